Source: an optimization exercise on an open RTL-to-GDS flow (aim: small area, a short achievable clock period and few clock cycles per item). Production flows keep margins and buffers that such runs may drop.
At most, simulation tests tie the RTL to the original design; equivalence was not proved.
Order is by start time. A run may have started before the one above it ended, and the first run may already hold edits.
Some runs may be left out. An edit can pass the tests and still lose a function that they never use.
Function not checked in runs 1, 2, 7, 14 and 19: the RTL went through the layout flow alone.
No activity file was given, so power comes from the tool's default toggle rates.

## design.v

```verilog
`default_nettype none
module rename_unit (
    input  wire logic                                      clock,
    input  wire logic                                      reset,
    input  wire logic                                      squash,
    input  wire logic                                      request_valid,
    output logic                                           request_ready,
    input  wire logic [2*15-1:0]      request,
    output logic                                           result_valid,
    input  wire logic                                      result_ready,
    output logic [2*18-1:0]           result,
    input  wire logic [2*12-1:0]      retire
);
    localparam int NA = 32;
    localparam int PW = 6;
    localparam int AW = 5;
    localparam int RQ = 2*15;
    localparam int RS = 2*18;
    logic [NA-1:0][PW-1:0] spec_q;        
    logic [NA-1:0][PW-1:0] commit_q;      
    logic [NA-1:0][PW-1:0] ring_q;
    logic [4:0]  head_q;                  
    logic [4:0]  ch_q;                    
    logic [5:0]  count_q;                 
    logic        ge1_q, ge2_q;            
    logic [1:0]  rv_q;
    logic [AW-1:0] rarn_q [2];
    logic [PW-1:0] rprn_q [2];
    logic [4:0]  wp_q;                    
    logic        sq_q;                    
    logic          hv_q, sv_q;
    logic [RQ-1:0] hd_q, sd_q;
    logic          ov_q, kv_q;
    logic [RS-1:0] od_q, kd_q;
    logic [PW-1:0] old0, old1;            
    logic [PW-1:0] pend0, pend1;          
    logic          pend0_v, pend1_v;
    always_comb begin
        old0 = commit_q[rarn_q[0]];
        old1 = (rv_q[0] && rarn_q[1] == rarn_q[0]) ? rprn_q[0] : commit_q[rarn_q[1]];
        pend0   = rv_q[0] ? old0 : old1;
        pend1   = old1;
        pend0_v = rv_q[0] || rv_q[1];
        pend1_v = rv_q[0] && rv_q[1];
    end
    logic [AW-1:0] a0, b0, d0, a1, b1, d1;
    logic          live0, live1;
    logic          enough, adv;
    logic [PW-1:0] alloc0, alloc1, first, second;
    logic [RS-1:0] renamed;
    logic [1:0]    popped;
    logic [4:0]    head1, wp1;
    assign wp1 = wp_q + 5'd1;
    always_comb begin
        {a1, b1, d1, a0, b0, d0} = hd_q;
        live0 = d0 != '0;
        live1 = d1 != '0;
        enough = (live0 && live1) ? ge2_q : ((live0 || live1) ? ge1_q : 1'b1);
        adv = hv_q && enough && !kv_q && !sq_q;
        popped = adv ? 2'({1'b0, live0} + {1'b0, live1}) : 2'd0;
        head1 = head_q + 5'd1;
        if (pend0_v && head_q == wp_q)
            first = pend0;
        else if (pend1_v && head_q == wp1)
            first = pend1;
        else
            first = ring_q[head_q];
        if (pend0_v && head1 == wp_q)
            second = pend0;
        else if (pend1_v && head1 == wp1)
            second = pend1;
        else
            second = ring_q[head1];
        alloc0 = first;
        alloc1 = live0 ? second : first;
        renamed[35:30] = (live0 && a1 == d0) ? alloc0 : spec_q[a1];
        renamed[29:24] = (live0 && b1 == d0) ? alloc0 : spec_q[b1];
        renamed[23:18] = live1 ? alloc1 : '0;
        renamed[17:12] = spec_q[a0];
        renamed[11:6]  = spec_q[b0];
        renamed[5:0]   = live0 ? alloc0 : '0;
    end
    logic accept_in, deliver;
    assign request_ready = !sv_q;
    assign accept_in     = request_valid && !sv_q;
    assign result_valid  = ov_q;
    assign result        = od_q;
    assign deliver       = ov_q && result_ready;
    logic [1:0] nret;
    logic [5:0] count_next;
    logic [4:0] ch_next;
    always_comb begin
        nret = reset ? 2'd0 : 2'({1'b0, retire[11]} + {1'b0, retire[23]});
        ch_next = ch_q + 5'(nret);
        count_next = squash ? 6'd32 : 6'(count_q - 6'(popped) + 6'(nret));
    end
    always_ff @(posedge clock) begin
        if (reset) begin
            head_q  <= '0;
            ch_q    <= '0;
            count_q <= 6'd32;
            ge1_q   <= 1'b1;
            ge2_q   <= 1'b1;
            rv_q    <= '0;
            sq_q    <= 1'b0;
            hv_q    <= 1'b0;
            sv_q    <= 1'b0;
            ov_q    <= 1'b0;
            kv_q    <= 1'b0;
        end else begin
            ch_q    <= ch_next;
            count_q <= count_next;
            ge1_q   <= count_next >= 6'd1;
            ge2_q   <= count_next >= 6'd2;
            rv_q    <= {retire[23], retire[11]};
            sq_q    <= squash;
            if (squash) begin
                head_q <= ch_next;
                hv_q   <= 1'b0;
                sv_q   <= 1'b0;
                ov_q   <= 1'b0;
                kv_q   <= 1'b0;
            end else begin
                head_q <= head_q + 5'(popped);
                if (adv || !hv_q) begin
                    hv_q <= sv_q || accept_in;
                    sv_q <= 1'b0;
                end else if (accept_in) begin
                    sv_q <= 1'b1;
                end
                if (deliver || !ov_q) begin
                    ov_q <= kv_q || adv;
                    kv_q <= 1'b0;
                end else if (adv) begin
                    kv_q <= 1'b1;
                end
            end
        end
    end
    always_ff @(posedge clock) begin
        wp_q <= ch_q;
        rarn_q[0] <= retire[10:6];
        rprn_q[0] <= retire[5:0];
        rarn_q[1] <= retire[22:18];
        rprn_q[1] <= retire[17:12];
        if (adv || !hv_q) hd_q <= sv_q ? sd_q : request;
        if (!sv_q) sd_q <= request;
        if (deliver || !ov_q) od_q <= kv_q ? kd_q : renamed;
        if (!kv_q) kd_q <= renamed;
    end
    always_ff @(posedge clock) begin
        if (reset) begin
            for (int i = 0; i < NA; i++) begin
                spec_q[i]   <= PW'(i);
                commit_q[i] <= PW'(i);
                ring_q[i]   <= PW'(i + NA);
            end
        end else begin
            for (int i = 1; i < NA; i++) begin
                if (rv_q[1] && rarn_q[1] == AW'(i))
                    commit_q[i] <= rprn_q[1];
                else if (rv_q[0] && rarn_q[0] == AW'(i))
                    commit_q[i] <= rprn_q[0];
            end
            for (int i = 1; i < NA; i++) begin
                if (sq_q) begin
                    if (rv_q[1] && rarn_q[1] == AW'(i))
                        spec_q[i] <= rprn_q[1];
                    else if (rv_q[0] && rarn_q[0] == AW'(i))
                        spec_q[i] <= rprn_q[0];
                    else
                        spec_q[i] <= commit_q[i];
                end else if (adv && live1 && d1 == AW'(i))
                    spec_q[i] <= alloc1;
                else if (adv && live0 && d0 == AW'(i))
                    spec_q[i] <= alloc0;
            end
            for (int i = 0; i < NA; i++) begin
                if (pend0_v && wp_q == 5'(i))
                    ring_q[i] <= pend0;
                else if (pend1_v && wp1 == 5'(i))
                    ring_q[i] <= pend1;
            end
        end
    end
endmodule
`default_nettype wire
```

## run.sh

```bash
#!/bin/bash
# synth_recipe.tcl (not shown) runs the flow's synth.tcl, then flattens the netlist and writes it again
# the make line also repeats each setting of config.mk as NAME=value (left out here)
make -C /OpenROAD-flow-scripts/flow DESIGN_CONFIG=/design/flow/config.mk WORK_HOME=/design/flow/orfs CLKGATE_MAP_FILE= SYNTH_SCRIPT=/design/flow/synth_recipe.tcl finish
```

## config.mk

```make
export PLATFORM = sky130hd
export DESIGN_NAME = rename_unit
export DESIGN_NICKNAME = rename_unit
export VERILOG_FILES = /design/flow/design.v
export SDC_FILE = /design/flow/constraint.sdc
export NUM_CORES = 4
export LEC_CHECK = 0
export CAP_MARGIN = 20
export CORE_MARGIN = 2
export CORE_UTILIZATION = 25
export GPL_ROUTABILITY_DRIVEN = 1
export PLACE_DENSITY = 0.35
export SLEW_MARGIN = 20
```

## constraint.sdc

```tcl
create_clock -name core_clock -period 7.0 [get_ports {clock}]
set_input_delay 1.4000 -clock core_clock [delete_from_list [all_inputs] [get_ports {clock}]]
set_output_delay 1.4000 -clock core_clock [all_outputs]
set_load 0.01 [all_outputs]
```

==> flow_summary.json, run 1 <==
{
  "status": "no timing/DRC/antenna violations",
  "fill_cells": 20023,
  "ff_latch_area_um2": 15700,
  "grt_pass1_vias": 41226,
  "synthesis.area_um2": 47600,
  "finish.instance_area_um2": 54200,
  "p_per_area_nw_per_um2": 248,
  "drive_gt1_frac": 0.182,
  "crit_top_cell": "sky130_fd_sc_hd__buf_4",
  "grt_pass1_wl_um": 353000,
  "timing.hold.worst.start": "ch_q[3]$_SDFF_PP0_",
  "critPathBufInv": 2,
  "wire_per_inst_um": 34.1,
  "worst_hold_path_type": "flip-flop to flip-flop",
  "final_period_minus_worst_setup_slack_ns": 5.48,
  "power.share.sequential": 0.370,
  "grtUsageTotal": 0.259,
  "stdcell_count": 7578,
  "tot_pwr_w": 0.0134,
  "seq_area_frac_synth": 0.328,
  "path_clk_slew_ns": 0.06,
  "drt_iter0_drc": 4794,
  "power_switching_share": 0.333,
  "worstReg2RegEnd": "spec_q[72]$_SDFFE_PP0P_",
  "power_report.internal_total_w": 0.00895,
  "cts.htree.levels": 3,
  "setup_viol": 0,
  "cts_tree": "built",
  "place_area_um2": 50600,
  "vdd_drop_max_mv": 0.173,
  "slowest_stage": "sky130_fd_sc_hd__nor4_2",
  "tns_ns": 0,
  "detailroute.via_count": 43706,
  "io_buffer_count": 96,
  "clk-insertion-delay-late_ns": 0.77,
  "total_detailed_routing_wirelength_um": 258000,
  "final_weighted_congestion_in_routability_driven_placement": 0.969,
  "fp.dieArea_um2": 194000,
  "multi_input_comb_area_um2": 29600,
  "synthFlopType": "sky130_fd_sc_hd__dfxtp_1",
  "dp.cells": 7386,
  "antenna_left": 0,
  "drv_slew": 0,
  "leakagePower_nw": 18.6,
  "effective_utilization_at_floorplan": 0.251,
  "clock_sink_count": 748,
  "netlist_instances": 5142,
  "grt.overflow.total": 0,
  "placeable_core_region_um2": 190000,
  "signed_area_change_from_the_synthesized_netlist_to_the_final_layout_pct": 13.8,
  "postSynthNetCount": 5225,
  "finalHoldViolations": 0,
  "timing_worst_setup_path_type": "flip-flop to flip-flop",
  "vias_per_cell": 5.77,
  "avgSynthCellArea_um2": 9.26,
  "drc": 0,
  "io_pins": 97,
  "die-width_um": 440,
  "worst_setup_path_startpoint": "rarn_q[1][1]$_DFF_P_",
  "core.rowCount": 160,
  "worst_reg2reg_path_depth": 11,
  "slew_headroom": 0.126,
  "cp_data_required_time_ns": 7.65,
  "cts_root_buf": "sky130_fd_sc_hd__clkbuf_16",
  "worst_r2r_setup_slack_ns": 1.52,
  "final_core_util": 0.286,
  "critical_path.top_delay_family": "simple AND/OR/NAND/NOR gates",
  "critical_path_arrival_ns": 6.14,
  "clk_path_buf_depth": 3,
  "pin_count_of_the_biggest_net_entering_global_routing": 129,
  "detailedPlacementHpwl_um": 189000,
  "fin_worst_skew_ns": 0.0383,
  "timing.critical_path.to_type": "flip-flop",
  "clock.fmax_mhz": 182,
  "cp_cell_sequence": "nor2b_1 > a221oi_1 > nor4_2 > nor2_1 > mux2_2 > buf_4 > o221a_1 > buf_4 > nand2_1 > nand2_2 > a2111oi_1",
  "reg2reg_from": "rarn_q[1][1]$_DFF_P_",
  "register_bit_count_reported_by_yosys": 748,
  "synth_cell_types": 123,
  "die_height_um": 440,
  "postCtsSetupRepairBufs": 0,
  "holdPathEnd": "wp_q[3]$_DFF_P_",
  "synth_edf_count": 66,
  "cts_made_buffers": 99,
  "critical_path.max_fanout": 40,
  "number_of_cells_on_the_worst_hold_path": 0,
  "cap_violations": 0,
  "antenna_found_initial": 10,
  "comb_power_share": 0.215,
  "crit_path_start_kind": "flip-flop",
  "ctsHoldBuffers": 0,
  "finalCritPeriodShare": 0.783,
  "async_flop_share": 0,
  "nets": 5060,
  "p_clk_frac": 0.416,
  "switchingPower_w": 0.00448,
  "drt-pass1-iter-count": 7,
  "rsz0062_at_grt": "no",
  "ctsResizeCount": 0,
  "slew_at_the_pin_closest_to_its_max_slew_limit_ns": 1.30,
  "critical_path_max_stage_delay_ns": 1.02,
  "synth-warning-count": 3
}
## power by group through the flow
stage	clock, W	sequential, W	combinational, W
2_1_floorplan	0	0.00483	0.00170
3_3_place_gp	0	0.00505	0.00284
3_5_place_dp	0	0.00505	0.00283
4_1_cts	0.00570	0.00496	0.00284
5_1_grt	0.00586	0.00498	0.00298
6_report	0.00558	0.00496	0.00288
## logic make-up after synthesis
kind of cell             after synthesis  synth area share
XOR/XNOR                              52            0.0103
adder cells (fa/ha/maj)               24           0.00694
buffers and inverters                543            0.0516
flip-flops                           748             0.328
AND/OR/NAND/NOR                     1682             0.159
AO/OA/AOI/OAI                       1406             0.197
multiplexers                         687             0.247
## layout make-up
type                       instances  area share
sequential                       748       0.289
tap                             2511      0.0580
timing repair buffer             232      0.0382
antenna                            4    0.000185
inverter                          45     0.00326
clock buffer                     138      0.0518
multi-input combinational       3851       0.547
clock inverter                    49      0.0126
## synth_stat cells (all sizes together), types with 7 or more instances
library cell    n  area, um^2
a21boi          9        67.6
nor3b           9        67.6
nand3         151         773
o32ai           7        61.3
a22o           36         315
o221ai         49         448
nand3b         11        86.3
a211o           8        70.1
nor3           96         500
o31ai          17         138
and3           20         130
nand2         594        2230
mux4          370        8370
mux2i         165        1680
a32o            8        80.1
a22oi          47         372
o211ai         44         335
mux2          152        1720
a221o          18         180
nand2b         88         551
xor2           22         200
and2           68         425
nor2b          32         200
xnor2          30         289
or3            24         160
ha             20         250
a31o            7        61.3
dfxtp         682       13700
a221oi         77         706
a2111oi        18         174
o22a            7        61.3
a211oi        208        1580
buf           132         912
nor2          536        2010
a21o           15         113
o21ai         345        1750
edfxtp         66        1980
a21oi         346        1740
inv            45         169
or2            16         100
a31oi          44         275
nor4           10        81.3
o22ai          55         377
clkbuf        366        1380
nand4          10        62.6
## state kept, by name, indices dropped and copies added (netlist names), 10 cells and up
signal / count
ring_q: 192
rarn_q: 10
od_q: 36
spec_q: 186
commit_q: 186
rprn_q: 12
kd_q: 36
hd_q: 30
sd_q: 30
## layer usage
layer / share of wire / GRT usage / up-vias
li1: - / - / 19026
met1: 0.40 / 0.319 / 22393
met2: 0.47 / 0.424 / 1810
met3: 0.058 / 0.0425 / 471
met4: 0.072 / 0.158 / 6
met5: 0.00011 / 0 / -
## stage by stage
stage               setup slack, ns  hold slack, ns
global placement               1.67           0.393
CTS                            1.64           0.394
finish                         1.52           0.390
detailed placement             1.66           0.385
global route                   1.45           0.404
floorplan                      2.06           0.337
## worst max-delay path by stage
stage | end | slack [ns] | cells after the start
6_report | spec_q[72]$_SDFFE_PP0P_ | 1.52 | 11
5_1_grt | spec_q[137]$_SDFFE_PP0P_ | 1.45 | 12
4_1_cts | spec_q[137]$_SDFFE_PP0P_ | 1.64 | 12
3_5_place_dp | spec_q[137]$_SDFFE_PP0P_ | 1.66 | 12
3_3_place_gp | spec_q[137]$_SDFFE_PP0P_ | 1.67 | 12
2_1_floorplan | ge1_q$_SDFF_PP1_ | 2.06 | 20
## placed cells by master, fill, tap and decap left out, drive strengths merged, types with 16 or more instances in the layout
cell type      instances
a22o                  36
o211ai                44
nor2                 536
a31oi                 44
or2                   16
a2111oi               18
clkdlybuf4s50         95
nand2                594
xor2                  22
nand2b                88
nor3                  96
xnor2                 30
clkbuf               138
and3                  20
a221oi                77
nand3                151
nor2b                 32
inv                   47
o221ai                49
mux2i                165
dfxtp                682
mux2                 152
and2                  68
clkinv                29
ha                    20
a22oi                 47
a21oi                346
mux4                 370
edfxtp                66
o31ai                 17
o21ai                345
a211oi               208
or3                   24
a221o                 18
buf                  137
o22ai                 55
==> run 2: changes to the inputs <==
--- a/config.mk
+++ b/config.mk
@@ -9,5 +9,5 @@
 export CORE_MARGIN = 2
-export CORE_UTILIZATION = 25
-export GPL_ROUTABILITY_DRIVEN = 1
-export PLACE_DENSITY = 0.35
+export CORE_UTILIZATION = 50
+export PLACE_DENSITY = 0.6
+export SETUP_SLACK_MARGIN = 4
 export SLEW_MARGIN = 20
==> run 2 against run 1 <==
Compared with the run above: critical path depth down 3; flip-flop and latch count unchanged; via count up 16%; routed wire length down 1.4%; die area down 50%; clock power down 12%; non-clock buffer count up 535; power up 9.8%; cell area up 18%; the layout now fails its checks (max-capacitance violations, max-slew violations); critical endpoint is now spec_q[118]$_SDFFE_PP1P_; clock-buffer cell count down 22.
==> flow_summary.json, run 2 <==
{
  "seq_area_frac_synth": 0.328,
  "finalHoldViolations": 0,
  "clock_sink_count": 748,
  "cts_root_buf": "sky130_fd_sc_hd__clkbuf_16",
  "final_core_util": 0.675,
  "io_buffer_count": 96,
  "total_detailed_routing_wirelength_um": 255000,
  "slew_at_the_pin_closest_to_its_max_slew_limit_ns": 1.59,
  "routed-wl-met3_um": 37400,
  "effective_utilization_at_floorplan": 0.502,
  "die-width_um": 313,
  "io_pins": 97,
  "cts_made_buffers": 87,
  "highest_metal_layer_with_signal_wires": "met5",
  "drv_slew": 6,
  "final_cell_mix": "662 x sky130_fd_sc_hd__dfxtp_1, 542 x sky130_fd_sc_hd__nand2_1, 403 x sky130_fd_sc_hd__nor2_1, 366 x sky130_fd_sc_hd__mux4_2, 338 x sky130_fd_sc_hd__buf_4",
  "p_per_area_nw_per_um2": 231,
  "synth_cell_types": 123,
  "status": "failed layout checks",
  "final_period_minus_worst_setup_slack_ns": 3.78,
  "postSynthNetCount": 5225,
  "final_weighted_congestion_in_routability_driven_placement": 1.06,
  "pin_count_of_the_biggest_net_entering_global_routing": 144,
  "vdd_drop_max_mv": 0.258,
  "cts.htree.levels": 3,
  "grtUsageTotal": 0.488,
  "crit_path_start_kind": "flip-flop",
  "tns_ns": 0,
  "detailedPlacementHpwl_um": 157000,
  "grt_pass1_vias": 45109,
  "placeable_core_region_um2": 94700,
  "critical_path.max_fanout": 21,
  "worst_hold_path_type": "flip-flop to flip-flop",
  "antenna_found_initial": 12,
  "cap_violations": 2,
  "synth.top_cells.by_count": "682 x sky130_fd_sc_hd__dfxtp_1, 592 x sky130_fd_sc_hd__nand2_1, 535 x sky130_fd_sc_hd__nor2_1, 364 x sky130_fd_sc_hd__clkbuf_1, 361 x sky130_fd_sc_hd__mux4_2",
  "clock.fmax_mhz": 265,
  "synth_edf_count": 66,
  "ff_latch_area_um2": 15700,
  "largestRegisters": "ring_q (192), commit_q (186), spec_q (186)",
  "nets": 5594,
  "avgSynthCellArea_um2": 9.26,
  "synthFlopType": "sky130_fd_sc_hd__dfxtp_1",
  "largest_register_ffs": 192,
  "multi_input_comb_area_um2": 34500,
  "clk_path_buf_depth": 3,
  "synth.area.top_cells": "sky130_fd_sc_hd__dfxtp_1 29%, sky130_fd_sc_hd__mux4_2 17%, sky130_fd_sc_hd__nand2_1 4.7%",
  "grt.overflow.total": 0,
  "ctsHoldBuffers": 0,
  "clk-insertion-delay-late_ns": 0.75,
  "fin_worst_skew_ns": 0.0365,
  "cp_data_required_time_ns": 7.67,
  "met2_wirelength_um": 103000,
  "finalCritPeriodShare": 0.540,
  "fp.dieArea_um2": 97700,
  "layout_commonest_cell": "sky130_fd_sc_hd__dfxtp_1",
  "max_flop_register": "ring_q",
  "die_height_um": 313,
  "violatedChecks": "max-capacitance violations, max-slew violations",
  "fill_cells": 7283,
  "netlist_instances": 5142,
  "detailroute.via_count": 50527,
  "slew_headroom": -0.0572,
  "cts_tree": "built",
  "path_clk_slew_ns": 0.06,
  "drt_iter0_drc": 9432,
  "m1WireLength_um": 82600,
  "wire_per_inst_um": 37.1,
  "setup_viol": 0,
  "rsz0062_at_grt": "yes",
  "synth-warning-count": 3,
  "drc": 0,
  "drive_gt1_frac": 0.381,
  "critical_path_arrival_ns": 4.45,
  "vias_per_cell": 7.37,
  "timing.critical_path.to_type": "flip-flop",
  "timing_worst_setup_path_type": "flip-flop to flip-flop",
  "antenna_left": 0,
  "leakagePower_nw": 23.4,
  "grt_pass1_wl_um": 342000,
  "yosys.cell_count.top_type": "sky130_fd_sc_hd__dfxtp_1",
  "yosysTopAreaCellShare": 0.287,
  "drt-pass1-iter-count": 7,
  "synthesis.area_um2": 47600,
  "netlist.top_cell.by_area": "sky130_fd_sc_hd__dfxtp_1",
  "register_bit_count_reported_by_yosys": 748,
  "async_flop_share": 0,
  "core.rowCount": 113,
  "signed_area_change_from_the_synthesized_netlist_to_the_final_layout_pct": 34.3
}
[run 2: metrics by stage]
stage | cell area (um^2) | std cells | total power, W | hold slack (ns) | worst slack (ns)
final | 63900 | 6860 | 0.0147 | 0.358 | 3.22
after global routing | 63900 | 6850 | 0.0149 | 0.366 | 3.14
after CTS | 60100 | 6660 | 0.0139 | 0.360 | 3.44
after detailed placement | 49600 | 6101 | 0.00767 | 0.351 | 2.03
after global placement | 49600 | 6101 | 0.00766 | 0.349 | 2.09
after floorplan | 48700 | 5142 | 0.00661 | 0.332 | 2.91
[run 2: worst max-delay path: stages (launching register included)]
cell and delay [ns]:
sky130_fd_sc_hd__dfxtp_1 0.31, sky130_fd_sc_hd__buf_4 0.36, sky130_fd_sc_hd__and2_1 0.31, sky130_fd_sc_hd__nand3_2 0.38, sky130_fd_sc_hd__nor3_4 0.55, sky130_fd_sc_hd__mux2i_1 0.14
sky130_fd_sc_hd__a21oi_1 1.24, sky130_fd_sc_hd__a221oi_4 0.13, sky130_fd_sc_hd__a21oi_1 0.23
[run 2: where the power goes]
group	internal, W	switching [W]
registers	0.00459	0.000358
clock network	0.00278	0.00212
logic	0.00230	0.00258
total	0.00968	0.00506
[run 2: worst paths after layout]
kind	from	endpoint	slack, ns	depth (start not counted)
worst max-delay path	rv_q[0]$_SDFF_PP0_	spec_q[118]$_SDFFE_PP1P_	3.22	8
worst min-delay path	ch_q[4]$_SDFF_PP0_	wp_q[4]$_DFF_P_	0.36	0
worst max register to register	rv_q[0]$_SDFF_PP0_	spec_q[118]$_SDFFE_PP1P_	3.22	8
worst min register to register	ch_q[4]$_SDFF_PP0_	wp_q[4]$_DFF_P_	0.36	0
[run 2: per-layer routing]
layer,track usage,vias up
li1,-,20167
met1,0.577,24280
met2,0.702,4576
met3,0.178,1490
met4,0.418,14
met5,0.000967,-
[run 2: area by class of cell]
type                    instances  area share
repair buffers                767       0.141
flip-flops and latches        748       0.246
inverters                      45     0.00292
clock buffers                 116      0.0376
repair inverters                1    0.000137
well taps                    1265      0.0248
multi-input cells            3861       0.539
diodes                         11    0.000431
clock inverters                46     0.00896
[run 2: logic make-up after synthesis]
| kind of cell | count (synthesis) | share of synthesized area |
|---|---|---|
| muxes | 687 | 0.247 |
| and+or+nand+nor | 1682 | 0.159 |
| DFF | 748 | 0.328 |
| xor gates and xnor gates | 52 | 0.0103 |
| AOI/OAI and AO/OA | 1406 | 0.197 |
| adders and majority gates | 24 | 0.00694 |
| buffers and inverters | 543 | 0.0516 |
[run 2: repair_timing]
action | in CTS | in global routing
pin swaps | 215 | 238
setup endpoints to repair | 619 | 449
setup buffers | 365 | 174
gates resized for setup | 788 | 452
cloned | 32 | 13
==> run 3: changes to the inputs <==
==> design.v (replaced) <==
`default_nettype none
module rename_unit (
    input  wire logic                                      clock,
    input  wire logic                                      reset,
    input  wire logic                                      squash,
    input  wire logic                                      request_valid,
    output logic                                           request_ready,
    input  wire logic [2*15-1:0]      request,
    output logic                                           result_valid,
    input  wire logic                                      result_ready,
    output logic [2*18-1:0]           result,
    input  wire logic [2*12-1:0]      retire
);
    localparam int NA = 32;
    localparam int PW = 6;
    localparam int AW = 5;
    localparam int RQ = 2*15;
    localparam int RS = 2*18;
    logic [NA-1:0][PW-1:0] spec_q;        
    logic [NA-1:0][PW-1:0] commit_q;      
    logic [NA-1:0][PW-1:0] ring_q;
    logic [4:0]  head_q;                  
    logic [4:0]  ch_q;                    
    logic [5:0]  count_q;                 
    logic        ge1_q, ge2_q;            
    logic [1:0]    rv_q;
    logic [AW-1:0] rarn0_q, rarn1_q;
    logic [PW-1:0] rprn0_q, rprn1_q;
    logic          sq_q;
    logic          hv_q, sv_q;
    logic [RQ-1:0] hd_q, sd_q;
    logic [1:0]    hl_q;
    logic          ov_q, kv_q;
    logic [RS-1:0] od_q, kd_q;
    logic [PW-1:0] old0, old1;            
    logic [PW-1:0] push0, push1;          
    logic [4:0]    ch1;
    logic [1:0]    nret;
    always_comb begin
        old0  = commit_q[rarn0_q];
        old1  = (rv_q[0] && rarn1_q == rarn0_q) ? rprn0_q : commit_q[rarn1_q];
        push0 = rv_q[0] ? old0 : old1;
        push1 = old1;
        ch1   = ch_q + 5'd1;
        nret  = 2'({1'b0, rv_q[0]} + {1'b0, rv_q[1]});
    end
    logic [AW-1:0] a0, b0, d0, a1, b1, d1;
    logic          live0, live1;
    logic          enough, adv;
    logic [PW-1:0] first, second, alloc0, alloc1;
    logic [RS-1:0] renamed;
    logic [1:0]    popped;
    always_comb begin
        {a1, b1, d1, a0, b0, d0} = hd_q;
        live0  = hl_q[0];
        live1  = hl_q[1];
        enough = ge2_q || (ge1_q && !(live0 && live1)) || !(live0 || live1);
        adv    = hv_q && enough && !kv_q && !sq_q;
        popped = adv ? 2'({1'b0, live0} + {1'b0, live1}) : 2'd0;
        first  = ring_q[head_q];
        second = ring_q[5'(head_q + 5'd1)];
        alloc0 = first;
        alloc1 = live0 ? second : first;
        renamed[35:30] = (live0 && a1 == d0) ? alloc0 : spec_q[a1];
        renamed[29:24] = (live0 && b1 == d0) ? alloc0 : spec_q[b1];
        renamed[23:18] = live1 ? alloc1 : '0;
        renamed[17:12] = spec_q[a0];
        renamed[11:6]  = spec_q[b0];
        renamed[5:0]   = live0 ? alloc0 : '0;
    end
    logic          accept_in, deliver, hload;
    logic [RQ-1:0] hnext;
    assign request_ready = !sv_q;
    assign accept_in     = request_valid && !sv_q;
    assign result_valid  = ov_q;
    assign result        = od_q;
    assign deliver       = ov_q && result_ready;
    assign hload         = adv || !hv_q;
    assign hnext         = sv_q ? sd_q : request;
    logic [5:0] base;
    logic [5:0] count_next;
    logic       ge1_next, ge2_next;
    always_comb begin
        base = count_q + 6'(nret);
        case (popped)
            2'd0: begin
                count_next = base;
                ge1_next   = base >= 6'd1;
                ge2_next   = base >= 6'd2;
            end
            2'd1: begin
                count_next = base - 6'd1;
                ge1_next   = base >= 6'd2;
                ge2_next   = base >= 6'd3;
            end
            default: begin
                count_next = base - 6'd2;
                ge1_next   = base >= 6'd3;
                ge2_next   = base >= 6'd4;
            end
        endcase
    end
    always_ff @(posedge clock) begin
        if (reset) begin
            head_q  <= '0;
            ch_q    <= '0;
            count_q <= 6'd32;
            ge1_q   <= 1'b1;
            ge2_q   <= 1'b1;
            rv_q    <= '0;
            sq_q    <= 1'b0;
            hv_q    <= 1'b0;
            sv_q    <= 1'b0;
            ov_q    <= 1'b0;
            kv_q    <= 1'b0;
        end else begin
            rv_q <= {retire[23], retire[11]};
            sq_q <= squash;
            ch_q <= ch_q + 5'(nret);
            if (sq_q) begin
                head_q  <= ch_q + 5'(nret);
                count_q <= 6'd32;
                ge1_q   <= 1'b1;
                ge2_q   <= 1'b1;
            end else begin
                head_q  <= head_q + 5'(popped);
                count_q <= count_next;
                ge1_q   <= ge1_next;
                ge2_q   <= ge2_next;
            end
            if (squash) begin
                hv_q <= 1'b0;
                sv_q <= 1'b0;
                ov_q <= 1'b0;
                kv_q <= 1'b0;
            end else begin
                if (hload) begin
                    hv_q <= sv_q || accept_in;
                    sv_q <= 1'b0;
                end else if (accept_in) begin
                    sv_q <= 1'b1;
                end
                if (deliver || !ov_q) begin
                    ov_q <= kv_q || adv;
                    kv_q <= 1'b0;
                end else if (adv) begin
                    kv_q <= 1'b1;
                end
            end
        end
    end
    always_ff @(posedge clock) begin
        rarn0_q <= retire[10:6];
        rprn0_q <= retire[5:0];
        rarn1_q <= retire[22:18];
        rprn1_q <= retire[17:12];
        if (hload) begin
            hd_q    <= hnext;
            hl_q[0] <= hnext[4:0] != '0;
            hl_q[1] <= hnext[19:15] != '0;
        end
        if (!sv_q) sd_q <= request;
        if (deliver || !ov_q) od_q <= kv_q ? kd_q : renamed;
        if (!kv_q) kd_q <= renamed;
    end
    always_ff @(posedge clock) begin
        if (reset) begin
            for (int i = 0; i < NA; i++) begin
                spec_q[i]   <= PW'(i);
                commit_q[i] <= PW'(i);
                ring_q[i]   <= PW'(i + NA);
            end
        end else begin
            for (int i = 1; i < NA; i++) begin
                if (rv_q[1] && rarn1_q == AW'(i))
                    commit_q[i] <= rprn1_q;
                else if (rv_q[0] && rarn0_q == AW'(i))
                    commit_q[i] <= rprn0_q;
            end
            for (int i = 1; i < NA; i++) begin
                if (sq_q) begin
                    if (rv_q[1] && rarn1_q == AW'(i))
                        spec_q[i] <= rprn1_q;
                    else if (rv_q[0] && rarn0_q == AW'(i))
                        spec_q[i] <= rprn0_q;
                    else
                        spec_q[i] <= commit_q[i];
                end else if (adv && live1 && d1 == AW'(i))
                    spec_q[i] <= alloc1;
                else if (adv && live0 && d0 == AW'(i))
                    spec_q[i] <= alloc0;
            end
            for (int i = 0; i < NA; i++) begin
                if ((rv_q[0] || rv_q[1]) && ch_q == 5'(i))
                    ring_q[i] <= push0;
                else if (rv_q[0] && rv_q[1] && ch1 == 5'(i))
                    ring_q[i] <= push1;
            end
        end
    end
endmodule
`default_nettype wire
--- a/config.mk
+++ b/config.mk
@@ -7,7 +7,7 @@
 export LEC_CHECK = 0
-export CAP_MARGIN = 20
+export CAP_MARGIN = 35
 export CORE_MARGIN = 2
-export CORE_UTILIZATION = 50
-export PLACE_DENSITY = 0.6
-export SETUP_SLACK_MARGIN = 4
-export SLEW_MARGIN = 20
+export CORE_UTILIZATION = 40
+export PLACE_DENSITY = 0.5
+export SETUP_SLACK_MARGIN = 2
+export SLEW_MARGIN = 35
==> run 3 against run 2 <==
Compared with the run above: fmax shrank 15%; clock-buffer cell count grew 2; synthesized cell count shrank 5.9%; cell area shrank 19%; global-route usage shrank 14 points; via count shrank 16%; largest power group is now clock; the run now finishes clean; area after synthesis shrank 2.8%.
==> flow_summary.json, run 3 <==
{
  "clk-insertion-delay-late_ns": 0.72,
  "crit_path_start_kind": "flip-flop",
  "place_area_um2": 48500,
  "timing_worst_setup_path_type": "flip-flop to flip-flop",
  "total_detailed_routing_wirelength_um": 213000,
  "antenna_left": 0,
  "final_period_minus_worst_setup_slack_ns": 4.45,
  "drc": 0,
  "cts.htree.levels": 3,
  "netlist.top_cell.by_area": "sky130_fd_sc_hd__dfxtp_1",
  "hold_ws_ns": 0.459,
  "vias_per_cell": 6.73,
  "drt-pass1-iter-count": 9,
  "worst_setup_path_startpoint": "rv_q[0]$_SDFF_PP0_",
  "synth_edf_count": 68,
  "critical_path.endpoint": "count_q[5]$_SDFF_PP1_",
  "worst_reg2reg_path_depth": 16,
  "cts_root_buf": "sky130_fd_sc_hd__clkbuf_16",
  "signed_area_change_from_the_synthesized_netlist_to_the_final_layout_pct": 11.5,
  "rsz0062_at_grt": "no",
  "wire_per_inst_um": 33.7,
  "critical_path_arrival_ns": 5.02,
  "drive_gt1_frac": 0.165,
  "final_core_util": 0.450,
  "leakagePower_nw": 17.5,
  "layout_commonest_cell": "sky130_fd_sc_hd__dfxtp_1",
  "seq_area_frac_synth": 0.337,
  "io_buffer_count": 96,
  "timing.critical_path.to_type": "flip-flop",
  "placeable_core_region_um2": 115000,
  "async_flop_share": 0,
  "fin_worst_skew_ns": 0.0567,
  "pin_count_of_the_biggest_net_entering_global_routing": 85,
  "netlist_instances": 4841,
  "yosysTopAreaCellShare": 0.293,
  "status": "no timing/DRC/antenna violations",
  "groute.layer.met3.usage": 0.0768,
  "synth.area.top_cells": "sky130_fd_sc_hd__dfxtp_1 29%, sky130_fd_sc_hd__mux4_2 17%, sky130_fd_sc_hd__mux2i_1 6.9%",
  "cp_data_required_time_ns": 7.58,
  "grt_pass1_vias": 39505,
  "detailroute.via_count": 42463,
  "cap_violations": 0,
  "final_cell_mix": "669 x sky130_fd_sc_hd__dfxtp_1, 601 x sky130_fd_sc_hd__nand2_1, 422 x sky130_fd_sc_hd__nor2_1, 381 x sky130_fd_sc_hd__a21oi_1, 354 x sky130_fd_sc_hd__mux4_2",
  "synth_cell_types": 92,
  "postCtsSetupRepairBufs": 0,
  "io_pins": 97,
  "cts_tree": "built",
  "core.rowCount": 124,
  "worst_hold_path_type": "flip-flop to flip-flop",
  "grt.met1_usage": 0.442,
  "die-width_um": 344,
  "ctsHoldBuffers": 0,
  "drt_iter0_drc": 5482,
  "grt.overflow.total": 0,
  "setup_viol": 0,
  "yosys.cell_count.top_type": "sky130_fd_sc_hd__dfxtp_1",
  "finish.instance_area_um2": 51600,
  "path_clk_slew_ns": 0.07,
  "final_weighted_congestion_in_routability_driven_placement": 1.04,
  "tns_ns": 0,
  "slew_at_the_pin_closest_to_its_max_slew_limit_ns": 1.04,
  "post_placement_setup_slack_ns": 2.55,
  "slew_headroom": 0.299,
  "register_bit_count_reported_by_yosys": 745,
  "largestRegisters": "ring_q (192), commit_q (186), spec_q (186)",
  "reg2reg_from": "rv_q[0]$_SDFF_PP0_",
  "p_per_area_nw_per_um2": 240,
  "nets": 4806,
  "antenna_found_initial": 3,
  "gr-usage-met2": 0.536,
  "die_height_um": 344,
  "critical_path.max_fanout": 15,
  "finalCritPeriodShare": 0.635,
  "grt_pass1_wl_um": 301000,
  "clk_path_buf_depth": 3,
  "worst_slack_ns": 2.55,
  "worstReg2RegEnd": "count_q[5]$_SDFF_PP1_",
  "synthesis.area_um2": 46300,
  "vdd_drop_max_mv": 0.184,
  "fp.dieArea_um2": 118000,
  "clock_sink_count": 745,
  "largest_register_ffs": 192,
  "postSynthNetCount": 4921,
  "synth.top_cells.by_count": "677 x sky130_fd_sc_hd__dfxtp_1, 601 x sky130_fd_sc_hd__nand2_1, 424 x sky130_fd_sc_hd__nor2_1, 382 x sky130_fd_sc_hd__a21oi_1, 354 x sky130_fd_sc_hd__mux4_2",
  "max_flop_register": "ring_q",
  "synth-warning-count": 1,
  "drv_slew": 0,
  "finalHoldViolations": 0,
  "avgSynthCellArea_um2": 9.56,
  "cts_made_buffers": 89,
  "gr-max-usage-layer": "met2",
  "ctsResizeCount": 0,
  "detailedPlacementHpwl_um": 151000,
  "synthFlopType": "sky130_fd_sc_hd__dfxtp_1",
  "clock.fmax_mhz": 225,
  "grtUsageTotal": 0.352,
  "worst_r2r_setup_slack_ns": 2.55,
  "effective_utilization_at_floorplan": 0.404
}
-- run 3: cell count changes after synthesis, sizes merged, moves of 40 or more --
cell	previous run	this run
a211oi	208	48
o21ai	345	189
mux2i	165	319
a221oi	77	220
nor2	536	424
nand3	151	45
a22oi	47	118
clkbuf	366	295
mux2	152	95
o22ai	55	13
o221ai	49	9
-- run 3: worst min path at each step --
stage | start | to | slack (ns) | cells after the start
floorplan | kd_q[24]$_DFF_P_ | kd_q[24]$_DFF_P_ | 0.43 | 2
global placement | kd_q[24]$_DFF_P_ | kd_q[24]$_DFF_P_ | 0.45 | 2
detailed placement | kd_q[28]$_DFF_P_ | kd_q[28]$_DFF_P_ | 0.45 | 2
CTS | kd_q[28]$_DFF_P_ | kd_q[28]$_DFF_P_ | 0.46 | 2
global route | kd_q[28]$_DFF_P_ | kd_q[28]$_DFF_P_ | 0.48 | 2
finish | kd_q[24]$_DFF_P_ | kd_q[24]$_DFF_P_ | 0.46 | 2
-- run 3: worst max-delay path, stage by stage, from the launching register on --
cell	delay (ns)
sky130_fd_sc_hd__dfxtp_1	0.75
sky130_fd_sc_hd__inv_2	0.32
sky130_fd_sc_hd__ha_1	0.69
sky130_fd_sc_hd__ha_1	0.27
sky130_fd_sc_hd__ha_1	0.15
sky130_fd_sc_hd__a21oi_1	0.05
sky130_fd_sc_hd__nor2b_1	0.18
sky130_fd_sc_hd__nor2_1	0.14
sky130_fd_sc_hd__inv_1	0.11
sky130_fd_sc_hd__ha_1	0.19
sky130_fd_sc_hd__nand2_1	0.10
sky130_fd_sc_hd__o2111ai_1	0.18
sky130_fd_sc_hd__a21boi_0	0.53
sky130_fd_sc_hd__mux2i_1	0.14
sky130_fd_sc_hd__o31a_1	0.30
sky130_fd_sc_hd__xor2_1	0.12
sky130_fd_sc_hd__nand2_1	0.07
-- run 3: cell type report --
type	instances	area, um^2
fill	11032	62900
multi-input combinational	3634	28900
sequential	745	15600
clock buffer	118	2480
timing repair buffer	219	1920
tap	1512	1890
clock inverter	47	622
inverter	37	144
antenna	1	2.50
-- run 3: power by group --
| part | internal, W | leakage (nW) | total, W | switching, W |
|---|---|---|---|---|
| Sequential | 0.00456 | 6.25 | 0.00485 | 0.000293 |
| Combinational | 0.000936 | 9.75 | 0.00249 | 0.00156 |
| Clock | 0.00292 | 1.49 | 0.00503 | 0.00211 |
| Total | 0.00841 | 17.5 | 0.0124 | 0.00396 |
-- run 3: logic make-up (layout without fill, tap and decap cells) --
| group | count (synthesis) | in the layout | synth area share |
|---|---|---|---|
| buffers and inverters | 462 | 421 | 0.0417 |
| XOR/XNOR | 31 | 31 | 0.00628 |
| flip-flops | 745 | 745 | 0.337 |
| multiplexers | 774 | 774 | 0.268 |
| other | 0 | 1 | 0 |
| adder cells (fa/ha/maj) | 21 | 21 | 0.00584 |
| AND/OR/NAND/NOR | 1512 | 1512 | 0.148 |
| AO/OA/AOI/OAI | 1296 | 1296 | 0.193 |
-- run 3: metal layers --
metal / wire length (um) / part of all wire
met3: 19600 / 0.092
met1: 80800 / 0.38
met2: 93400 / 0.44
met4: 18700 / 0.088
met5: 37 / 0.00017
-- run 3: stage by stage --
stage | power [W] | instances
floorplan | 0.00629 | 4841
global placement | 0.00734 | 6143
detailed placement | 0.00735 | 6147
CTS | 0.0123 | 6312
global route | 0.0127 | 6312
finish | 0.0124 | 6313
Testbench counts for the RTL of run 3, summed over its fixed seeds: cycles 29,607, bundles 20,000.
==> run 4: changes to the inputs <==
--- a/config.mk
+++ b/config.mk
@@ -11,3 +11,3 @@
 export PLACE_DENSITY = 0.5
-export SETUP_SLACK_MARGIN = 2
+export SETUP_SLACK_MARGIN = 4
 export SLEW_MARGIN = 35
==> run 4 against run 3 <==
Compared with the run above: clock-buffer cell count up 5; core utilization up 5.3 points; critical endpoint is now spec_q[6]$_SDFFE_PP1P_; largest cell class unchanged; via count up 6.7%; still clean.
==> flow_summary.json, run 4 <==
{
  "synth.top_cells.by_count": "677 x sky130_fd_sc_hd__dfxtp_1, 601 x sky130_fd_sc_hd__nand2_1, 424 x sky130_fd_sc_hd__nor2_1, 382 x sky130_fd_sc_hd__a21oi_1, 354 x sky130_fd_sc_hd__mux4_2",
  "tns_ns": 0,
  "io_pins": 97,
  "critical_path_max_stage_delay_ns": 0.49,
  "pin_count_of_the_biggest_net_entering_global_routing": 152,
  "place_area_um2": 48500,
  "grt.met1_usage": 0.483,
  "drc": 0,
  "io_buffer_count": 96,
  "placeable_core_region_um2": 115000,
  "crit_top_cell": "sky130_fd_sc_hd__buf_12",
  "critical_path.endpoint": "spec_q[6]$_SDFFE_PP1P_",
  "worstReg2RegEnd": "spec_q[6]$_SDFFE_PP1P_",
  "final_cell_mix": "658 x sky130_fd_sc_hd__dfxtp_1, 582 x sky130_fd_sc_hd__nand2_1, 374 x sky130_fd_sc_hd__nor2_1, 356 x sky130_fd_sc_hd__mux4_2, 335 x sky130_fd_sc_hd__a21oi_1",
  "cts_made_buffers": 91,
  "cts_tree": "built",
  "avgSynthCellArea_um2": 9.56,
  "clock_sink_count": 745,
  "rsz0062_at_grt": "yes",
  "post_placement_setup_slack_ns": 2.68,
  "cp_cell_sequence": "ha_4 > xnor2_4 > buf_12 > mux4_2 > mux2_4 > a2111o_2 > buf_12 > mux2_4 > buf_12 > o211ai_1 > nand2_1",
  "seq_area_frac_synth": 0.337,
  "grtUsageTotal": 0.376,
  "nets": 5065,
  "register_bit_count_reported_by_yosys": 745,
  "gr-usage-met2": 0.557,
  "wire_per_inst_um": 35.6,
  "detailroute.via_count": 45300,
  "netlist.top_cell.by_area": "sky130_fd_sc_hd__dfxtp_1",
  "cp_data_required_time_ns": 7.59,
  "fp.dieArea_um2": 118000,
  "worstSetupPathDepth": 11,
  "gr-max-usage-layer": "met2",
  "die_height_um": 344,
  "layout_commonest_cell": "sky130_fd_sc_hd__dfxtp_1",
  "reg2reg_from": "head_q[0]$_SDFF_PP0_",
  "synthFlopType": "sky130_fd_sc_hd__dfxtp_1",
  "drive_gt1_frac": 0.273,
  "critical_path_arrival_ns": 3.74,
  "drv_slew": 0,
  "yosysTopAreaCellShare": 0.293,
  "critical_path.max_fanout": 7,
  "total_detailed_routing_wirelength_um": 234000,
  "worst_reg2reg_path_depth": 11,
  "clk-insertion-delay-late_ns": 0.71,
  "synth.area.top_cells": "sky130_fd_sc_hd__dfxtp_1 29%, sky130_fd_sc_hd__mux4_2 17%, sky130_fd_sc_hd__mux2i_1 6.9%",
  "worst_slack_ns": 3.85,
  "finalCritPeriodShare": 0.450,
  "async_flop_share": 0,
  "critical_path.top_delay_family": "multiplexers",
  "vdd_drop_max_mv": 0.168,
  "groute.layer.met3.usage": 0.106,
  "synthesis.area_um2": 46300,
  "antenna_left": 0,
  "grt.overflow.total": 0,
  "status": "no timing/DRC/antenna violations",
  "cap_violations": 0,
  "worst_r2r_setup_slack_ns": 3.85,
  "slowest_stage": "sky130_fd_sc_hd__mux4_2",
  "fin_worst_skew_ns": 0.0246,
  "effective_utilization_at_floorplan": 0.404,
  "fill_cells": 10584,
  "core.rowCount": 124,
  "slew_at_the_pin_closest_to_its_max_slew_limit_ns": 1.09,
  "synth_edf_count": 68,
  "critPathBufInv": 3,
  "max_flop_register": "ring_q",
  "cts_root_buf": "sky130_fd_sc_hd__clkbuf_16",
  "drt-pass1-iter-count": 6,
  "clk_path_buf_depth": 3,
  "timing_worst_setup_path_type": "flip-flop to flip-flop",
  "postSynthNetCount": 4921,
  "clock.fmax_mhz": 317,
  "final_weighted_congestion_in_routability_driven_placement": 1.00,
  "grt_pass1_vias": 41333,
  "largestRegisters": "ring_q (192), commit_q (186), spec_q (186)",
  "final_period_minus_worst_setup_slack_ns": 3.15,
  "antenna_found_initial": 8,
  "netlist_instances": 4841,
  "detailedPlacementHpwl_um": 154000,
  "die-width_um": 344,
  "number_of_cells_on_the_worst_hold_path": 2,
  "signed_area_change_from_the_synthesized_netlist_to_the_final_layout_pct": 24.6,
  "yosys.cell_count.top_type": "sky130_fd_sc_hd__dfxtp_1",
  "largest_register_ffs": 192,
  "cts.htree.levels": 3,
  "tot_pwr_w": 0.0132,
  "drt_iter0_drc": 6404,
  "leakagePower_nw": 20.0,
  "timing.critical_path.to_type": "flip-flop",
  "path_clk_slew_ns": 0.07,
  "ctsHoldBuffers": 0,
  "p_per_area_nw_per_um2": 229,
  "grt_pass1_wl_um": 319000,
  "vias_per_cell": 6.89,
  "worst_setup_path_startpoint": "head_q[0]$_SDFF_PP0_",
  "crit_path_start_kind": "flip-flop",
  "synth_cell_types": 92,
  "slew_headroom": 0.273,
  "worst_hold_path_type": "flip-flop to flip-flop",
  "finalHoldViolations": 0,
  "finish.instance_area_um2": 57600,
  "setup_viol": 0,
  "synth-warning-count": 1
}
-- run 4: worst min-delay path by stage --
stage / startpoint / slack (ns) / endpoint
6_report: kd_q[24]$_DFF_P_ / 0.45 / kd_q[24]$_DFF_P_
5_1_grt: kd_q[24]$_DFF_P_ / 0.48 / kd_q[24]$_DFF_P_
4_1_cts: kd_q[28]$_DFF_P_ / 0.45 / kd_q[28]$_DFF_P_
3_5_place_dp: kd_q[28]$_DFF_P_ / 0.45 / kd_q[28]$_DFF_P_
3_3_place_gp: kd_q[28]$_DFF_P_ / 0.45 / kd_q[28]$_DFF_P_
2_1_floorplan: kd_q[24]$_DFF_P_ / 0.43 / kd_q[24]$_DFF_P_
-- run 4: power by group --
part | leakage, nW | switching (W) | internal (W) | total (W)
logic | 12.3 | 0.00200 | 0.00148 | 0.00348
registers | 6.26 | 0.000292 | 0.00456 | 0.00485
clock network | 1.48 | 0.00211 | 0.00277 | 0.00488
total | 20.0 | 0.00440 | 0.00880 | 0.0132
-- run 4: timing repair --
item                                    in CTS  in global routing
gates resized for setup                    377                382
pin swaps                                   40                 84
setup buffers                              111                124
cloned                                      20                 13
endpoints found under the setup margin     609                396
-- run 4: routing by layer --
metal / share of wire / vias up
met5: 0.00021 / -
met4: 0.085 / 10
met3: 0.12 / 855
met2: 0.42 / 3253
met1: 0.37 / 22364
li1: - / 18818
-- run 4: layout make-up --
class | instances | area (um^2) | area share
tap | 1512 | 1890 | 0.0328
sequential | 745 | 15700 | 0.272
timing repair buffer | 475 | 5880 | 0.102
antenna | 4 | 10.0 | 0.000174
clock inverter | 44 | 439 | 0.00762
inverter | 37 | 184 | 0.00319
clock buffer | 123 | 2560 | 0.0444
multi-input combinational | 3635 | 31000 | 0.538
-- run 4: kinds of logic after synthesis --
group           count (synthesis)  synth area share
fa+ha+maj                      21           0.00584
mux                           774             0.268
xor+xnor                       31           0.00628
flops                         745             0.337
buf+inv                       462            0.0417
simple gates                 1512             0.148
compound gates               1296             0.193
-- run 4: per-stage QoR --
step / std cells / utilization / hold WS (ns)
4_1_cts: 6434 / 0.476 / 0.455
6_report: 6575 / 0.503 / 0.455
5_1_grt: 6573 / 0.503 / 0.478
3_5_place_dp: 6136 / 0.423 / 0.446
3_3_place_gp: 6131 / 0.422 / 0.446
2_1_floorplan: 4841 / - / 0.430
-- run 4: worst register-to-register path: cells and delay by family, from the launching register on --
| kind | cells | cell delay (ns) |
|---|---|---|
| compound gates | 2 | 0.63 |
| xor+xnor | 1 | 0.13 |
| fa+ha+maj | 1 | 0.20 |
| buf+inv | 3 | 0.47 |
| flops | 1 | 0.43 |
| mux | 3 | 1.12 |
| simple gates | 1 | 0.08 |
==> run 5: changes to the inputs <==
--- a/design.v
+++ b/design.v
@@ -18,6 +18,9 @@
     localparam int RS = 2*18;
-    logic [NA-1:0][PW-1:0] spec_q;        
-    logic [NA-1:0][PW-1:0] commit_q;      
-    logic [NA-1:0][PW-1:0] ring_q;
+    logic [NA-1:1][PW-1:0]   spec_st;     
+    logic [NA-1:1][PW-1:0]   commit_st;   
+    logic [NA-1:0][PW-1:0]   spec_q, commit_q;
+    logic [NA/2-1:0][PW-1:0] even_q;      
+    logic [NA/2-1:0][PW-1:0] odd_q;       
     logic [4:0]  head_q;                  
+    logic [3:0]  he_q;                    
     logic [4:0]  ch_q;                    
@@ -32,7 +35,9 @@
     logic [1:0]    hl_q;
-    logic          ov_q, kv_q;
-    logic [RS-1:0] od_q, kd_q;
+    logic          ov_q;
+    logic [RS-1:0] od_q;
     logic [PW-1:0] old0, old1;            
     logic [PW-1:0] push0, push1;          
-    logic [4:0]    ch1;
+    logic [PW-1:0] push_e, push_o;        
+    logic          we_e, we_o;
+    logic [3:0]    row_e, row_o;
     logic [1:0]    nret;
@@ -43,4 +48,17 @@
         push1 = old1;
-        ch1   = ch_q + 5'd1;
         nret  = 2'({1'b0, rv_q[0]} + {1'b0, rv_q[1]});
+        row_o = ch_q[4:1];
+        if (ch_q[0]) begin
+            push_o = push0;
+            we_o   = rv_q[0] || rv_q[1];
+            push_e = push1;
+            we_e   = rv_q[0] && rv_q[1];
+            row_e  = 4'(ch_q[4:1] + 4'd1);
+        end else begin
+            push_e = push0;
+            we_e   = rv_q[0] || rv_q[1];
+            push_o = push1;
+            we_o   = rv_q[0] && rv_q[1];
+            row_e  = ch_q[4:1];
+        end
     end
@@ -48,4 +66,4 @@
     logic          live0, live1;
-    logic          enough, adv;
-    logic [PW-1:0] first, second, alloc0, alloc1;
+    logic          enough, out_room, adv;
+    logic [PW-1:0] erow, orow, first, second, alloc0, alloc1;
     logic [RS-1:0] renamed;
@@ -54,9 +72,12 @@
         {a1, b1, d1, a0, b0, d0} = hd_q;
-        live0  = hl_q[0];
-        live1  = hl_q[1];
-        enough = ge2_q || (ge1_q && !(live0 && live1)) || !(live0 || live1);
-        adv    = hv_q && enough && !kv_q && !sq_q;
-        popped = adv ? 2'({1'b0, live0} + {1'b0, live1}) : 2'd0;
-        first  = ring_q[head_q];
-        second = ring_q[5'(head_q + 5'd1)];
+        live0    = hl_q[0];
+        live1    = hl_q[1];
+        enough   = ge2_q || (ge1_q && !(live0 && live1)) || !(live0 || live1);
+        out_room = !ov_q || result_ready;
+        adv      = hv_q && enough && out_room && !sq_q;
+        popped   = adv ? 2'({1'b0, live0} + {1'b0, live1}) : 2'd0;
+        erow   = even_q[he_q];
+        orow   = odd_q[head_q[4:1]];
+        first  = head_q[0] ? orow : erow;
+        second = head_q[0] ? erow : orow;
         alloc0 = first;
@@ -70,3 +91,3 @@
     end
-    logic          accept_in, deliver, hload;
+    logic          accept_in, hload;
     logic [RQ-1:0] hnext;
@@ -76,3 +97,2 @@
     assign result        = od_q;
-    assign deliver       = ov_q && result_ready;
     assign hload         = adv || !hv_q;
@@ -82,2 +102,3 @@
     logic       ge1_next, ge2_next;
+    logic [4:0] head_next;
     always_comb begin
@@ -101,2 +122,6 @@
         endcase
+        if (sq_q)
+            head_next = ch_q + 5'(nret);
+        else
+            head_next = head_q + 5'(popped);
     end
@@ -105,2 +130,3 @@
             head_q  <= '0;
+            he_q    <= '0;
             ch_q    <= '0;
@@ -110,3 +136,3 @@
             rv_q    <= '0;
-            sq_q    <= 1'b0;
+            sq_q    <= 1'b1;
             hv_q    <= 1'b0;
@@ -114,9 +140,9 @@
             ov_q    <= 1'b0;
-            kv_q    <= 1'b0;
         end else begin
-            rv_q <= {retire[23], retire[11]};
-            sq_q <= squash;
-            ch_q <= ch_q + 5'(nret);
+            rv_q   <= {retire[23], retire[11]};
+            sq_q   <= squash;
+            ch_q   <= ch_q + 5'(nret);
+            head_q <= head_next;
+            he_q   <= 4'(head_next[4:1] + {3'd0, head_next[0]});
             if (sq_q) begin
-                head_q  <= ch_q + 5'(nret);
                 count_q <= 6'd32;
@@ -125,3 +151,2 @@
             end else begin
-                head_q  <= head_q + 5'(popped);
                 count_q <= count_next;
@@ -134,3 +159,2 @@
                 ov_q <= 1'b0;
-                kv_q <= 1'b0;
             end else begin
@@ -142,8 +166,3 @@
                 end
-                if (deliver || !ov_q) begin
-                    ov_q <= kv_q || adv;
-                    kv_q <= 1'b0;
-                end else if (adv) begin
-                    kv_q <= 1'b1;
-                end
+                if (out_room) ov_q <= adv;
             end
@@ -162,4 +181,18 @@
         if (!sv_q) sd_q <= request;
-        if (deliver || !ov_q) od_q <= kv_q ? kd_q : renamed;
-        if (!kv_q) kd_q <= renamed;
+        if (out_room) od_q <= renamed;
+    end
+    always_ff @(posedge clock) begin
+        for (int i = 1; i < NA; i++) begin
+            if (sq_q) begin
+                if (rv_q[1] && rarn1_q == AW'(i))
+                    spec_st[i] <= rprn1_q;
+                else if (rv_q[0] && rarn0_q == AW'(i))
+                    spec_st[i] <= rprn0_q;
+                else
+                    spec_st[i] <= commit_q[i];
+            end else if (adv && live1 && d1 == AW'(i))
+                spec_st[i] <= alloc1;
+            else if (adv && live0 && d0 == AW'(i))
+                spec_st[i] <= alloc0;
+        end
     end
@@ -167,6 +200,8 @@
         if (reset) begin
-            for (int i = 0; i < NA; i++) begin
-                spec_q[i]   <= PW'(i);
-                commit_q[i] <= PW'(i);
-                ring_q[i]   <= PW'(i + NA);
+            for (int i = 1; i < NA; i++) begin
+                commit_st[i] <= PW'(i);
+            end
+            for (int i = 0; i < NA/2; i++) begin
+                even_q[i] <= PW'(NA + 2*i);
+                odd_q[i]  <= PW'(NA + 2*i + 1);
             end
@@ -175,27 +210,14 @@
                 if (rv_q[1] && rarn1_q == AW'(i))
-                    commit_q[i] <= rprn1_q;
+                    commit_st[i] <= rprn1_q;
                 else if (rv_q[0] && rarn0_q == AW'(i))
-                    commit_q[i] <= rprn0_q;
-            end
-            for (int i = 1; i < NA; i++) begin
-                if (sq_q) begin
-                    if (rv_q[1] && rarn1_q == AW'(i))
-                        spec_q[i] <= rprn1_q;
-                    else if (rv_q[0] && rarn0_q == AW'(i))
-                        spec_q[i] <= rprn0_q;
-                    else
-                        spec_q[i] <= commit_q[i];
-                end else if (adv && live1 && d1 == AW'(i))
-                    spec_q[i] <= alloc1;
-                else if (adv && live0 && d0 == AW'(i))
-                    spec_q[i] <= alloc0;
-            end
-            for (int i = 0; i < NA; i++) begin
-                if ((rv_q[0] || rv_q[1]) && ch_q == 5'(i))
-                    ring_q[i] <= push0;
-                else if (rv_q[0] && rv_q[1] && ch1 == 5'(i))
-                    ring_q[i] <= push1;
-            end
-        end
-    end
+                    commit_st[i] <= rprn0_q;
+            end
+            for (int i = 0; i < NA/2; i++) begin
+                if (we_e && row_e == 4'(i)) even_q[i] <= push_e;
+                if (we_o && row_o == 4'(i)) odd_q[i]  <= push_o;
+            end
+        end
+    end
+    assign spec_q   = {spec_st, PW'(0)};
+    assign commit_q = {commit_st, PW'(0)};
 endmodule
--- a/config.mk
+++ b/config.mk
@@ -10,4 +10,6 @@
 export CORE_UTILIZATION = 40
+export CTS_CLUSTER_DIAMETER = 60
+export CTS_CLUSTER_SIZE = 30
 export PLACE_DENSITY = 0.5
-export SETUP_SLACK_MARGIN = 4
+export SETUP_SLACK_MARGIN = 4.3
 export SLEW_MARGIN = 35
==> run 5 against run 4 <==
Compared with the run above: critical path depth fell by 3; critical endpoint is now spec_st[163]$_DFFE_PP_; combinational power fell by 15%; critical path type is now input pin to flip-flop; first-iteration DRC count fell by 18%; register-to-register slack improved by 0.29 ns; still clean; synthesized cell count fell by 19%; clock-buffer cell count fell by 28; die area fell by 8.0%.
==> flow_summary.json, run 5 <==
{
  "area_fraction_in_and_or_nand_and_nor_cells_after_synthesis": 0.124,
  "grt_pass1_wl_um": 252000,
  "drt_iter0_drc": 5222,
  "core.rowCount": 119,
  "p_per_area_nw_per_um2": 234,
  "status": "no timing/DRC/antenna violations",
  "antenna_found_initial": 5,
  "gr-usage-met2": 0.459,
  "drt-pass1-iter-count": 19,
  "critical_path.max_fanout": 13,
  "path_clk_slew_ns": 0.07,
  "synth_compound_area_frac": 0.155,
  "final_weighted_congestion_in_routability_driven_placement": 0.976,
  "largestRegisters": "commit_st (186), spec_st (186)",
  "detailedPlacementHpwl_um": 121000,
  "yosys.cell_count.top_type": "sky130_fd_sc_hd__dfxtp_1",
  "cp_cell_sequence": "buf_8 > nand2b_4 > o311a_4 > buf_4 > buf_12 > nand3_4 > nor2_2 > a211o_1",
  "detailroute.via_count": 36307,
  "worst_r2r_setup_slack_ns": 4.14,
  "finalHoldViolations": 0,
  "ctsHoldBuffers": 0,
  "rsz0062_at_grt": "yes",
  "drv_slew": 0,
  "final_period_minus_worst_setup_slack_ns": 2.87,
  "timing_worst_setup_path_type": "input pin to flip-flop",
  "fp.dieArea_um2": 109000,
  "clk_path_buf_depth": 3,
  "critPathBufInv": 3,
  "finalCritPeriodShare": 0.410,
  "cts_root_buf": "sky130_fd_sc_hd__clkbuf_16",
  "io_pins": 97,
  "worst_setup_path_startpoint": "result_ready",
  "groute.layer.met3.usage": 0.0772,
  "vias_per_cell": 6.61,
  "cp_data_required_time_ns": 7.38,
  "synth.top_cells.by_count": "458 x sky130_fd_sc_hd__dfxtp_1, 326 x sky130_fd_sc_hd__o21ai_0, 315 x sky130_fd_sc_hd__mux4_2, 302 x sky130_fd_sc_hd__nor2_1, 276 x sky130_fd_sc_hd__mux2i_1",
  "slowest_stage": "sky130_fd_sc_hd__nor2_2",
  "timing.critical_path.to_type": "flip-flop",
  "fill_cells": 9419,
  "grt.overflow.total": 0,
  "postSynthNetCount": 4024,
  "timing.hold.worst.start": "even_q[30]$_SDFFE_PP0P_",
  "grtUsageTotal": 0.327,
  "leakagePower_nw": 18.6,
  "setup_viol": 0,
  "drc": 0,
  "synth_cell_types": 91,
  "reg2reg_from": "rarn1_q[1]$_DFF_P_",
  "yosys.area_share.xor_xnor": 0.00700,
  "die-width_um": 330,
  "ff_latch_area_um2": 16900,
  "yosysTopAreaCellShare": 0.216,
  "signed_area_change_from_the_synthesized_netlist_to_the_final_layout_pct": 24.3,
  "synth.area.top_cells": "sky130_fd_sc_hd__dfxtp_1 22%, sky130_fd_sc_hd__edfxtp_1 18%, sky130_fd_sc_hd__mux4_2 17%",
  "layout_commonest_cell": "sky130_fd_sc_hd__dfxtp_1",
  "vdd_drop_max_mv": 0.157,
  "wire_per_inst_um": 34.2,
  "synth_adder_area_share": 0.00789,
  "critical_path_max_stage_delay_ns": 0.55,
  "synth_edf_count": 254,
  "register_bit_count_reported_by_yosys": 712,
  "die_height_um": 330,
  "crit_path_start_kind": "input pin",
  "critical_path_arrival_ns": 3.25,
  "worst_hold_path_type": "flip-flop to flip-flop",
  "synth-warning-count": 1,
  "placeable_core_region_um2": 105000,
  "clock.fmax_mhz": 348,
  "netlist.top_cell.by_area": "sky130_fd_sc_hd__dfxtp_1",
  "gr-max-usage-layer": "met1",
  "async_flop_share": 0,
  "antenna_left": 0,
  "clk-insertion-delay-late_ns": 0.70,
  "cts_made_buffers": 80,
  "cts_tree": "built",
  "critical_path.top_delay_family": "simple AND/OR/NAND/NOR gates",
  "tns_ns": 0,
  "pin_count_of_the_biggest_net_entering_global_routing": 222,
  "cap_violations": 0,
  "fin_worst_skew_ns": 0.0328,
  "slew_at_the_pin_closest_to_its_max_slew_limit_ns": 0.901,
  "seq_area_frac_synth": 0.395,
  "hold_ws_ns": 0.452,
  "drive_gt1_frac": 0.350,
  "grt_pass1_vias": 32208,
  "synthesis.area_um2": 42500,
  "io_buffer_count": 96,
  "final_cell_mix": "438 x sky130_fd_sc_hd__dfxtp_1, 320 x sky130_fd_sc_hd__mux4_2, 261 x sky130_fd_sc_hd__mux2i_1, 254 x sky130_fd_sc_hd__edfxtp_1, 239 x sky130_fd_sc_hd__nor2_1",
  "slew_headroom": 0.399,
  "clock_sink_count": 712,
  "grt.met1_usage": 0.480,
  "multi_input_comb_area_um2": 26700,
  "synth_comb_area_leader": "multiplexers",
  "synthFlopType": "sky130_fd_sc_hd__dfxtp_1",
  "effective_utilization_at_floorplan": 0.403,
  "cts.htree.levels": 3,
  "total_detailed_routing_wirelength_um": 188000,
  "avgSynthCellArea_um2": 10.8,
  "nets": 4117,
  "post_synth_mux_area_share": 0.268,
  "netlist_instances": 3940
}
-- run 5: changes by cell type after synthesis, moves of 40 or more --
| cell | change |
|---|---|
| sky130_fd_sc_hd__and2_1 | +40 |
| sky130_fd_sc_hd__a221oi_1 | -206 |
| sky130_fd_sc_hd__nor3_1 | -47 |
| sky130_fd_sc_hd__nand2_1 | -366 |
| sky130_fd_sc_hd__o21ai_0 | +148 |
| sky130_fd_sc_hd__mux2i_1 | -43 |
| sky130_fd_sc_hd__edfxtp_1 | +186 |
| sky130_fd_sc_hd__a31oi_1 | -75 |
| sky130_fd_sc_hd__nor2_1 | -122 |
| sky130_fd_sc_hd__a21oi_1 | -185 |
| sky130_fd_sc_hd__dfxtp_1 | -219 |
-- run 5: metrics by stage --
stage | setup WS, ns | std cells | power [W] | utilization | area (um^2)
2_1_floorplan | 3.28 | 3940 | 0.00610 | - | 42900
3_3_place_gp | 2.37 | 5097 | 0.00700 | 0.420 | 44300
3_5_place_dp | 2.36 | 5100 | 0.00701 | 0.421 | 44400
4_1_cts | 4.14 | 5383 | 0.0120 | 0.476 | 50200
5_1_grt | 4.09 | 5490 | 0.0126 | 0.501 | 52800
6_report | 4.13 | 5492 | 0.0124 | 0.501 | 52800
-- run 5: report_power, final --
part	leakage (nW)	switching (W)	internal (W)
sequential	6.35	0.000290	0.00456
clock	1.34	0.00209	0.00244
combinational	10.9	0.00160	0.00137
total	18.6	0.00398	0.00838
-- run 5: worst paths after layout --
check                                          endpoint  cells past startpoint
worst max register to register   spec_st[116]$_DFFE_PP_                      7
worst min register to register  even_q[30]$_SDFFE_PP0P_                      2
worst min-delay path            even_q[30]$_SDFFE_PP0P_                      2
worst max-delay path             spec_st[163]$_DFFE_PP_                      8
-- run 5: metal layers --
layer	vias to the layer above	wire length, um
li1	15325	-
met3	443	21100
met5	-	41
met1	18188	78500
met2	2345	78300
met4	6	9930
-- run 5: what timing repair did --
action / CTS / global route
endpoints found under the setup margin: 860 / 547
pin swaps: 54 / 127
resized for setup: 494 / 476
gates cloned: 24 / 22
setup buffers: 111 / 84
-- run 5: worst register-to-register path, delay by kind of cell, from the launching register on --
family,cells,cell delay (ns)
simple gates,2,1.17
buf+inv,2,0.36
flops,1,0.39
compound gates,3,0.72
-- run 5: cell families (layout without fill, tap and decap cells) --
| logic type | Yosys count | count (layout) |
|---|---|---|
| and+or+nand+nor | 1043 | 1062 |
| AOI/OAI and AO/OA | 994 | 995 |
| muxes | 715 | 715 |
| DFF | 712 | 712 |
| buffers and inverters | 417 | 556 |
| xor gates and xnor gates | 34 | 34 |
| adders and majority gates | 25 | 25 |
| other | 0 | 2 |
-- run 5: layout make-up --
class / instances / share of cell area
Inverter: 26 / 0.00230
Timing Repair Buffer: 382 / 0.0871
Tap cell: 1391 / 0.0329
Sequential cell: 712 / 0.319
Clock buffer: 95 / 0.0407
Antenna cell: 2 / 0.0000947
Clock inverter: 53 / 0.0121
Multi-Input combinational cell: 2831 / 0.506
Testbench counts for the RTL of run 5, summed over its fixed seeds: cycles 29,607, bundles 20,000.
==> run 6: changes to the inputs <==
--- a/design.v
+++ b/design.v
@@ -28,6 +28,6 @@
     logic        ge1_q, ge2_q;            
-    logic [1:0]    rv_q;
-    logic [AW-1:0] rarn0_q, rarn1_q;
-    logic [PW-1:0] rprn0_q, rprn1_q;
-    logic          sq_q;
+    logic        sq_q;                    
+    logic          pwe_q, pwo_q;
+    logic [3:0]    pre_q, pro_q;
+    logic [PW-1:0] pde_q, pdo_q;
     logic          hv_q, sv_q;
@@ -35,6 +35,9 @@
     logic [1:0]    hl_q;
+    logic          fwd_a_q, fwd_b_q;      
     logic          ov_q;
     logic [RS-1:0] od_q;
+    logic          rv0, rv1;
+    logic [AW-1:0] rarn0, rarn1;
+    logic [PW-1:0] rprn0, rprn1;
     logic [PW-1:0] old0, old1;            
-    logic [PW-1:0] push0, push1;          
     logic [PW-1:0] push_e, push_o;        
@@ -44,21 +47,12 @@
     always_comb begin
-        old0  = commit_q[rarn0_q];
-        old1  = (rv_q[0] && rarn1_q == rarn0_q) ? rprn0_q : commit_q[rarn1_q];
-        push0 = rv_q[0] ? old0 : old1;
-        push1 = old1;
-        nret  = 2'({1'b0, rv_q[0]} + {1'b0, rv_q[1]});
-        row_o = ch_q[4:1];
-        if (ch_q[0]) begin
-            push_o = push0;
-            we_o   = rv_q[0] || rv_q[1];
-            push_e = push1;
-            we_e   = rv_q[0] && rv_q[1];
-            row_e  = 4'(ch_q[4:1] + 4'd1);
-        end else begin
-            push_e = push0;
-            we_e   = rv_q[0] || rv_q[1];
-            push_o = push1;
-            we_o   = rv_q[0] && rv_q[1];
-            row_e  = ch_q[4:1];
-        end
+        {rv1, rarn1, rprn1, rv0, rarn0, rprn0} = retire;
+        old0  = commit_q[rarn0];
+        old1  = (rv0 && rarn1 == rarn0) ? rprn0 : commit_q[rarn1];
+        nret  = 2'({1'b0, rv0} + {1'b0, rv1});
+        push_e = (rv0 && !ch_q[0]) ? old0 : old1;
+        push_o = (rv0 &&  ch_q[0]) ? old0 : old1;
+        row_o  = ch_q[4:1];
+        row_e  = 4'(ch_q[4:1] + {3'd0, ch_q[0]});
+        we_e   = ch_q[0] ? (rv0 && rv1) : (rv0 || rv1);
+        we_o   = ch_q[0] ? (rv0 || rv1) : (rv0 && rv1);
     end
@@ -67,3 +61,4 @@
     logic          enough, out_room, adv;
-    logic [PW-1:0] erow, orow, first, second, alloc0, alloc1;
+    logic [PW-1:0] erow, orow, alloc0, alloc1;
+    logic          odd0, odd1;
     logic [RS-1:0] renamed;
@@ -78,10 +73,10 @@
         popped   = adv ? 2'({1'b0, live0} + {1'b0, live1}) : 2'd0;
-        erow   = even_q[he_q];
-        orow   = odd_q[head_q[4:1]];
-        first  = head_q[0] ? orow : erow;
-        second = head_q[0] ? erow : orow;
-        alloc0 = first;
-        alloc1 = live0 ? second : first;
-        renamed[35:30] = (live0 && a1 == d0) ? alloc0 : spec_q[a1];
-        renamed[29:24] = (live0 && b1 == d0) ? alloc0 : spec_q[b1];
+        erow   = (pwe_q && pre_q == he_q)        ? pde_q : even_q[he_q];
+        orow   = (pwo_q && pro_q == head_q[4:1]) ? pdo_q : odd_q[head_q[4:1]];
+        odd0   = head_q[0];
+        odd1   = head_q[0] ^ live0;
+        alloc0 = odd0 ? orow : erow;
+        alloc1 = odd1 ? orow : erow;
+        renamed[35:30] = fwd_a_q ? alloc0 : spec_q[a1];
+        renamed[29:24] = fwd_b_q ? alloc0 : spec_q[b1];
         renamed[23:18] = live1 ? alloc1 : '0;
@@ -102,3 +97,4 @@
     logic       ge1_next, ge2_next;
-    logic [4:0] head_next;
+    logic [4:0] head_next, h1, h2;
+    logic [3:0] he_next;
     always_comb begin
@@ -122,6 +118,14 @@
         endcase
-        if (sq_q)
-            head_next = ch_q + 5'(nret);
-        else
-            head_next = head_q + 5'(popped);
+        h1 = head_q + 5'd1;
+        h2 = head_q + 5'd2;
+        if (sq_q) begin
+            head_next = ch_q;
+            he_next   = 4'(ch_q[4:1] + {3'd0, ch_q[0]});
+        end else begin
+            case (popped)
+                2'd0:    begin head_next = head_q; he_next = he_q; end
+                2'd1:    begin head_next = h1;     he_next = 4'(h1[4:1] + {3'd0, h1[0]}); end
+                default: begin head_next = h2;     he_next = 4'(h2[4:1] + {3'd0, h2[0]}); end
+            endcase
+        end
     end
@@ -135,3 +139,4 @@
             ge2_q   <= 1'b1;
-            rv_q    <= '0;
+            pwe_q   <= 1'b0;
+            pwo_q   <= 1'b0;
             sq_q    <= 1'b1;
@@ -141,3 +146,4 @@
         end else begin
-            rv_q   <= {retire[23], retire[11]};
+            pwe_q  <= we_e;
+            pwo_q  <= we_o;
             sq_q   <= squash;
@@ -145,3 +151,3 @@
             head_q <= head_next;
-            he_q   <= 4'(head_next[4:1] + {3'd0, head_next[0]});
+            he_q   <= he_next;
             if (sq_q) begin
@@ -171,6 +177,6 @@
     always_ff @(posedge clock) begin
-        rarn0_q <= retire[10:6];
-        rprn0_q <= retire[5:0];
-        rarn1_q <= retire[22:18];
-        rprn1_q <= retire[17:12];
+        pre_q <= row_e;
+        pro_q <= row_o;
+        pde_q <= push_e;
+        pdo_q <= push_o;
         if (hload) begin
@@ -179,2 +185,4 @@
             hl_q[1] <= hnext[19:15] != '0;
+            fwd_a_q <= hnext[4:0] != '0 && hnext[29:25] == hnext[4:0];
+            fwd_b_q <= hnext[4:0] != '0 && hnext[24:20] == hnext[4:0];
         end
@@ -185,13 +193,10 @@
         for (int i = 1; i < NA; i++) begin
-            if (sq_q) begin
-                if (rv_q[1] && rarn1_q == AW'(i))
-                    spec_st[i] <= rprn1_q;
-                else if (rv_q[0] && rarn0_q == AW'(i))
-                    spec_st[i] <= rprn0_q;
+            if (sq_q)
+                spec_st[i] <= commit_st[i];
+            else if (adv && ((live1 && d1 == AW'(i)) || (live0 && d0 == AW'(i)))) begin
+                if ((live1 && d1 == AW'(i)) ? odd1 : odd0)
+                    spec_st[i] <= orow;
                 else
-                    spec_st[i] <= commit_q[i];
-            end else if (adv && live1 && d1 == AW'(i))
-                spec_st[i] <= alloc1;
-            else if (adv && live0 && d0 == AW'(i))
-                spec_st[i] <= alloc0;
+                    spec_st[i] <= erow;
+            end
         end
@@ -209,10 +214,10 @@
             for (int i = 1; i < NA; i++) begin
-                if (rv_q[1] && rarn1_q == AW'(i))
-                    commit_st[i] <= rprn1_q;
-                else if (rv_q[0] && rarn0_q == AW'(i))
-                    commit_st[i] <= rprn0_q;
+                if (rv1 && rarn1 == AW'(i))
+                    commit_st[i] <= rprn1;
+                else if (rv0 && rarn0 == AW'(i))
+                    commit_st[i] <= rprn0;
             end
             for (int i = 0; i < NA/2; i++) begin
-                if (we_e && row_e == 4'(i)) even_q[i] <= push_e;
-                if (we_o && row_o == 4'(i)) odd_q[i]  <= push_o;
+                if (pwe_q && pre_q == 4'(i)) even_q[i] <= pde_q;
+                if (pwo_q && pro_q == 4'(i)) odd_q[i]  <= pdo_q;
             end
==> run 6 against run 5 <==
Compared with the run above: non-clock buffer count down 62; setup slack better by 0.013 ns; sequential power up 4%; via count up 0.61%; power about the same; core utilization down 2.6 points; area after synthesis up 1.2%; hold slack worse by 0.0056 ns; combinational power down 2%.
==> flow_summary.json, run 6 <==
{
  "critical_path.max_fanout": 33,
  "num_antenna_cells": 0,
  "power_switching_share": 0.335,
  "core.rowCount": 120,
  "crit_top_cell": "sky130_fd_sc_hd__buf_12",
  "comb_power_share": 0.234,
  "leakagePower_nw": 18.2,
  "synth.area.top_cells": "sky130_fd_sc_hd__dfxtp_1 21%, sky130_fd_sc_hd__edfxtp_1 18%, sky130_fd_sc_hd__mux4_2 14%",
  "synth.top_cells.by_count": "456 x sky130_fd_sc_hd__dfxtp_1, 416 x sky130_fd_sc_hd__nand2_1, 371 x sky130_fd_sc_hd__nor2_1, 366 x sky130_fd_sc_hd__mux2i_1, 272 x sky130_fd_sc_hd__mux4_2",
  "crit_path_start_kind": "flip-flop",
  "vdd_drop_max_mv": 0.189,
  "worst_reg2reg_path_depth": 8,
  "reg2reg_from": "head_q[1]$_SDFFE_PP0P_",
  "worst_setup_path_startpoint": "head_q[1]$_SDFFE_PP0P_",
  "power.share.sequential": 0.406,
  "slew_at_the_pin_closest_to_its_max_slew_limit_ns": 0.971,
  "worstSetupPathDepth": 8,
  "cts_made_buffers": 78,
  "die-width_um": 332,
  "power_report.internal_total_w": 0.00822,
  "postSynthNetCount": 4187,
  "drive_gt1_frac": 0.261,
  "largestRegisters": "commit_st (186), spec_st (186)",
  "synth_edf_count": 256,
  "detailedPlacementHpwl_um": 122000,
  "register_bit_count_reported_by_yosys": 712,
  "effective_utilization_at_floorplan": 0.402,
  "critical_path_arrival_ns": 3.21,
  "synthFlopType": "sky130_fd_sc_hd__dfxtp_1",
  "final_cell_mix": "439 x sky130_fd_sc_hd__dfxtp_1, 363 x sky130_fd_sc_hd__mux2i_1, 356 x sky130_fd_sc_hd__nand2_1, 356 x sky130_fd_sc_hd__nor2_1, 280 x sky130_fd_sc_hd__mux4_2",
  "cp_cell_sequence": "buf_12 > xnor2_2 > nand2_2 > or2_4 > buf_4 > mux2i_4 > buf_12 > a222oi_1",
  "signed_area_change_from_the_synthesized_netlist_to_the_final_layout_pct": 18.0,
  "final_period_minus_worst_setup_slack_ns": 2.86,
  "slew_headroom": 0.353,
  "async_flop_share": 0,
  "ctsHoldBuffers": 0,
  "p_per_area_nw_per_um2": 243,
  "layout_commonest_cell": "sky130_fd_sc_hd__dfxtp_1",
  "clk_path_buf_depth": 3,
  "grt_pass1_wl_um": 249000,
  "seq_area_frac_synth": 0.391,
  "cts_tree": "built",
  "netlist.top_cell.by_area": "sky130_fd_sc_hd__dfxtp_1",
  "worstReg2RegEnd": "spec_st[13]$_DFFE_PP_",
  "nets": 4176,
  "vias_per_cell": 6.57,
  "timing.hold.worst.start": "ch_q[4]$_SDFF_PP0_",
  "drt_iter0_drc": 6760,
  "clock.fmax_mhz": 350,
  "finalCritPeriodShare": 0.408,
  "placeable_core_region_um2": 107000,
  "die_height_um": 332,
  "path_clk_slew_ns": 0.07,
  "fin_worst_skew_ns": 0.0338,
  "drt-pass1-iter-count": 20,
  "drv_slew": 0,
  "finalHoldViolations": 0,
  "yosys.cell_count.top_type": "sky130_fd_sc_hd__dfxtp_1",
  "clock_sink_count": 712,
  "detailroute.via_count": 36528,
  "yosysTopAreaCellShare": 0.212,
  "worst_hold_path_type": "flip-flop to flip-flop",
  "p_clk_frac": 0.360,
  "pin_count_of_the_biggest_net_entering_global_routing": 183,
  "dp.cells": 5261,
  "critical_path.top_delay_family": "compound AO/OA/AOI/OAI gates",
  "synth_cell_types": 99,
  "worst_r2r_setup_slack_ns": 4.14,
  "grtUsageTotal": 0.310,
  "io_pins": 97,
  "status": "no timing/DRC/antenna violations",
  "switchingPower_w": 0.00414,
  "timing_worst_setup_path_type": "flip-flop to flip-flop",
  "grt_pass1_vias": 33111,
  "timing.critical_path.to_type": "flip-flop",
  "synthesis.area_um2": 43000,
  "rsz0062_at_grt": "yes",
  "critical_path.endpoint": "spec_st[13]$_DFFE_PP_",
  "antenna_found_initial": 6,
  "clk-insertion-delay-late_ns": 0.70,
  "io_buffer_count": 96,
  "avgSynthCellArea_um2": 10.5,
  "synth-warning-count": 1,
  "slowest_stage": "sky130_fd_sc_hd__a222oi_1",
  "netlist_instances": 4106,
  "fp.dieArea_um2": 110000,
  "critical_path_max_stage_delay_ns": 0.83,
  "cts_root_buf": "sky130_fd_sc_hd__clkbuf_16",
  "tns_ns": 0,
  "cts.htree.levels": 3,
  "cap_violations": 0,
  "setup_viol": 0,
  "stdcell_count": 5563,
  "cp_data_required_time_ns": 7.36,
  "wire_per_inst_um": 32.4,
  "critPathBufInv": 3,
  "antenna_left": 0,
  "total_detailed_routing_wirelength_um": 180000,
  "drc": 0,
  "final_weighted_congestion_in_routability_driven_placement": 0.982,
  "grt.overflow.total": 0
}
-- run 6: power by group through the flow --
stage,Sequential (W),Combinational [W],Clock [W]
after CTS,0.00500,0.00246,0.00451
after global placement,0.00511,0.00232,0
after floorplan,0.00486,0.00158,0
final,0.00502,0.00290,0.00445
after global routing,0.00503,0.00297,0.00468
after detailed placement,0.00511,0.00232,0
-- run 6: routing by layer --
metal,global-route usage,vias up,part of all wire
met2,0.442,2364,0.42
met5,0,-,0.00018
li1,-,15570,-
met1,0.449,18201,0.42
met3,0.0794,387,0.11
met4,0.121,6,0.049
-- run 6: kinds of logic after synthesis --
logic type                 after synthesis  synth area share
and+or+nand+nor                       1167             0.126
AOI/OAI and AO/OA                      756             0.137
xor gates and xnor gates                74            0.0152
buffers and inverters                  631            0.0640
DFF                                    712             0.391
adders and majority gates               22           0.00640
muxes                                  744             0.260
-- run 6: through the flow --
step / area (um^2) / power [W] / hold slack [ns] / util / worst slack (ns)
floorplan: 44000 / 0.00644 / 0.380 / - / 3.57
global placement: 45000 / 0.00743 / 0.439 / 0.421 / 2.39
detailed placement: 45100 / 0.00744 / 0.447 / 0.422 / 2.37
CTS: 49200 / 0.0120 / 0.449 / 0.460 / 4.22
global route: 50800 / 0.0127 / 0.460 / 0.475 / 4.11
finish: 50800 / 0.0124 / 0.446 / 0.475 / 4.14
-- run 6: how the worst min path moves through the flow --
stage / endpoint / slack (ns) / cells after the start
after floorplan: pro_q[3]$_DFF_P_ / 0.38 / 0
after global placement: odd_q[29]$_SDFFE_PP1P_ / 0.44 / 1
after detailed placement: pro_q[3]$_DFF_P_ / 0.45 / 0
after CTS: pro_q[3]$_DFF_P_ / 0.45 / 0
after global routing: pro_q[3]$_DFF_P_ / 0.46 / 0
final: pro_q[3]$_DFF_P_ / 0.45 / 0
-- run 6: cell type report --
| type | count | area [um^2] |
|---|---|---|
| repair buffers | 320 | 3800 |
| clock buffers | 86 | 2020 |
| fillers | 9835 | 56100 |
| flip-flops and latches | 712 | 16900 |
| multi-input cells | 2764 | 24700 |
| well taps | 1403 | 1760 |
| inverters | 219 | 858 |
| clock inverters | 59 | 746 |
-- run 6: worst register-to-register path: stages (launching register included) --
cell and delay, ns:
sky130_fd_sc_hd__dfxtp_4 0.43, sky130_fd_sc_hd__buf_12 0.16, sky130_fd_sc_hd__xnor2_2 0.11, sky130_fd_sc_hd__nand2_2 0.09, sky130_fd_sc_hd__or2_4 0.30, sky130_fd_sc_hd__buf_4 0.16, sky130_fd_sc_hd__mux2i_4 0.18, sky130_fd_sc_hd__buf_12 0.21
sky130_fd_sc_hd__a222oi_1 0.88
-- run 6: timing repair --
action                                 CTS  global route
endpoints found under the hold margin    0             0
pin swaps                               27            54
gates resized for setup                350           110
cloned                                   9            14
setup buffers                           53            79
setup endpoints to repair              697           317
Testbench counts for the RTL of run 6, summed over its fixed seeds: cycles 28,688, bundles 20,000.
==> run 7: changes to the inputs <==
--- a/design.v
+++ b/design.v
@@ -32,2 +32,3 @@
     logic [PW-1:0] pde_q, pdo_q;
+    logic          hite_q, hito_q;        
     logic          hv_q, sv_q;
@@ -73,4 +74,4 @@
         popped   = adv ? 2'({1'b0, live0} + {1'b0, live1}) : 2'd0;
-        erow   = (pwe_q && pre_q == he_q)        ? pde_q : even_q[he_q];
-        orow   = (pwo_q && pro_q == head_q[4:1]) ? pdo_q : odd_q[head_q[4:1]];
+        erow   = hite_q ? pde_q : even_q[he_q];
+        orow   = hito_q ? pdo_q : odd_q[head_q[4:1]];
         odd0   = head_q[0];
@@ -94,5 +95,6 @@
     assign hnext         = sv_q ? sd_q : request;
-    logic [5:0] base;
     logic [5:0] count_next;
     logic       ge1_next, ge2_next;
+    logic [2:0] delta;                    
+    logic [5:0] cand [5];
     logic [4:0] head_next, h1, h2;
@@ -100,19 +102,11 @@
     always_comb begin
-        base = count_q + 6'(nret);
-        case (popped)
-            2'd0: begin
-                count_next = base;
-                ge1_next   = base >= 6'd1;
-                ge2_next   = base >= 6'd2;
-            end
-            2'd1: begin
-                count_next = base - 6'd1;
-                ge1_next   = base >= 6'd2;
-                ge2_next   = base >= 6'd3;
-            end
-            default: begin
-                count_next = base - 6'd2;
-                ge1_next   = base >= 6'd3;
-                ge2_next   = base >= 6'd4;
-            end
+        for (int k = 0; k < 5; k++) cand[k] = 6'(count_q + 6'(k) - 6'd2);
+        delta = 3'(3'd2 + 3'(nret) - 3'(popped));
+        count_next = cand[delta];
+        case (delta)
+            3'd0:    begin ge1_next = count_q >= 6'd3; ge2_next = count_q >= 6'd4; end
+            3'd1:    begin ge1_next = count_q >= 6'd2; ge2_next = count_q >= 6'd3; end
+            3'd2:    begin ge1_next = count_q >= 6'd1; ge2_next = count_q >= 6'd2; end
+            3'd3:    begin ge1_next = 1'b1;            ge2_next = count_q >= 6'd1; end
+            default: begin ge1_next = 1'b1;            ge2_next = 1'b1;            end
         endcase
@@ -141,2 +135,4 @@
             pwo_q   <= 1'b0;
+            hite_q  <= 1'b0;
+            hito_q  <= 1'b0;
             sq_q    <= 1'b1;
@@ -148,2 +144,4 @@
             pwo_q  <= we_o;
+            hite_q <= we_e && row_e == he_next;
+            hito_q <= we_o && row_o == head_next[4:1];
             sq_q   <= squash;
--- a/config.mk
+++ b/config.mk
@@ -13,3 +13,3 @@
 export PLACE_DENSITY = 0.5
-export SETUP_SLACK_MARGIN = 4.3
+export SETUP_SLACK_MARGIN = 4.5
 export SLEW_MARGIN = 35
==> run 7 against run 6 <==
Compared with the run above: still clean; hold slack better by 0.0011 ns; clock power down 5.2%; routed wire length up 1.5%; setup slack worse by 0.13 ns; combinational power up 32%; area after synthesis down 1.2%; largest cell class unchanged; largest power group unchanged.
==> flow_summary.json, run 7 <==
{
  "antenna_found_initial": 5,
  "layout_commonest_cell": "sky130_fd_sc_hd__nand2_1",
  "cts_made_buffers": 70,
  "clk-insertion-delay-late_ns": 0.67,
  "netlist_instances": 3976,
  "clock_sink_count": 714,
  "total_detailed_routing_wirelength_um": 183000,
  "io_buffer_count": 96,
  "reg2reg_from": "hl_q[0]$_DFFE_PP_",
  "number_of_cells_on_the_worst_hold_path": 0,
  "async_flop_share": 0,
  "placeable_core_region_um2": 105000,
  "leakagePower_nw": 19.3,
  "seq_area_frac_synth": 0.397,
  "yosysTopAreaCellShare": 0.216,
  "vias_per_cell": 6.53,
  "status": "no timing/DRC/antenna violations",
  "signed_area_change_from_the_synthesized_netlist_to_the_final_layout_pct": 32.3,
  "synth_compound_area_frac": 0.116,
  "slew_headroom": 0.361,
  "drive_gt1_frac": 0.371,
  "timing_worst_setup_path_type": "flip-flop to flip-flop",
  "synth_adder_area_share": 0.00754,
  "worst_reg2reg_path_depth": 15,
  "worst_setup_path_startpoint": "hl_q[0]$_DFFE_PP_",
  "antenna_left": 0,
  "final_period_minus_worst_setup_slack_ns": 2.99,
  "die-width_um": 330,
  "synthesis.area_um2": 42500,
  "synth-warning-count": 2,
  "area_fraction_in_and_or_nand_and_nor_cells_after_synthesis": 0.128,
  "worstReg2RegEnd": "count_q[4]$_SDFF_PP0_",
  "synth_edf_count": 256,
  "grt_pass1_wl_um": 257000,
  "critical_path.max_fanout": 7,
  "largestRegisters": "commit_st (186), spec_st (186)",
  "rsz0062_at_grt": "yes",
  "postSynthNetCount": 4060,
  "synth.area.top_cells": "sky130_fd_sc_hd__dfxtp_1 22%, sky130_fd_sc_hd__mux4_2 19%, sky130_fd_sc_hd__edfxtp_1 18%",
  "critical_path_arrival_ns": 3.51,
  "synth.top_cells.by_count": "648 x sky130_fd_sc_hd__nand2_1, 458 x sky130_fd_sc_hd__dfxtp_1, 356 x sky130_fd_sc_hd__mux4_2, 337 x sky130_fd_sc_hd__nor2_1, 307 x sky130_fd_sc_hd__mux2i_1",
  "cts_root_buf": "sky130_fd_sc_hd__clkbuf_16",
  "worst_r2r_setup_slack_ns": 4.01,
  "drc": 0,
  "clk_path_buf_depth": 3,
  "finalCritPeriodShare": 0.427,
  "cts_tree": "built",
  "worst_hold_path_type": "flip-flop to flip-flop",
  "drt-pass1-iter-count": 8,
  "yosys.cell_count.top_type": "sky130_fd_sc_hd__nand2_1",
  "grt.overflow.total": 0,
  "detailroute.via_count": 36139,
  "fp.dieArea_um2": 109000,
  "post_placement_setup_slack_ns": 2.13,
  "wire_per_inst_um": 33.1,
  "io_pins": 97,
  "fin_worst_skew_ns": 0.0382,
  "synth_cell_types": 70,
  "yosys.area_share.xor_xnor": 0.0150,
  "grt_pass1_vias": 33384,
  "register_bit_count_reported_by_yosys": 714,
  "final_weighted_congestion_in_routability_driven_placement": 0.888,
  "slew_at_the_pin_closest_to_its_max_slew_limit_ns": 0.958,
  "clock.fmax_mhz": 334,
  "drv_slew": 0,
  "setup_viol": 0,
  "detailedPlacementHpwl_um": 113000,
  "netlist.top_cell.by_area": "sky130_fd_sc_hd__dfxtp_1",
  "p_per_area_nw_per_um2": 232,
  "vdd_drop_max_mv": 0.235,
  "cts.htree.levels": 3,
  "ctsHoldBuffers": 0,
  "tns_ns": 0,
  "drt_iter0_drc": 5149,
  "worst_slack_ns": 4.01,
  "nets": 4176,
  "critical_path.endpoint": "count_q[4]$_SDFF_PP0_",
  "cap_violations": 0,
  "pin_count_of_the_biggest_net_entering_global_routing": 102,
  "synth_comb_area_leader": "multiplexers",
  "core.rowCount": 119,
  "avgSynthCellArea_um2": 10.7,
  "path_clk_slew_ns": 0.07,
  "synthFlopType": "sky130_fd_sc_hd__dfxtp_1",
  "timing.critical_path.to_type": "flip-flop",
  "cp_data_required_time_ns": 7.51,
  "final_cell_mix": "583 x sky130_fd_sc_hd__nand2_1, 442 x sky130_fd_sc_hd__dfxtp_1, 364 x sky130_fd_sc_hd__mux4_2, 293 x sky130_fd_sc_hd__nor2_1, 288 x sky130_fd_sc_hd__mux2i_1",
  "die_height_um": 330,
  "post_synth_mux_area_share": 0.294,
  "grtUsageTotal": 0.331,
  "crit_path_start_kind": "flip-flop",
  "effective_utilization_at_floorplan": 0.404,
  "finalHoldViolations": 0
}
==> run 7: cell types whose count changed after synthesis, moves of 52 or more <==
cell,before,now
sky130_fd_sc_hd__inv_1,212,31
sky130_fd_sc_hd__o22ai_1,66,5
sky130_fd_sc_hd__o21ai_0,82,138
sky130_fd_sc_hd__a222oi_1,186,0
sky130_fd_sc_hd__o221ai_1,6,190
sky130_fd_sc_hd__mux4_2,272,356
sky130_fd_sc_hd__clkbuf_1,228,280
sky130_fd_sc_hd__nand2_1,416,648
sky130_fd_sc_hd__mux2i_1,366,307
==> run 7: cells by family (layout without fill, tap and decap cells) <==
group | Yosys count | after routing
simple gates | 1266 | 1272
other cells | 0 | 1
mux | 777 | 777
fa+ha+maj | 25 | 25
compound gates | 677 | 677
flops | 714 | 714
xor+xnor | 73 | 73
buf+inv | 444 | 607
==> run 7: stage by stage <==
stage	instances	power [W]	hold slack (ns)	instance area, um^2	utilization
after floorplan	3976	0.00641	0.329	44000	-
after global placement	5107	0.00735	0.441	44800	0.426
after detailed placement	5110	0.00736	0.445	44900	0.427
after CTS	5440	0.0126	0.458	53800	0.511
after global routing	5536	0.0134	0.468	56200	0.534
final	5537	0.0131	0.447	56200	0.534
==> run 7: per-layer routing <==
layer	wire length, um	global-route usage	vias up
met2	78400	0.487	2322
met5	13	0	-
met4	11600	0.161	2
met3	19000	0.0670	499
met1	74200	0.465	17979
li1	-	-	15337
==> run 7: what timing repair did <==
action / in CTS / in global routing
gates cloned: 60 / 8
setup endpoints to repair: 707 / 555
pin swaps: 51 / 72
setup buffers: 145 / 86
gates resized for setup: 836 / 282
==> run 7: final cells by class <==
cell class | instances | area (um^2)
multi-input cells | 2824 | 28700
fillers | 8731 | 49000
inverters | 34 | 155
clock inverters | 49 | 661
clock buffers | 76 | 1860
diodes | 1 | 2.50
flip-flops and latches | 714 | 16900
well taps | 1391 | 1740
repair buffers | 448 | 6210
==> run 7: worst max-delay path, stage by stage (launching register included) <==
cell and delay (ns):
sky130_fd_sc_hd__edfxtp_1 0.38, sky130_fd_sc_hd__buf_6 0.12, sky130_fd_sc_hd__clkinvlp_4 0.15, sky130_fd_sc_hd__ha_4 0.19, sky130_fd_sc_hd__or2_4 0.23, sky130_fd_sc_hd__o211a_4 0.26
sky130_fd_sc_hd__nand2_4 0.08, sky130_fd_sc_hd__inv_2 0.04, sky130_fd_sc_hd__ha_4 0.25, sky130_fd_sc_hd__inv_2 0.04, sky130_fd_sc_hd__ha_4 0.31, sky130_fd_sc_hd__nor2b_4 0.05
sky130_fd_sc_hd__or4_1 0.39, sky130_fd_sc_hd__o21ai_1 0.11, sky130_fd_sc_hd__xnor2_1 0.15, sky130_fd_sc_hd__a211oi_2 0.09
==> run 7: power breakdown <==
part,leakage [nW],internal [W],total (W),switching (W)
clock,1.22,0.00225,0.00422,0.00196
sequential,6.37,0.00461,0.00501,0.000406
combinational,11.7,0.00175,0.00383,0.00208
total,19.3,0.00861,0.0131,0.00444
==> run 7: worst min path at each step <==
stage | startpoint | to | slack (ns)
6_report | ch_q[1]$_SDFF_PP0_ | pro_q[0]$_DFF_P_ | 0.45
5_1_grt | ch_q[1]$_SDFF_PP0_ | pro_q[0]$_DFF_P_ | 0.47
4_1_cts | ch_q[1]$_SDFF_PP0_ | pro_q[0]$_DFF_P_ | 0.46
3_5_place_dp | ch_q[1]$_SDFF_PP0_ | pro_q[0]$_DFF_P_ | 0.45
3_3_place_gp | odd_q[53]$_SDFFE_PP1P_ | odd_q[53]$_SDFFE_PP1P_ | 0.44
2_1_floorplan | ch_q[3]$_SDFF_PP0_ | pro_q[2]$_DFF_P_ | 0.33
==> run 8: changes to the inputs <==
--- a/design.v
+++ b/design.v
@@ -97,4 +97,6 @@
     logic       ge1_next, ge2_next;
-    logic [2:0] delta;                    
     logic [5:0] cand [5];
+    logic [4:0] cge1, cge2;
+    logic [5:0] byp_c [3];
+    logic [2:0] byp_1, byp_2;
     logic [4:0] head_next, h1, h2;
@@ -102,11 +104,18 @@
     always_comb begin
-        for (int k = 0; k < 5; k++) cand[k] = 6'(count_q + 6'(k) - 6'd2);
-        delta = 3'(3'd2 + 3'(nret) - 3'(popped));
-        count_next = cand[delta];
-        case (delta)
-            3'd0:    begin ge1_next = count_q >= 6'd3; ge2_next = count_q >= 6'd4; end
-            3'd1:    begin ge1_next = count_q >= 6'd2; ge2_next = count_q >= 6'd3; end
-            3'd2:    begin ge1_next = count_q >= 6'd1; ge2_next = count_q >= 6'd2; end
-            3'd3:    begin ge1_next = 1'b1;            ge2_next = count_q >= 6'd1; end
-            default: begin ge1_next = 1'b1;            ge2_next = 1'b1;            end
+        for (int k = 0; k < 5; k++) begin
+            cand[k] = 6'(count_q + 6'(k) - 6'd2);
+            cge1[k] = (k >= 3) || count_q >= 6'(3 - k);      
+            cge2[k] = (k >= 4) || count_q >= 6'(4 - k);      
+        end
+        for (int p = 0; p < 3; p++) begin
+            case (nret)
+                2'd0:    begin byp_c[p] = cand[2-p]; byp_1[p] = cge1[2-p]; byp_2[p] = cge2[2-p]; end
+                2'd1:    begin byp_c[p] = cand[3-p]; byp_1[p] = cge1[3-p]; byp_2[p] = cge2[3-p]; end
+                default: begin byp_c[p] = cand[4-p]; byp_1[p] = cge1[4-p]; byp_2[p] = cge2[4-p]; end
+            endcase
+        end
+        case (popped)
+            2'd0:    begin count_next = byp_c[0]; ge1_next = byp_1[0]; ge2_next = byp_2[0]; end
+            2'd1:    begin count_next = byp_c[1]; ge1_next = byp_1[1]; ge2_next = byp_2[1]; end
+            default: begin count_next = byp_c[2]; ge1_next = byp_1[2]; ge2_next = byp_2[2]; end
         endcase
--- a/config.mk
+++ b/config.mk
@@ -13,3 +13,3 @@
 export PLACE_DENSITY = 0.5
-export SETUP_SLACK_MARGIN = 4.5
+export SETUP_SLACK_MARGIN = 4.3
 export SLEW_MARGIN = 35
==> run 8 against run 7 <==
Compared with the run above: flip-flop and latch count unchanged; routed wire length down 3.0%; sequential share of layout area up 3.6 points; synthesized cell count up 2.9%; register-to-register slack better by 0.27 ns; hold slack better by 0.012 ns; combinational power down 26%; power down 8.7%; critical path type unchanged; critical endpoint is now spec_st[9]$_DFFE_PP_.
==> flow_summary.json, run 8 <==
{
  "synth.area.top_cells": "sky130_fd_sc_hd__dfxtp_1 21%, sky130_fd_sc_hd__mux4_2 18%, sky130_fd_sc_hd__edfxtp_1 18%",
  "cts_tree": "built",
  "drt_iter0_drc": 5240,
  "timing.critical_path.to_type": "flip-flop",
  "io_pins": 97,
  "clock_sink_count": 714,
  "seq_area_frac_synth": 0.395,
  "cts.htree.levels": 3,
  "drv_slew": 0,
  "grt_pass1_wl_um": 245000,
  "timing_worst_setup_path_type": "flip-flop to flip-flop",
  "signed_area_change_from_the_synthesized_netlist_to_the_final_layout_pct": 17.6,
  "cts_made_buffers": 68,
  "synth_comb_area_leader": "multiplexers",
  "tns_ns": 0,
  "multi_input_comb_area_um2": 25300,
  "cap_violations": 0,
  "core.rowCount": 119,
  "detailedPlacementHpwl_um": 117000,
  "finish.instance_area_um2": 50200,
  "slew_at_the_pin_closest_to_its_max_slew_limit_ns": 0.965,
  "nets": 4121,
  "reg2reg_from": "hl_q[0]$_DFFE_PP_",
  "register_bit_count_reported_by_yosys": 714,
  "fin_worst_skew_ns": 0.0373,
  "finalCritPeriodShare": 0.389,
  "layout_commonest_cell": "sky130_fd_sc_hd__nand2_1",
  "cp_data_required_time_ns": 7.32,
  "area_fraction_in_and_or_nand_and_nor_cells_after_synthesis": 0.136,
  "grtUsageTotal": 0.310,
  "dp.cells": 5221,
  "avgSynthCellArea_um2": 10.4,
  "worst_hold_path_type": "flip-flop to flip-flop",
  "antenna_found_initial": 4,
  "synth_adder_area_share": 0.00692,
  "ctsHoldBuffers": 0,
  "total_detailed_routing_wirelength_um": 178000,
  "postSynthNetCount": 4172,
  "synthFlopType": "sky130_fd_sc_hd__dfxtp_1",
  "vdd_drop_max_mv": 0.180,
  "synth.top_cells.by_count": "663 x sky130_fd_sc_hd__nand2_1, 458 x sky130_fd_sc_hd__dfxtp_1, 349 x sky130_fd_sc_hd__mux4_2, 345 x sky130_fd_sc_hd__nor2_1, 327 x sky130_fd_sc_hd__mux2i_1",
  "post_synth_mux_area_share": 0.280,
  "leakagePower_nw": 17.3,
  "synth_compound_area_frac": 0.125,
  "number_of_cells_on_the_worst_hold_path": 2,
  "worstReg2RegEnd": "spec_st[9]$_DFFE_PP_",
  "worst_reg2reg_path_depth": 8,
  "final_period_minus_worst_setup_slack_ns": 2.73,
  "hold_ws_ns": 0.460,
  "drt-pass1-iter-count": 6,
  "pin_count_of_the_biggest_net_entering_global_routing": 220,
  "rsz0062_at_grt": "yes",
  "setup_viol": 0,
  "yosys.area_share.xor_xnor": 0.0125,
  "ff_latch_area_um2": 16900,
  "synthesis.area_um2": 42700,
  "effective_utilization_at_floorplan": 0.404,
  "status": "no timing/DRC/antenna violations",
  "timing.hold.worst.start": "odd_q[2]$_SDFFE_PP0P_",
  "final_weighted_congestion_in_routability_driven_placement": 1.02,
  "cts_root_buf": "sky130_fd_sc_hd__clkbuf_16",
  "clock.fmax_mhz": 367,
  "path_clk_slew_ns": 0.08,
  "clk_path_buf_depth": 3,
  "holdPathEnd": "odd_q[2]$_SDFFE_PP0P_",
  "die_height_um": 331,
  "wire_per_inst_um": 32.4,
  "worst_r2r_setup_slack_ns": 4.27,
  "clk-insertion-delay-late_ns": 0.67,
  "drive_gt1_frac": 0.252,
  "placeable_core_region_um2": 106000,
  "largestRegisters": "commit_st (186), spec_st (186)",
  "place_area_um2": 44600,
  "critical_path.max_fanout": 13,
  "netlist.top_cell.by_area": "sky130_fd_sc_hd__dfxtp_1",
  "critical_path_arrival_ns": 3.05,
  "finalHoldViolations": 0,
  "grt.overflow.total": 0,
  "async_flop_share": 0,
  "die-width_um": 331,
  "crit_path_start_kind": "flip-flop",
  "worst_setup_path_startpoint": "hl_q[0]$_DFFE_PP_",
  "io_buffer_count": 96,
  "vias_per_cell": 6.58,
  "detailroute.via_count": 36068,
  "synth_cell_types": 77,
  "p_per_area_nw_per_um2": 238,
  "stdcell_count": 5483,
  "antenna_left": 0,
  "yosysTopAreaCellShare": 0.215,
  "drc": 0,
  "fp.dieArea_um2": 109000,
  "synth-warning-count": 3,
  "slew_headroom": 0.356,
  "yosys.cell_count.top_type": "sky130_fd_sc_hd__nand2_1",
  "fill_cells": 9643,
  "final_cell_mix": "637 x sky130_fd_sc_hd__nand2_1, 444 x sky130_fd_sc_hd__dfxtp_1, 349 x sky130_fd_sc_hd__mux4_2, 323 x sky130_fd_sc_hd__nor2_1, 311 x sky130_fd_sc_hd__mux2i_1",
  "grt_pass1_vias": 32329,
  "synth_edf_count": 256,
  "netlist_instances": 4090
}
## run 8: cell types whose count changed after synthesis, moves of 17 or more
| cell | delta |
|---|---|
| sky130_fd_sc_hd__mux2i_1 | +20 |
| sky130_fd_sc_hd__nor2b_1 | +19 |
| sky130_fd_sc_hd__nand3_1 | +45 |
| sky130_fd_sc_hd__buf_1 | -17 |
| sky130_fd_sc_hd__mux2_2 | -19 |
| sky130_fd_sc_hd__a21oi_1 | +27 |
## run 8: through the flow
step           setup slack, ns  utilization  power [W]
6_report                  4.27        0.475     0.0119
3_3_place_gp              2.44        0.422    0.00738
3_5_place_dp              2.45        0.423    0.00740
5_1_grt                   4.17        0.475     0.0122
2_1_floorplan             3.67            -    0.00640
4_1_cts                   4.24        0.465     0.0117
## run 8: how the worst max path moves through the flow
stage,to,cells past startpoint
floorplan,hite_q$_SDFF_PP0_,8
global placement,ch_q[4]$_SDFF_PP0_,7
detailed placement,ch_q[4]$_SDFF_PP0_,7
CTS,spec_st[73]$_DFFE_PP_,6
global route,spec_st[90]$_DFFE_PP_,7
finish,spec_st[9]$_DFFE_PP_,8
## run 8: repair_timing
action                     in CTS  in global routing
gates cloned                   15                 18
setup buffers                  63                 41
setup endpoints to repair     707                303
pin swaps                      17                 25
gates resized for setup       377                112
## run 8: per-layer routing
metal	vias up	GRT usage	share of wire
met5	-	0	0.00023
met4	6	0.116	0.047
met3	387	0.0605	0.10
met2	2341	0.442	0.43
met1	17927	0.463	0.42
li1	15407	-	-
## run 8: kinds of logic after synthesis
group	Yosys count
compound gates	728
xor+xnor	61
fa+ha+maj	23
buf+inv	459
flops	714
mux	749
simple gates	1356
## run 8: final cells by class
class                      instances  share of cell area
inverter                          34             0.00314
antenna                            1           0.0000499
timing repair buffer             301              0.0744
sequential                       714               0.336
tap                             1391              0.0347
multi-input combinational       2920               0.504
clock inverter                    41              0.0100
clock buffer                      81              0.0374
## run 8: worst max-delay path, stage by stage (launching register included)
cell	delay (ns)
sky130_fd_sc_hd__edfxtp_1	0.37
sky130_fd_sc_hd__buf_4	0.14
sky130_fd_sc_hd__clkinvlp_4	0.15
sky130_fd_sc_hd__buf_4	0.24
sky130_fd_sc_hd__or2_2	0.46
sky130_fd_sc_hd__nor2_1	0.18
sky130_fd_sc_hd__xnor2_1	0.15
sky130_fd_sc_hd__or2_0	0.35
sky130_fd_sc_hd__o221ai_1	0.33
## run 8: where the power goes
group | switching, W | internal [W]
Sequential | 0.000420 | 0.00462
Clock | 0.00190 | 0.00215
Combinational | 0.00162 | 0.00122
Total | 0.00394 | 0.00798
Testbench counts for the RTL of run 8, summed over its fixed seeds: cycles 28,688, bundles 20,000.
==> run 9: changes to the inputs <==
--- a/config.mk
+++ b/config.mk
@@ -7,2 +7,3 @@
 export LEC_CHECK = 0
+export ABC_CLOCK_PERIOD_IN_PS = 2600
 export CAP_MARGIN = 35
==> run 9 against run 8 <==
Compared with the run above: clock-buffer cell count did not move; highest routed layer unchanged; critical path depth did not move; power did not move; register-to-register slack barely moved; still clean on timing, DRC and antenna; setup slack did not move; area after synthesis did not move; clock power barely moved; clock skew did not move; sequential power barely moved; die area did not move; cell area did not move; core utilization did not move.
==> flow_summary.json, run 9 <==
{
  "status": "no timing/DRC/antenna violations",
  "largestRegisters": "commit_st (186), spec_st (186)",
  "final_cell_mix": "637 x sky130_fd_sc_hd__nand2_1, 444 x sky130_fd_sc_hd__dfxtp_1, 349 x sky130_fd_sc_hd__mux4_2, 323 x sky130_fd_sc_hd__nor2_1, 311 x sky130_fd_sc_hd__mux2i_1",
  "slew_headroom": 0.356,
  "clk_path_buf_depth": 3,
  "fin_worst_skew_ns": 0.0373,
  "tot_pwr_w": 0.0119,
  "netlist_instances": 4090,
  "synthFlopType": "sky130_fd_sc_hd__dfxtp_1",
  "crit_path_start_kind": "flip-flop",
  "synth-warning-count": 3,
  "hold_ws_ns": 0.460,
  "synth_cell_types": 77,
  "critical_path.top_delay_family": "simple AND/OR/NAND/NOR gates",
  "cp_cell_sequence": "buf_4 > clkinvlp_4 > buf_4 > or2_2 > nor2_1 > xnor2_1 > or2_0 > o221ai_1",
  "wire_per_inst_um": 32.4,
  "critical_path.max_fanout": 13,
  "rsz0062_at_grt": "yes",
  "worstReg2RegEnd": "spec_st[9]$_DFFE_PP_",
  "detailroute.via_count": 36068,
  "effective_utilization_at_floorplan": 0.404,
  "core.rowCount": 119,
  "critical_path_arrival_ns": 3.05,
  "netlist.top_cell.by_area": "sky130_fd_sc_hd__dfxtp_1",
  "synthesis.area_um2": 42700,
  "grt.overflow.total": 0,
  "slowest_stage": "sky130_fd_sc_hd__or2_2",
  "crit_top_cell": "sky130_fd_sc_hd__buf_4",
  "die-width_um": 331,
  "vdd_drop_max_mv": 0.180,
  "ctsHoldBuffers": 0,
  "yosysTopAreaCellShare": 0.215,
  "p_per_area_nw_per_um2": 238,
  "detailedPlacementHpwl_um": 117000,
  "synth.area.top_cells": "sky130_fd_sc_hd__dfxtp_1 21%, sky130_fd_sc_hd__mux4_2 18%, sky130_fd_sc_hd__edfxtp_1 18%",
  "slew_at_the_pin_closest_to_its_max_slew_limit_ns": 0.965,
  "timing.hold.worst.start": "odd_q[2]$_SDFFE_PP0P_",
  "io_buffer_count": 96,
  "drv_slew": 0,
  "postSynthNetCount": 4172,
  "finalCritPeriodShare": 0.389,
  "pin_count_of_the_biggest_net_entering_global_routing": 220,
  "drc": 0,
  "async_flop_share": 0,
  "fp.dieArea_um2": 109000,
  "setup_viol": 0,
  "avgSynthCellArea_um2": 10.4,
  "clk-insertion-delay-late_ns": 0.67,
  "clock.fmax_mhz": 367,
  "cts_root_buf": "sky130_fd_sc_hd__clkbuf_16",
  "drive_gt1_frac": 0.252,
  "total_detailed_routing_wirelength_um": 178000,
  "die_height_um": 331,
  "final_weighted_congestion_in_routability_driven_placement": 1.02,
  "nets": 4121,
  "critPathBufInv": 3,
  "io_pins": 97,
  "signed_area_change_from_the_synthesized_netlist_to_the_final_layout_pct": 17.6,
  "worst_r2r_setup_slack_ns": 4.27,
  "vias_per_cell": 6.58,
  "grtUsageTotal": 0.310,
  "register_bit_count_reported_by_yosys": 714,
  "cp_data_required_time_ns": 7.32,
  "timing_worst_setup_path_type": "flip-flop to flip-flop",
  "final_period_minus_worst_setup_slack_ns": 2.73,
  "tns_ns": 0,
  "yosys.cell_count.top_type": "sky130_fd_sc_hd__nand2_1",
  "cts_tree": "built",
  "leakagePower_nw": 17.3,
  "worst_reg2reg_path_depth": 8,
  "cap_violations": 0,
  "drt-pass1-iter-count": 6,
  "number_of_cells_on_the_worst_hold_path": 2,
  "synth.top_cells.by_count": "663 x sky130_fd_sc_hd__nand2_1, 458 x sky130_fd_sc_hd__dfxtp_1, 349 x sky130_fd_sc_hd__mux4_2, 345 x sky130_fd_sc_hd__nor2_1, 327 x sky130_fd_sc_hd__mux2i_1",
  "antenna_found_initial": 4,
  "holdPathEnd": "odd_q[2]$_SDFFE_PP0P_",
  "worst_setup_path_startpoint": "hl_q[0]$_DFFE_PP_",
  "grt_pass1_vias": 32329,
  "cts.htree.levels": 3,
  "worst_hold_path_type": "flip-flop to flip-flop",
  "finalHoldViolations": 0,
  "reg2reg_from": "hl_q[0]$_DFFE_PP_",
  "antenna_left": 0,
  "clock_sink_count": 714,
  "grt_pass1_wl_um": 245000,
  "cts_made_buffers": 68,
  "worstSetupPathDepth": 8,
  "path_clk_slew_ns": 0.08,
  "synth_edf_count": 256,
  "timing.critical_path.to_type": "flip-flop",
  "drt_iter0_drc": 5240,
  "layout_commonest_cell": "sky130_fd_sc_hd__nand2_1",
  "critical_path_max_stage_delay_ns": 0.46,
  "placeable_core_region_um2": 106000,
  "seq_area_frac_synth": 0.395
}
[run 9: through the flow]
| step | cells | utilization | area [um^2] | worst slack [ns] |
|---|---|---|---|---|
| after floorplan | 4090 | - | 43400 | 3.67 |
| after global placement | 5217 | 0.422 | 44500 | 2.44 |
| after detailed placement | 5221 | 0.423 | 44600 | 2.45 |
| after CTS | 5421 | 0.465 | 49000 | 4.24 |
| after global routing | 5482 | 0.475 | 50200 | 4.17 |
| final | 5483 | 0.475 | 50200 | 4.27 |
[run 9: metal layers]
layer | wire [um] | GRT usage
met2 | 75600 | 0.442
met5 | 40 | 0
met3 | 18500 | 0.0605
met1 | 75300 | 0.463
met4 | 8290 | 0.116
[run 9: cell families after synthesis]
family                     Yosys count  synth area share
adders and majority gates           23           0.00692
DFF                                714             0.395
buffers and inverters              459            0.0440
muxes                              749             0.280
and+or+nand+nor                   1356             0.136
xor gates and xnor gates            61            0.0125
AOI/OAI and AO/OA                  728             0.125
[run 9: cell type report]
type | instances | area [um^2]
Tap cell | 1391 | 1740
Clock buffer | 81 | 1870
Multi-Input combinational cell | 2920 | 25300
Fill cell | 9643 | 55400
Antenna cell | 1 | 2.50
Sequential cell | 714 | 16900
Inverter | 34 | 158
Clock inverter | 41 | 502
Timing Repair Buffer | 301 | 3730
[run 9: how the worst max path moves through the flow]
stage	endpoint	slack (ns)
CTS	spec_st[73]$_DFFE_PP_	4.24
detailed placement	ch_q[4]$_SDFF_PP0_	2.45
floorplan	hite_q$_SDFF_PP0_	3.67
global placement	ch_q[4]$_SDFF_PP0_	2.44
finish	spec_st[9]$_DFFE_PP_	4.27
global route	spec_st[90]$_DFFE_PP_	4.17
[run 9: what timing repair did]
item	in CTS	in global routing
setup buffers	63	41
hold endpoints to repair	0	0
gates cloned	15	18
resized for setup	377	112
setup endpoints to repair	707	303
pin swaps	17	25
[run 9: report_power, final]
| group | total (W) | internal, W | leakage (nW) | switching, W |
|---|---|---|---|---|
| logic | 0.00284 | 0.00122 | 9.78 | 0.00162 |
| registers | 0.00504 | 0.00462 | 6.37 | 0.000420 |
| clock network | 0.00405 | 0.00215 | 1.15 | 0.00190 |
| total | 0.0119 | 0.00798 | 17.3 | 0.00394 |
[run 9: tightest hold or removal path, stage by stage (launching register included)]
cell,delay [ns]
sky130_fd_sc_hd__dfxtp_1,0.31
sky130_fd_sc_hd__nand2_1,0.05
sky130_fd_sc_hd__a21oi_1,0.05
==> run 10: changes to the inputs <==
--- a/config.mk
+++ b/config.mk
@@ -7,3 +7,2 @@
 export LEC_CHECK = 0
-export ABC_CLOCK_PERIOD_IN_PS = 2600
 export CAP_MARGIN = 35
@@ -14,3 +13,3 @@
 export PLACE_DENSITY = 0.5
-export SETUP_SLACK_MARGIN = 4.3
+export SETUP_SLACK_MARGIN = 4.0
 export SLEW_MARGIN = 35
==> run 10 against run 9 <==
Compared with the run above: cell count shrank 1.5%; highest routed layer unchanged; sequential share of layout area increased by 1.4 points; power is 3.6% lower; flip-flop and latch count is the same; register-to-register slack worse by 0.25 ns; largest power group unchanged; via count is 3.5% lower; critical endpoint is now commit_st[166]$_SDFFE_PP1P_; still clean; global-route usage down 1.4 points.
==> flow_summary.json, run 10 <==
{
  "status": "no timing/DRC/antenna violations",
  "tns_ns": 0,
  "worst_hold_path_type": "flip-flop to flip-flop",
  "synth_edf_count": 256,
  "vdd_drop_max_mv": 0.158,
  "wire_per_inst_um": 30.6,
  "finalHoldViolations": 0,
  "tot_pwr_w": 0.0115,
  "fill_cells": 9899,
  "netlist_instances": 4090,
  "grt.met1_usage": 0.455,
  "gr-usage-met2": 0.413,
  "nets": 4042,
  "grtUsageTotal": 0.297,
  "clk-insertion-delay-late_ns": 0.68,
  "drv_slew": 0,
  "detailedPlacementHpwl_um": 116000,
  "slew_at_the_pin_closest_to_its_max_slew_limit_ns": 0.902,
  "crit_path_start_kind": "input pin",
  "clock_sink_count": 714,
  "grt_pass1_wl_um": 236000,
  "io_pins": 97,
  "antenna_found_initial": 7,
  "vias_per_cell": 6.44,
  "cts.htree.levels": 3,
  "number_of_cells_on_the_worst_hold_path": 1,
  "cp_data_required_time_ns": 7.52,
  "final_period_minus_worst_setup_slack_ns": 3.04,
  "final_core_util": 0.456,
  "slew_headroom": 0.398,
  "critical_path.max_fanout": 19,
  "cts_made_buffers": 69,
  "grt_pass1_vias": 31875,
  "layout_commonest_cell": "sky130_fd_sc_hd__nand2_1",
  "avgSynthCellArea_um2": 10.4,
  "core.rowCount": 119,
  "yosys.cell_count.top_type": "sky130_fd_sc_hd__nand2_1",
  "timing_worst_setup_path_type": "input pin to flip-flop",
  "cts_root_buf": "sky130_fd_sc_hd__clkbuf_16",
  "yosysTopAreaCellShare": 0.215,
  "setup_viol": 0,
  "p_per_area_nw_per_um2": 239,
  "clock.fmax_mhz": 328,
  "path_clk_slew_ns": 0.06,
  "synth.top_cells.by_count": "663 x sky130_fd_sc_hd__nand2_1, 458 x sky130_fd_sc_hd__dfxtp_1, 349 x sky130_fd_sc_hd__mux4_2, 345 x sky130_fd_sc_hd__nor2_1, 327 x sky130_fd_sc_hd__mux2i_1",
  "final_weighted_congestion_in_routability_driven_placement": 0.989,
  "stdcell_count": 5403,
  "io_buffer_count": 96,
  "pin_count_of_the_biggest_net_entering_global_routing": 240,
  "synth.area.top_cells": "sky130_fd_sc_hd__dfxtp_1 21%, sky130_fd_sc_hd__mux4_2 18%, sky130_fd_sc_hd__edfxtp_1 18%",
  "netlist.top_cell.by_area": "sky130_fd_sc_hd__dfxtp_1",
  "ctsHoldBuffers": 0,
  "groute.layer.met3.usage": 0.0525,
  "synth-warning-count": 3,
  "synth_cell_types": 77,
  "drt-pass1-iter-count": 6,
  "antenna_left": 0,
  "rsz0062_at_grt": "yes",
  "dp.cells": 5232,
  "clk_path_buf_depth": 3,
  "die-width_um": 331,
  "placeable_core_region_um2": 106000,
  "hold_ws_ns": 0.461,
  "drc": 0,
  "effective_utilization_at_floorplan": 0.404,
  "largestRegisters": "commit_st (186), spec_st (186)",
  "drt_iter0_drc": 5011,
  "fin_worst_skew_ns": 0.0541,
  "die_height_um": 331,
  "synthFlopType": "sky130_fd_sc_hd__dfxtp_1",
  "finalCritPeriodShare": 0.435,
  "timing.critical_path.to_type": "flip-flop",
  "seq_area_frac_synth": 0.395,
  "leakagePower_nw": 16.3,
  "grt.overflow.total": 0,
  "cts_tree": "built",
  "synthesis.area_um2": 42700,
  "gr-max-usage-layer": "met1",
  "total_detailed_routing_wirelength_um": 166000,
  "cap_violations": 0,
  "fp.dieArea_um2": 109000,
  "signed_area_change_from_the_synthesized_netlist_to_the_final_layout_pct": 12.7,
  "postSynthNetCount": 4172,
  "register_bit_count_reported_by_yosys": 714,
  "worst_reg2reg_path_depth": 7,
  "critical_path_arrival_ns": 3.56,
  "async_flop_share": 0,
  "drive_gt1_frac": 0.202,
  "final_cell_mix": "658 x sky130_fd_sc_hd__nand2_1, 449 x sky130_fd_sc_hd__dfxtp_1, 349 x sky130_fd_sc_hd__mux4_2, 329 x sky130_fd_sc_hd__nor2_1, 324 x sky130_fd_sc_hd__mux2i_1",
  "detailroute.via_count": 34789
}
==> run 10: routing by layer <==
layer / share of wire / vias up
li1: - / 15211
met1: 0.44 / 17254
met2: 0.41 / 2019
met3: 0.10 / 295
met4: 0.042 / 10
met5: 0.00042 / -
==> run 10: power breakdown <==
part	internal [W]	leakage (nW)	switching, W	total [W]
clock	0.00210	1.16	0.00194	0.00404
combinational	0.00102	8.83	0.00143	0.00245
sequential	0.00462	6.37	0.000386	0.00500
total	0.00774	16.3	0.00376	0.0115
==> run 10: worst paths after layout <==
path / startpoint / end / slack (ns)
min: odd_q[29]$_SDFFE_PP1P_ / odd_q[29]$_SDFFE_PP1P_ / 0.46
max reg2reg: head_q[1]$_SDFF_PP0_ / spec_st[7]$_DFFE_PP_ / 4.02
max: retire[8] / commit_st[166]$_SDFFE_PP1P_ / 3.96
min reg2reg: odd_q[29]$_SDFFE_PP1P_ / odd_q[29]$_SDFFE_PP1P_ / 0.46
==> run 10: cells by family (layout without fill, tap and decap cells) <==
logic type                 after synthesis  count (layout)  synth area share
and+or+nand+nor                       1356            1357             0.136
adders and majority gates               23              23           0.00692
xor gates and xnor gates                61              61            0.0125
muxes                                  749             749             0.280
buffers and inverters                  459             379            0.0440
other                                    0               1                 0
AOI/OAI and AO/OA                      728             728             0.125
DFF                                    714             714             0.395
==> run 10: timing repair <==
item | CTS | global route
gates cloned | 1 | 6
setup buffers | 24 | 15
pin swaps | 3 | 5
hold endpoints to repair | 0 | 0
endpoints found under the setup margin | 649 | 312
resized for setup | 98 | 105
==> run 10: critical path, cell delays in order <==
cell and delay (ns):
sky130_fd_sc_hd__clkdlybuf4s50_1 0.51, sky130_fd_sc_hd__buf_6 0.25, sky130_fd_sc_hd__nand4_1 0.29, sky130_fd_sc_hd__nor3_2 0.59, sky130_fd_sc_hd__mux2i_1 0.25, sky130_fd_sc_hd__nand2_1 0.07
sky130_fd_sc_hd__o21ai_0 0.10, sky130_fd_sc_hd__nand2_1 0.07
==> run 10: area by class of cell <==
type / count / area, um^2 / area share
timing repair buffer: 223 / 2410 / 0.0502
inverter: 34 / 154 / 0.00320
multi-input combinational: 2918 / 24500 / 0.510
antenna: 1 / 2.50 / 0.0000520
tap: 1391 / 1740 / 0.0362
sequential: 714 / 16900 / 0.351
clock inverter: 43 / 518 / 0.0108
clock buffer: 79 / 1870 / 0.0388
==> run 10: per-stage QoR <==
stage               worst slack [ns]  area, um^2
finish                          3.96       48100
global route                    3.89       48100
CTS                             3.87       47400
detailed placement              2.58       44400
global placement                2.26       44300
floorplan                       3.67       42800
==> run 11: changes to the inputs <==
--- a/config.mk
+++ b/config.mk
@@ -13,3 +13,3 @@
 export PLACE_DENSITY = 0.5
-export SETUP_SLACK_MARGIN = 4.0
+export SETUP_SLACK_MARGIN = 4.6
 export SLEW_MARGIN = 35
==> run 11 against run 10 <==
Compared with the run above: non-clock buffer count grew 340; cell count grew 6.6%; register-to-register slack gained 0.28 ns; core utilization grew 11 points; flip-flop and latch count is the same; sequential share of layout area shrank 6.7 points; largest cell class unchanged; highest routed layer unchanged.
==> flow_summary.json, run 11 <==
{
  "final_core_util": 0.563,
  "timing.critical_path.to_type": "output port",
  "clk_path_buf_depth": 3,
  "postSynthNetCount": 4172,
  "tns_ns": 0,
  "drc": 0,
  "cts_made_buffers": 75,
  "critPathBufInv": 1,
  "status": "no timing/DRC/antenna violations",
  "seq_area_frac_synth": 0.395,
  "cap_violations": 0,
  "ctsHoldBuffers": 0,
  "netlist.top_cell.by_area": "sky130_fd_sc_hd__dfxtp_1",
  "p_clk_frac": 0.315,
  "synthesis.area_um2": 42700,
  "crit_path_start_kind": "flip-flop",
  "total_detailed_routing_wirelength_um": 197000,
  "wire_per_inst_um": 34.1,
  "final_cell_mix": "578 x sky130_fd_sc_hd__nand2_1, 445 x sky130_fd_sc_hd__dfxtp_1, 349 x sky130_fd_sc_hd__mux4_2, 297 x sky130_fd_sc_hd__mux2i_1, 293 x sky130_fd_sc_hd__nor2_1",
  "synth.area.top_cells": "sky130_fd_sc_hd__dfxtp_1 21%, sky130_fd_sc_hd__mux4_2 18%, sky130_fd_sc_hd__edfxtp_1 18%",
  "drt_iter0_drc": 5375,
  "p_per_area_nw_per_um2": 234,
  "path_clk_slew_ns": 0.08,
  "antenna_left": 0,
  "pin_count_of_the_biggest_net_entering_global_routing": 218,
  "critical_path_arrival_ns": 1.31,
  "detailroute.via_count": 38725,
  "setup_viol": 0,
  "antenna_found_initial": 3,
  "slowest_stage": "sky130_fd_sc_hd__edfxtp_1",
  "yosys.cell_count.top_type": "sky130_fd_sc_hd__nand2_1",
  "fp.dieArea_um2": 109000,
  "largestRegisters": "commit_st (186), spec_st (186)",
  "cp_data_required_time_ns": 5.60,
  "final_period_minus_worst_setup_slack_ns": 2.71,
  "post_placement_setup_slack_ns": 2.63,
  "avgSynthCellArea_um2": 10.4,
  "clock_sink_count": 714,
  "timing_worst_setup_path_type": "flip-flop to output port",
  "synth.top_cells.by_count": "663 x sky130_fd_sc_hd__nand2_1, 458 x sky130_fd_sc_hd__dfxtp_1, 349 x sky130_fd_sc_hd__mux4_2, 345 x sky130_fd_sc_hd__nor2_1, 327 x sky130_fd_sc_hd__mux2i_1",
  "clock.fmax_mhz": 369,
  "core.rowCount": 119,
  "final_weighted_congestion_in_routability_driven_placement": 0.965,
  "die_height_um": 331,
  "drive_gt1_frac": 0.400,
  "synth-warning-count": 3,
  "cts_tree": "built",
  "worst_slack_ns": 4.29,
  "layout_commonest_cell": "sky130_fd_sc_hd__nand2_1",
  "grt_pass1_vias": 34940,
  "clk-insertion-delay-late_ns": 0.69,
  "io_pins": 97,
  "power_report.internal_total_w": 0.00896,
  "effective_utilization_at_floorplan": 0.404,
  "fin_worst_skew_ns": 0.0401,
  "cp_cell_sequence": "buf_2",
  "nets": 4389,
  "yosysTopAreaCellShare": 0.215,
  "leakagePower_nw": 20.4,
  "drt-pass1-iter-count": 6,
  "rsz0062_at_grt": "yes",
  "slew_headroom": 0.230,
  "slew_at_the_pin_closest_to_its_max_slew_limit_ns": 1.15,
  "grt_pass1_wl_um": 269000,
  "critical_path.max_fanout": 1,
  "cts.htree.levels": 3,
  "placeable_core_region_um2": 106000,
  "netlist_instances": 4090,
  "worst_hold_path_type": "flip-flop to flip-flop",
  "critical_path.top_delay_family": "flip-flops",
  "cts_root_buf": "sky130_fd_sc_hd__clkbuf_16",
  "signed_area_change_from_the_synthesized_netlist_to_the_final_layout_pct": 39.2,
  "synthFlopType": "sky130_fd_sc_hd__dfxtp_1",
  "finalCritPeriodShare": 0.387,
  "vdd_drop_max_mv": 0.197,
  "critical_path_max_stage_delay_ns": 0.46,
  "finalHoldViolations": 0,
  "synth_edf_count": 256,
  "die-width_um": 331,
  "power_switching_share": 0.354,
  "grt.overflow.total": 0,
  "async_flop_share": 0,
  "switchingPower_w": 0.00491,
  "io_buffer_count": 96,
  "drv_slew": 0,
  "grtUsageTotal": 0.345,
  "register_bit_count_reported_by_yosys": 714,
  "vias_per_cell": 6.72,
  "comb_power_share": 0.323,
  "power.share.sequential": 0.362,
  "synth_cell_types": 77,
  "detailedPlacementHpwl_um": 117000
}
[run 11: final timing paths]
kind	from	to	slack [ns]	cells past startpoint
setup / recovery	od_q[19]$_SDFFCE_PN0N_	result[19]	4.29	1
hold / removal	odd_q[1]$_SDFFE_PP0P_	odd_q[1]$_SDFFE_PP0P_	0.46	2
setup reg to reg	hl_q[1]$_DFFE_PP_	hite_q$_SDFF_PP0_	4.30	9
hold reg to reg	odd_q[1]$_SDFFE_PP0P_	odd_q[1]$_SDFFE_PP0P_	0.46	2
[run 11: kinds of logic after synthesis]
family / share of synthesized area
simple gates: 0.136
xor+xnor: 0.0125
compound gates: 0.125
buf+inv: 0.0440
mux: 0.280
flops: 0.395
fa+ha+maj: 0.00692
[run 11: cell type report]
type,count,area [um^2]
timing repair inverter,1,7.51
inverter,34,171
clock buffer,88,2020
timing repair buffer,563,8020
clock inverter,52,642
fill,8482,46100
tap,1391,1740
sequential,714,16900
antenna,1,2.50
multi-input combinational,2918,29900
[run 11: per-stage QoR]
stage	area, um^2	total power, W	cells	hold slack, ns
after floorplan	44500	0.00645	4090	0.329
after global placement	45100	0.00740	5214	0.446
after detailed placement	45200	0.00741	5218	0.448
after CTS	56100	0.0132	5651	0.462
after global routing	59400	0.0141	5761	0.480
final	59400	0.0139	5762	0.461
[run 11: routing by layer]
layer  up-vias  global-route usage  wire (um)
met1     19082               0.481      76300
met3       694              0.0749      22800
li1      16029                   -          -
met4         4               0.203      15000
met5         -                   0         27
met2      2916               0.493      82400
[run 11: timing repair]
action                                  in CTS  in global routing
setup buffers                              222                 94
cloned                                      71                 13
gates resized for setup                    997                357
endpoints found under the hold margin        0                  0
pin swaps                                  132                153
endpoints found under the setup margin     788                443
[run 11: power groups by stage]
stage                     sequential (W)  combinational [W]  clock (W)
final                            0.00502            0.00448    0.00437
after global routing             0.00504            0.00453    0.00457
after global placement           0.00509            0.00231          0
after CTS                        0.00500            0.00381    0.00442
after floorplan                  0.00486            0.00159          0
after detailed placement         0.00509            0.00232          0
==> run 12: changes to the inputs <==
--- a/config.mk
+++ b/config.mk
@@ -10,6 +10,6 @@
 export CORE_UTILIZATION = 40
-export CTS_CLUSTER_DIAMETER = 60
+export CTS_CLUSTER_DIAMETER = 80
 export CTS_CLUSTER_SIZE = 30
 export PLACE_DENSITY = 0.5
-export SETUP_SLACK_MARGIN = 4.6
+export SETUP_SLACK_MARGIN = 4.3
 export SLEW_MARGIN = 35
==> run 12 against run 11 <==
Compared with the run above: via count shrank 8.1%; highest routed layer unchanged; cell count shrank 5.7%; hold slack gained 0.0022 ns; sequential share of layout area grew 5.7 points.
==> flow_summary.json, run 12 <==
{
  "status": "no timing/DRC/antenna violations",
  "synth-warning-count": 3,
  "p_per_area_nw_per_um2": 226,
  "grt.overflow.total": 0,
  "clk_path_buf_depth": 3,
  "avgSynthCellArea_um2": 10.4,
  "pin_count_of_the_biggest_net_entering_global_routing": 220,
  "grt.met1_usage": 0.467,
  "synth.top_cells.by_count": "663 x sky130_fd_sc_hd__nand2_1, 458 x sky130_fd_sc_hd__dfxtp_1, 349 x sky130_fd_sc_hd__mux4_2, 345 x sky130_fd_sc_hd__nor2_1, 327 x sky130_fd_sc_hd__mux2i_1",
  "synthesis.area_um2": 42700,
  "postSynthNetCount": 4172,
  "io_pins": 97,
  "antenna_left": 0,
  "final_period_minus_worst_setup_slack_ns": 2.70,
  "final_weighted_congestion_in_routability_driven_placement": 1.02,
  "signed_area_change_from_the_synthesized_netlist_to_the_final_layout_pct": 16.0,
  "grt_pass1_vias": 32015,
  "register_bit_count_reported_by_yosys": 714,
  "die_height_um": 331,
  "synth.area.top_cells": "sky130_fd_sc_hd__dfxtp_1 21%, sky130_fd_sc_hd__mux4_2 18%, sky130_fd_sc_hd__edfxtp_1 18%",
  "die-width_um": 331,
  "cts_tree": "built",
  "wire_per_inst_um": 32.4,
  "seq_area_frac_synth": 0.395,
  "effective_utilization_at_floorplan": 0.404,
  "critical_path_arrival_ns": 3.13,
  "detailroute.via_count": 35593,
  "worst_hold_path_type": "flip-flop to flip-flop",
  "timing.critical_path.to_type": "flip-flop",
  "grt_pass1_wl_um": 245000,
  "dp.cells": 5221,
  "ctsHoldBuffers": 0,
  "critPathBufInv": 0,
  "timing_worst_setup_path_type": "flip-flop to flip-flop",
  "cap_violations": 0,
  "grtUsageTotal": 0.311,
  "placeable_core_region_um2": 106000,
  "yosys.cell_count.top_type": "sky130_fd_sc_hd__nand2_1",
  "synth_cell_types": 77,
  "slew_headroom": 0.343,
  "critical_path_max_stage_delay_ns": 0.52,
  "netlist.top_cell.by_area": "sky130_fd_sc_hd__dfxtp_1",
  "critical_path.top_delay_family": "simple AND/OR/NAND/NOR gates",
  "tot_pwr_w": 0.0112,
  "detailedPlacementHpwl_um": 117000,
  "cts_made_buffers": 46,
  "total_detailed_routing_wirelength_um": 176000,
  "stdcell_count": 5434,
  "final_core_util": 0.469,
  "cts.htree.levels": 2,
  "netlist_instances": 4090,
  "slew_at_the_pin_closest_to_its_max_slew_limit_ns": 0.985,
  "async_flop_share": 0,
  "post_placement_setup_slack_ns": 2.45,
  "layout_commonest_cell": "sky130_fd_sc_hd__nand2_1",
  "cts_root_buf": "sky130_fd_sc_hd__clkbuf_16",
  "gr-max-usage-layer": "met1",
  "yosysTopAreaCellShare": 0.215,
  "setup_viol": 0,
  "drc": 0,
  "clk-insertion-delay-late_ns": 0.69,
  "finalHoldViolations": 0,
  "critical_path.max_fanout": 9,
  "synth_edf_count": 256,
  "drive_gt1_frac": 0.249,
  "drt_iter0_drc": 5270,
  "fp.dieArea_um2": 109000,
  "synthFlopType": "sky130_fd_sc_hd__dfxtp_1",
  "path_clk_slew_ns": 0.10,
  "vias_per_cell": 6.55,
  "nets": 4088,
  "antenna_found_initial": 4,
  "fin_worst_skew_ns": 0.0485,
  "finalCritPeriodShare": 0.386,
  "final_cell_mix": "638 x sky130_fd_sc_hd__nand2_1, 444 x sky130_fd_sc_hd__dfxtp_1, 349 x sky130_fd_sc_hd__mux4_2, 324 x sky130_fd_sc_hd__nor2_1, 309 x sky130_fd_sc_hd__mux2i_1",
  "drt-pass1-iter-count": 6,
  "slowest_stage": "sky130_fd_sc_hd__or2_2",
  "largestRegisters": "commit_st (186), spec_st (186)",
  "cp_cell_sequence": "nand2b_1 > or2_2 > nor2_1 > xnor2_1 > or2_1 > o221ai_1",
  "core.rowCount": 119,
  "drv_slew": 0,
  "groute.layer.met3.usage": 0.0560,
  "leakagePower_nw": 16.9,
  "tns_ns": 0,
  "clock.fmax_mhz": 370,
  "gr-usage-met2": 0.449,
  "io_buffer_count": 96,
  "cp_data_required_time_ns": 7.43,
  "crit_path_start_kind": "flip-flop",
  "rsz0062_at_grt": "yes",
  "clock_sink_count": 714,
  "vdd_drop_max_mv": 0.172,
  "worst_slack_ns": 4.30
}
-- run 12: cells by family after synthesis --
group	count (synthesis)	share of synthesized area
AO/OA/AOI/OAI	728	0.125
XOR/XNOR	61	0.0125
adder cells (fa/ha/maj)	23	0.00692
buffers and inverters	459	0.0440
flip-flops	714	0.395
multiplexers	749	0.280
AND/OR/NAND/NOR	1356	0.136
-- run 12: what timing repair did --
action / in CTS / in global routing
pin swaps: 19 / 15
setup endpoints to repair: 707 / 288
gates cloned: 16 / 13
setup buffers: 65 / 32
gates resized for setup: 416 / 120
endpoints found under the hold margin: 0 / 0
-- run 12: area by class of cell --
cell class / count / area (um^2)
Fill cell: 9712 / 56000
Tap cell: 1391 / 1740
Clock buffer: 48 / 1190
Antenna cell: 1 / 2.50
Multi-Input combinational cell: 2920 / 25400
Sequential cell: 714 / 16900
Inverter: 34 / 160
Timing Repair Buffer: 290 / 3590
Clock inverter: 36 / 568
-- run 12: stage by stage --
step | cell area (um^2) | hold slack (ns)
floorplan | 43400 | 0.329
global placement | 44500 | 0.441
detailed placement | 44600 | 0.449
CTS | 48500 | 0.464
global route | 49500 | 0.483
finish | 49500 | 0.463
-- run 12: tightest hold or removal path, delay by kind of cell, from the launching register on --
| kind | cells | cell delay, ns |
|---|---|---|
| DFF | 1 | 0.32 |
| and+or+nand+nor | 1 | 0.05 |
| AOI/OAI and AO/OA | 1 | 0.05 |
-- run 12: path summary, 6_finish.rpt --
path                                 end  depth (start not counted)  slack [ns]                   start
setup / recovery   spec_st[76]$_DFFE_PP_                          6        4.30      hd_q[16]$_DFFE_PP_
hold / removal    even_q[3]$_SDFFE_PP0P_                          2        0.46  even_q[3]$_SDFFE_PP0P_
setup reg to reg   spec_st[76]$_DFFE_PP_                          6        4.30      hd_q[16]$_DFFE_PP_
hold reg to reg   even_q[3]$_SDFFE_PP0P_                          2        0.46  even_q[3]$_SDFFE_PP0P_
-- run 12: report_power, final --
part | switching [W] | internal, W | leakage, nW
Sequential | 0.000418 | 0.00462 | 6.37
Clock | 0.00188 | 0.00142 | 0.845
Combinational | 0.00163 | 0.00124 | 9.73
-- run 12: routing by layer --
layer / part of all wire / vias up
met1: 0.43 / 17675
met2: 0.43 / 2233
met3: 0.10 / 345
met4: 0.045 / 4
met5: 0.00018 / -
li1: - / 15336
==> run 13: changes to the inputs <==
--- a/config.mk
+++ b/config.mk
@@ -9,6 +9,6 @@
 export CORE_MARGIN = 2
-export CORE_UTILIZATION = 40
-export CTS_CLUSTER_DIAMETER = 80
+export CORE_UTILIZATION = 48
+export CTS_CLUSTER_DIAMETER = 60
 export CTS_CLUSTER_SIZE = 30
-export PLACE_DENSITY = 0.5
+export PLACE_DENSITY = 0.58
 export SETUP_SLACK_MARGIN = 4.3
==> run 13 against run 12 <==
Compared with the run above: non-clock buffer count fell by 15; critical path depth rose by 1; power rose by 4.8%; fmax fell by 0.95%; cell count fell by 3.8%; clock-buffer cell count rose by 21; global-route usage rose by 4.4 points; area after synthesis did not move.
==> flow_summary.json, run 13 <==
{
  "wire_per_inst_um": 32.1,
  "num_antenna_cells": 0,
  "comb_power_share": 0.239,
  "rsz0062_at_grt": "yes",
  "detailedPlacementHpwl_um": 111000,
  "worst_hold_path_type": "flip-flop to flip-flop",
  "seq_area_frac_synth": 0.395,
  "netlist_instances": 4090,
  "tns_ns": 0,
  "slew_headroom": 0.355,
  "drt_iter0_drc": 5682,
  "cts_made_buffers": 66,
  "cts.htree.levels": 3,
  "vias_per_cell": 6.89,
  "critical_path.max_fanout": 16,
  "grtUsageTotal": 0.355,
  "async_flop_share": 0,
  "critical_path_max_stage_delay_ns": 0.55,
  "vdd_drop_max_mv": 0.233,
  "grt_pass1_wl_um": 236000,
  "synth.area.top_cells": "sky130_fd_sc_hd__dfxtp_1 21%, sky130_fd_sc_hd__mux4_2 18%, sky130_fd_sc_hd__edfxtp_1 18%",
  "die_height_um": 302,
  "drv_slew": 0,
  "grt.overflow.total": 0,
  "drive_gt1_frac": 0.246,
  "worst_slack_ns": 4.27,
  "register_bit_count_reported_by_yosys": 714,
  "timing.critical_path.to_type": "flip-flop",
  "synth_edf_count": 256,
  "antenna_left": 0,
  "p_per_area_nw_per_um2": 237,
  "netlist.top_cell.by_area": "sky130_fd_sc_hd__dfxtp_1",
  "detailroute.via_count": 36009,
  "final_weighted_congestion_in_routability_driven_placement": 1.02,
  "crit_path_start_kind": "flip-flop",
  "path_clk_slew_ns": 0.08,
  "core.rowCount": 109,
  "grt_pass1_vias": 32290,
  "clock.fmax_mhz": 366,
  "io_buffer_count": 96,
  "signed_area_change_from_the_synthesized_netlist_to_the_final_layout_pct": 15.8,
  "power_report.internal_total_w": 0.00778,
  "postSynthNetCount": 4172,
  "clk-insertion-delay-late_ns": 0.66,
  "cap_violations": 0,
  "timing_worst_setup_path_type": "flip-flop to flip-flop",
  "antenna_found_initial": 7,
  "power.share.sequential": 0.427,
  "setup_viol": 0,
  "drt-pass1-iter-count": 9,
  "synth_cell_types": 77,
  "total_detailed_routing_wirelength_um": 168000,
  "effective_utilization_at_floorplan": 0.484,
  "synth-warning-count": 3,
  "cts_tree": "built",
  "power_switching_share": 0.337,
  "finalCritPeriodShare": 0.390,
  "slowest_stage": "sky130_fd_sc_hd__mux4_2",
  "status": "no timing/DRC/antenna violations",
  "finalHoldViolations": 0,
  "fp.dieArea_um2": 91300,
  "drc": 0,
  "critical_path_arrival_ns": 3.03,
  "final_period_minus_worst_setup_slack_ns": 2.73,
  "switchingPower_w": 0.00396,
  "largestRegisters": "commit_st (186), spec_st (186)",
  "fill_cells": 7472,
  "synth.top_cells.by_count": "663 x sky130_fd_sc_hd__nand2_1, 458 x sky130_fd_sc_hd__dfxtp_1, 349 x sky130_fd_sc_hd__mux4_2, 345 x sky130_fd_sc_hd__nor2_1, 327 x sky130_fd_sc_hd__mux2i_1",
  "fin_worst_skew_ns": 0.0443,
  "yosysTopAreaCellShare": 0.215,
  "avgSynthCellArea_um2": 10.4,
  "io_pins": 97,
  "clk_path_buf_depth": 3,
  "cp_data_required_time_ns": 7.30,
  "die-width_um": 302,
  "yosys.cell_count.top_type": "sky130_fd_sc_hd__nand2_1",
  "pin_count_of_the_biggest_net_entering_global_routing": 220,
  "leakagePower_nw": 17.1,
  "synthFlopType": "sky130_fd_sc_hd__dfxtp_1",
  "cts_root_buf": "sky130_fd_sc_hd__clkbuf_16",
  "final_cell_mix": "643 x sky130_fd_sc_hd__nand2_1, 448 x sky130_fd_sc_hd__dfxtp_1, 349 x sky130_fd_sc_hd__mux4_2, 326 x sky130_fd_sc_hd__nor2_1, 310 x sky130_fd_sc_hd__mux2i_1",
  "post_placement_setup_slack_ns": 2.63,
  "slew_at_the_pin_closest_to_its_max_slew_limit_ns": 0.967,
  "layout_commonest_cell": "sky130_fd_sc_hd__nand2_1",
  "clock_sink_count": 714,
  "placeable_core_region_um2": 88200,
  "synthesis.area_um2": 42700,
  "cp_cell_sequence": "bufbuf_16 > mux4_2 > mux2i_2 > a21oi_2 > nand2_4 > buf_12 > o221ai_1",
  "nets": 4093,
  "p_clk_frac": 0.334
}
-- run 13: cell counts after synthesis --
No cell type changed its count.
-- run 13: logic make-up after synthesis --
| group | share of synthesized area |
|---|---|
| flip-flops | 0.395 |
| XOR/XNOR | 0.0125 |
| AND/OR/NAND/NOR | 0.136 |
| multiplexers | 0.280 |
| AO/OA/AOI/OAI | 0.125 |
| buffers and inverters | 0.0440 |
| adder cells (fa/ha/maj) | 0.00692 |
-- run 13: final cells by class --
cell class / instances / area [um^2] / share of cell area
multi-input combinational: 2919 / 25200 / 0.510
sequential: 714 / 16900 / 0.341
timing repair buffer: 275 / 3390 / 0.0685
clock buffer: 69 / 1720 / 0.0347
tap: 1165 / 1460 / 0.0295
clock inverter: 52 / 608 / 0.0123
inverter: 34 / 158 / 0.00319
timing repair inverter: 1 / 7.51 / 0.000152
-- run 13: power groups by stage --
stage	logic (W)	clock network, W	registers, W
after floorplan	0.00154	0	0.00486
after global placement	0.00223	0	0.00509
after detailed placement	0.00224	0	0.00509
after CTS	0.00249	0.00396	0.00500
after global routing	0.00286	0.00411	0.00504
final	0.00280	0.00392	0.00502
-- run 13: layer usage --
layer	global-route usage	wire length [um]
met1	0.526	67600
met2	0.496	69400
met3	0.0855	21500
met4	0.146	9300
met5	0.00466	113
-- run 13: through the flow --
stage	power, W	hold slack [ns]	utilization	std cells	instance area [um^2]
finish	0.0117	0.458	0.560	5229	49400
global route	0.0120	0.479	0.560	5229	49400
CTS	0.0114	0.458	0.548	5184	48300
detailed placement	0.00733	0.448	0.501	4989	44200
global placement	0.00732	0.443	0.501	4989	44200
floorplan	0.00640	0.329	-	4090	43400
-- run 13: repair_timing --
item | 4_1_cts | 5_1_grt
pin swaps | 18 | 14
hold buffers | 0 | 0
gates cloned | 15 | 12
setup buffers | 59 | 31
resized for setup | 348 | 140
endpoints found under the setup margin | 731 | 375
-- run 13: critical path, delay by kind of cell, from the launching register on --
| kind | cells | cell delay, ns |
|---|---|---|
| DFF | 1 | 0.44 |
| and+or+nand+nor | 1 | 0.14 |
| AOI/OAI and AO/OA | 2 | 0.44 |
| buffers and inverters | 2 | 0.52 |
| muxes | 2 | 0.83 |
-- run 13: worst paths after layout --
check | start | slack [ns] | to | depth (start not counted)
setup reg to reg | head_q[1]$_SDFF_PP0_ | 4.27 | spec_st[115]$_DFFE_PP_ | 7
hold reg to reg | odd_q[2]$_SDFFE_PP0P_ | 0.46 | odd_q[2]$_SDFFE_PP0P_ | 2
hold / removal | odd_q[2]$_SDFFE_PP0P_ | 0.46 | odd_q[2]$_SDFFE_PP0P_ | 2
setup / recovery | head_q[1]$_SDFF_PP0_ | 4.27 | spec_st[115]$_DFFE_PP_ | 7
==> run 14: changes to the inputs <==
--- a/design.v
+++ b/design.v
@@ -34,2 +34,3 @@
     logic          hv_q, sv_q;
+    logic          rdy_q;                 
     logic [RQ-1:0] hd_q, sd_q;
@@ -89,3 +90,3 @@
     logic [RQ-1:0] hnext;
-    assign request_ready = !sv_q;
+    assign request_ready = rdy_q;
     assign accept_in     = request_valid && !sv_q;
@@ -149,2 +150,3 @@
             sv_q    <= 1'b0;
+            rdy_q   <= 1'b1;
             ov_q    <= 1'b0;
@@ -169,11 +171,14 @@
             if (squash) begin
-                hv_q <= 1'b0;
-                sv_q <= 1'b0;
-                ov_q <= 1'b0;
+                hv_q  <= 1'b0;
+                sv_q  <= 1'b0;
+                rdy_q <= 1'b1;
+                ov_q  <= 1'b0;
             end else begin
                 if (hload) begin
-                    hv_q <= sv_q || accept_in;
-                    sv_q <= 1'b0;
+                    hv_q  <= sv_q || accept_in;
+                    sv_q  <= 1'b0;
+                    rdy_q <= 1'b1;
                 end else if (accept_in) begin
-                    sv_q <= 1'b1;
+                    sv_q  <= 1'b1;
+                    rdy_q <= 1'b0;
                 end
@@ -202,4 +207,4 @@
                 spec_st[i] <= commit_st[i];
-            else if (adv && ((live1 && d1 == AW'(i)) || (live0 && d0 == AW'(i)))) begin
-                if ((live1 && d1 == AW'(i)) ? odd1 : odd0)
+            else if (adv && (d1 == AW'(i) || d0 == AW'(i))) begin
+                if (d1 == AW'(i) ? odd1 : odd0)
                     spec_st[i] <= orow;
--- a/config.mk
+++ b/config.mk
@@ -9,6 +9,6 @@
 export CORE_MARGIN = 2
-export CORE_UTILIZATION = 48
-export CTS_CLUSTER_DIAMETER = 60
+export CORE_UTILIZATION = 40
+export CTS_CLUSTER_DIAMETER = 80
 export CTS_CLUSTER_SIZE = 30
-export PLACE_DENSITY = 0.58
+export PLACE_DENSITY = 0.5
 export SETUP_SLACK_MARGIN = 4.3
==> run 14 against run 13 <==
Compared with the run above: cell area rose by 2.7%; critical path type unchanged; sequential power barely moved; highest routed layer unchanged; core utilization fell by 7.7 points.
==> flow_summary.json, run 14 <==
{
  "status": "no timing/DRC/antenna violations",
  "grt_pass1_vias": 33226,
  "core.rowCount": 119,
  "antenna_found_initial": 3,
  "clock_sink_count": 715,
  "cts_tree": "built",
  "finalCritPeriodShare": 0.420,
  "p_clk_frac": 0.278,
  "rsz0062_at_grt": "yes",
  "cts_root_buf": "sky130_fd_sc_hd__clkbuf_16",
  "worstReg2RegEnd": "spec_st[100]$_DFFE_PP_",
  "path_clk_slew_ns": 0.11,
  "seq_area_frac_synth": 0.398,
  "synth.top_cells.by_count": "459 x sky130_fd_sc_hd__dfxtp_1, 393 x sky130_fd_sc_hd__nand2_1, 351 x sky130_fd_sc_hd__nor2_1, 333 x sky130_fd_sc_hd__mux4_2, 298 x sky130_fd_sc_hd__mux2i_1",
  "detailroute.via_count": 35700,
  "cap_violations": 0,
  "async_flop_share": 0,
  "placeable_core_region_um2": 105000,
  "clk_path_buf_depth": 3,
  "critical_path_arrival_ns": 3.33,
  "leakagePower_nw": 17.0,
  "timing.hold.worst.start": "odd_q[2]$_SDFFE_PP0P_",
  "netlist_instances": 3988,
  "netlist.top_cell.by_area": "sky130_fd_sc_hd__dfxtp_1",
  "synthesis.area_um2": 42400,
  "ctsHoldBuffers": 0,
  "final_cell_mix": "446 x sky130_fd_sc_hd__dfxtp_1, 377 x sky130_fd_sc_hd__nand2_1, 339 x sky130_fd_sc_hd__mux4_2, 328 x sky130_fd_sc_hd__nor2_1, 293 x sky130_fd_sc_hd__mux2i_1",
  "clock.fmax_mhz": 340,
  "effective_utilization_at_floorplan": 0.403,
  "number_of_cells_on_the_worst_hold_path": 2,
  "vias_per_cell": 6.65,
  "fp.dieArea_um2": 109000,
  "register_bit_count_reported_by_yosys": 715,
  "crit_path_start_kind": "flip-flop",
  "comb_power_share": 0.282,
  "grt.overflow.total": 0,
  "worst_reg2reg_path_depth": 8,
  "switchingPower_w": 0.00409,
  "timing_worst_setup_path_type": "flip-flop to flip-flop",
  "finalHoldViolations": 0,
  "final_period_minus_worst_setup_slack_ns": 2.94,
  "slew_at_the_pin_closest_to_its_max_slew_limit_ns": 0.880,
  "timing.critical_path.to_type": "flip-flop",
  "wire_per_inst_um": 33.5,
  "worst_hold_path_type": "flip-flop to flip-flop",
  "critical_path.max_fanout": 6,
  "signed_area_change_from_the_synthesized_netlist_to_the_final_layout_pct": 19.8,
  "power.share.sequential": 0.440,
  "avgSynthCellArea_um2": 10.6,
  "nets": 4024,
  "tns_ns": 0,
  "worst_r2r_setup_slack_ns": 4.06,
  "drt_iter0_drc": 4792,
  "cts_made_buffers": 45,
  "detailedPlacementHpwl_um": 116000,
  "fin_worst_skew_ns": 0.0394,
  "total_detailed_routing_wirelength_um": 180000,
  "power_report.internal_total_w": 0.00734,
  "slew_headroom": 0.413,
  "pin_count_of_the_biggest_net_entering_global_routing": 143,
  "setup_viol": 0,
  "synth_cell_types": 79,
  "grtUsageTotal": 0.321,
  "synthFlopType": "sky130_fd_sc_hd__dfxtp_1",
  "io_pins": 97,
  "vdd_drop_max_mv": 0.212,
  "finish.instance_area_um2": 50800,
  "drt-pass1-iter-count": 6,
  "power_switching_share": 0.358,
  "synth.area.top_cells": "sky130_fd_sc_hd__dfxtp_1 22%, sky130_fd_sc_hd__edfxtp_1 18%, sky130_fd_sc_hd__mux4_2 18%",
  "drv_slew": 0,
  "p_per_area_nw_per_um2": 225,
  "final_weighted_congestion_in_routability_driven_placement": 0.963,
  "cp_data_required_time_ns": 7.40,
  "clk-insertion-delay-late_ns": 0.66,
  "antenna_left": 0,
  "synth-warning-count": 3,
  "die-width_um": 329,
  "die_height_um": 329,
  "reg2reg_from": "he_q[0]$_SDFF_PP0_",
  "postSynthNetCount": 4071,
  "yosys.cell_count.top_type": "sky130_fd_sc_hd__dfxtp_1",
  "place_area_um2": 44500,
  "io_buffer_count": 96,
  "synth_edf_count": 256,
  "holdPathEnd": "odd_q[2]$_SDFFE_PP0P_",
  "cts.htree.levels": 2,
  "grt_pass1_wl_um": 251000,
  "yosysTopAreaCellShare": 0.217,
  "largestRegisters": "commit_st (186), spec_st (186)",
  "hold_ws_ns": 0.458,
  "drc": 0,
  "layout_commonest_cell": "sky130_fd_sc_hd__dfxtp_1",
  "final_core_util": 0.483,
  "drive_gt1_frac": 0.307
}
run 14: what timing repair did:
action,CTS,global route
cloned,31,11
pin swaps,98,51
setup endpoints to repair,707,366
gates resized for setup,602,166
setup buffers,51,43
run 14: critical path, stage by stage (launching register included):
cell	delay, ns
sky130_fd_sc_hd__dfxtp_4	0.44
sky130_fd_sc_hd__buf_12	0.12
sky130_fd_sc_hd__buf_16	0.12
sky130_fd_sc_hd__mux4_2	0.55
sky130_fd_sc_hd__mux4_2	0.66
sky130_fd_sc_hd__mux2_8	0.40
sky130_fd_sc_hd__buf_4	0.18
sky130_fd_sc_hd__o22ai_4	0.11
sky130_fd_sc_hd__a21oi_2	0.08
run 14: through the flow:
step	setup slack, ns	total power, W	cells
finish	4.06	0.0114	5370
global route	4.03	0.0117	5369
CTS	4.11	0.0112	5312
detailed placement	2.63	0.00752	5146
global placement	2.61	0.00751	5144
floorplan	4.00	0.00655	3988
run 14: cells by family after synthesis:
| group | synth area share |
|---|---|
| simple gates | 0.108 |
| xor+xnor | 0.0151 |
| buf+inv | 0.0450 |
| flops | 0.398 |
| mux | 0.280 |
| compound gates | 0.147 |
| fa+ha+maj | 0.00726 |
run 14: cell type report:
type | count | area [um^2]
Antenna cell | 1 | 2.50
Clock buffer | 47 | 1150
Clock inverter | 37 | 482
Fill cell | 9591 | 54300
Inverter | 41 | 270
Multi-Input combinational cell | 2852 | 26800
Sequential cell | 715 | 16900
Tap cell | 1391 | 1740
Timing Repair Buffer | 284 | 3410
Timing Repair inverter | 2 | 17.5
run 14: worst max-delay path by stage:
| stage | end | cells after the start | startpoint | slack (ns) |
|---|---|---|---|---|
| 3_5_place_dp | commit_st[68]$_SDFFE_PP1P_ | 9 | retire[8] | 2.63 |
| 5_1_grt | spec_st[112]$_DFFE_PP_ | 8 | he_q[0]$_SDFF_PP0_ | 4.03 |
| 6_report | spec_st[100]$_DFFE_PP_ | 8 | he_q[0]$_SDFF_PP0_ | 4.06 |
| 2_1_floorplan | pde_q[5]$_DFF_P_ | 6 | retire[6] | 4.00 |
| 3_3_place_gp | commit_st[69]$_SDFFE_PP1P_ | 9 | retire[8] | 2.61 |
| 4_1_cts | spec_st[98]$_DFFE_PP_ | 7 | he_q[0]$_SDFF_PP0_ | 4.11 |
run 14: power by group through the flow:
stage	clock network [W]	registers, W	logic, W
after floorplan	0	0.00488	0.00167
after global placement	0	0.00509	0.00242
after detailed placement	0	0.00510	0.00242
after CTS	0.00322	0.00503	0.00293
after global routing	0.00334	0.00505	0.00328
final	0.00317	0.00503	0.00322
run 14: routing by layer:
metal / wire length (um) / up-vias / GRT usage
met5: 13 / - / 0
met4: 10800 / 2 / 0.163
met3: 17800 / 501 / 0.0571
met2: 82800 / 2150 / 0.513
met1: 68400 / 17862 / 0.418
li1: - / 15185 / -
==> run 15: changes to the inputs <==
--- a/design.v
+++ b/design.v
@@ -34,3 +34,2 @@
     logic          hv_q, sv_q;
-    logic          rdy_q;                 
     logic [RQ-1:0] hd_q, sd_q;
@@ -90,3 +89,3 @@
     logic [RQ-1:0] hnext;
-    assign request_ready = rdy_q;
+    assign request_ready = !sv_q;
     assign accept_in     = request_valid && !sv_q;
@@ -150,3 +149,2 @@
             sv_q    <= 1'b0;
-            rdy_q   <= 1'b1;
             ov_q    <= 1'b0;
@@ -171,14 +169,11 @@
             if (squash) begin
-                hv_q  <= 1'b0;
-                sv_q  <= 1'b0;
-                rdy_q <= 1'b1;
-                ov_q  <= 1'b0;
+                hv_q <= 1'b0;
+                sv_q <= 1'b0;
+                ov_q <= 1'b0;
             end else begin
                 if (hload) begin
-                    hv_q  <= sv_q || accept_in;
-                    sv_q  <= 1'b0;
-                    rdy_q <= 1'b1;
+                    hv_q <= sv_q || accept_in;
+                    sv_q <= 1'b0;
                 end else if (accept_in) begin
-                    sv_q  <= 1'b1;
-                    rdy_q <= 1'b0;
+                    sv_q <= 1'b1;
                 end
@@ -207,4 +202,4 @@
                 spec_st[i] <= commit_st[i];
-            else if (adv && (d1 == AW'(i) || d0 == AW'(i))) begin
-                if (d1 == AW'(i) ? odd1 : odd0)
+            else if (adv && ((live1 && d1 == AW'(i)) || (live0 && d0 == AW'(i)))) begin
+                if ((live1 && d1 == AW'(i)) ? odd1 : odd0)
                     spec_st[i] <= orow;
--- a/config.mk
+++ b/config.mk
@@ -9,6 +9,6 @@
 export CORE_MARGIN = 2
-export CORE_UTILIZATION = 40
+export CORE_UTILIZATION = 48
 export CTS_CLUSTER_DIAMETER = 80
 export CTS_CLUSTER_SIZE = 30
-export PLACE_DENSITY = 0.5
+export PLACE_DENSITY = 0.58
 export SETUP_SLACK_MARGIN = 4.3
==> run 15 against run 14 <==
Compared with the run above: cell area is 4.0% lower; global-route usage grew 3.3 points; clock-buffer cell count shrank 3; largest cell class unchanged; highest routed layer unchanged.
==> flow_summary.json, run 15 <==
{
  "path_clk_slew_ns": 0.11,
  "synthFlopType": "sky130_fd_sc_hd__dfxtp_1",
  "pin_count_of_the_biggest_net_entering_global_routing": 220,
  "largestRegisters": "commit_st (186), spec_st (186)",
  "synth-warning-count": 3,
  "layout_commonest_cell": "sky130_fd_sc_hd__nand2_1",
  "yosysTopAreaCellShare": 0.215,
  "grt_pass1_wl_um": 236000,
  "clock_sink_count": 714,
  "total_detailed_routing_wirelength_um": 167000,
  "setup_viol": 0,
  "grt.overflow.total": 0,
  "clk-insertion-delay-late_ns": 0.65,
  "cts_root_buf": "sky130_fd_sc_hd__clkbuf_16",
  "cap_violations": 0,
  "timing.critical_path.to_type": "flip-flop",
  "register_bit_count_reported_by_yosys": 714,
  "ctsHoldBuffers": 0,
  "fin_worst_skew_ns": 0.0453,
  "detailroute.via_count": 35978,
  "placeable_core_region_um2": 88200,
  "signed_area_change_from_the_synthesized_netlist_to_the_final_layout_pct": 14.2,
  "antenna_left": 0,
  "critical_path.max_fanout": 33,
  "rsz0062_at_grt": "yes",
  "timing_worst_setup_path_type": "flip-flop to flip-flop",
  "synthesis.area_um2": 42700,
  "die-width_um": 302,
  "slew_headroom": 0.385,
  "avgSynthCellArea_um2": 10.4,
  "p_per_area_nw_per_um2": 223,
  "die_height_um": 302,
  "drv_slew": 0,
  "synth_cell_types": 77,
  "detailedPlacementHpwl_um": 111000,
  "synth.top_cells.by_count": "663 x sky130_fd_sc_hd__nand2_1, 458 x sky130_fd_sc_hd__dfxtp_1, 349 x sky130_fd_sc_hd__mux4_2, 345 x sky130_fd_sc_hd__nor2_1, 327 x sky130_fd_sc_hd__mux2i_1",
  "finalCritPeriodShare": 0.388,
  "io_buffer_count": 96,
  "timing.hold.worst.start": "odd_q[2]$_SDFFE_PP0P_",
  "drive_gt1_frac": 0.236,
  "crit_path_start_kind": "flip-flop",
  "grtUsageTotal": 0.354,
  "antenna_found_initial": 8,
  "worst_hold_path_type": "flip-flop to flip-flop",
  "slew_at_the_pin_closest_to_its_max_slew_limit_ns": 0.922,
  "final_period_minus_worst_setup_slack_ns": 2.72,
  "drt-pass1-iter-count": 8,
  "clk_path_buf_depth": 3,
  "wire_per_inst_um": 32.2,
  "netlist.top_cell.by_area": "sky130_fd_sc_hd__dfxtp_1",
  "final_cell_mix": "640 x sky130_fd_sc_hd__nand2_1, 448 x sky130_fd_sc_hd__dfxtp_1, 349 x sky130_fd_sc_hd__mux4_2, 328 x sky130_fd_sc_hd__nor2_1, 311 x sky130_fd_sc_hd__mux2i_1",
  "finish.instance_area_um2": 48800,
  "vdd_drop_max_mv": 0.220,
  "drt_iter0_drc": 5727,
  "cts_made_buffers": 41,
  "async_flop_share": 0,
  "clock.fmax_mhz": 368,
  "worst_setup_path_startpoint": "he_q[0]$_SDFF_PP0_",
  "synth.area.top_cells": "sky130_fd_sc_hd__dfxtp_1 21%, sky130_fd_sc_hd__mux4_2 18%, sky130_fd_sc_hd__edfxtp_1 18%",
  "drc": 0,
  "effective_utilization_at_floorplan": 0.484,
  "status": "no timing/DRC/antenna violations",
  "postSynthNetCount": 4172,
  "cts_tree": "built",
  "leakagePower_nw": 16.7,
  "synth_edf_count": 256,
  "nets": 4066,
  "grt_pass1_vias": 32147,
  "final_weighted_congestion_in_routability_driven_placement": 1.02,
  "place_area_um2": 44200,
  "cp_data_required_time_ns": 7.38,
  "fp.dieArea_um2": 91300,
  "seq_area_frac_synth": 0.395,
  "core.rowCount": 109,
  "tns_ns": 0,
  "io_pins": 97,
  "reg2reg_from": "he_q[0]$_SDFF_PP0_",
  "yosys.cell_count.top_type": "sky130_fd_sc_hd__nand2_1",
  "fill_cells": 7502,
  "finalHoldViolations": 0,
  "vias_per_cell": 6.94,
  "netlist_instances": 4090,
  "cts.htree.levels": 2,
  "critical_path_arrival_ns": 3.09
}
## run 15: power by group
group / switching, W / internal, W / leakage [nW]
clock network: 0.00169 / 0.00141 / 0.776
logic: 0.00159 / 0.00119 / 9.56
registers: 0.000399 / 0.00462 / 6.37
total: 0.00367 / 0.00721 / 16.7
## run 15: cell type report
| type | instances | area (um^2) | area share |
|---|---|---|---|
| multi-input cells | 2920 | 25300 | 0.519 |
| flip-flops and latches | 714 | 16900 | 0.346 |
| repair buffers | 272 | 3340 | 0.0685 |
| well taps | 1165 | 1460 | 0.0299 |
| clock buffers | 44 | 1090 | 0.0223 |
| clock inverters | 32 | 514 | 0.0105 |
| inverters | 34 | 155 | 0.00318 |
| repair inverters | 1 | 7.51 | 0.000154 |
| diodes | 1 | 2.50 | 0.0000513 |
## run 15: routing by layer
metal  wire length [um]  vias to the layer above  track usage  share of wire
met5                102                        -      0.00466        0.00061
met4               9300                       10        0.149          0.056
met3              21400                      451       0.0753           0.13
met2              68800                     2674        0.498           0.41
met1              67400                    17580        0.527           0.40
li1                   -                    15263            -              -
## run 15: worst paths after layout
path                                         endpoint  slack, ns  cells after the start
worst max-delay path               od_q[28]$_DFFE_PN_       4.28                     10
worst min-delay path            odd_q[2]$_SDFFE_PP0P_       0.46                      2
worst max register to register     od_q[28]$_DFFE_PN_       4.28                     10
worst min register to register  odd_q[2]$_SDFFE_PP0P_       0.46                      2
## run 15: worst max-delay path, stage by stage (launching register included)
cell and delay [ns]:
sky130_fd_sc_hd__dfxtp_4 0.43, sky130_fd_sc_hd__buf_12 0.17, sky130_fd_sc_hd__mux4_2 0.51, sky130_fd_sc_hd__mux2i_1 0.27, sky130_fd_sc_hd__a21oi_1 0.11, sky130_fd_sc_hd__nand2_1 0.15, sky130_fd_sc_hd__buf_12 0.22, sky130_fd_sc_hd__nor2_1 0.12
sky130_fd_sc_hd__a31oi_4 0.19, sky130_fd_sc_hd__buf_12 0.15, sky130_fd_sc_hd__a21oi_1 0.09
## run 15: cells by family (layout without fill, tap and decap cells)
group / count (synthesis) / count (layout) / synth area share
AOI/OAI and AO/OA: 728 / 730 / 0.125
xor gates and xnor gates: 61 / 61 / 0.0125
adders and majority gates: 23 / 23 / 0.00692
buffers and inverters: 459 / 383 / 0.0440
DFF: 714 / 714 / 0.395
muxes: 749 / 749 / 0.280
other: 0 / 1 / 0
and+or+nand+nor: 1356 / 1357 / 0.136
## run 15: stage by stage
stage / cells / hold slack [ns] / utilization / worst slack (ns) / total power, W
final: 5183 / 0.464 / 0.553 / 4.28 / 0.0109
after global routing: 5182 / 0.486 / 0.553 / 4.23 / 0.0111
after CTS: 5137 / 0.464 / 0.540 / 4.24 / 0.0106
after detailed placement: 4989 / 0.448 / 0.501 / 2.63 / 0.00733
after global placement: 4989 / 0.443 / 0.501 / 2.47 / 0.00732
after floorplan: 4090 / 0.329 / - / 3.67 / 0.00640
## run 15: timing repair
item                       in CTS  in global routing
resized for setup             343                155
setup buffers                  54                 34
setup endpoints to repair     731                426
pin swaps                      16                 16
cloned                         18                  9
Testbench counts for the RTL of run 15, summed over its fixed seeds: cycles 28,688, bundles 20,000.
==> run 16: changes to the inputs <==
--- a/config.mk
+++ b/config.mk
@@ -13,3 +13,3 @@
 export PLACE_DENSITY = 0.58
-export SETUP_SLACK_MARGIN = 4.3
+export SETUP_SLACK_MARGIN = 4.4
 export SLEW_MARGIN = 35
==> run 16 against run 15 <==
Compared with the run above: clock power is essentially flat; critical path depth is the same; area after synthesis is the same; synthesized cell count is the same; critical path type unchanged.
==> flow_summary.json, run 16 <==
{
  "status": "no timing/DRC/antenna violations",
  "seq_area_frac_synth": 0.395,
  "path_clk_slew_ns": 0.11,
  "grt_pass1_vias": 32331,
  "antenna_found_initial": 5,
  "timing_worst_setup_path_type": "flip-flop to flip-flop",
  "critPathBufInv": 2,
  "grt_pass1_wl_um": 238000,
  "async_flop_share": 0,
  "cts_tree": "built",
  "cp_cell_sequence": "buf_6 > ha_4 > nand2b_4 > a2111oi_4 > buf_4 > nor2_1 > nor2_1 > o21ai_1 > or4_1 > a211oi_2",
  "vdd_drop_max_mv": 0.297,
  "clock.fmax_mhz": 364,
  "finish.instance_area_um2": 49600,
  "critical_path.top_delay_family": "simple AND/OR/NAND/NOR gates",
  "fill_cells": 7576,
  "yosys.area_share.xor_xnor": 0.0125,
  "detailroute.via_count": 35976,
  "yosys.cell_count.top_type": "sky130_fd_sc_hd__nand2_1",
  "synthesis.area_um2": 42700,
  "clk-insertion-delay-late_ns": 0.66,
  "slew_headroom": 0.355,
  "leakagePower_nw": 17.1,
  "worst_hold_path_type": "flip-flop to flip-flop",
  "crit_path_start_kind": "flip-flop",
  "drt_iter0_drc": 5439,
  "io_buffer_count": 96,
  "tns_ns": 0,
  "clk_path_buf_depth": 3,
  "finalCritPeriodShare": 0.393,
  "power.share.sequential": 0.456,
  "netlist_instances": 4090,
  "clock_sink_count": 714,
  "power_report.internal_total_w": 0.00718,
  "area_fraction_in_and_or_nand_and_nor_cells_after_synthesis": 0.136,
  "ff_latch_area_um2": 16900,
  "detailedPlacementHpwl_um": 111000,
  "cts.htree.levels": 2,
  "power_switching_share": 0.347,
  "die_height_um": 302,
  "drv_slew": 0,
  "vias_per_cell": 6.90,
  "netlist.top_cell.by_area": "sky130_fd_sc_hd__dfxtp_1",
  "fin_worst_skew_ns": 0.0498,
  "cap_violations": 0,
  "critical_path_arrival_ns": 3.31,
  "synth_edf_count": 256,
  "setup_viol": 0,
  "avgSynthCellArea_um2": 10.4,
  "multi_input_comb_area_um2": 25800,
  "critical_path.max_fanout": 4,
  "largestRegisters": "commit_st (186), spec_st (186)",
  "layout_commonest_cell": "sky130_fd_sc_hd__nand2_1",
  "postSynthNetCount": 4172,
  "nets": 4099,
  "effective_utilization_at_floorplan": 0.484,
  "wire_per_inst_um": 32.5,
  "synth.top_cells.by_count": "663 x sky130_fd_sc_hd__nand2_1, 458 x sky130_fd_sc_hd__dfxtp_1, 349 x sky130_fd_sc_hd__mux4_2, 345 x sky130_fd_sc_hd__nor2_1, 327 x sky130_fd_sc_hd__mux2i_1",
  "final_period_minus_worst_setup_slack_ns": 2.75,
  "pin_count_of_the_biggest_net_entering_global_routing": 116,
  "drive_gt1_frac": 0.266,
  "synthFlopType": "sky130_fd_sc_hd__dfxtp_1",
  "cts_root_buf": "sky130_fd_sc_hd__clkbuf_16",
  "post_synth_mux_area_share": 0.280,
  "place_area_um2": 44500,
  "die-width_um": 302,
  "switchingPower_w": 0.00381,
  "finalHoldViolations": 0,
  "yosysTopAreaCellShare": 0.215,
  "core.rowCount": 109,
  "crit_top_cell": "sky130_fd_sc_hd__nor2_1",
  "p_clk_frac": 0.284,
  "register_bit_count_reported_by_yosys": 714,
  "cp_data_required_time_ns": 7.56,
  "placeable_core_region_um2": 88200,
  "synth.area.top_cells": "sky130_fd_sc_hd__dfxtp_1 21%, sky130_fd_sc_hd__mux4_2 18%, sky130_fd_sc_hd__edfxtp_1 18%",
  "slowest_stage": "sky130_fd_sc_hd__edfxtp_1",
  "fp.dieArea_um2": 91300,
  "critical_path_max_stage_delay_ns": 0.52,
  "final_weighted_congestion_in_routability_driven_placement": 1.01,
  "grtUsageTotal": 0.360,
  "synth-warning-count": 3,
  "timing.critical_path.to_type": "flip-flop",
  "p_per_area_nw_per_um2": 222,
  "comb_power_share": 0.260,
  "cts_made_buffers": 44,
  "grt.overflow.total": 0,
  "synth_comb_area_leader": "multiplexers",
  "total_detailed_routing_wirelength_um": 169000,
  "io_pins": 97,
  "antenna_left": 0,
  "rsz0062_at_grt": "yes",
  "signed_area_change_from_the_synthesized_netlist_to_the_final_layout_pct": 16.2,
  "synth_cell_types": 77,
  "synth_adder_area_share": 0.00692,
  "drc": 0,
  "slew_at_the_pin_closest_to_its_max_slew_limit_ns": 0.966,
  "final_cell_mix": "627 x sky130_fd_sc_hd__nand2_1, 447 x sky130_fd_sc_hd__dfxtp_1, 349 x sky130_fd_sc_hd__mux4_2, 322 x sky130_fd_sc_hd__nor2_1, 307 x sky130_fd_sc_hd__mux2i_1",
  "synth_compound_area_frac": 0.125,
  "drt-pass1-iter-count": 6,
  "worst_r2r_setup_slack_ns": 4.25
}
[run 16: cell counts after synthesis]
No cell type changed its count.
[run 16: cells by family after synthesis]
group	count (synthesis)
simple gates	1356
mux	749
compound gates	728
flops	714
buf+inv	459
xor+xnor	61
fa+ha+maj	23
[run 16: per-stage QoR]
step	utilization	hold slack, ns	setup slack, ns	power [W]	instances
2_1_floorplan	-	0.329	3.67	0.00643	4090
3_3_place_gp	0.504	0.440	2.53	0.00732	4986
3_5_place_dp	0.505	0.449	2.50	0.00733	4987
4_1_cts	0.549	0.462	4.29	0.0107	5169
5_1_grt	0.562	0.480	4.16	0.0112	5215
6_report	0.562	0.457	4.25	0.0110	5216
[run 16: what timing repair did]
action | CTS | global route
pin swaps | 29 | 17
setup buffers | 82 | 28
cloned | 21 | 14
gates resized for setup | 435 | 138
hold buffers | 0 | 0
endpoints found under the setup margin | 800 | 394
[run 16: routing by layer]
metal	GRT usage	up-vias	wire length [um]
li1	-	15337	-
met5	0	-	69
met4	0.144	6	9930
met1	0.525	17556	67700
met3	0.0797	453	21100
met2	0.518	2624	70700
[run 16: worst min-delay path, stage by stage, from the launching register on]
cell and delay, ns:
sky130_fd_sc_hd__dfxtp_1 0.32, sky130_fd_sc_hd__nand2_1 0.05, sky130_fd_sc_hd__a21oi_1 0.05
[run 16: area by class of cell]
class                   instances  share of cell area
inverters                      34             0.00333
well taps                    1165              0.0294
diodes                          1           0.0000504
flip-flops and latches        714               0.340
multi-input cells            2920               0.519
clock inverters                34              0.0102
repair inverters                1            0.000151
clock buffers                  45              0.0227
repair buffers                302              0.0747
[run 16: path summary, 6_finish.rpt]
| check | start | to | cells past startpoint |
|---|---|---|---|
| setup / recovery | hl_q[0]$_DFFE_PP_ | hite_q$_SDFF_PP0_ | 10 |
| hold / removal | odd_q[2]$_SDFFE_PP0P_ | odd_q[2]$_SDFFE_PP0P_ | 2 |
| setup reg to reg | hl_q[0]$_DFFE_PP_ | hite_q$_SDFF_PP0_ | 10 |
| hold reg to reg | odd_q[2]$_SDFFE_PP0P_ | odd_q[2]$_SDFFE_PP0P_ | 2 |
[run 16: power by group through the flow]
stage	logic [W]	clock network (W)	registers [W]
CTS	0.00261	0.00315	0.00499
floorplan	0.00156	0	0.00486
finish	0.00286	0.00312	0.00501
global placement	0.00224	0	0.00508
detailed placement	0.00225	0	0.00509
global route	0.00293	0.00328	0.00504
==> run 17: changes to the inputs <==
--- a/config.mk
+++ b/config.mk
@@ -13,3 +13,4 @@
 export PLACE_DENSITY = 0.58
-export SETUP_SLACK_MARGIN = 4.4
+export SETUP_SLACK_MARGIN = 4.3
 export SLEW_MARGIN = 35
+export TNS_END_PERCENT = 50
==> run 17 against run 16 <==
Compared with the run above: fmax fell by 0.51%; clock-buffer cell count rose by 3; setup slack got worse by 0.014 ns; first-iteration DRC count shrank 3.6%; non-clock buffer count unchanged; flip-flop and latch count unchanged; global-route usage fell by 1.1 points; largest cell class unchanged; routed wire length is 3.2% lower; die area stayed put; core utilization is 0.64 points lower; still clean; synthesized cell count did not move; clock skew decreased by 0.0060 ns.
==> flow_summary.json, run 17 <==
{
  "worst_slack_ns": 4.24,
  "die-width_um": 302,
  "post_placement_setup_slack_ns": 2.58,
  "final_weighted_congestion_in_routability_driven_placement": 1.00,
  "place_area_um2": 44300,
  "netlist_instances": 4090,
  "cts.htree.levels": 2,
  "vias_per_cell": 6.90,
  "grtUsageTotal": 0.349,
  "tns_ns": 0,
  "placeable_core_region_um2": 88200,
  "drt-pass1-iter-count": 7,
  "postSynthNetCount": 4172,
  "timing.hold.worst.start": "odd_q[1]$_SDFFE_PP0P_",
  "p_per_area_nw_per_um2": 220,
  "total_detailed_routing_wirelength_um": 164000,
  "cts_root_buf": "sky130_fd_sc_hd__clkbuf_16",
  "synth-warning-count": 3,
  "final_cell_mix": "645 x sky130_fd_sc_hd__nand2_1, 446 x sky130_fd_sc_hd__dfxtp_1, 349 x sky130_fd_sc_hd__mux4_2, 322 x sky130_fd_sc_hd__nor2_1, 319 x sky130_fd_sc_hd__mux2i_1",
  "grt_pass1_wl_um": 233000,
  "number_of_cells_on_the_worst_hold_path": 2,
  "cp_data_required_time_ns": 7.50,
  "reg2reg_from": "head_q[1]$_SDFF_PP0_",
  "worst_r2r_setup_slack_ns": 4.27,
  "wire_per_inst_um": 31.5,
  "layout_commonest_cell": "sky130_fd_sc_hd__nand2_1",
  "grt_pass1_vias": 32436,
  "final_period_minus_worst_setup_slack_ns": 2.76,
  "rsz0062_at_grt": "yes",
  "slew_at_the_pin_closest_to_its_max_slew_limit_ns": 0.974,
  "fp.dieArea_um2": 91300,
  "ctsHoldBuffers": 0,
  "cts_made_buffers": 42,
  "dp.cells": 4998,
  "setup_viol": 0,
  "synth.top_cells.by_count": "663 x sky130_fd_sc_hd__nand2_1, 458 x sky130_fd_sc_hd__dfxtp_1, 349 x sky130_fd_sc_hd__mux4_2, 345 x sky130_fd_sc_hd__nor2_1, 327 x sky130_fd_sc_hd__mux2i_1",
  "cap_violations": 0,
  "holdPathEnd": "odd_q[1]$_SDFFE_PP0P_",
  "clock.fmax_mhz": 362,
  "drv_slew": 0,
  "yosysTopAreaCellShare": 0.215,
  "antenna_left": 0,
  "largestRegisters": "commit_st (186), spec_st (186)",
  "worstReg2RegEnd": "spec_st[51]$_DFFE_PP_",
  "io_pins": 97,
  "core.rowCount": 109,
  "cts_tree": "built",
  "signed_area_change_from_the_synthesized_netlist_to_the_final_layout_pct": 14.9,
  "clk_path_buf_depth": 3,
  "worst_hold_path_type": "flip-flop to flip-flop",
  "synthesis.area_um2": 42700,
  "antenna_found_initial": 0,
  "crit_path_start_kind": "input pin",
  "multi_input_comb_area_um2": 25100,
  "path_clk_slew_ns": 0.11,
  "synth_cell_types": 77,
  "finish.instance_area_um2": 49000,
  "fill_cells": 7670,
  "synthFlopType": "sky130_fd_sc_hd__dfxtp_1",
  "clock_sink_count": 714,
  "nets": 4095,
  "drc": 0,
  "grt.overflow.total": 0,
  "drt_iter0_drc": 5241,
  "slew_headroom": 0.350,
  "fin_worst_skew_ns": 0.0438,
  "async_flop_share": 0,
  "die_height_um": 302,
  "vdd_drop_max_mv": 0.251,
  "timing_worst_setup_path_type": "input pin to flip-flop",
  "pin_count_of_the_biggest_net_entering_global_routing": 226,
  "netlist.top_cell.by_area": "sky130_fd_sc_hd__dfxtp_1",
  "finalCritPeriodShare": 0.395,
  "finalHoldViolations": 0,
  "worst_reg2reg_path_depth": 7,
  "synth.area.top_cells": "sky130_fd_sc_hd__dfxtp_1 21%, sky130_fd_sc_hd__mux4_2 18%, sky130_fd_sc_hd__edfxtp_1 18%",
  "detailedPlacementHpwl_um": 111000,
  "drive_gt1_frac": 0.236,
  "effective_utilization_at_floorplan": 0.484,
  "ff_latch_area_um2": 16900,
  "critical_path_arrival_ns": 3.26,
  "timing.critical_path.to_type": "flip-flop",
  "detailroute.via_count": 35977,
  "seq_area_frac_synth": 0.395,
  "synth_edf_count": 256,
  "status": "no timing/DRC/antenna violations",
  "critical_path.max_fanout": 13,
  "yosys.cell_count.top_type": "sky130_fd_sc_hd__nand2_1",
  "leakagePower_nw": 17.2,
  "clk-insertion-delay-late_ns": 0.64,
  "stdcell_count": 5214,
  "register_bit_count_reported_by_yosys": 714,
  "avgSynthCellArea_um2": 10.4,
  "io_buffer_count": 96
}
run 17: area by class of cell:
class,instances,area share
Sequential cell,714,0.344
Antenna cell,2,0.000102
Timing Repair inverter,1,0.000153
Clock inverter,30,0.00962
Inverter,34,0.00332
Clock buffer,48,0.0232
Multi-Input combinational cell,2918,0.512
Tap cell,1165,0.0297
Timing Repair Buffer,302,0.0773
run 17: worst max path at each step:
| stage | startpoint | endpoint | slack (ns) | cells after the start |
|---|---|---|---|---|
| floorplan | result_ready | hite_q$_SDFF_PP0_ | 3.67 | 8 |
| global placement | retire[23] | ch_q[4]$_SDFF_PP0_ | 2.46 | 6 |
| detailed placement | retire[23] | commit_st[60]$_SDFFE_PP1P_ | 2.58 | 6 |
| CTS | od_q[21]$_SDFFCE_PN0N_ | result[21] | 3.96 | 1 |
| global route | retire[21] | commit_st[68]$_SDFFE_PP1P_ | 4.19 | 7 |
| finish | retire[18] | pde_q[4]$_DFF_P_ | 4.24 | 9 |
run 17: per-layer routing:
metal,up-vias,track usage,part of all wire
li1,15355,-,-
met1,17612,0.517,0.40
met2,2592,0.496,0.42
met3,418,0.0750,0.13
met4,0,0.141,0.051
met5,-,0,0
run 17: repair_timing:
action                                  in CTS  in global routing
setup buffers                               68                 41
cloned                                      13                 10
endpoints found under the setup margin     819                486
pin swaps                                   21                 24
gates resized for setup                    260                159
run 17: critical path, cell delays in order:
cell	delay [ns]
sky130_fd_sc_hd__buf_16	0.15
sky130_fd_sc_hd__buf_16	0.13
sky130_fd_sc_hd__buf_4	0.17
sky130_fd_sc_hd__mux4_2	0.55
sky130_fd_sc_hd__o21ai_0	0.16
sky130_fd_sc_hd__a32o_1	0.25
sky130_fd_sc_hd__a211oi_2	0.06
sky130_fd_sc_hd__a21oi_2	0.24
sky130_fd_sc_hd__mux2i_1	0.11
run 17: where the power goes:
group          total, W  leakage (nW)  switching [W]  internal (W)
Sequential      0.00501          6.37       0.000394       0.00462
Combinational   0.00267          10.0        0.00151       0.00116
Clock           0.00311         0.781        0.00170       0.00140
run 17: cells by family (layout without fill, tap and decap cells):
group,Yosys count,in the layout,synth area share
compound gates,728,728,0.125
fa+ha+maj,23,23,0.00692
mux,749,749,0.280
flops,714,714,0.395
buf+inv,459,415,0.0440
other cells,0,2,0
xor+xnor,61,61,0.0125
simple gates,1356,1357,0.136
run 17: stage by stage:
step | hold slack, ns | total power (W) | utilization
after floorplan | 0.329 | 0.00640 | -
after global placement | 0.443 | 0.00732 | 0.501
after detailed placement | 0.449 | 0.00734 | 0.502
after CTS | 0.466 | 0.0106 | 0.543
after global routing | 0.485 | 0.0111 | 0.556
final | 0.464 | 0.0108 | 0.556
==> run 18: changes to the inputs <==
--- a/config.mk
+++ b/config.mk
@@ -7,2 +7,3 @@
 export LEC_CHECK = 0
+export ABC_AREA = 1
 export CAP_MARGIN = 35
@@ -15,2 +16 @@
 export SLEW_MARGIN = 35
-export TNS_END_PERCENT = 50
==> run 18 against run 17 <==
Compared with the run above: highest routed layer is now met5; still clean on timing, DRC and antenna; sequential power hardly changed; critical path type is now flip-flop to flip-flop; clock skew up 0.0015 ns; hold slack worse by 0.0060 ns.
==> flow_summary.json, run 18 <==
{
  "grtUsageTotal": 0.441,
  "grt.overflow.total": 0,
  "drv_slew": 0,
  "register_bit_count_reported_by_yosys": 714,
  "total_detailed_routing_wirelength_um": 225000,
  "clock.fmax_mhz": 362,
  "tns_ns": 0,
  "drt_iter0_drc": 10294,
  "seq_area_frac_synth": 0.373,
  "synth_cell_types": 53,
  "synth_comb_area_leader": "simple AND/OR/NAND/NOR gates",
  "synthesis.area_um2": 45200,
  "detailedPlacementHpwl_um": 149000,
  "clk-insertion-delay-late_ns": 0.70,
  "yosys.cell_count.top_type": "sky130_fd_sc_hd__nand2_1",
  "largestRegisters": "commit_st (186), spec_st (186)",
  "critPathBufInv": 2,
  "synth-warning-count": 3,
  "cts_root_buf": "sky130_fd_sc_hd__clkbuf_16",
  "synth_edf_count": 256,
  "io_buffer_count": 96,
  "synth_adder_area_share": 0.00654,
  "final_period_minus_worst_setup_slack_ns": 2.76,
  "core.rowCount": 112,
  "vdd_drop_max_mv": 0.218,
  "fp.dieArea_um2": 96600,
  "yosysTopAreaCellShare": 0.203,
  "number_of_cells_on_the_worst_hold_path": 2,
  "grt_pass1_wl_um": 319000,
  "layout_commonest_cell": "sky130_fd_sc_hd__nand2_1",
  "synth.area.top_cells": "sky130_fd_sc_hd__dfxtp_1 20%, sky130_fd_sc_hd__edfxtp_1 17%, sky130_fd_sc_hd__nand2_1 13%",
  "hold_ws_ns": 0.458,
  "drive_gt1_frac": 0.0904,
  "critical_path_max_stage_delay_ns": 0.49,
  "slew_at_the_pin_closest_to_its_max_slew_limit_ns": 1.01,
  "timing.hold.worst.start": "sd_q[7]$_DFF_P_",
  "cts.htree.levels": 2,
  "drc": 0,
  "synthFlopType": "sky130_fd_sc_hd__dfxtp_1",
  "async_flop_share": 0,
  "reg2reg_from": "hd_q[10]$_DFFE_PP_",
  "placeable_core_region_um2": 93300,
  "setup_viol": 0,
  "critical_path_arrival_ns": 3.09,
  "grt_pass1_vias": 44897,
  "rsz0062_at_grt": "yes",
  "antenna_found_initial": 16,
  "worst_r2r_setup_slack_ns": 4.24,
  "timing_worst_setup_path_type": "flip-flop to flip-flop",
  "fill_cells": 9474,
  "postSynthNetCount": 6774,
  "ctsHoldBuffers": 0,
  "detailroute.via_count": 51942,
  "worst_reg2reg_path_depth": 8,
  "cp_data_required_time_ns": 7.33,
  "status": "no timing/DRC/antenna violations",
  "worst_setup_path_startpoint": "hd_q[10]$_DFFE_PP_",
  "signed_area_change_from_the_synthesized_netlist_to_the_final_layout_pct": 10.3,
  "worst_hold_path_type": "flip-flop to flip-flop",
  "critical_path.top_delay_family": "buffers and inverters",
  "cp_cell_sequence": "clkbuf_8 > nor2_2 > buf_12 > a21oi_1 > o211ai_1 > a21oi_1 > nor3_2 > a31oi_1",
  "crit_top_cell": "sky130_fd_sc_hd__a21oi_1",
  "post_synth_mux_area_share": 0,
  "die-width_um": 311,
  "netlist_instances": 6692,
  "fin_worst_skew_ns": 0.0453,
  "clk_path_buf_depth": 3,
  "synth.top_cells.by_count": "1525 x sky130_fd_sc_hd__nand2_1, 1016 x sky130_fd_sc_hd__nand3_1, 692 x sky130_fd_sc_hd__o21ai_0, 582 x sky130_fd_sc_hd__nor2_1, 481 x sky130_fd_sc_hd__inv_1",
  "cts_tree": "built",
  "path_clk_slew_ns": 0.11,
  "slew_headroom": 0.325,
  "p_per_area_nw_per_um2": 228,
  "die_height_um": 311,
  "critical_path.max_fanout": 57,
  "tot_pwr_w": 0.0113,
  "yosys.area_share.xor_xnor": 0.00465,
  "final_weighted_congestion_in_routability_driven_placement": 1.06,
  "holdPathEnd": "sd_q[7]$_DFF_P_",
  "avgSynthCellArea_um2": 6.75,
  "nets": 6622,
  "io_pins": 97,
  "drt-pass1-iter-count": 8,
  "area_fraction_in_and_or_nand_and_nor_cells_after_synthesis": 0.309,
  "clock_sink_count": 714,
  "crit_path_start_kind": "flip-flop",
  "cap_violations": 0,
  "finalCritPeriodShare": 0.394,
  "antenna_left": 0,
  "wire_per_inst_um": 28.8,
  "worstReg2RegEnd": "od_q[12]$_DFFE_PN_",
  "netlist.top_cell.by_area": "sky130_fd_sc_hd__dfxtp_1",
  "vias_per_cell": 6.63,
  "slowest_stage": "sky130_fd_sc_hd__edfxtp_1",
  "pin_count_of_the_biggest_net_entering_global_routing": 136,
  "effective_utilization_at_floorplan": 0.484,
  "timing.critical_path.to_type": "flip-flop",
  "cts_made_buffers": 43,
  "synth_compound_area_frac": 0.213,
  "final_cell_mix": "1489 x sky130_fd_sc_hd__nand2_1, 1012 x sky130_fd_sc_hd__nand3_1, 672 x sky130_fd_sc_hd__o21ai_0, 557 x sky130_fd_sc_hd__nor2_1, 448 x sky130_fd_sc_hd__inv_1",
  "leakagePower_nw": 20.9,
  "finalHoldViolations": 0
}
run 18: cell types whose count changed after synthesis, moves of 120 or more:
| cell | previous run | this run |
|---|---|---|
| sky130_fd_sc_hd__nor2_1 | 345 | 582 |
| sky130_fd_sc_hd__o221ai_1 | 189 | 69 |
| sky130_fd_sc_hd__nand2_1 | 663 | 1525 |
| sky130_fd_sc_hd__a21oi_1 | 92 | 367 |
| sky130_fd_sc_hd__o21ai_0 | 124 | 692 |
| sky130_fd_sc_hd__mux2i_1 | 327 | 0 |
| sky130_fd_sc_hd__inv_1 | 31 | 481 |
| sky130_fd_sc_hd__nand3_1 | 137 | 1016 |
| sky130_fd_sc_hd__mux4_2 | 349 | 0 |
run 18: where the power goes:
part           internal [W]  total, W  switching, W
Clock               0.00136   0.00314       0.00179
Sequential          0.00461   0.00500      0.000388
Combinational      0.000896   0.00319       0.00229
Total               0.00687    0.0113       0.00447
run 18: how the worst max path moves through the flow:
stage | endpoint | cells after the start
after floorplan | spec_st[0]$_DFFE_PP_ | 7
final | od_q[12]$_DFFE_PN_ | 8
after CTS | commit_st[173]$_SDFFE_PP0P_ | 11
after global routing | request_ready | 3
after detailed placement | commit_st[175]$_SDFFE_PP1P_ | 10
after global placement | commit_st[165]$_SDFFE_PP1P_ | 9
run 18: logic make-up (layout without fill, tap and decap cells):
| kind of cell | after synthesis | after routing |
|---|---|---|
| buffers and inverters | 1013 | 884 |
| and+or+nand+nor | 3254 | 3265 |
| AOI/OAI and AO/OA | 1664 | 1664 |
| xor gates and xnor gates | 24 | 24 |
| other | 0 | 5 |
| adders and majority gates | 23 | 23 |
| DFF | 714 | 714 |
run 18: layer usage:
metal  wire length (um)  up-vias  track usage
met5                139        -            0
met2              88300     4310        0.616
li1                   -    22622            -
met1              87900    24061        0.620
met4              15300       18        0.218
met3              33700      931        0.125
run 18: worst reg2reg max path: stages (launching register included):
cell and delay [ns]:
sky130_fd_sc_hd__edfxtp_1 0.49, sky130_fd_sc_hd__clkbuf_8 0.34, sky130_fd_sc_hd__nor2_2 0.35, sky130_fd_sc_hd__buf_12 0.27, sky130_fd_sc_hd__a21oi_1 0.14, sky130_fd_sc_hd__o211ai_1 0.16
sky130_fd_sc_hd__a21oi_1 0.17, sky130_fd_sc_hd__nor3_2 0.35, sky130_fd_sc_hd__a31oi_1 0.15
run 18: repair_timing:
action,4_1_cts,5_1_grt
endpoints found under the setup margin,798,535
gates cloned,9,9
resized for setup,354,127
pin swaps,14,12
setup buffers,51,40
run 18: metrics by stage:
stage	area (um^2)	worst slack [ns]	utilization	std cells
5_1_grt	49800	4.23	0.534	7829
3_5_place_dp	46200	2.52	0.495	7638
4_1_cts	49100	4.20	0.526	7777
2_1_floorplan	45200	4.31	-	6692
6_report	49800	4.24	0.534	7833
3_3_place_gp	46100	2.47	0.494	7634
run 18: area by class of cell:
| class | count | area, um^2 | share of cell area |
|---|---|---|---|
| Timing Repair inverter | 1 | 7.51 | 0.000151 |
| Antenna cell | 5 | 12.5 | 0.000251 |
| Sequential cell | 714 | 16900 | 0.339 |
| Clock buffer | 46 | 1120 | 0.0225 |
| Multi-Input combinational cell | 4976 | 24800 | 0.499 |
| Tap cell | 1254 | 1570 | 0.0315 |
| Clock inverter | 33 | 526 | 0.0106 |
| Inverter | 527 | 2170 | 0.0436 |
| Timing Repair Buffer | 277 | 2670 | 0.0536 |
==> run 19: changes to the inputs <==
--- a/design.v
+++ b/design.v
@@ -43,2 +43,3 @@
     logic [PW-1:0] old0, old1;            
+    logic [PW-1:0] c0, c1;
     logic [PW-1:0] push_e, push_o;        
@@ -49,4 +50,10 @@
         {rv1, rarn1, rprn1, rv0, rarn0, rprn0} = retire;
-        old0  = commit_q[rarn0];
-        old1  = (rv0 && rarn1 == rarn0) ? rprn0 : commit_q[rarn1];
+        c0 = '0;
+        c1 = '0;
+        for (int i = 1; i < NA; i++) begin
+            c0 |= {PW{rarn0 == AW'(i)}} & commit_q[i];
+            c1 |= {PW{rarn1 == AW'(i)}} & commit_q[i];
+        end
+        old0  = c0;
+        old1  = (rv0 && rarn1 == rarn0) ? rprn0 : c1;
         nret  = 2'({1'b0, rv0} + {1'b0, rv1});
@@ -65,2 +72,3 @@
     logic [RS-1:0] renamed;
+    logic [PW-1:0] sa0, sb0, sa1, sb1;
     logic [1:0]    popped;
@@ -80,7 +88,17 @@
         alloc1 = odd1 ? orow : erow;
-        renamed[35:30] = fwd_a_q ? alloc0 : spec_q[a1];
-        renamed[29:24] = fwd_b_q ? alloc0 : spec_q[b1];
+        sa0 = '0;
+        sb0 = '0;
+        sa1 = '0;
+        sb1 = '0;
+        for (int i = 1; i < NA; i++) begin
+            sa0 |= {PW{a0 == AW'(i)}} & spec_q[i];
+            sb0 |= {PW{b0 == AW'(i)}} & spec_q[i];
+            sa1 |= {PW{a1 == AW'(i)}} & spec_q[i];
+            sb1 |= {PW{b1 == AW'(i)}} & spec_q[i];
+        end
+        renamed[35:30] = fwd_a_q ? alloc0 : sa1;
+        renamed[29:24] = fwd_b_q ? alloc0 : sb1;
         renamed[23:18] = live1 ? alloc1 : '0;
-        renamed[17:12] = spec_q[a0];
-        renamed[11:6]  = spec_q[b0];
+        renamed[17:12] = sa0;
+        renamed[11:6]  = sb0;
         renamed[5:0]   = live0 ? alloc0 : '0;
--- a/config.mk
+++ b/config.mk
@@ -7,3 +7,2 @@
 export LEC_CHECK = 0
-export ABC_AREA = 1
 export CAP_MARGIN = 35
==> run 19 against run 18 <==
Compared with the run above: global-route usage up 10 points; non-clock buffer count up 151; clock skew up 0.0046 ns; power down 1.4%; first-iteration DRC count down 2.4%; area after synthesis down 2.4%; largest power group unchanged; routed wire length up 20%.
==> flow_summary.json, run 19 <==
{
  "status": "no timing/DRC/antenna violations",
  "power_report.internal_total_w": 0.00684,
  "p_clk_frac": 0.259,
  "finalHoldViolations": 0,
  "comb_power_share": 0.243,
  "grt.overflow.total": 0,
  "critical_path_max_stage_delay_ns": 0.60,
  "fp.dieArea_um2": 94300,
  "worst_slack_ns": 4.03,
  "cap_violations": 0,
  "vdd_drop_max_mv": 0.251,
  "grtUsageTotal": 0.546,
  "seq_area_frac_synth": 0.382,
  "largestRegisters": "commit_st (186), spec_st (186)",
  "clock_sink_count": 714,
  "setup_viol": 0,
  "final_cell_mix": "626 x sky130_fd_sc_hd__nor2_1, 448 x sky130_fd_sc_hd__dfxtp_1, 397 x sky130_fd_sc_hd__nand2_1, 364 x sky130_fd_sc_hd__mux2i_1, 257 x sky130_fd_sc_hd__nand3_1",
  "synthFlopType": "sky130_fd_sc_hd__dfxtp_1",
  "detailroute.via_count": 49509,
  "netlist_instances": 5006,
  "crit_path_start_kind": "flip-flop",
  "critical_path_arrival_ns": 3.39,
  "core.rowCount": 111,
  "synth.top_cells.by_count": "651 x sky130_fd_sc_hd__nor2_1, 458 x sky130_fd_sc_hd__dfxtp_1, 420 x sky130_fd_sc_hd__nand2_1, 370 x sky130_fd_sc_hd__mux2i_1, 329 x sky130_fd_sc_hd__clkbuf_1",
  "yosysTopAreaCellShare": 0.208,
  "placeable_core_region_um2": 91400,
  "switchingPower_w": 0.00434,
  "synthesis.area_um2": 44100,
  "tns_ns": 0,
  "antenna_found_initial": 52,
  "die-width_um": 307,
  "drv_slew": 0,
  "nets": 5086,
  "p_per_area_nw_per_um2": 213,
  "ctsHoldBuffers": 0,
  "final_weighted_congestion_in_routability_driven_placement": 1.15,
  "vias_per_cell": 7.91,
  "dp.cells": 5929,
  "slowest_stage": "sky130_fd_sc_hd__a221oi_1",
  "async_flop_share": 0,
  "postSynthNetCount": 5089,
  "cp_data_required_time_ns": 7.42,
  "die_height_um": 307,
  "slew_at_the_pin_closest_to_its_max_slew_limit_ns": 1.06,
  "cts_made_buffers": 38,
  "timing.critical_path.to_type": "flip-flop",
  "cts_root_buf": "sky130_fd_sc_hd__clkbuf_16",
  "fill_cells": 7866,
  "cts_tree": "built",
  "power.share.sequential": 0.499,
  "wire_per_inst_um": 43.1,
  "netlist.top_cell.by_area": "sky130_fd_sc_hd__dfxtp_1",
  "clk-insertion-delay-late_ns": 0.70,
  "stdcell_count": 6258,
  "drt_iter0_drc": 10043,
  "synth_cell_types": 94,
  "synth_edf_count": 256,
  "clock.fmax_mhz": 336,
  "synth.area.top_cells": "sky130_fd_sc_hd__dfxtp_1 21%, sky130_fd_sc_hd__edfxtp_1 17%, sky130_fd_sc_hd__mux2i_1 8.4%",
  "cts.htree.levels": 2,
  "critical_path.max_fanout": 8,
  "leakagePower_nw": 18.9,
  "effective_utilization_at_floorplan": 0.483,
  "io_pins": 97,
  "io_buffer_count": 96,
  "drive_gt1_frac": 0.189,
  "path_clk_slew_ns": 0.10,
  "synth-warning-count": 3,
  "pin_count_of_the_biggest_net_entering_global_routing": 185,
  "antenna_left": 0,
  "clk_path_buf_depth": 3,
  "yosys.cell_count.top_type": "sky130_fd_sc_hd__nor2_1",
  "worst_hold_path_type": "flip-flop to flip-flop",
  "crit_top_cell": "sky130_fd_sc_hd__or2_2",
  "hold_ws_ns": 0.465,
  "final_period_minus_worst_setup_slack_ns": 2.97,
  "layout_commonest_cell": "sky130_fd_sc_hd__nor2_1",
  "register_bit_count_reported_by_yosys": 714,
  "drc": 0,
  "power_switching_share": 0.388,
  "grt_pass1_vias": 43167,
  "slew_headroom": 0.291,
  "detailedPlacementHpwl_um": 179000,
  "post_placement_setup_slack_ns": 2.34,
  "fin_worst_skew_ns": 0.0499,
  "timing_worst_setup_path_type": "flip-flop to flip-flop",
  "total_detailed_routing_wirelength_um": 270000,
  "avgSynthCellArea_um2": 8.81,
  "finalCritPeriodShare": 0.425,
  "grt_pass1_wl_um": 359000,
  "signed_area_change_from_the_synthesized_netlist_to_the_final_layout_pct": 18.9,
  "rsz0062_at_grt": "yes",
  "drt-pass1-iter-count": 13,
  "cp_cell_sequence": "or2_2 > or2_2 > nor2_1 > xnor2_2 > nor2_2 > a221oi_1"
}
[run 19: cell types whose count changed in the layout (fill, tap and decap cells not counted), moves of 272 or more]
cell,before,now
sky130_fd_sc_hd__a21oi_1,367,95
sky130_fd_sc_hd__nand3_1,1012,257
sky130_fd_sc_hd__inv_1,448,33
sky130_fd_sc_hd__o21ai_0,672,114
sky130_fd_sc_hd__mux2i_1,0,364
sky130_fd_sc_hd__nand2_1,1489,397
[run 19: final timing paths]
| kind | end | slack, ns | startpoint | depth (start not counted) |
|---|---|---|---|---|
| hold / removal | odd_q[4]$_SDFFE_PP0P_ | 0.47 | odd_q[4]$_SDFFE_PP0P_ | 2 |
| setup / recovery | spec_st[142]$_DFFE_PP_ | 4.03 | hd_q[16]$_DFFE_PP_ | 6 |
| hold reg to reg | odd_q[4]$_SDFFE_PP0P_ | 0.47 | odd_q[4]$_SDFFE_PP0P_ | 2 |
| setup reg to reg | spec_st[142]$_DFFE_PP_ | 4.03 | hd_q[16]$_DFFE_PP_ | 6 |
[run 19: layout make-up]
cell class              count  area (um^2)  share of cell area
clock buffers              41          983              0.0188
well taps                1186         1480              0.0283
repair buffers            428         4750              0.0907
inverters                  45          209             0.00399
multi-input cells        3776        27600               0.526
flip-flops and latches    714        16900               0.322
diodes                     43          108             0.00205
clock inverters            25          447             0.00852
[run 19: layer usage]
metal / wire length [um] / track usage
met4: 30300 / 0.441
met1: 90500 / 0.639
met2: 104000 / 0.739
met5: 437 / 0.0212
met3: 44300 / 0.283
[run 19: worst max-delay path: cells and delay by family, from the launching register on]
family	cells	cell delay, ns
XOR/XNOR	1	0.26
flip-flops	1	0.50
AO/OA/AOI/OAI	1	0.60
AND/OR/NAND/NOR	4	1.36
[run 19: timing repair]
| action | in CTS | in global routing |
|---|---|---|
| resized for setup | 382 | 203 |
| pin swaps | 51 | 58 |
| gates cloned | 22 | 8 |
| endpoints found under the setup margin | 697 | 302 |
| setup buffers | 110 | 77 |
[run 19: logic make-up after synthesis]
| logic type | share of synthesized area |
|---|---|
| adder cells (fa/ha/maj) | 0.00698 |
| flip-flops | 0.382 |
| AND/OR/NAND/NOR | 0.223 |
| multiplexers | 0.119 |
| buffers and inverters | 0.0496 |
| XOR/XNOR | 0.0132 |
| AO/OA/AOI/OAI | 0.207 |
[run 19: power by group through the flow]
stage | Clock (W) | Sequential, W | Combinational [W]
2_1_floorplan | 0 | 0.00490 | 0.00140
3_3_place_gp | 0 | 0.00549 | 0.00213
3_5_place_dp | 0 | 0.00548 | 0.00215
4_1_cts | 0.00287 | 0.00539 | 0.00238
5_1_grt | 0.00302 | 0.00547 | 0.00275
6_report | 0.00289 | 0.00557 | 0.00271
[run 19: metrics by stage]
step / instance area [um^2] / util / power (W)
after CTS: 50600 / 0.553 / 0.0106
final: 52400 / 0.574 / 0.0112
after global placement: 46400 / 0.508 / 0.00762
after floorplan: 45500 / - / 0.00630
after global routing: 52300 / 0.573 / 0.0112
after detailed placement: 46600 / 0.509 / 0.00763
==> run 20: changes to the inputs <==
--- a/design.v
+++ b/design.v
@@ -43,3 +43,2 @@
     logic [PW-1:0] old0, old1;            
-    logic [PW-1:0] c0, c1;
     logic [PW-1:0] push_e, push_o;        
@@ -50,10 +49,4 @@
         {rv1, rarn1, rprn1, rv0, rarn0, rprn0} = retire;
-        c0 = '0;
-        c1 = '0;
-        for (int i = 1; i < NA; i++) begin
-            c0 |= {PW{rarn0 == AW'(i)}} & commit_q[i];
-            c1 |= {PW{rarn1 == AW'(i)}} & commit_q[i];
-        end
-        old0  = c0;
-        old1  = (rv0 && rarn1 == rarn0) ? rprn0 : c1;
+        old0  = commit_q[rarn0];
+        old1  = (rv0 && rarn1 == rarn0) ? rprn0 : commit_q[rarn1];
         nret  = 2'({1'b0, rv0} + {1'b0, rv1});
@@ -72,3 +65,2 @@
     logic [RS-1:0] renamed;
-    logic [PW-1:0] sa0, sb0, sa1, sb1;
     logic [1:0]    popped;
@@ -88,17 +80,7 @@
         alloc1 = odd1 ? orow : erow;
-        sa0 = '0;
-        sb0 = '0;
-        sa1 = '0;
-        sb1 = '0;
-        for (int i = 1; i < NA; i++) begin
-            sa0 |= {PW{a0 == AW'(i)}} & spec_q[i];
-            sb0 |= {PW{b0 == AW'(i)}} & spec_q[i];
-            sa1 |= {PW{a1 == AW'(i)}} & spec_q[i];
-            sb1 |= {PW{b1 == AW'(i)}} & spec_q[i];
-        end
-        renamed[35:30] = fwd_a_q ? alloc0 : sa1;
-        renamed[29:24] = fwd_b_q ? alloc0 : sb1;
+        renamed[35:30] = fwd_a_q ? alloc0 : spec_q[a1];
+        renamed[29:24] = fwd_b_q ? alloc0 : spec_q[b1];
         renamed[23:18] = live1 ? alloc1 : '0;
-        renamed[17:12] = sa0;
-        renamed[11:6]  = sb0;
+        renamed[17:12] = spec_q[a0];
+        renamed[11:6]  = spec_q[b0];
         renamed[5:0]   = live0 ? alloc0 : '0;
--- a/config.mk
+++ b/config.mk
@@ -9,6 +9,6 @@
 export CORE_MARGIN = 2
-export CORE_UTILIZATION = 48
+export CORE_UTILIZATION = 52
 export CTS_CLUSTER_DIAMETER = 80
 export CTS_CLUSTER_SIZE = 30
-export PLACE_DENSITY = 0.58
+export PLACE_DENSITY = 0.62
 export SETUP_SLACK_MARGIN = 4.3
==> run 20 against run 19 <==
Compared with the run above: cell area shrank 7.8%; core utilization is 1.8 points higher; critical path type is now input pin to flip-flop; area after synthesis decreased by 3.2%; largest cell class unchanged; still clean on timing, DRC and antenna; critical endpoint is now pde_q[3]$_DFF_P_; global-route usage shrank 18 points; highest routed layer unchanged; flip-flop and latch count unchanged; cell count fell by 19%.
==> flow_summary.json, run 20 <==
{
  "die-width_um": 291,
  "total_detailed_routing_wirelength_um": 160000,
  "detailedPlacementHpwl_um": 107000,
  "placeable_core_region_um2": 81700,
  "drv_slew": 0,
  "cts_root_buf": "sky130_fd_sc_hd__clkbuf_16",
  "drive_gt1_frac": 0.232,
  "drt-pass1-iter-count": 7,
  "status": "no timing/DRC/antenna violations",
  "async_flop_share": 0,
  "grt.overflow.total": 0,
  "vdd_drop_max_mv": 0.168,
  "grt_pass1_wl_um": 228000,
  "fin_worst_skew_ns": 0.0332,
  "signed_area_change_from_the_synthesized_netlist_to_the_final_layout_pct": 13.2,
  "num_antenna_cells": 0,
  "seq_area_frac_synth": 0.395,
  "post_placement_setup_slack_ns": 2.39,
  "cap_violations": 0,
  "clock.fmax_mhz": 367,
  "tns_ns": 0,
  "drc": 0,
  "worstReg2RegEnd": "hite_q$_SDFF_PP0_",
  "layout_commonest_cell": "sky130_fd_sc_hd__nand2_1",
  "finalHoldViolations": 0,
  "worst_r2r_setup_slack_ns": 4.29,
  "synth.area.top_cells": "sky130_fd_sc_hd__dfxtp_1 21%, sky130_fd_sc_hd__mux4_2 18%, sky130_fd_sc_hd__edfxtp_1 18%",
  "hold_ws_ns": 0.463,
  "final_period_minus_worst_setup_slack_ns": 2.73,
  "core.rowCount": 105,
  "netlist.top_cell.by_area": "sky130_fd_sc_hd__dfxtp_1",
  "io_pins": 97,
  "wire_per_inst_um": 31.6,
  "detailroute.via_count": 35796,
  "clk_path_buf_depth": 3,
  "final_weighted_congestion_in_routability_driven_placement": 1.04,
  "ctsHoldBuffers": 0,
  "critical_path.endpoint": "pde_q[3]$_DFF_P_",
  "setup_viol": 0,
  "clock_sink_count": 714,
  "io_buffer_count": 96,
  "worst_hold_path_type": "flip-flop to flip-flop",
  "p_per_area_nw_per_um2": 221,
  "rsz0062_at_grt": "yes",
  "worst_slack_ns": 4.27,
  "grt_pass1_vias": 32186,
  "synth.top_cells.by_count": "663 x sky130_fd_sc_hd__nand2_1, 458 x sky130_fd_sc_hd__dfxtp_1, 349 x sky130_fd_sc_hd__mux4_2, 345 x sky130_fd_sc_hd__nor2_1, 327 x sky130_fd_sc_hd__mux2i_1",
  "synth_cell_types": 77,
  "postSynthNetCount": 4172,
  "fp.dieArea_um2": 84400,
  "reg2reg_from": "hl_q[0]$_DFFE_PP_",
  "pin_count_of_the_biggest_net_entering_global_routing": 122,
  "vias_per_cell": 7.04,
  "timing.critical_path.to_type": "flip-flop",
  "grtUsageTotal": 0.366,
  "cts_made_buffers": 40,
  "synth-warning-count": 3,
  "antenna_left": 0,
  "largestRegisters": "commit_st (186), spec_st (186)",
  "netlist_instances": 4090,
  "cts.htree.levels": 2,
  "cts_tree": "built",
  "timing_worst_setup_path_type": "input pin to flip-flop",
  "cp_data_required_time_ns": 7.51,
  "critical_path_max_stage_delay_ns": 0.40,
  "path_clk_slew_ns": 0.12,
  "drt_iter0_drc": 6035,
  "crit_path_start_kind": "input pin",
  "synthesis.area_um2": 42700,
  "antenna_found_initial": 3,
  "critical_path_arrival_ns": 3.24,
  "worst_reg2reg_path_depth": 11,
  "slew_headroom": 0.361,
  "clk-insertion-delay-late_ns": 0.64,
  "nets": 4063,
  "effective_utilization_at_floorplan": 0.522,
  "final_cell_mix": "637 x sky130_fd_sc_hd__nand2_1, 449 x sky130_fd_sc_hd__dfxtp_1, 349 x sky130_fd_sc_hd__mux4_2, 326 x sky130_fd_sc_hd__nor2_1, 307 x sky130_fd_sc_hd__mux2i_1",
  "synth_edf_count": 256,
  "die_height_um": 291,
  "slowest_stage": "sky130_fd_sc_hd__bufbuf_16",
  "register_bit_count_reported_by_yosys": 714,
  "leakagePower_nw": 16.6,
  "finalCritPeriodShare": 0.390,
  "avgSynthCellArea_um2": 10.4,
  "worst_setup_path_startpoint": "retire[7]",
  "slew_at_the_pin_closest_to_its_max_slew_limit_ns": 0.958,
  "cp_cell_sequence": "buf_6 > bufbuf_16 > mux4_2 > a21oi_1 > o22ai_1 > a21oi_2 > mux2i_1",
  "yosys.cell_count.top_type": "sky130_fd_sc_hd__nand2_1",
  "yosysTopAreaCellShare": 0.215,
  "synthFlopType": "sky130_fd_sc_hd__dfxtp_1",
  "critical_path.max_fanout": 23
}
-- run 20: worst min path at each step --
| stage | slack [ns] | endpoint | startpoint | cells past startpoint |
|---|---|---|---|---|
| floorplan | 0.33 | pro_q[2]$_DFF_P_ | ch_q[3]$_SDFF_PP0_ | 0 |
| global placement | 0.44 | odd_q[17]$_SDFFE_PP1P_ | odd_q[17]$_SDFFE_PP1P_ | 1 |
| detailed placement | 0.45 | even_q[2]$_SDFFE_PP0P_ | even_q[2]$_SDFFE_PP0P_ | 2 |
| CTS | 0.47 | even_q[2]$_SDFFE_PP0P_ | even_q[2]$_SDFFE_PP0P_ | 2 |
| global route | 0.48 | odd_q[1]$_SDFFE_PP0P_ | odd_q[1]$_SDFFE_PP0P_ | 2 |
| finish | 0.46 | even_q[2]$_SDFFE_PP0P_ | even_q[2]$_SDFFE_PP0P_ | 2 |
-- run 20: logic make-up after synthesis --
| kind of cell | after synthesis | synth area share |
|---|---|---|
| buffers and inverters | 459 | 0.0440 |
| muxes | 749 | 0.280 |
| xor gates and xnor gates | 61 | 0.0125 |
| AOI/OAI and AO/OA | 728 | 0.125 |
| adders and majority gates | 23 | 0.00692 |
| DFF | 714 | 0.395 |
| and+or+nand+nor | 1356 | 0.136 |
-- run 20: cell type report --
cell class | count | area (um^2)
Fill cell | 6901 | 33400
Multi-Input combinational cell | 2918 | 25200
Clock inverter | 28 | 429
Tap cell | 1070 | 1340
Inverter | 34 | 159
Clock buffer | 45 | 1060
Timing Repair Buffer | 272 | 3280
Sequential cell | 714 | 16900
Timing Repair inverter | 1 | 7.51
-- run 20: through the flow --
stage               cell area [um^2]  utilization  cells  total power (W)
detailed placement             44100        0.540   4894          0.00729
global route                   48300        0.592   5082           0.0109
global placement               44000        0.539   4894          0.00727
CTS                            47300        0.579   5045           0.0104
finish                         48300        0.592   5082           0.0107
floorplan                      43400            -   4090          0.00640
-- run 20: what timing repair did --
action	in CTS	in global routing
hold endpoints to repair	0	0
pin swaps	21	31
gates resized for setup	301	150
endpoints found under the setup margin	741	278
setup buffers	66	23
gates cloned	12	8
-- run 20: metal layers --
metal  vias to the layer above  GRT usage  wire length [um]
li1                      15239          -                 -
met1                     17441      0.548             64300
met3                       392     0.0832             21500
met4                         6      0.130              7670
met2                      2718      0.519             67000
met5                         -          0                39
-- run 20: power by group --
group	internal, W	leakage [nW]	total (W)	switching [W]
logic	0.00117	9.50	0.00273	0.00156
clock network	0.00126	0.717	0.00295	0.00169
registers	0.00461	6.37	0.00499	0.000374
-- run 20: worst max-delay path, delay by kind of cell --
kind                   cells  cell delay, ns
muxes                      2            0.43
AOI/OAI and AO/OA          3            0.75
buffers and inverters      2            0.63
Testbench counts for the RTL of run 20, summed over its fixed seeds: cycles 28,688, bundles 20,000.
==> run 21: changes to the inputs <==
--- a/config.mk
+++ b/config.mk
@@ -9,6 +9,7 @@
 export CORE_MARGIN = 2
-export CORE_UTILIZATION = 52
+export CORE_UTILIZATION = 48
 export CTS_CLUSTER_DIAMETER = 80
 export CTS_CLUSTER_SIZE = 30
-export PLACE_DENSITY = 0.62
+export GPL_ROUTABILITY_DRIVEN = 0
+export PLACE_DENSITY = 0.58
 export SETUP_SLACK_MARGIN = 4.3
==> run 21 against run 20 <==
Compared with the run above: still clean; sequential share of layout area fell by 0.12 points; non-clock buffer count fell by 3; critical path depth rose by 4; core utilization fell by 4.2 points; fmax fell by 0.19%; hold slack barely moved; power rose by 0.31%; critical path type unchanged; largest power group unchanged.
==> flow_summary.json, run 21 <==
{
  "final_cell_mix": "638 x sky130_fd_sc_hd__nand2_1, 448 x sky130_fd_sc_hd__dfxtp_1, 349 x sky130_fd_sc_hd__mux4_2, 327 x sky130_fd_sc_hd__nor2_1, 312 x sky130_fd_sc_hd__mux2i_1",
  "nets": 4061,
  "grtUsageTotal": 0.348,
  "worst_slack_ns": 4.27,
  "async_flop_share": 0,
  "cts_made_buffers": 42,
  "cp_data_required_time_ns": 7.55,
  "gr-max-usage-layer": "met1",
  "switchingPower_w": 0.00362,
  "reg2reg_from": "hl_q[0]$_DFFE_PP_",
  "timing.critical_path.to_type": "flip-flop",
  "grt_pass1_wl_um": 232000,
  "grt.met1_usage": 0.512,
  "synthFlopType": "sky130_fd_sc_hd__dfxtp_1",
  "tot_pwr_w": 0.0107,
  "ctsHoldBuffers": 0,
  "final_period_minus_worst_setup_slack_ns": 2.73,
  "multi_input_comb_area_um2": 25200,
  "detailedPlacementHpwl_um": 109000,
  "largestRegisters": "commit_st (186), spec_st (186)",
  "groute.layer.met3.usage": 0.0754,
  "fin_worst_skew_ns": 0.0274,
  "finalCritPeriodShare": 0.390,
  "final_core_util": 0.550,
  "cts.htree.levels": 2,
  "io_pins": 97,
  "io_buffer_count": 96,
  "ff_latch_area_um2": 16900,
  "worst_setup_path_startpoint": "result_ready",
  "yosysTopAreaCellShare": 0.215,
  "avgSynthCellArea_um2": 10.4,
  "cts_tree": "built",
  "num_antenna_cells": 0,
  "timing_worst_setup_path_type": "input pin to flip-flop",
  "power_report.internal_total_w": 0.00709,
  "layout_commonest_cell": "sky130_fd_sc_hd__nand2_1",
  "clk_path_buf_depth": 3,
  "finalHoldViolations": 0,
  "antenna_found_initial": 10,
  "synthesis.area_um2": 42700,
  "cts_root_buf": "sky130_fd_sc_hd__clkbuf_16",
  "signed_area_change_from_the_synthesized_netlist_to_the_final_layout_pct": 13.7,
  "detailroute.via_count": 35803,
  "drt_iter0_drc": 5626,
  "path_clk_slew_ns": 0.10,
  "comb_power_share": 0.255,
  "critical_path_arrival_ns": 3.28,
  "cp_cell_sequence": "dlygate4sd2_1 > nor2b_4 > buf_12 > buf_4 > clkinvlp_4 > nand2_1 > o31a_1 > o221ai_2 > mux2i_1 > or4_4 > a211oi_2",
  "core.rowCount": 109,
  "synth.top_cells.by_count": "663 x sky130_fd_sc_hd__nand2_1, 458 x sky130_fd_sc_hd__dfxtp_1, 349 x sky130_fd_sc_hd__mux4_2, 345 x sky130_fd_sc_hd__nor2_1, 327 x sky130_fd_sc_hd__mux2i_1",
  "die_height_um": 302,
  "seq_area_frac_synth": 0.395,
  "critical_path_max_stage_delay_ns": 0.41,
  "vias_per_cell": 6.92,
  "postSynthNetCount": 4172,
  "drive_gt1_frac": 0.235,
  "setup_viol": 0,
  "pin_count_of_the_biggest_net_entering_global_routing": 115,
  "fill_cells": 7564,
  "power.share.sequential": 0.467,
  "netlist.top_cell.by_area": "sky130_fd_sc_hd__dfxtp_1",
  "register_bit_count_reported_by_yosys": 714,
  "total_detailed_routing_wirelength_um": 164000,
  "die-width_um": 302,
  "synth-warning-count": 3,
  "grt.overflow.total": 0,
  "p_per_area_nw_per_um2": 221,
  "synth.area.top_cells": "sky130_fd_sc_hd__dfxtp_1 21%, sky130_fd_sc_hd__mux4_2 18%, sky130_fd_sc_hd__edfxtp_1 18%",
  "timing.hold.worst.start": "odd_q[3]$_SDFFE_PP0P_",
  "vdd_drop_max_mv": 0.252,
  "yosys.cell_count.top_type": "sky130_fd_sc_hd__nand2_1",
  "power_switching_share": 0.338,
  "clock.fmax_mhz": 366,
  "status": "no timing/DRC/antenna violations",
  "post_placement_setup_slack_ns": 2.39,
  "crit_path_start_kind": "input pin",
  "slew_headroom": 0.362,
  "tns_ns": 0,
  "p_clk_frac": 0.277,
  "slowest_stage": "sky130_fd_sc_hd__or4_4",
  "wire_per_inst_um": 31.6,
  "clock_sink_count": 714,
  "leakagePower_nw": 16.6,
  "drv_slew": 0,
  "synth_edf_count": 256,
  "slew_at_the_pin_closest_to_its_max_slew_limit_ns": 0.955,
  "netlist_instances": 4090,
  "rsz0062_at_grt": "yes",
  "antenna_left": 0,
  "drt-pass1-iter-count": 7,
  "gr-usage-met2": 0.495,
  "fp.dieArea_um2": 91300,
  "worst_hold_path_type": "flip-flop to flip-flop",
  "synth_cell_types": 77,
  "critical_path.max_fanout": 3,
  "effective_utilization_at_floorplan": 0.484,
  "clk-insertion-delay-late_ns": 0.64,
  "grt_pass1_vias": 32129,
  "placeable_core_region_um2": 88200,
  "drc": 0,
  "cap_violations": 0
}
run 21: repair_timing:
item / 4_1_cts / 5_1_grt
gates resized for setup: 363 / 121
pin swaps: 22 / 21
setup buffers: 67 / 15
endpoints found under the setup margin: 731 / 385
cloned: 16 / 8
run 21: power by group through the flow:
stage | Combinational (W) | Sequential [W] | Clock [W]
floorplan | 0.00154 | 0.00486 | 0
global route | 0.00280 | 0.00503 | 0.00314
finish | 0.00273 | 0.00500 | 0.00297
CTS | 0.00252 | 0.00499 | 0.00300
detailed placement | 0.00224 | 0.00509 | 0
global placement | 0.00223 | 0.00508 | 0
run 21: per-stage QoR:
stage / hold WS, ns / cells / instance area [um^2]
4_1_cts: 0.464 / 5151 / 47800
6_report: 0.463 / 5177 / 48500
3_3_place_gp: 0.440 / 4991 / 44200
3_5_place_dp: 0.449 / 4991 / 44200
5_1_grt: 0.481 / 5177 / 48500
2_1_floorplan: 0.329 / 4090 / 43400
run 21: worst max-delay path, delay by kind of cell:
kind                   cells  cell delay [ns]
and+or+nand+nor            3             0.69
AOI/OAI and AO/OA          3             0.44
muxes                      1             0.14
buffers and inverters      4             0.60
run 21: area by class of cell:
class	count	area share
clock buffers	47	0.0225
well taps	1165	0.0300
repair inverters	1	0.000155
multi-input cells	2917	0.520
repair buffers	269	0.0673
inverters	34	0.00328
flip-flops and latches	714	0.348
clock inverters	30	0.00897
run 21: cells by family (layout without fill, tap and decap cells):
group           after synthesis  in the layout  share of synthesized area
compound gates              728            728                      0.125
mux                         749            749                      0.280
buf+inv                     459            381                     0.0440
simple gates               1356           1356                      0.136
fa+ha+maj                    23             23                    0.00692
xor+xnor                     61             61                     0.0125
flops                       714            714                      0.395
run 21: layer usage:
metal	share of wire	routed length, um
met5	0.00050	82
met4	0.055	9060
met3	0.13	21000
met2	0.42	68000
met1	0.40	65500
run 21: worst paths after layout:
check / slack (ns) / cells past startpoint / endpoint
min: 0.46 / 2 / odd_q[3]$_SDFFE_PP0P_
min reg2reg: 0.46 / 2 / odd_q[3]$_SDFFE_PP0P_
max: 4.27 / 11 / hite_q$_SDFF_PP0_
max reg2reg: 4.28 / 7 / spec_st[28]$_DFFE_PP_
==> run 22: changes to the inputs <==
--- a/config.mk
+++ b/config.mk
@@ -7,3 +7,3 @@
 export LEC_CHECK = 0
-export CAP_MARGIN = 35
+export CAP_MARGIN = 25
 export CORE_MARGIN = 2
@@ -12,5 +12,4 @@
 export CTS_CLUSTER_SIZE = 30
-export GPL_ROUTABILITY_DRIVEN = 0
 export PLACE_DENSITY = 0.58
 export SETUP_SLACK_MARGIN = 4.3
-export SLEW_MARGIN = 35
+export SLEW_MARGIN = 25
==> run 22 against run 21 <==
Compared with the run above: clock-buffer cell count increased by 1; setup slack worse by 0.027 ns; register-to-register slack lost 0.04 ns; largest cell class unchanged; cell count rose by 0.12%; highest routed layer unchanged; critical endpoint is now spec_st[45]$_DFFE_PP_.
==> flow_summary.json, run 22 <==
{
  "status": "no timing/DRC/antenna violations",
  "clk_path_buf_depth": 3,
  "effective_utilization_at_floorplan": 0.484,
  "worst_hold_path_type": "flip-flop to flip-flop",
  "grt.overflow.total": 0,
  "synth_adder_area_share": 0.00692,
  "synth_compound_area_frac": 0.125,
  "register_bit_count_reported_by_yosys": 714,
  "slew_headroom": 0.342,
  "vias_per_cell": 6.87,
  "p_per_area_nw_per_um2": 224,
  "tot_pwr_w": 0.0109,
  "post_synth_mux_area_share": 0.280,
  "timing.critical_path.to_type": "flip-flop",
  "tns_ns": 0,
  "grtUsageTotal": 0.354,
  "grt.met1_usage": 0.522,
  "detailedPlacementHpwl_um": 111000,
  "cts.htree.levels": 2,
  "finalCritPeriodShare": 0.394,
  "seq_area_frac_synth": 0.395,
  "signed_area_change_from_the_synthesized_netlist_to_the_final_layout_pct": 13.8,
  "cp_cell_sequence": "buf_12 > mux4_2 > mux2i_2 > nand2_1 > nand2_1 > buf_8 > o221ai_1",
  "cap_violations": 0,
  "total_detailed_routing_wirelength_um": 166000,
  "netlist_instances": 4090,
  "wire_per_inst_um": 32.1,
  "largestRegisters": "commit_st (186), spec_st (186)",
  "gr-max-usage-layer": "met1",
  "async_flop_share": 0,
  "timing_worst_setup_path_type": "flip-flop to flip-flop",
  "critical_path_arrival_ns": 3.10,
  "critical_path.max_fanout": 31,
  "critical_path_max_stage_delay_ns": 0.55,
  "synth-warning-count": 3,
  "final_cell_mix": "646 x sky130_fd_sc_hd__nand2_1, 450 x sky130_fd_sc_hd__dfxtp_1, 349 x sky130_fd_sc_hd__mux4_2, 328 x sky130_fd_sc_hd__nor2_1, 314 x sky130_fd_sc_hd__mux2i_1",
  "ctsHoldBuffers": 0,
  "detailroute.via_count": 35624,
  "layout_commonest_cell": "sky130_fd_sc_hd__nand2_1",
  "final_period_minus_worst_setup_slack_ns": 2.76,
  "setup_viol": 0,
  "core.rowCount": 109,
  "groute.layer.met3.usage": 0.0799,
  "grt_pass1_vias": 32136,
  "pin_count_of_the_biggest_net_entering_global_routing": 220,
  "worst_setup_path_startpoint": "head_q[1]$_SDFF_PP0_",
  "reg2reg_from": "head_q[1]$_SDFF_PP0_",
  "antenna_left": 0,
  "number_of_cells_on_the_worst_hold_path": 2,
  "finalHoldViolations": 0,
  "worst_reg2reg_path_depth": 7,
  "grt_pass1_wl_um": 236000,
  "synthesis.area_um2": 42700,
  "drt_iter0_drc": 5423,
  "netlist.top_cell.by_area": "sky130_fd_sc_hd__dfxtp_1",
  "synth.top_cells.by_count": "663 x sky130_fd_sc_hd__nand2_1, 458 x sky130_fd_sc_hd__dfxtp_1, 349 x sky130_fd_sc_hd__mux4_2, 345 x sky130_fd_sc_hd__nor2_1, 327 x sky130_fd_sc_hd__mux2i_1",
  "cts_tree": "built",
  "area_fraction_in_and_or_nand_and_nor_cells_after_synthesis": 0.136,
  "die-width_um": 302,
  "postSynthNetCount": 4172,
  "yosys.area_share.xor_xnor": 0.0125,
  "leakagePower_nw": 16.7,
  "avgSynthCellArea_um2": 10.4,
  "fill_cells": 7642,
  "rsz0062_at_grt": "yes",
  "synth_edf_count": 256,
  "nets": 4066,
  "slowest_stage": "sky130_fd_sc_hd__mux4_2",
  "synthFlopType": "sky130_fd_sc_hd__dfxtp_1",
  "clk-insertion-delay-late_ns": 0.65,
  "finish.instance_area_um2": 48600,
  "drt-pass1-iter-count": 6,
  "crit_path_start_kind": "flip-flop",
  "synth.area.top_cells": "sky130_fd_sc_hd__dfxtp_1 21%, sky130_fd_sc_hd__mux4_2 18%, sky130_fd_sc_hd__edfxtp_1 18%",
  "gr-usage-met2": 0.497,
  "cts_root_buf": "sky130_fd_sc_hd__clkbuf_16",
  "cts_made_buffers": 42,
  "path_clk_slew_ns": 0.11,
  "slew_at_the_pin_closest_to_its_max_slew_limit_ns": 0.986,
  "die_height_um": 302,
  "clock.fmax_mhz": 362,
  "antenna_found_initial": 6,
  "final_weighted_congestion_in_routability_driven_placement": 1.02,
  "drv_slew": 0,
  "yosysTopAreaCellShare": 0.215,
  "timing.hold.worst.start": "odd_q[2]$_SDFFE_PP0P_",
  "io_buffer_count": 96,
  "fin_worst_skew_ns": 0.0463,
  "synth_cell_types": 77,
  "place_area_um2": 44200,
  "crit_top_cell": "sky130_fd_sc_hd__nand2_1",
  "worstReg2RegEnd": "spec_st[45]$_DFFE_PP_",
  "yosys.cell_count.top_type": "sky130_fd_sc_hd__nand2_1",
  "placeable_core_region_um2": 88200,
  "vdd_drop_max_mv": 0.271,
  "worst_r2r_setup_slack_ns": 4.24,
  "holdPathEnd": "odd_q[2]$_SDFFE_PP0P_",
  "fp.dieArea_um2": 91300,
  "clock_sink_count": 714,
  "synth_comb_area_leader": "multiplexers",
  "drive_gt1_frac": 0.228,
  "drc": 0,
  "io_pins": 97,
  "cp_data_required_time_ns": 7.34
}
run 22: cell count changes in the layout (fill, tap and decap cells not counted), moves of 4 or more:
cell                         delta
sky130_fd_sc_hd__inv_6          -4
sky130_fd_sc_hd__nand2_2        -8
sky130_fd_sc_hd__o221ai_1       +9
sky130_fd_sc_hd__o221ai_2       -9
sky130_fd_sc_hd__o21ai_2        -6
sky130_fd_sc_hd__buf_4         +11
sky130_fd_sc_hd__buf_6          -9
sky130_fd_sc_hd__buf_16         +4
sky130_fd_sc_hd__inv_8          +6
sky130_fd_sc_hd__a21oi_4        +4
sky130_fd_sc_hd__clkinvlp_4     -5
sky130_fd_sc_hd__nand2_1        +8
run 22: repair_timing:
item	4_1_cts	5_1_grt
cloned	18	9
pin swaps	18	7
endpoints found under the setup margin	743	415
setup buffers	56	33
resized for setup	365	106
run 22: area by class of cell:
| class | count | area [um^2] | area share |
|---|---|---|---|
| antenna | 1 | 2.50 | 0.0000515 |
| clock buffer | 48 | 1140 | 0.0234 |
| clock inverter | 29 | 483 | 0.00994 |
| inverter | 34 | 158 | 0.00325 |
| multi-input combinational | 2920 | 25100 | 0.517 |
| sequential | 714 | 16900 | 0.347 |
| tap | 1165 | 1460 | 0.0300 |
| timing repair buffer | 271 | 3330 | 0.0685 |
| timing repair inverter | 1 | 7.51 | 0.000155 |
run 22: per-layer routing:
metal | vias to the layer above | routed length, um | part of all wire
li1 | 15276 | - | -
met1 | 17322 | 67600 | 0.41
met2 | 2554 | 68500 | 0.41
met3 | 462 | 20400 | 0.12
met4 | 10 | 9820 | 0.059
met5 | - | 109 | 0.00066
run 22: power by group:
part           internal (W)  total (W)  switching [W]
Sequential          0.00462    0.00502       0.000405
Clock               0.00138    0.00312        0.00174
Combinational       0.00119    0.00276        0.00156
Total               0.00718     0.0109        0.00371
run 22: how the worst max path moves through the flow:
stage | end | slack, ns | cells after the start
3_5_place_dp | ch_q[4]$_SDFF_PP0_ | 2.45 | 6
5_1_grt | spec_st[18]$_DFFE_PP_ | 4.19 | 7
6_report | spec_st[45]$_DFFE_PP_ | 4.24 | 7
3_3_place_gp | ch_q[4]$_SDFF_PP0_ | 2.47 | 6
2_1_floorplan | hite_q$_SDFF_PP0_ | 3.67 | 8
4_1_cts | od_q[29]$_DFFE_PN_ | 4.26 | 7
run 22: logic make-up after synthesis:
logic type / Yosys count
buffers and inverters: 459
AOI/OAI and AO/OA: 728
muxes: 749
DFF: 714
xor gates and xnor gates: 61
and+or+nand+nor: 1356
adders and majority gates: 23
run 22: worst max-delay path: cells and delay by family (launching register included):
| family | cells | cell delay [ns] |
|---|---|---|
| AND/OR/NAND/NOR | 2 | 0.36 |
| buffers and inverters | 2 | 0.46 |
| flip-flops | 1 | 0.45 |
| multiplexers | 2 | 0.88 |
| AO/OA/AOI/OAI | 1 | 0.26 |
run 22: stage by stage:
stage / cells / setup slack [ns] / hold WS, ns / utilization
2_1_floorplan: 4090 / 3.67 / 0.329 / -
3_3_place_gp: 4989 / 2.47 / 0.443 / 0.501
3_5_place_dp: 4989 / 2.45 / 0.448 / 0.501
4_1_cts: 5140 / 4.26 / 0.463 / 0.541
5_1_grt: 5182 / 4.19 / 0.484 / 0.550
6_report: 5183 / 4.24 / 0.462 / 0.551

## port drivers added, routing unchanged
The flow's constraints put no driver on any port. The routed layouts listed below were extracted and timed again, unchanged, in two steps. Step 1 assumes that a clkbuf_16 drives the clock port and a buf_2 every other input. Step 2 times the ports against the registers' clock, not the clock port: input delays grow and output delays shrink by t, the midpoint of the rising clock arrivals with the driver on. Slacks: no drivers / after step 1 / after step 2; pairs: no drivers / after step 1.
| run | t, ns | slack for setup (ns) | hold slack, ns |
|---|---|---|---|
| run 1 | 0.839 | 1.518 / 1.518 / 1.518 | 0.390 / 0.390 / 0.390 |
| run 2 | 0.809 | 3.223 / 3.223 / 2.653 | 0.358 / 0.358 / 0.358 |
| run 3 | 0.764 | 2.555 / 2.555 / 2.555 | 0.459 / 0.459 / 0.459 |
| run 4 | 0.782 | 3.848 / 3.848 / 3.441 | 0.455 / 0.455 / 0.455 |
| run 5 | 0.764 | 4.130 / 4.139 / 3.389 | 0.452 / 0.452 / 0.452 |
| run 6 | 0.754 | 4.143 / 4.116 / 3.362 | 0.446 / 0.446 / 0.446 |
| run 7 | 0.722 | 4.008 / 4.008 / 3.385 | 0.447 / 0.447 / 0.447 |
| run 8 | 0.720 | 4.275 / 4.233 / 3.512 | 0.460 / 0.460 / 0.460 |
| run 9 | 0.720 | 4.275 / 4.233 / 3.512 | 0.460 / 0.460 / 0.460 |
| run 10 | 0.724 | 3.955 / 3.961 / 3.247 | 0.461 / 0.461 / 0.461 |
| run 11 | 0.740 | 4.289 / 4.190 / 3.450 | 0.461 / 0.461 / 0.461 |
| run 12 | 0.751 | 4.296 / 4.225 / 3.496 | 0.463 / 0.463 / 0.463 |
| run 13 | 0.718 | 4.270 / 4.235 / 3.517 | 0.458 / 0.458 / 0.458 |
| run 14 | 0.719 | 4.061 / 4.061 / 3.476 | 0.458 / 0.458 / 0.458 |
| run 15 | 0.698 | 4.284 / 4.227 / 3.530 | 0.464 / 0.464 / 0.464 |
| run 16 | 0.701 | 4.252 / 4.222 / 3.521 | 0.457 / 0.457 / 0.457 |
| run 17 | 0.695 | 4.238 / 4.183 / 3.488 | 0.464 / 0.464 / 0.464 |
| run 18 | 0.756 | 4.241 / 4.180 / 3.602 | 0.458 / 0.458 / 0.458 |
| run 19 | 0.748 | 4.025 / 3.929 / 3.180 | 0.465 / 0.465 / 0.465 |
| run 20 | 0.694 | 4.273 / 4.233 / 3.539 | 0.463 / 0.463 / 0.463 |
| run 21 | 0.699 | 4.268 / 4.203 / 3.504 | 0.463 / 0.463 / 0.463 |
| run 22 | 0.698 | 4.241 / 4.219 / 3.521 | 0.462 / 0.462 / 0.462 |
For run 19, which loses most, drivers alone change the setup slack by -0.096 ns; drivers and shift together by -0.845 ns.
